This is an optimization exercise on Yosys and OpenROAD, whose aim is small area, not a production implementation. The RTL was checked by simulation tests, not by an equivalence proof against the original design. Runs are listed by start time; runs that overlapped did not see each other's results, and the first one shown may already differ from the original design. The series may have gaps, and a smaller design here may also do less where the tests do not look. No driver is modelled on the clock port, so clocking that relies on it looks cheaper here than on a real chip. Power is estimated from default activity; no workload was simulated.

File: flow/design.v
  typedef logic [15:0] word_t;      
  typedef logic [3:0]  regAddr_t;   
  typedef logic [3:0]  opcode_t;    
  typedef logic [15:0] instr_t;     
  localparam opcode_t OpAdd = 4'd0;
  localparam opcode_t OpSub = 4'd1;
  localparam opcode_t OpAnd = 4'd2;
  localparam opcode_t OpNor = 4'd3;
  localparam opcode_t OpSll = 4'd4;
  localparam opcode_t OpSrl = 4'd5;
  localparam opcode_t OpSra = 4'd6;
  localparam opcode_t OpLhb = 4'd10;   
  localparam opcode_t OpLlb = 4'd11;   
  localparam opcode_t OpHlt = 4'd15;   
  typedef struct packed {
    logic     valid;   
    regAddr_t addr;
    word_t    data;
  } writeBack_t;
  typedef struct packed {
    writeBack_t wb;
    logic       halt;   
  } execOut_t;
  typedef struct packed {
    logic       valid;    
    logic       writes;   
    logic       halt;     
    opcode_t    op;
    regAddr_t   rd;
    regAddr_t   rs;
    regAddr_t   rt;       
    word_t      srcA;     
    word_t      srcB;     
    logic [7:0] imm;
  } decoded_t;
`timescale 1ns/1ns
module regFile (
  input  logic                clk,
  input  logic                rstN,
  input  regAddr_t    rdAddrA,
  input  regAddr_t    rdAddrB,
  input  writeBack_t wr,
  output word_t       rdDataA,
  output word_t       rdDataB
);
  word_t regs [0:15];   
  always_ff @(posedge clk) begin
    if (!rstN) begin
      for (int i = 0; i < 16; i++) begin
        regs[i] <= '0;   
      end
    end else if (wr.valid) begin
      regs[wr.addr] <= wr.data;
    end
  end
  assign rdDataA = (wr.valid && (wr.addr == rdAddrA)) ? wr.data : regs[rdAddrA];
  assign rdDataB = (wr.valid && (wr.addr == rdAddrB)) ? wr.data : regs[rdAddrB];
endmodule
`timescale 1ns/1ns
module decodeStage (
  input  logic              clk,
  input  logic              rstN,
  input  logic              instrValid,
  input  instr_t    instr,
  input  word_t     rdDataA,
  input  word_t     rdDataB,
  output regAddr_t  rdAddrA,
  output regAddr_t  rdAddrB,
  output decoded_t dec
);
  opcode_t  op;
  regAddr_t rd;
  regAddr_t rs;
  regAddr_t rt;
  logic     writes;    
  logic     isHalt;
  logic     accept;    
  logic     halted;    
  decoded_t decNext;
  assign op = instr[15:12];
  assign rd = instr[11:8];
  assign rs = instr[7:4];
  assign rt = instr[3:0];
  assign writes = (op == OpAdd) || (op == OpSub) || (op == OpAnd) || (op == OpNor) ||
                  (op == OpSll) || (op == OpSrl) || (op == OpSra) || (op == OpLhb) ||
                  (op == OpLlb);
  assign isHalt = (op == OpHlt);
  assign accept = instrValid && !halted;
  assign rdAddrA = (op == OpLhb) ? rd : rs;
  assign rdAddrB = rt;
  always_comb begin
    decNext.valid  = accept;
    decNext.writes = accept && writes;   
    decNext.halt   = accept && isHalt;
    decNext.op     = op;
    decNext.rd     = rd;
    decNext.rs     = rs;
    decNext.rt     = rt;
    decNext.srcA   = rdDataA;   
    decNext.srcB   = rdDataB;
    decNext.imm    = instr[7:0];
  end
  always_ff @(posedge clk) begin
    if (!rstN) begin
      dec    <= '0;
      halted <= 1'b0;
    end else begin
      dec <= decNext;
      if (accept && isHalt) begin
        halted <= 1'b1;   
      end
    end
  end
endmodule
`timescale 1ns/1ns
module executeStage (
  input  logic                clk,
  input  logic                rstN,
  input  decoded_t   dec,
  input  writeBack_t resultFwd,
  output execOut_t   exOut
);
  regAddr_t srcAddrA;   
  word_t    opA;
  word_t    opB;
  word_t    aluOut;
  execOut_t exNext;
  always_comb begin
    if (exOut.wb.valid && (exOut.wb.addr == srcAddrA)) begin
      opA = exOut.wb.data;         
    end else if (resultFwd.valid && (resultFwd.addr == srcAddrA)) begin
      opA = resultFwd.data;        
    end else begin
      opA = dec.srcA;              
    end
  end
  always_comb begin
    if (exOut.wb.valid && (exOut.wb.addr == dec.rt)) begin
      opB = exOut.wb.data;         
    end else if (resultFwd.valid && (resultFwd.addr == dec.rt)) begin
      opB = resultFwd.data;        
    end else begin
      opB = dec.srcB;              
    end
  end
  assign srcAddrA = (dec.op == OpLhb) ? dec.rd : dec.rs;
  always_comb begin
    case (dec.op)
      OpAdd:   aluOut = opA + opB;   
      OpSub:   aluOut = opA - opB;
      OpAnd:   aluOut = opA & opB;
      OpNor:   aluOut = ~(opA | opB);
      OpSll:   aluOut = opA << dec.rt;
      OpSrl:   aluOut = opA >> dec.rt;
      OpSra:   aluOut = word_t'($signed(opA) >>> dec.rt);   
      OpLhb:   aluOut = {dec.imm, opA[7:0]};                
      OpLlb:   aluOut = {{8{dec.imm[7]}}, dec.imm};
      default: aluOut = '0;   
    endcase
  end
  always_comb begin
    exNext.wb.valid = dec.valid && dec.writes;
    exNext.wb.addr  = dec.rd;
    exNext.wb.data  = aluOut;
    exNext.halt     = dec.valid && dec.halt;
  end
  always_ff @(posedge clk) begin
    if (!rstN) begin
      exOut <= '0;
    end else begin
      exOut <= exNext;   
    end
  end
endmodule
`timescale 1ns/1ns
module resultStage (
  input  logic                clk,
  input  logic                rstN,
  input  execOut_t   exOut,
  output writeBack_t wb,
  output logic                hlt
);
  always_ff @(posedge clk) begin
    if (!rstN) begin
      wb  <= '0;
      hlt <= 1'b0;
    end else begin
      wb <= exOut.wb;
      if (exOut.halt) begin
        hlt <= 1'b1;   
      end
    end
  end
endmodule
`timescale 1ns/1ns
module cpuCore (
  input  logic                clk,
  input  logic                rstN,
  input  logic                instrValid,
  input  instr_t      instr,
  output writeBack_t wb,
  output logic                hlt
);
  regAddr_t rdAddrA;
  regAddr_t rdAddrB;
  word_t    rdDataA;
  word_t    rdDataB;
  decoded_t dec;     
  execOut_t exOut;   
  regFile regFile0 (
    .clk     (clk),
    .rstN    (rstN),
    .rdAddrA (rdAddrA),
    .rdAddrB (rdAddrB),
    .wr      (wb),        
    .rdDataA (rdDataA),
    .rdDataB (rdDataB)
  );
  decodeStage decode0 (
    .clk        (clk),
    .rstN       (rstN),
    .instrValid (instrValid),
    .instr      (instr),
    .rdDataA    (rdDataA),
    .rdDataB    (rdDataB),
    .rdAddrA    (rdAddrA),
    .rdAddrB    (rdAddrB),
    .dec        (dec)
  );
  executeStage execute0 (
    .clk       (clk),
    .rstN      (rstN),
    .dec       (dec),
    .resultFwd (wb),      
    .exOut     (exOut)
  );
  resultStage result0 (
    .clk   (clk),
    .rstN  (rstN),
    .exOut (exOut),
    .wb    (wb),
    .hlt   (hlt)
  );
endmodule
File: flow/run.sh
#!/bin/bash
# synth_recipe.tcl (not shown) runs the flow's synth.tcl, then flattens the netlist and writes it again
# the make line also repeats each setting of config.mk as NAME=value (left out here)
make -C /OpenROAD-flow-scripts/flow DESIGN_CONFIG=/design/flow/config.mk WORK_HOME=/design/flow/orfs CLKGATE_MAP_FILE= SYNTH_SCRIPT=/design/flow/synth_recipe.tcl finish
File: flow/config.mk
export PLATFORM = sky130hd
export DESIGN_NAME = cpuCore
export DESIGN_NICKNAME = cpuCore
export VERILOG_FILES = /design/flow/design.v
export SDC_FILE = /design/flow/constraint.sdc
export NUM_CORES = 4
export LEC_CHECK = 0
export CAP_MARGIN = 20
export CORE_MARGIN = 2
export CORE_UTILIZATION = 40
export SLEW_MARGIN = 20
File: flow/constraint.sdc
create_clock -name core_clock -period 6.0 [get_ports {clk}]
set_input_delay 1.2000 -clock core_clock [delete_from_list [all_inputs] [get_ports {clk}]]
set_output_delay 1.2000 -clock core_clock [all_outputs]
set_load 0.01 [all_outputs]
==> Implementation_results.wiki, run 1 <==
{| class="wikitable"
! Metric !! Value
|-
| Mean instance size in the synthesized netlist || 11.7 sq um
|-
| Peak fanout along the critical path || 14
|-
| Cell types with the largest area share after synthesis || edfxtp_1 36%, mux4_2 17%, and2_1 9.4%
|-
| Placement Setup Slack || 0.455 ns
|-
| Clock Skews || 0.0333 ns
|-
| Clock transition at the registers of the reported paths || about 0.06 ns
|-
| FP Rows || 84
|-
| DR DRC count || 0
|-
| Slowest cell on the critical path || o41ai_1
|-
| Area of the mapped netlist || 0.0213 sq mm
|-
| Hold violation count in the final report || 0
|-
| Final critical path time including I/O delays and setup || 5.52 ns
|-
| Total of hold buffers inserted after clock tree synthesis || 0
|-
| Number of distinct standard cells referenced by the synthesized netlist || 82
|-
| Number of iterations in the first detailed-routing pass || 6
|-
| Via count of the first global-routing pass || ~15000
|-
| Leading cell type in the layout, fill and taps excluded || and2_1
|-
| Area of the multi-input gates || 0.0109 sq mm
|-
| Share of the synthesized area in the top cell type || 0.361
|-
| Fill cell instance count of the final layout || 4724
|-
| Area Growth Syn to Fin || 11.0%
|-
| Number of enable flip-flop cells after synthesis || 256
|-
| Number of DRC violations after detailed-routing iteration 0 || 1866
|-
| Critical Path RT || 6.48 ns
|-
| Starting Density || 0.405
|-
| Most used flip-flop cell after synthesis || edfxtp_1
|-
| Via density per instance || slightly above 6
|-
| Placed wire-length estimate || roughly 45000 microns
|-
| Port Buf Inserts || 40
|-
| Fraction of registers with async set or reset after synthesis || 0
|-
| Reg-to-reg setup timing slack || 0.48 ns
|-
| Routed Antenna Nets || 0
|-
| Synthesized flop and latch total || 352
|-
| Largest net degree at the start of global routing || 67
|-
| Leading cell types in the layout, fill and taps excluded || 318 x and2_1, 256 x edfxtp_1, 159 x mux4_2
|-
| Wire length of the first global-routing pass || 99400 microns
|-
| CP Data Arrival Time || around 6 ns
|-
| Portion of the post-synthesis area used by sequential elements || 0.452
|-
| Final RePlAce weighted congestion || 0.968
|-
| Peak clock frequency supported by timing || ~180 MHz
|-
| Number of setup violations in the final report || 0
|-
| Total power per unit cell area || 265 mW/mm^2
|-
| RSZ-0062 raised after global routing || false
|-
| Buffer count from post-CTS setup fixing || 0
|-
| Worst setup EP type || flop
|-
| All-Layer GR Usage || 0.244
|-
| Area of the die || roughly 0.055 sq mm
|-
| Max-slew violation count || 0
|-
| Core outline area || between 0.05 and 0.06 sq mm
|-
| Number of H-tree levels || 2
|-
| Clock Sink Count || 352
|-
| Latest clock arrival within the worst-skew pair || 0.58 ns
|-
| Syn Nets || 1857
|-
| Cell chosen for the clock root || clkbuf_16
|-
| Worst slew pin tran || 1.13 ns
|-
| Post-route clock period utilization || 0.921
|-
| Post-Route Setup TNS || 0 ns
|-
| CTS tree || done
|-
| Static leakage || just under 9 nW
|-
| Kind of cell with the highest combined delay on the critical path || compound AO/OA/AOI/OAI gates
|-
| Syn. warnings || 4
|-
| Library cell occupying the most area in the post-synthesis netlist || edfxtp_1
|-
| Horizontal extent of the die || 235 microns
|-
| Clock buffer depth || 3
|-
| Sequential Area || 0.00961 sq mm
|-
| Worst slew margin || 0.249
|-
| Run status || no timing/DRC/antenna violations
|-
| Worst-path cell chain || nor4bb_4 -> nand2_1 -> a31oi_1 -> nand4_1 -> mux2i_1 -> o21ai_2 -> inv_1 -> ha_1 -> nor2b_1 -> o21a_1 -> o21ai_0 -> buf_4 -> a2111oi_1 -> nor3_1 -> o41ai_1 -> a21o_1 -> a21oi_1 -> xnor2_1 -> nand2_1 -> a31oi_1
|-
| Hold WC Path Type || flop to flop
|-
| Number of antenna diodes || 0
|-
| Antenna violations before repair || 1
|-
| Peak supply drop || 187 uV
|-
| Final wirelength || 66900 microns
|-
| Wire length per cell || approximately 27 microns
|-
| Max capacitance violation total || 0
|-
| Fraction of final layout cells sized beyond drive strength 1 || 0.191
|-
| Floorplan die height || 235 microns
|-
| Worst setup path class || flop to flop
|-
| Total congestion overflow || 0
|-
| Min setup slack post-route || between 0.4 and 0.5 ns
|-
| Max stage delay on crit path || 0.67 ns
|-
| Via count || about 15000
|-
| Buffers & Inverters on Critical Path || 2
|-
| Setup crit start kind || flop
|-
| CTS buffer count || 40
|-
| Gate count after technology mapping || 1820
|-
| Final Net Count || 1825
|-
| Number of top-level pins || 41
|}
cells by family after synthesis:
kind of cell,after synthesis,share of synthesized area
xor gates and xnor gates,45,0.0185
DFF,352,0.452
AOI/OAI and AO/OA,273,0.0856
buffers and inverters,203,0.0426
muxes,254,0.216
adders and majority gates,18,0.0109
and+or+nand+nor,675,0.174
registers in the layout, summed over array words and instances, names as in the netlist:
name and flops:
regFile0.regs 256, execute0.exOut 22, decode0.dec 51, result0.hlt 1, result0.wb 21, decode0.halted 1
worst paths after layout:
kind                                   startpoint            endpoint  cells past startpoint
worst min register to register  execute0.exOut[0]         result0.hlt                      1
worst max register to register    decode0.dec[53]  execute0.exOut[16]                     20
worst max-delay path              decode0.dec[53]  execute0.exOut[16]                     20
worst min-delay path            execute0.exOut[0]         result0.hlt                      1
synth_stat cells (7+ instances only):
cell type and count:
nand2b_1 11, nand2_1 112, o21ai_0 50, buf_4 21, nor3_1 30, or3_1 11, and3_1 9, a211oi_1 20
nor2b_1 42, nand4_1 9, mux4_2 159, nand3_1 27, nor2_1 85, mux2_2 10, ha_1 17, inv_1 16
xnor2_1 31, buf_1 22, a21oi_1 53, a21o_1 8, edfxtp_1 256, buf_2 16, xor2_1 14, o21ai_1 11
clkbuf_1 113, mux2i_1 79, a31oi_1 44, dfxtp_1 96, inv_2 7, and2_1 318
report_power, final:
| group | internal (W) | switching, W | total (W) |
|---|---|---|---|
| Clock | 0.00129 | 0.00103 | 0.00233 |
| Sequential | 0.00271 | 0.000127 | 0.00284 |
| Combinational | 0.000469 | 0.000614 | 0.00108 |
| Total | 0.00448 | 0.00177 | 0.00625 |
metal layers:
layer	global-route usage	up-vias	part of all wire
met1	0.328	7819	0.41
met4	0.0812	2	0.032
met3	0.0451	130	0.078
li1	-	6700	-
met2	0.400	785	0.48
met5	0	-	0.00019
metrics by stage:
stage | std cells | hold slack (ns) | area (sq um) | util | total power, W
6_report | 2507 | 0.428 | 23600 | 0.449 | 0.00625
3_3_place_gp | 2434 | 0.423 | 22300 | 0.425 | 0.00395
2_1_floorplan | 1820 | 0.405 | 21300 | - | 0.00360
5_1_grt | 2507 | 0.455 | 23600 | 0.449 | 0.00646
4_1_cts | 2507 | 0.433 | 23600 | 0.449 | 0.00627
3_5_place_dp | 2434 | 0.420 | 22400 | 0.426 | 0.00395
final cells by class:
cell class | count | share of cell area
clock buffers | 51 | 0.0446
clock inverters | 22 | 0.00721
inverters | 25 | 0.00397
multi-input cells | 1265 | 0.463
flip-flops and latches | 352 | 0.407
well taps | 688 | 0.0365
repair buffers | 104 | 0.0379
repair_timing:
item / 4_1_cts / 5_1_grt
hold endpoints to repair: 0 / 0
resized for setup: 0 / 1
setup endpoints to repair: 0 / 2
==> run 2, diff against run 1 <==
==> flow/design.v (replaced) <==
`timescale 1ns/1ns
module cpuCore (
  input  logic        clk,
  input  logic        rstN,
  input  logic        instrValid,
  input  logic [15:0] instr,
  output logic [20:0] wb,
  output logic        hlt
);
  localparam logic [3:0] OpNop = 4'd7;
  logic [3:0]  op1, op2, op3;    
  logic [11:0] f1, f2, f3;       
  logic        halted;
  logic        accept;
  assign accept = rstN && instrValid && !halted;
  always_ff @(posedge clk) begin
    op1 <= accept ? instr[15:12] : OpNop;
    f1  <= instr[11:0];
    op2 <= rstN ? op1 : OpNop;
    f2  <= f1;
    op3 <= rstN ? op2 : OpNop;
    f3  <= f2;
    if (!rstN) begin
      halted <= 1'b0;
    end else if (accept && (instr[15:12] == 4'hf)) begin
      halted <= 1'b1;
    end
  end
  assign hlt = halted && (op1 != 4'hf) && (op2 != 4'hf);
  logic [3:0]  rd, rs, rt;
  logic [7:0]  imm;
  logic [15:0] regs [0:15];
  logic [15:0] opA, opB, res;
  logic        writes;
  assign rd  = f3[11:8];
  assign rs  = f3[7:4];
  assign rt  = f3[3:0];
  assign imm = f3[7:0];
  assign opA = regs[(op3 == 4'd10) ? rd : rs];
  assign opB = regs[rt];
  always_comb begin
    if (op3[3]) begin
      res = op3[0] ? {{8{imm[7]}}, imm} : {imm, opA[7:0]};   
    end else if (op3[2]) begin
      case (op3[1:0])
        2'd0:    res = opA << rt;
        2'd1:    res = opA >> rt;
        default: res = $signed(opA) >>> rt;
      endcase
    end else begin
      case (op3[1:0])
        2'd0:    res = opA + opB;
        2'd1:    res = opA - opB;
        2'd2:    res = opA & opB;
        default: res = ~(opA | opB);
      endcase
    end
  end
  assign writes = (op3 <= 4'd6) || (op3 == 4'd10) || (op3 == 4'd11);
  assign wb = {writes, rd, res};
  always_ff @(posedge clk) begin
    for (int i = 0; i < 16; i++) begin
      if (!rstN || (writes && (rd == i[3:0]))) begin
        regs[i] <= rstN ? res : 16'd0;
      end
    end
  end
endmodule
==> run 2 against run 1 <==
Effect of this change:
- the layout now fails its checks (negative setup slack)
- global-route usage is 20 points higher
- power is 21% higher
- cell count is 23% higher
- area after synthesis is 10% lower
- sequential share of layout area is 9.6 points lower
- worst hold slack worse by 0.10 ns
- clock skew is 0.010 ns higher
- cell area is 19% higher
- via count is 37% higher
- sequential power is 4% lower
- largest cell class unchanged
- highest routed layer unchanged
==> Implementation_results.wiki, run 2 <==
{| class="wikitable"
! Metric !! Value
|-
| Run status || complete, but fails checks (was no timing/DRC/antenna violations)
|-
| SO Viols || negative setup slack
|-
| Peak clock frequency supported by timing || 153 MHz (was 181 MHz)
|-
| Peak fanout along the critical path || 6 (was 14)
|-
| Number of top-level pins || 41 (unchanged)
|-
| Sequential Area || 0.00870 sq mm (was 0.00961 sq mm)
|-
| Area fraction in compound gates after synthesis || 0.223 (was 0.0856)
|-
| Via count || 21100 (was 15400)
|-
| Clock transition at the registers of the reported paths || 0.06 ns (about the same)
|-
| CP Data Arrival Time || 5.32 ns (was 6.00 ns)
|-
| Worst slew margin || 0.157 (was 0.249)
|-
| Number of flip-flops under the largest register name || 256 (unchanged)
|-
| Final Instance Area || 0.0280 sq mm (was 0.0236 sq mm)
|-
| Fill cell instance count of the final layout || 3994 (was 4724)
|-
| Worst slew pin tran || 1.26 ns (was 1.13 ns)
|-
| Overall Power || 0.00756 W (was 0.00625 W)
|-
| Most used flip-flop cell after synthesis || edfxtp_1 (unchanged)
|-
| Number of enable flip-flop cells after synthesis || 256 (unchanged)
|-
| Area after DPL || 0.0243 sq mm (was 0.0224 sq mm)
|-
| Most flops, register || regs (was regFile0.regs)
|-
| Max-slew violation count || 0 (unchanged)
|-
| Total congestion overflow || 0 (unchanged)
|-
| Area of the mapped netlist || 0.0191 sq mm (was 0.0213 sq mm)
|-
| Via density per instance || 6.83 (was 6.16)
|-
| Fraction of registers with async set or reset after synthesis || 0 (unchanged)
|-
| Worst setup path class || flop to primary output (was flop to flop)
|-
| Library cell occupying the most area in the post-synthesis netlist || edfxtp_1 (unchanged)
|-
| Adder-cell share of the synthesized area || 0.0129 (was 0.0109)
|-
| Syn Nets || 1889 (was 1857)
|-
| Port Buf Inserts || 40 (unchanged)
|-
| Worst setup EP type || primary output (was flop)
|-
| Post-synthesis mux area share || 0.0838 (was 0.216)
|-
| Hold violation count in the final report || 0 (unchanged)
|-
| Post-Route Setup TNS || -3.24 ns (was 0 ns)
|-
| Min setup slack post-route || -0.517 ns (was 0.475 ns)
|-
| Number of setup violations in the final report || 13 (was 0)
|-
| Latest clock arrival within the worst-skew pair || 0.60 ns (was 0.58 ns)
|-
| Via count of the first global-routing pass || 19900 (was 15100)
|-
| Area of the die || 0.0494 sq mm (was 0.0550 sq mm)
|-
| Synthesized flop and latch total || 305 (was 352)
|-
| All-Layer GR Usage || 0.444 (was 0.244)
|-
| Placement Setup Slack || -0.690 ns (was 0.455 ns)
|-
| Most frequently used cell type in the post-synthesis netlist || edfxtp_1 (was and2_1)
|-
| Wire length per cell || 36.7 microns (was 26.7 microns)
|-
| Setup crit start kind || flop (unchanged)
|-
| Leading cell type in the layout, fill and taps excluded || buf_4 (was and2_1)
|-
| Routed Antenna Nets || 0 (unchanged)
|-
| Critical Path RT || 4.80 ns (was 6.48 ns)
|-
| Total of hold buffers inserted after clock tree synthesis || 0 (unchanged)
|-
| Share of the synthesized area in the top cell type || 0.403 (was 0.361)
|-
| RSZ-0062 raised after global routing || true (was false)
|-
| CTS tree || done (unchanged)
|-
| Final critical path time including I/O delays and setup || 6.52 ns (was 5.52 ns)
|-
| End-of-flow core utilization || 0.599 (was 0.449)
|-
| Simple-gate area share of the yosys netlist || 0.166 (was 0.174)
|-
| Top cell types by occurrence after synthesis || 256 x edfxtp_1, 127 x nand2_1, 104 x nor2_1 (was 318 x and2_1, 256 x edfxtp_1, 159 x mux4_2)
|-
| Post-route clock period utilization || 1.09 (was 0.921)
|-
| Mean instance size in the synthesized netlist || 10.3 sq um (was 11.7 sq um)
|-
| Number of iterations in the first detailed-routing pass || 6 (unchanged)
|-
| Number of H-tree levels || 2 (unchanged)
|-
| Floorplan die height || 222 microns (was 235 microns)
|-
| Area of the multi-input gates || 0.0108 sq mm (was 0.0109 sq mm)
|-
| Fraction of final layout cells sized beyond drive strength 1 || 0.423 (was 0.191)
|-
| Combinational family with the most area after synthesis || compound AO/OA/AOI/OAI gates (was multiplexers)
|-
| Synthesized-area fraction occupied by xor and xnor cells || 0.0119 (was 0.0185)
|-
| Horizontal extent of the die || 222 microns (was 235 microns)
|-
| Cell chosen for the clock root || clkbuf_16 (unchanged)
|-
| Starting Density || 0.408 (was 0.405)
|-
| Hold WC Path Type || flop to flop (unchanged)
|-
| Cell types with the largest area share after synthesis || edfxtp_1 40%, dfxtp_1 5.1%, mux2i_1 4.4% (was edfxtp_1 36%, mux4_2 17%, and2_1 9.4%)
|-
| Static leakage || 11.2 nW (was 8.66 nW)
|-
| Gate count after technology mapping || 1851 (was 1820)
|-
| Core outline area || 0.0468 sq mm (was 0.0526 sq mm)
|-
| Leading cell types in the layout, fill and taps excluded || 583 x buf_4, 256 x edfxtp_1, 121 x nand2_1 (was 318 x and2_1, 256 x edfxtp_1, 159 x mux4_2)
|-
| Clock Skews || 0.0436 ns (was 0.0333 ns)
|-
| Final Net Count || 2488 (was 1825)
|-
| Peak supply drop || 253 uV (was 187 uV)
|-
| Final wirelength || 113000 microns (was 66900 microns)
|-
| FP Rows || 79 (was 84)
|-
| CTS buffer count || 36 (was 40)
|-
| Antenna violations before repair || 6 (was 1)
|-
| Number of DRC violations after detailed-routing iteration 0 || 3285 (was 1866)
|-
| Portion of the post-synthesis area used by sequential elements || 0.455 (was 0.452)
|-
| Area Growth Syn to Fin || 46.8% (was 11.0%)
|-
| Number of distinct standard cells referenced by the synthesized netlist || 104 (was 82)
|-
| Final RePlAce weighted congestion || 1.08 (was 0.968)
|-
| Placed wire-length estimate || 83200 microns (was 45400 microns)
|-
| Total power per unit cell area || 270 mW/mm^2 (was 265 mW/mm^2)
|-
| Wire length of the first global-routing pass || 153000 microns (was 99400 microns)
|-
| Largest net degree at the start of global routing || 50 (was 67)
|-
| Clock buffer depth || 3 (unchanged)
|-
| DR DRC count || 0 (unchanged)
|-
| Syn. warnings || 2 (was 4)
|-
| Max capacitance violation total || 0 (unchanged)
|-
| Clock Sink Count || 305 (was 352)
|}
[run 2: cell count changes in the layout (fill, tap and decap cells not counted), sizes merged, moves of 27 or more]
cell / previous run / this run
a21oi: 57 / 91
dfxtp: 96 / 49
a22o: 0 / 27
mux4: 159 / 2
and2: 318 / 22
mux2: 13 / 47
a22oi: 2 / 59
nand3: 28 / 60
o21ai: 63 / 105
nand2b: 11 / 57
buf: 67 / 690
[run 2: repair_timing]
| item | in CTS | in global routing |
|---|---|---|
| resized for setup | 264 | 117 |
| gates cloned | 4 | 0 |
| setup buffers | 79 | 36 |
| pin swaps | 93 | 88 |
| setup endpoints to repair | 16 | 16 |
[run 2: worst paths after layout]
| check | startpoint | end | slack (ns) | cells past startpoint |
|---|---|---|---|---|
| max reg2reg | f3[1] | regs[5][9] | 0.62 | 23 |
| min reg2reg | f2[10] | f3[10] | 0.33 | 0 |
| min | f2[10] | f3[10] | 0.33 | 0 |
| max | f3[1] | wb[15] | -0.52 | 22 |
[run 2: kinds of logic (layout without fill, tap and decap cells)]
group / after synthesis / count (layout)
AO/OA/AOI/OAI: 578 / 578
AND/OR/NAND/NOR: 585 / 585
buffers and inverters: 195 / 822
flip-flops: 305 / 305
adder cells (fa/ha/maj): 19 / 19
other: 0 / 3
multiplexers: 143 / 143
XOR/XNOR: 26 / 26
[run 2: worst max-delay path: stages, from the launching register on]
cell and delay, ns:
dfxtp_4 0.41, buf_8 0.14, buf_4 0.14, clkinvlp_4 0.18, nand2_1 0.30, o22ai_1 0.16
o21ai_0 0.32, a31oi_4 0.19, buf_4 0.18, nor4_2 0.27, buf_4 0.22, a21oi_4 0.09
xor2_1 0.19, ha_2 0.20, or3_4 0.40, o31ai_4 0.23, buf_6 0.15, o21ai_4 0.07
a31oi_4 0.22, or2_4 0.16, mux2i_2 0.07, o311ai_2 0.27, buf_2 0.18
[run 2: where the power goes]
| group | internal (W) | leakage [nW] | total (W) | switching [W] |
|---|---|---|---|---|
| combinational | 0.00115 | 7.58 | 0.00253 | 0.00138 |
| sequential | 0.00255 | 3.03 | 0.00273 | 0.000179 |
| clock | 0.00135 | 0.611 | 0.00230 | 0.000951 |
| total | 0.00505 | 11.2 | 0.00756 | 0.00251 |
[run 2: layout make-up]
class / instances / share of cell area
antenna: 3 / 0.000268
clock buffer: 51 / 0.0386
clock inverter: 15 / 0.00532
inverter: 40 / 0.00563
multi-input combinational: 1351 / 0.387
sequential: 305 / 0.311
tap: 607 / 0.0271
timing repair buffer: 716 / 0.225
[run 2: stage by stage]
stage	hold slack (ns)	std cells
after floorplan	0.310	1851
after global placement	0.310	2905
after detailed placement	0.312	2908
after CTS	0.326	3054
after global routing	0.331	3085
final	0.326	3088
[run 2: metal layers]
layer  share of wire  track usage  vias up  routed length [microns]
met1            0.38        0.578    10400                    42700
met4           0.074        0.261        6                     8340
met3            0.14        0.146      433                    15800
li1                -            -     8479                        -
met2            0.41        0.644     1743                    46300
met5         0.00041            0        -                       46
==> run 3, diff against run 2 <==
==> flow/design.v (replaced) <==
`timescale 1ns/1ns
module cpuCore (
  input  logic        clk,
  input  logic        rstN,
  input  logic        instrValid,
  input  logic [15:0] instr,
  output logic [20:0] wb,
  output logic        hlt
);
  localparam logic [3:0] OpNop = 4'd7;
  logic [3:0]  op1, op2;    
  logic [11:0] f1, f2;      
  logic [3:0]  a2;          
  logic        halted;
  logic        accept;
  assign accept = rstN && instrValid && !halted;
  always_ff @(posedge clk) begin
    op1 <= accept ? instr[15:12] : OpNop;
    f1  <= instr[11:0];
    op2 <= rstN ? op1 : OpNop;
    f2  <= f1;
    a2  <= (op1 == 4'd10) ? f1[11:8] : f1[7:4];
    if (!rstN) begin
      halted <= 1'b0;
    end else if (accept && (instr[15:12] == 4'hf)) begin
      halted <= 1'b1;
    end
  end
  assign hlt = halted && (op1 != 4'hf) && (op2 != 4'hf);
  logic [3:0]  rd, rt;
  logic [7:0]  imm;
  logic [15:0] regs [0:15];
  logic [15:0] opA, opB, res;
  logic        writes;
  assign rd  = f2[11:8];
  assign rt  = f2[3:0];
  assign imm = f2[7:0];
  assign opA = regs[a2];
  assign opB = regs[rt];
  logic        sub;
  logic [15:0] opBx, sum, gen, prop;
  logic [15:0] pg, pp;      
  logic [16:0] carry;
  assign sub  = op2[0];
  assign opBx = opB ^ {16{sub}};
  always_comb begin
    gen  = opA & opBx;
    prop = opA ^ opBx;
    pg   = gen;
    pp   = prop;
    pg[0] = gen[0] | (prop[0] & sub);
    for (int l = 1; l <= 4; l++) begin
      for (int j = (1 << l) - 1; j < 16; j += (1 << l)) begin
        pg[j] = pg[j] | (pp[j] & pg[j - (1 << (l - 1))]);
        pp[j] = pp[j] & pp[j - (1 << (l - 1))];
      end
    end
    for (int l = 3; l >= 1; l--) begin
      for (int j = (1 << l) + (1 << (l - 1)) - 1; j < 16; j += (1 << l)) begin
        pg[j] = pg[j] | (pp[j] & pg[j - (1 << (l - 1))]);
        pp[j] = pp[j] & pp[j - (1 << (l - 1))];
      end
    end
    carry[0] = sub;
    for (int i = 0; i < 16; i++) begin
      carry[i + 1] = pg[i];
    end
    sum = prop ^ carry[15:0];
  end
  logic        left;
  logic [15:0] shIn, shOut, shRes;
  assign left = (op2[1:0] == 2'd0);
  always_comb begin
    for (int i = 0; i < 16; i++) begin
      shIn[i] = left ? opA[15 - i] : opA[i];
    end
    shOut = 16'($signed({op2[1] & opA[15], shIn}) >>> rt);
    for (int i = 0; i < 16; i++) begin
      shRes[i] = left ? shOut[15 - i] : shOut[i];
    end
  end
  logic selLd, selSh, selLg, selAdd;
  assign selLd  = rstN && op2[3];
  assign selSh  = rstN && !op2[3] && op2[2];
  assign selLg  = rstN && !op2[3] && !op2[2] && op2[1];
  assign selAdd = rstN && !op2[3] && !op2[2] && !op2[1];
  always_comb begin
    res = ({16{selLd}}  & (op2[0] ? {{8{imm[7]}}, imm} : {imm, opA[7:0]}))   
        | ({16{selSh}}  & shRes)                                             
        | ({16{selLg}}  & (op2[0] ? ~(opA | opB) : (opA & opB)))             
        | ({16{selAdd}} & sum);                                              
  end
  assign writes = (op2 <= 4'd6) || (op2 == 4'd10) || (op2 == 4'd11);
  always_ff @(posedge clk) begin
    if (!rstN) begin
      wb[20] <= 1'b0;
    end else begin
      wb[20] <= writes;
    end
    wb[19:0] <= {rd, res};
    for (int i = 0; i < 16; i++) begin
      if (!rstN || (writes && (rd == i[3:0]))) begin
        regs[i] <= res;
      end
    end
  end
endmodule
==> flow/flow/run.sh (new file) <==
#!/bin/bash
# Standard ORFS layout; synthesis differs only in its combinational mapping:
# ABC's script (flow/abc.script via flow/synth.tcl) and no full-adder cells.
set -euo pipefail
W=$PWD
bash standard.sh SYNTH_SCRIPT=$W/flow/synth.tcl ADDER_MAP_FILE= finish > $W/run_make.log 2>&1
==> flow/flow/abc.script (new file) <==
strash; &get -n; &st; &dch; &nf -R 1000; &put
==> flow/flow/synth.tcl (new file) <==
# The standard synthesis script, with only ABC's mapping script replaced
# (abc.script beside this file). Registers, their names and cell types are
# left exactly as the standard synthesis makes them.
set my_abc_script [file join [file dirname [file normalize [info script]]] abc.script]
if {![file exists $my_abc_script]} {
  error "missing $my_abc_script"
}
proc synth {args} { yosys synth -nofsm -noshare {*}$args }
proc abc {args} {
  set i [lsearch -exact $args -script]
  if {$i >= 0} {
    set args [lreplace $args [expr {$i + 1}] [expr {$i + 1}] $::my_abc_script]
  }
  yosys abc {*}$args
}
source $::env(SCRIPTS_DIR)/synth.tcl
# left out here: clear keep_hierarchy, flatten, clean up, hide names made inside functions, write 1_2_yosys.v
==> flow/standard.sh (new file) <==
#!/bin/bash
# synth_recipe.tcl (not shown) runs the flow's synth.tcl, then flattens the netlist and writes it again
# the make line also repeats each setting of config.mk as NAME=value (left out here)
make -C /OpenROAD-flow-scripts/flow DESIGN_CONFIG=/design/flow/config.mk WORK_HOME=/design/flow/orfs CLKGATE_MAP_FILE= SYNTH_SCRIPT=/design/flow/synth_recipe.tcl "${@:-finish}"
--- a/flow/config.mk
+++ b/flow/config.mk
@@ -6,6 +6,7 @@
 export NUM_CORES = 4
 export LEC_CHECK = 0
+export ABC_AREA = 1
 export CAP_MARGIN = 20
 export CORE_MARGIN = 2
-export CORE_UTILIZATION = 40
+export CORE_UTILIZATION = 60
 export SLEW_MARGIN = 20
removed: flow/run.sh
==> run 3 against run 2 <==
Effect of this change:
- the run now finishes clean
- sequential share of layout area rose by 22 points
- clock skew down 0.012 ns
- combinational power decreased by 65%
- flip-flop and latch count increased by 9
- wire length fell by 62%
- critical endpoint is now regs[2][13]
- highest routed layer is now met4
==> Implementation_results.wiki, run 3 <==
{| class="wikitable"
! Metric !! Value
|-
| Run status || no timing/DRC/antenna violations (was complete, but fails checks)
|-
| RSZ-0062 raised after global routing || false (was true)
|-
| Wire length of the first global-routing pass || 64900 microns (was 153000 microns)
|-
| Floorplan die height || 157 microns (was 222 microns)
|-
| Placement Setup Slack || 0.622 ns (was -0.690 ns)
|-
| Number of enable flip-flop cells after synthesis || 256 (unchanged)
|-
| Gate count after technology mapping || 1181 (was 1851)
|-
| Area of the die || 0.0246 sq mm (was 0.0494 sq mm)
|-
| Hold slack || 0.339 ns (was 0.326 ns)
|-
| DR DRC count || 0 (unchanged)
|-
| End-of-flow core utilization || 0.726 (was 0.599)
|-
| Hold WC Path Type || flop to flop (unchanged)
|-
| Start point of the worst min-delay path || f1[3] (was f2[10])
|-
| Number of top-level pins || 41 (unchanged)
|-
| Via count of the first global-routing pass || 10800 (was 19900)
|-
| Top Layer Used || met4 (was met5)
|-
| Clock buffer depth || 3 (unchanged)
|-
| Largest net degree at the start of global routing || 39 (was 50)
|-
| Port Buf Inserts || 40 (unchanged)
|-
| Max-slew violation count || 0 (unchanged)
|-
| Clock transition at the registers of the reported paths || 0.06 ns (about the same)
|-
| Core outline area || 0.0228 sq mm (was 0.0468 sq mm)
|-
| Routed Antenna Nets || 0 (unchanged)
|-
| Post-route met1 wirelength || 16800 microns (was 42700 microns)
|-
| Number of H-tree levels || 2 (unchanged)
|-
| Placed wire-length estimate || 29500 microns (was 83200 microns)
|-
| Worst slew margin || 0.204 (was 0.157)
|-
| Cell chosen for the clock root || clkbuf_16 (unchanged)
|-
| Number of antenna diodes || 0 (was 3)
|-
| Min setup slack post-route || 0.447 ns (was -0.517 ns)
|-
| Number of DRC violations after detailed-routing iteration 0 || 2066 (was 3285)
|-
| CP Data Arrival Time || 5.58 ns (was 5.32 ns)
|-
| Share of the synthesized area in the top cell type || 0.549 (was 0.403)
|-
| Peak supply drop || 410 uV (was 253 uV)
|-
| All-Layer GR Usage || 0.358 (was 0.444)
|-
| Syn Nets || 1200 (was 1889)
|-
| Cell types with the largest area share after synthesis || edfxtp_1 55%, a22oi_1 9.0%, dfxtp_1 8.3% (was edfxtp_1 40%, dfxtp_1 5.1%, mux2i_1 4.4%)
|-
| Setup crit start kind || flop (unchanged)
|-
| Area after DPL || 0.0154 sq mm (was 0.0243 sq mm)
|-
| Final Net Count || 1342 (was 2488)
|-
| Hold violation count in the final report || 0 (unchanged)
|-
| Worst setup path class || flop to flop (was flop to primary output)
|-
| Final critical path time including I/O delays and setup || 5.55 ns (was 6.52 ns)
|-
| Via density per instance || 6.94 (was 6.83)
|-
| Total of hold buffers inserted after clock tree synthesis || 0 (unchanged)
|-
| Buffer count from post-CTS setup fixing || 0 (was 79)
|-
| Most frequently used cell type in the post-synthesis netlist || edfxtp_1 (unchanged)
|-
| Number of setup violations in the final report || 0 (was 13)
|-
| Fraction of registers with async set or reset after synthesis || 0 (unchanged)
|-
| Horizontal extent of the die || 157 microns (was 222 microns)
|-
| CTS buffer count || 34 (was 36)
|-
| Clock Sink Count || 314 (was 305)
|-
| Worst setup EP type || flop (was primary output)
|-
| Number of cells upsized or downsized after cts || 0 (was 264)
|-
| Latest clock arrival within the worst-skew pair || 0.52 ns (was 0.60 ns)
|-
| Number of distinct standard cells referenced by the synthesized netlist || 41 (was 104)
|-
| Fraction of final layout cells sized beyond drive strength 1 || 0.102 (was 0.423)
|-
| R2R depth || 18 (was 23)
|-
| Worst r2r src || f2[3] (was f3[1])
|-
| Mean instance size in the synthesized netlist || 11.9 sq um (was 10.3 sq um)
|-
| Total power per unit cell area || 348 mW/mm^2 (was 270 mW/mm^2)
|-
| Leading cell type in the layout, fill and taps excluded || edfxtp_1 (was buf_4)
|-
| Static leakage || 5.86 nW (was 11.2 nW)
|-
| Met2 WL post-DR || 19500 microns (was 46300 microns)
|-
| Clock Skews || 0.0313 ns (was 0.0436 ns)
|-
| Max capacitance violation total || 0 (unchanged)
|-
| Number of stages on the worst hold path || 0 (unchanged)
|-
| Wire length per cell || 26.2 microns (was 36.7 microns)
|-
| Leading cell types in the layout, fill and taps excluded || 256 x edfxtp_1, 167 x a22oi_1, 132 x nand2_1 (was 583 x buf_4, 256 x edfxtp_1, 121 x nand2_1)
|-
| Final RePlAce weighted congestion || 1.02 (was 1.08)
|-
| Post-route clock period utilization || 0.925 (was 1.09)
|-
| Final wirelength || 43500 microns (was 113000 microns)
|-
| Area Growth Syn to Fin || 18.2% (was 46.8%)
|-
| Largest registers || regs x256, wb x21
|-
| Area of the mapped netlist || 0.0140 sq mm (was 0.0191 sq mm)
|-
| Top cell types by occurrence after synthesis || 256 x edfxtp_1, 167 x a22oi_1, 132 x nand2_1 (was 256 x edfxtp_1, 127 x nand2_1, 104 x nor2_1)
|-
| Most used flip-flop cell after synthesis || edfxtp_1 (unchanged)
|-
| Via count || 11500 (was 21100)
|-
| Number of iterations in the first detailed-routing pass || 8 (was 6)
|-
| Total congestion overflow || 0 (unchanged)
|-
| Hold Path Sink || f2[3] (was f3[10])
|-
| Synthesized flop and latch total || 314 (was 305)
|-
| Syn. warnings || 2 (unchanged)
|-
| WL met3 || 5200 microns (was 15800 microns)
|-
| Number of flip-flops under the largest register name || 256 (unchanged)
|-
| Starting Density || 0.615 (was 0.408)
|-
| Peak fanout along the critical path || 17 (was 6)
|-
| Critical Path RT || 6.03 ns (was 4.80 ns)
|-
| Post-Route Setup TNS || 0 ns (was -3.24 ns)
|-
| Most flops, register || regs (unchanged)
|-
| Portion of the post-synthesis area used by sequential elements || 0.632 (was 0.455)
|-
| Worst r2r dst || regs[2][13] (was regs[5][9])
|-
| CTS tree || done (unchanged)
|-
| Antenna violations before repair || 0 (was 6)
|-
| Library cell occupying the most area in the post-synthesis netlist || edfxtp_1 (unchanged)
|-
| Reg-to-reg setup timing slack || 0.45 ns (was 0.62 ns)
|-
| Peak clock frequency supported by timing || 180 MHz (was 153 MHz)
|-
| Final Instance Area || 0.0165 sq mm (was 0.0280 sq mm)
|-
| Worst slew pin tran || 1.19 ns (was 1.26 ns)
|-
| FP Rows || 55 (was 79)
|}
[run 3: cell types whose count changed after synthesis, sizes merged, moves of 24 or more]
| cell | previous run | this run |
|---|---|---|
| a21oi | 91 | 63 |
| clkbuf | 74 | 0 |
| inv | 40 | 0 |
| buf | 81 | 0 |
| and3 | 28 | 3 |
| mux2 | 47 | 6 |
| mux2i | 94 | 12 |
| nand2b | 57 | 14 |
| o21ai | 105 | 81 |
| a32oi | 25 | 1 |
| nand4 | 16 | 40 |
| a22oi | 59 | 167 |
| a222oi | 7 | 33 |
[run 3: where the power goes]
part / switching [W] / internal (W) / total [W]
Sequential: 0.000125 / 0.00264 / 0.00276
Clock: 0.000849 / 0.00127 / 0.00212
Combinational: 0.000578 / 0.000303 / 0.000881
Total: 0.00155 / 0.00421 / 0.00577
[run 3: how the worst max path moves through the flow]
stage / from / to / slack [ns] / cells after the start
2_1_floorplan: f2[1] / regs[0][15] / 1.21 / 19
3_3_place_gp: f2[3] / regs[13][13] / 0.71 / 18
3_5_place_dp: f2[3] / regs[9][13] / 0.62 / 18
4_1_cts: f2[3] / regs[2][13] / 0.59 / 18
5_1_grt: a2[2] / regs[0][13] / 0.1 / 18
6_report: f2[3] / regs[2][13] / 0.45 / 18
[run 3: cell type report]
cell class | count | area [sq um]
repair buffers | 106 | 896
flip-flops and latches | 314 | 8850
fillers | 1592 | 6230
clock inverters | 15 | 175
clock buffers | 47 | 972
multi-input cells | 852 | 5200
inverters | 15 | 56.3
well taps | 313 | 392
[run 3: worst max-delay path, stage by stage (launching register included)]
cell      delay [ns]
dfxtp_1         0.31
or2_0           0.40
nor3_2          0.70
buf_4           0.31
a21oi_1         0.06
nand4_1         0.09
o22ai_1         0.14
xnor2_1         0.29
xnor2_1         0.14
nand2b_1        0.18
o21ai_0         0.20
a31oi_1         0.24
o21ai_0         0.50
nand4_1         0.13
and3_1          0.24
maj3_1          0.38
xnor2_1         0.14
nand2_1         0.07
nand4_1         0.52
[run 3: logic make-up after synthesis]
| logic type | Yosys count | share of synthesized area |
|---|---|---|
| AO/OA/AOI/OAI | 404 | 0.199 |
| AND/OR/NAND/NOR | 389 | 0.126 |
| flip-flops | 314 | 0.632 |
| multiplexers | 18 | 0.0134 |
| buffers and inverters | 15 | 0.00402 |
| XOR/XNOR | 39 | 0.0244 |
| adder cells (fa/ha/maj) | 2 | 0.00143 |
[run 3: routing by layer]
metal | vias to the layer above | GRT usage
met1 | 5483 | 0.504
met4 | 0 | 0.159
met3 | 147 | 0.0676
met5 | - | 0
met2 | 869 | 0.546
li1 | 5042 | -
[run 3: stage by stage]
| stage | cells | total power (W) |
|---|---|---|
| after global routing | 1662 | 0.00595 |
| after CTS | 1662 | 0.00574 |
| after global placement | 1600 | 0.00364 |
| after floorplan | 1181 | 0.00330 |
| final | 1662 | 0.00577 |
| after detailed placement | 1600 | 0.00365 |
==> run 4, diff against run 3 <==
--- a/flow/config.mk
+++ b/flow/config.mk
@@ -9,4 +9,5 @@
 export CAP_MARGIN = 20
 export CORE_MARGIN = 2
-export CORE_UTILIZATION = 60
+export CORE_UTILIZATION = 72
+export PLACE_DENSITY = 0.8
 export SLEW_MARGIN = 20
==> run 4 against run 3 <==
Effect of this change:
- synthesized cell count unchanged
- still clean on timing, DRC and antenna
- clock-buffer cell count shrank 6
- flip-flop and latch count did not move
- power rose by 2.3%
- non-clock buffer count up 3
- critical path depth unchanged
- largest cell class unchanged
- global-route usage rose by 14 points
==> Implementation_results.wiki, run 4 <==
{| class="wikitable"
! Metric !! Value
|-
| Run status || no timing/DRC/antenna violations (unchanged)
|-
| Routed Antenna Nets || 0 (unchanged)
|-
| Final Net Count || 1342 (unchanged)
|-
| Switching share of power || 0.282 (was 0.269)
|-
| Slowest cell on the critical path || dfxtp_1 (was nor3_2)
|-
| Critical Path Sink || regs[2][14] (was regs[2][13])
|-
| Final RePlAce weighted congestion || 1.05 (was 1.02)
|-
| Number of H-tree levels || 1 (was 2)
|-
| Latest clock arrival within the worst-skew pair || 0.59 ns (was 0.52 ns)
|-
| WL met3 || 9030 microns (was 5200 microns)
|-
| Post-Layout Cell Count || 1608 (was 1662)
|-
| Post-route met1 wirelength || 15300 microns (was 16800 microns)
|-
| Combinational share of power || 0.160 (was 0.153)
|-
| Part of the power in registers || 0.474 (was 0.479)
|-
| Int Pwr || 0.00423 W (was 0.00421 W)
|-
| Clock Skews || 0.0294 ns (was 0.0313 ns)
|-
| Top Layer Used || met4 (unchanged)
|-
| Min setup slack post-route || 0.304 ns (was 0.447 ns)
|-
| Port Buf Inserts || 40 (unchanged)
|-
| Largest registers || regs x256, wb x21 (unchanged)
|-
| Post-route clock period utilization || 0.949 (was 0.925)
|-
| Via count || 13000 (was 11500)
|-
| Post-Route Setup TNS || 0 ns (unchanged)
|-
| Number of setup violations in the final report || 0 (unchanged)
|-
| CP Data Arrival Time || 5.83 ns (was 5.58 ns)
|-
| Area of the die || 0.0206 sq mm (was 0.0246 sq mm)
|-
| Worst-path cell chain || nand2b_1 -> nor2_1 -> buf_4 -> a22oi_1 -> nand4_1 -> nor3_1 -> nor2_1 -> xnor2_1 -> xor2_1 -> and2_0 -> nand2_1 -> o21ai_0 -> nand4_1 -> and3_1 -> o211ai_1 -> xnor2_1 -> a21oi_1 -> nand2_1 (was or2_0 -> nor3_2 -> buf_4 -> a21oi_1 -> nand4_1 -> o22ai_1 -> xnor2_1 -> xnor2_1 -> nand2b_1 -> o21ai_0 -> a31oi_1 -> o21ai_0 -> nand4_1 -> and3_1 -> maj3_1 -> xnor2_1 -> nand2_1 -> nand4_1)
|-
| Worst slew margin || 0.178 (was 0.204)
|-
| Wire length of the first global-routing pass || 75000 microns (was 64900 microns)
|-
| Peak clock frequency supported by timing || 176 MHz (was 180 MHz)
|-
| Placed cells || 1549 (was 1600)
|-
| Hold violation count in the final report || 0 (unchanged)
|-
| Cell chosen for the clock root || clkbuf_16 (unchanged)
|-
| Area of the mapped netlist || 0.0140 sq mm (unchanged)
|-
| Clock share of power || 0.367 (was 0.368)
|-
| Worst r2r src || f2[2] (was f2[3])
|-
| Cell types with the largest area share after synthesis || edfxtp_1 55%, a22oi_1 9.0%, dfxtp_1 8.3% (unchanged)
|-
| Setup crit start kind || flop (unchanged)
|-
| Final wirelength || 50400 microns (was 43500 microns)
|-
| Starting Density || 0.741 (was 0.615)
|-
| Peak fanout along the critical path || 21 (was 17)
|-
| Placed wire-length estimate || 29600 microns (was 29500 microns)
|-
| Via density per instance || 8.07 (was 6.94)
|-
| Total of hold buffers inserted after clock tree synthesis || 0 (unchanged)
|-
| CTS tree || done (unchanged)
|-
| Kind of cell with the highest combined delay on the critical path || simple AND/OR/NAND/NOR gates (unchanged)
|-
| Critical Path RT || 6.13 ns (was 6.03 ns)
|-
| Max stage delay on crit path || 0.68 ns (was 0.70 ns)
|-
| Placement Setup Slack || 0.345 ns (was 0.622 ns)
|-
| Top cell types by occurrence after synthesis || 256 x edfxtp_1, 167 x a22oi_1, 132 x nand2_1 (unchanged)
|-
| Peak supply drop || 385 uV (was 410 uV)
|-
| Fraction of final layout cells sized beyond drive strength 1 || 0.101 (was 0.102)
|-
| Most used flip-flop cell after synthesis || edfxtp_1 (unchanged)
|-
| CTS buffer count || 31 (was 34)
|-
| Total power per unit cell area || 357 mW/mm^2 (was 348 mW/mm^2)
|-
| Number of iterations in the first detailed-routing pass || 15 (was 8)
|-
| Most flops, register || regs (unchanged)
|-
| Syn. warnings || 2 (unchanged)
|-
| Portion of the post-synthesis area used by sequential elements || 0.632 (unchanged)
|-
| Via count of the first global-routing pass || 12300 (was 10800)
|-
| Floorplan die height || 143 microns (was 157 microns)
|-
| Most frequently used cell type in the post-synthesis netlist || edfxtp_1 (unchanged)
|-
| Buffers & Inverters on Critical Path || 1 (unchanged)
|-
| Total congestion overflow || 0 (unchanged)
|-
| Worst slew pin tran || 1.23 ns (was 1.19 ns)
|-
| Largest net degree at the start of global routing || 39 (unchanged)
|-
| Worst r2r dst || regs[2][14] (was regs[2][13])
|-
| Static leakage || 5.87 nW (was 5.86 nW)
|-
| All-Layer GR Usage || 0.498 (was 0.358)
|-
| Worst setup EP type || flop (unchanged)
|-
| Fraction of registers with async set or reset after synthesis || 0 (unchanged)
|-
| Leading cell type in the layout, fill and taps excluded || edfxtp_1 (unchanged)
|-
| End-of-flow core utilization || 0.873 (was 0.726)
|-
| Leading cell types in the layout, fill and taps excluded || 256 x edfxtp_1, 167 x a22oi_1, 132 x nand2_1 (unchanged)
|-
| Max capacitance violation total || 0 (unchanged)
|-
| Clock buffer depth || 3 (unchanged)
|-
| Worst setup path class || flop to flop (unchanged)
|-
| DR DRC count || 0 (unchanged)
|-
| Worst setup startpoint || f2[2] (was f2[3])
|-
| FP Rows || 50 (was 55)
|-
| Cell depth of the worst setup path || 18 (unchanged)
|-
| Number of top-level pins || 41 (unchanged)
|-
| Share of the synthesized area in the top cell type || 0.549 (unchanged)
|-
| Number of antenna diodes || 0 (unchanged)
|-
| Reg-to-reg setup timing slack || 0.30 ns (was 0.45 ns)
|-
| Area Growth Syn to Fin || 17.8% (was 18.2%)
|-
| Synthesized flop and latch total || 314 (unchanged)
|-
| Hold WC Path Type || flop to flop (unchanged)
|-
| Wire length per cell || 31.4 microns (was 26.2 microns)
|-
| R2R depth || 18 (unchanged)
|-
| RSZ-0062 raised after global routing || false (unchanged)
|-
| Syn Nets || 1200 (unchanged)
|-
| Mean instance size in the synthesized netlist || 11.9 sq um (unchanged)
|-
| Clock transition at the registers of the reported paths || 0.06 ns (about the same)
|-
| Number of enable flip-flop cells after synthesis || 256 (unchanged)
|-
| Number of distinct standard cells referenced by the synthesized netlist || 41 (unchanged)
|-
| Met2 WL post-DR || 21700 microns (was 19500 microns)
|-
| Gate count after technology mapping || 1181 (unchanged)
|-
| Horizontal extent of the die || 143 microns (was 157 microns)
|-
| Number of DRC violations after detailed-routing iteration 0 || 3003 (was 2066)
|-
| Antenna violations before repair || 0 (unchanged)
|-
| Library cell occupying the most area in the post-synthesis netlist || edfxtp_1 (unchanged)
|-
| Number of flip-flops under the largest register name || 256 (unchanged)
|-
| Sw Pwr || 0.00166 W (was 0.00155 W)
|-
| Max-slew violation count || 0 (unchanged)
|-
| Clock Sink Count || 314 (unchanged)
|-
| Final critical path time including I/O delays and setup || 5.70 ns (was 5.55 ns)
|-
| Core outline area || 0.0189 sq mm (was 0.0228 sq mm)
|}
-- run 4: per-stage QoR --
step	power, W	area, sq um	hold WS [ns]
floorplan	0.00330	14000	0.310
detailed placement	0.00366	15300	0.320
global placement	0.00363	15300	0.311
global route	0.00599	16500	0.342
CTS	0.00579	16400	0.340
finish	0.00590	16500	0.334
-- run 4: power by group through the flow --
stage               Combinational [W]  Clock, W  Sequential [W]
detailed placement           0.000860         0         0.00280
global route                 0.000986   0.00221         0.00280
CTS                          0.000884   0.00213         0.00277
global placement             0.000842         0         0.00279
floorplan                    0.000536         0         0.00277
finish                       0.000940   0.00216         0.00279
-- run 4: area by class of cell --
cell class / count / area (sq um)
multi-input combinational: 852 / 5230
clock inverter: 17 / 282
tap: 260 / 325
fill: 876 / 2400
sequential: 314 / 8850
clock buffer: 41 / 833
timing repair buffer: 109 / 918
inverter: 15 / 56.3
-- run 4: how the worst min path moves through the flow --
stage / start / to / slack [ns] / depth (start not counted)
after CTS: f1[2] / f2[2] / 0.34 / 0
after global placement: f1[2] / f2[2] / 0.31 / 0
final: f1[1] / f2[1] / 0.33 / 0
after global routing: f1[2] / f2[2] / 0.34 / 0
after floorplan: f1[0] / f2[0] / 0.31 / 0
after detailed placement: f1[1] / f2[1] / 0.32 / 0
-- run 4: worst register-to-register path, stage by stage, from the launching register on --
cell      delay [ns]
dfxtp_1         0.68
nand2b_1        0.35
nor2_1          0.30
buf_4           0.29
a22oi_1         0.25
nand4_1         0.31
nor3_1          0.48
nor2_1          0.11
xnor2_1         0.32
xor2_1          0.24
and2_0          0.19
nand2_1         0.09
o21ai_0         0.32
nand4_1         0.11
and3_1          0.21
o211ai_1        0.29
xnor2_1         0.12
a21oi_1         0.16
nand2_1         0.44
-- run 4: timing repair --
item,in CTS,in global routing
endpoints found under the setup margin,0,66
gates resized for setup,0,1
setup buffers,0,1
-- run 4: cell families after synthesis --
logic type / after synthesis / synth area share
DFF: 314 / 0.632
and+or+nand+nor: 389 / 0.126
buffers and inverters: 15 / 0.00402
muxes: 18 / 0.0134
AOI/OAI and AO/OA: 404 / 0.199
adders and majority gates: 2 / 0.00143
xor gates and xnor gates: 39 / 0.0244
-- run 4: per-layer routing --
metal,track usage,vias up
met5,0,-
met4,0.305,0
met3,0.163,431
met2,0.737,1637
met1,0.644,5867
li1,-,5049
==> run 5, diff against run 4 <==
==> flow/flow/run.sh (replaced) <==
#!/bin/bash
# Standard ORFS layout with three changes:
#  - synthesis maps combinational logic with flow/abc.script (flow/synth.tcl)
#    and without full-adder cells; registers are left as the standard synthesis
#    makes them;
#  - port buffers use the smallest buffer cell;
#  - clock tree: smaller buffers, no dummy loads.
set -euo pipefail
W=$PWD
bash standard.sh SYNTH_SCRIPT=$W/flow/synth.tcl ADDER_MAP_FILE= \
  "BUFFER_PORTS_ARGS=-buffer_cell sky130_fd_sc_hd__buf_1" \
  "CTS_ARGS=-sink_clustering_enable -repair_clock_nets -dont_use_dummy_load -buf_list {sky130_fd_sc_hd__clkbuf_4 sky130_fd_sc_hd__clkbuf_8}" \
  finish > $W/run_make.log 2>&1
--- a/flow/config.mk
+++ b/flow/config.mk
@@ -7,7 +7,7 @@
 export LEC_CHECK = 0
 export ABC_AREA = 1
-export CAP_MARGIN = 20
+export CAP_MARGIN = 5
 export CORE_MARGIN = 2
 export CORE_UTILIZATION = 72
 export PLACE_DENSITY = 0.8
-export SLEW_MARGIN = 20
+export SLEW_MARGIN = 5
==> run 5 against run 4 <==
Effect of this change:
- still clean on timing, DRC and antenna
- synthesized cell count unchanged
- clock skew grew 0.024 ns
- worst hold slack gained 0.0042 ns
- flip-flop and latch count unchanged
- wire length down 14%
- sequential power is essentially flat
- cell area fell by 4.9%
- combinational power decreased by 8.3%
- die area unchanged
- power decreased by 15%
- critical path type unchanged
==> Implementation_results.wiki, run 5 <==
{| class="wikitable"
! Metric !! Value
|-
| Run status || no timing/DRC/antenna violations (unchanged)
|-
| Syn Nets || 1200 (unchanged)
|-
| Cell chosen for the clock root || clkbuf_8 (was clkbuf_16)
|-
| Peak fanout along the critical path || 21 (unchanged)
|-
| Area Growth Syn to Fin || 12.0% (was 17.8%)
|-
| Worst slew margin || 0.0820 (was 0.178)
|-
| Share of the synthesized area in the top cell type || 0.549 (unchanged)
|-
| Setup crit start kind || flop (unchanged)
|-
| CTS tree || done (unchanged)
|-
| Peak supply drop || 352 uV (was 385 uV)
|-
| Port Buf Inserts || 40 (unchanged)
|-
| Leading cell type in the layout, fill and taps excluded || edfxtp_1 (unchanged)
|-
| Synthesized flop and latch total || 314 (unchanged)
|-
| Final wirelength || 43600 microns (was 50400 microns)
|-
| Number of cells upsized or downsized after cts || 0 (unchanged)
|-
| Final critical path time including I/O delays and setup || 5.61 ns (was 5.70 ns)
|-
| Final RePlAce weighted congestion || 1.03 (was 1.05)
|-
| Peak clock frequency supported by timing || 178 MHz (was 176 MHz)
|-
| CP Data Arrival Time || 5.71 ns (was 5.83 ns)
|-
| Core outline area || 0.0189 sq mm (unchanged)
|-
| Number of H-tree levels || 2 (was 1)
|-
| Largest net degree at the start of global routing || 39 (unchanged)
|-
| Most used flip-flop cell after synthesis || edfxtp_1 (unchanged)
|-
| Portion of the post-synthesis area used by sequential elements || 0.632 (unchanged)
|-
| Final Net Count || 1354 (was 1342)
|-
| DR DRC count || 0 (unchanged)
|-
| Wire length per cell || 27.4 microns (was 31.4 microns)
|-
| Number of antenna diodes || 0 (unchanged)
|-
| Total of hold buffers inserted after clock tree synthesis || 0 (unchanged)
|-
| Mean instance size in the synthesized netlist || 11.9 sq um (unchanged)
|-
| Final Instance Area || 0.0157 sq mm (was 0.0165 sq mm)
|-
| Syn. warnings || 2 (unchanged)
|-
| Number of DRC violations after detailed-routing iteration 0 || 2549 (was 3003)
|-
| Latest clock arrival within the worst-skew pair || 0.56 ns (was 0.59 ns)
|-
| Number of top-level pins || 41 (unchanged)
|-
| Wire length of the first global-routing pass || 65400 microns (was 75000 microns)
|-
| Cell types with the largest area share after synthesis || edfxtp_1 55%, a22oi_1 9.0%, dfxtp_1 8.3% (unchanged)
|-
| Number of flip-flops under the largest register name || 256 (unchanged)
|-
| Number of enable flip-flop cells after synthesis || 256 (unchanged)
|-
| Library cell occupying the most area in the post-synthesis netlist || edfxtp_1 (unchanged)
|-
| Via density per instance || 7.56 (was 8.07)
|-
| Area of the die || 0.0206 sq mm (unchanged)
|-
| FP Rows || 50 (unchanged)
|-
| Critical Path RT || 6.10 ns (was 6.13 ns)
|-
| Static leakage || 5.53 nW (was 5.87 nW)
|-
| Clock buffer depth || 3 (unchanged)
|-
| Most flops, register || regs (unchanged)
|-
| Hold slack || 0.339 ns (was 0.334 ns)
|-
| Worst setup EP type || flop (unchanged)
|-
| Total congestion overflow || 0 (unchanged)
|-
| Clock Sink Count || 314 (unchanged)
|-
| Starting Density || 0.741 (unchanged)
|-
| Worst slew pin tran || 1.38 ns (was 1.23 ns)
|-
| Via count of the first global-routing pass || 11300 (was 12300)
|-
| Horizontal extent of the die || 143 microns (unchanged)
|-
| Max-slew violation count || 0 (unchanged)
|-
| Leading cell types in the layout, fill and taps excluded || 256 x edfxtp_1, 167 x a22oi_1, 132 x nand2_1 (unchanged)
|-
| Total power per unit cell area || 320 mW/mm^2 (was 357 mW/mm^2)
|-
| Number of distinct standard cells referenced by the synthesized netlist || 41 (unchanged)
|-
| Fraction of final layout cells sized beyond drive strength 1 || 0.0983 (was 0.101)
|-
| All-Layer GR Usage || 0.431 (was 0.498)
|-
| Most frequently used cell type in the post-synthesis netlist || edfxtp_1 (unchanged)
|-
| Number of iterations in the first detailed-routing pass || 14 (was 15)
|-
| Top cell types by occurrence after synthesis || 256 x edfxtp_1, 167 x a22oi_1, 132 x nand2_1 (unchanged)
|-
| Worst setup path class || flop to flop (unchanged)
|-
| Number of setup violations in the final report || 0 (unchanged)
|-
| Fraction of registers with async set or reset after synthesis || 0 (unchanged)
|-
| Antenna violations before repair || 0 (unchanged)
|-
| Routed Antenna Nets || 0 (unchanged)
|-
| Post-route clock period utilization || 0.935 (was 0.949)
|-
| Max capacitance violation total || 0 (unchanged)
|-
| Hold violation count in the final report || 0 (unchanged)
|-
| Area after DPL || 0.0150 sq mm (was 0.0153 sq mm)
|-
| Clock Skews || 0.0531 ns (was 0.0294 ns)
|-
| Placed wire-length estimate || 28900 microns (was 29600 microns)
|-
| Hold WC Path Type || flop to flop (unchanged)
|-
| Clock transition at the registers of the reported paths || 0.06 ns (about the same)
|-
| Post-Route Setup TNS || 0 ns (unchanged)
|-
| Area of the mapped netlist || 0.0140 sq mm (unchanged)
|-
| CTS buffer count || 46 (was 31)
|-
| Largest registers || regs x256, wb x21 (unchanged)
|-
| Via count || 12000 (was 13000)
|-
| RSZ-0062 raised after global routing || false (unchanged)
|-
| Gate count after technology mapping || 1181 (unchanged)
|-
| Floorplan die height || 143 microns (unchanged)
|}
## run 5: cell counts after synthesis
No cell type changed its count.
## run 5: worst paths after layout
path / startpoint / cells past startpoint / endpoint / slack (ns)
max: f2[2] / 17 / regs[0][14] / 0.39
min: f1[1] / 0 / f2[1] / 0.34
max reg2reg: f2[2] / 17 / regs[0][14] / 0.39
min reg2reg: f1[1] / 0 / f2[1] / 0.34
## run 5: layout make-up
class	count	area (sq um)
sequential	314	8850
multi-input combinational	852	5170
fill	1090	3210
timing repair buffer	106	646
clock buffer	46	633
tap	260	325
inverter	15	56.3
## run 5: power breakdown
| part | internal (W) | switching, W | total (W) |
|---|---|---|---|
| registers | 0.00264 | 0.000137 | 0.00278 |
| logic | 0.000276 | 0.000586 | 0.000862 |
| clock network | 0.000676 | 0.000708 | 0.00138 |
## run 5: repair_timing
action | CTS | global route
setup buffers | 0 | 3
hold endpoints to repair | 0 | 0
setup endpoints to repair | 0 | 41
## run 5: critical path: stages, from the launching register on
cell and delay (ns):
dfxtp_1 0.71, or2_0 0.46, nor2_1 0.30, a222oi_1 0.46, nand3_1 0.12, or3_1 0.34
o21ai_0 0.14, xnor2_1 0.22, nor2_1 0.10, maj3_1 0.38, a31oi_1 0.32, o21ai_0 0.33
nand4_1 0.14, and3_1 0.27, o211ai_1 0.18, xnor2_1 0.16, a21oi_1 0.15, nand2_1 0.38
## run 5: layer usage
| metal | vias to the layer above | track usage | part of all wire |
|---|---|---|---|
| met3 | 229 | 0.0803 | 0.15 |
| met1 | 5512 | 0.599 | 0.34 |
| met2 | 1261 | 0.679 | 0.45 |
| met5 | - | 0 | 0 |
| li1 | 5036 | - | - |
| met4 | 0 | 0.180 | 0.053 |
## run 5: logic make-up after synthesis
group           count (synthesis)  share of synthesized area
compound gates                404                      0.199
simple gates                  389                      0.126
flops                         314                      0.632
xor+xnor                       39                     0.0244
mux                            18                     0.0134
buf+inv                        15                    0.00402
fa+ha+maj                       2                    0.00143
## run 5: metrics by stage
step	setup WS (ns)	std cells	util	power, W
after floorplan	1.21	1181	-	0.00330
after global placement	0.716	1544	0.795	0.00359
after detailed placement	0.486	1544	0.795	0.00361
after CTS	0.448	1590	0.829	0.00496
after global routing	0.0384	1593	0.830	0.00517
final	0.388	1593	0.830	0.00502
==> run 6, diff against run 5 <==
--- a/flow/design.v
+++ b/flow/design.v
@@ -11,5 +11,4 @@
   logic [3:0]  op1, op2;    
   logic [11:0] f1, f2;      
-  logic [3:0]  a2;          
   logic        halted;
   logic        accept;
@@ -20,5 +19,4 @@
     op2 <= rstN ? op1 : OpNop;
     f2  <= f1;
-    a2  <= (op1 == 4'd10) ? f1[11:8] : f1[7:4];
     if (!rstN) begin
       halted <= 1'b0;
@@ -36,5 +34,5 @@
   assign rt  = f2[3:0];
   assign imm = f2[7:0];
-  assign opA = regs[a2];
+  assign opA = regs[(op2 == 4'd10) ? rd : f2[7:4]];
   assign opB = regs[rt];
   logic        sub;
@@ -88,5 +86,5 @@
     res = ({16{selLd}}  & (op2[0] ? {{8{imm[7]}}, imm} : {imm, opA[7:0]}))   
         | ({16{selSh}}  & shRes)                                             
-        | ({16{selLg}}  & (op2[0] ? ~(opA | opB) : (opA & opB)))             
+        | ({16{selLg}}  & (op2[0] ? (prop & ~opA) : gen))                    
         | ({16{selAdd}} & sum);                                              
   end
--- a/flow/config.mk
+++ b/flow/config.mk
@@ -9,5 +9,4 @@
 export CAP_MARGIN = 5
 export CORE_MARGIN = 2
-export CORE_UTILIZATION = 72
-export PLACE_DENSITY = 0.8
+export CORE_UTILIZATION = 55
 export SLEW_MARGIN = 5
==> run 6 against run 5 <==
Effect of this change:
- still clean on timing, DRC and antenna
- global-route usage down 7.3 points
- worst setup slack worse by 0.049 ns
- critical path depth up 8
- cell area up 2.6%
- non-clock buffer count up 32
- clock-buffer cell count up 3
- die area up 29%
- sequential share of layout area down 1.9 points
- first-iteration DRC count down 17%
- combinational power up 8.1%
- utilization down 19 points
- critical endpoint is now regs[2][15]
- largest cell class unchanged
==> Implementation_results.wiki, run 6 <==
{| class="wikitable"
! Metric !! Value
|-
| Run status || no timing/DRC/antenna violations (unchanged)
|-
| Routed Antenna Nets || 0 (unchanged)
|-
| Peak clock frequency supported by timing || 177 MHz (was 178 MHz)
|-
| Share of the synthesized area in the top cell type || 0.554 (was 0.549)
|-
| Kind of cell with the highest combined delay on the critical path || compound AO/OA/AOI/OAI gates (was simple AND/OR/NAND/NOR gates)
|-
| Via count || 11600 (was 12000)
|-
| Most used flip-flop cell after synthesis || edfxtp_1 (unchanged)
|-
| Via density per instance || 7.01 (was 7.56)
|-
| Clock buffer depth || 3 (unchanged)
|-
| Fraction of final layout cells sized beyond drive strength 1 || 0.132 (was 0.0983)
|-
| Combinational share of power || 0.182 (was 0.172)
|-
| Most frequently used cell type in the post-synthesis netlist || edfxtp_1 (unchanged)
|-
| Slowest cell on the critical path || a221oi_1 (was dfxtp_1)
|-
| Max capacitance violation total || 0 (unchanged)
|-
| Post-Layout Cell Count || 1661 (was 1593)
|-
| Area of the mapped netlist || 0.0139 sq mm (was 0.0140 sq mm)
|-
| Part of the power in registers || 0.536 (was 0.553)
|-
| Latest clock arrival within the worst-skew pair || 0.57 ns (was 0.56 ns)
|-
| Post-route clock period utilization || 0.944 (was 0.935)
|-
| Wire length of the first global-routing pass || 69200 microns (was 65400 microns)
|-
| Syn Nets || 1163 (was 1200)
|-
| Cell chosen for the clock root || clkbuf_8 (unchanged)
|-
| Max stage delay on crit path || 0.39 ns (was 0.71 ns)
|-
| Floorplan die height || 163 microns (was 143 microns)
|-
| Final wirelength || 47300 microns (was 43600 microns)
|-
| DR DRC count || 0 (unchanged)
|-
| Horizontal extent of the die || 163 microns (was 143 microns)
|-
| Number of enable flip-flop cells after synthesis || 256 (unchanged)
|-
| Critical Path RT || 6.27 ns (was 6.10 ns)
|-
| Cell types with the largest area share after synthesis || edfxtp_1 55%, dfxtp_1 7.8%, a22oi_1 7.6% (was edfxtp_1 55%, a22oi_1 9.0%, dfxtp_1 8.3%)
|-
| Clock Skews || 0.0533 ns (was 0.0531 ns)
|-
| Clock share of power || 0.282 (was 0.276)
|-
| Final critical path time including I/O delays and setup || 5.66 ns (was 5.61 ns)
|-
| Fraction of registers with async set or reset after synthesis || 0 (unchanged)
|-
| Mean instance size in the synthesized netlist || 12.1 sq um (was 11.9 sq um)
|-
| Placed cells || 1612 (was 1544)
|-
| Number of DRC violations after detailed-routing iteration 0 || 2121 (was 2549)
|-
| Number of setup violations in the final report || 0 (unchanged)
|-
| CTS tree || done (unchanged)
|-
| CP Data Arrival Time || 5.94 ns (was 5.71 ns)
|-
| Buffers & Inverters on Critical Path || 5 (was 0)
|-
| Number of antenna diodes || 0 (unchanged)
|-
| Worst setup EP type || flop (unchanged)
|-
| Gate count after technology mapping || 1144 (was 1181)
|-
| Port Buf Inserts || 40 (unchanged)
|-
| Cell type with the highest occurrence count on the critical path || buf_4
|-
| Area Growth Syn to Fin || 16.0% (was 12.0%)
|-
| Number of top-level pins || 41 (unchanged)
|-
| Total power per unit cell area || 317 mW/mm^2 (was 320 mW/mm^2)
|-
| Clock transition at the registers of the reported paths || 0.05 ns (was 0.06 ns)
|-
| Switching share of power || 0.284 (was 0.285)
|-
| Hold WC Path Type || flop to flop (unchanged)
|-
| Core outline area || 0.0250 sq mm (was 0.0189 sq mm)
|-
| Number of H-tree levels || 2 (unchanged)
|-
| Most flops, register || regs (unchanged)
|-
| Number of distinct standard cells referenced by the synthesized netlist || 43 (was 41)
|-
| Library cell occupying the most area in the post-synthesis netlist || edfxtp_1 (unchanged)
|-
| Area after DPL || 0.0153 sq mm (was 0.0150 sq mm)
|-
| Setup crit start kind || flop (unchanged)
|-
| Top cell types by occurrence after synthesis || 256 x edfxtp_1, 140 x a22oi_1, 97 x nand2_1 (was 256 x edfxtp_1, 167 x a22oi_1, 132 x nand2_1)
|-
| Wire length per cell || 28.5 microns (was 27.4 microns)
|-
| Largest net degree at the start of global routing || 50 (was 39)
|-
| Max-slew violation count || 0 (unchanged)
|-
| Buffer count from post-CTS setup fixing || 0 (unchanged)
|-
| Final Net Count || 1352 (was 1354)
|-
| Antenna violations before repair || 0 (unchanged)
|-
| Worst slew margin || 0.128 (was 0.0820)
|-
| Portion of the post-synthesis area used by sequential elements || 0.632 (about the same)
|-
| Final RePlAce weighted congestion || 0.986 (was 1.03)
|-
| Hold violation count in the final report || 0 (unchanged)
|-
| Total congestion overflow || 0 (unchanged)
|-
| Peak supply drop || 230 uV (was 352 uV)
|-
| Final Instance Area || 0.0161 sq mm (was 0.0157 sq mm)
|-
| Leading cell type in the layout, fill and taps excluded || edfxtp_1 (unchanged)
|-
| Synthesized flop and latch total || 310 (was 314)
|-
| Clock Sink Count || 310 (was 314)
|-
| Number of flip-flops under the largest register name || 256 (unchanged)
|-
| Int Pwr || 0.00365 W (was 0.00359 W)
|-
| Static leakage || 5.67 nW (was 5.53 nW)
|-
| All-Layer GR Usage || 0.358 (was 0.431)
|-
| Peak fanout along the critical path || 17 (was 21)
|-
| Leading cell types in the layout, fill and taps excluded || 256 x edfxtp_1, 140 x a22oi_1, 97 x nand2_1 (was 256 x edfxtp_1, 167 x a22oi_1, 132 x nand2_1)
|-
| CTS buffer count || 49 (was 46)
|-
| Placed wire-length estimate || 32400 microns (was 28900 microns)
|-
| Largest registers || regs x256, wb x21 (unchanged)
|-
| Syn. warnings || 2 (unchanged)
|-
| Area of the die || 0.0265 sq mm (was 0.0206 sq mm)
|-
| RSZ-0062 raised after global routing || false (unchanged)
|-
| Worst setup path class || flop to flop (unchanged)
|-
| Number of iterations in the first detailed-routing pass || 9 (was 14)
|-
| Via count of the first global-routing pass || 11100 (was 11300)
|-
| Worst slew pin tran || 1.31 ns (was 1.38 ns)
|-
| Starting Density || 0.556 (was 0.741)
|-
| Sw Pwr || 0.00145 W (was 0.00143 W)
|-
| FP Rows || 58 (was 50)
|}
## run 6: cell count changes in the layout (fill, tap and decap cells not counted), moves of 8 or more
| cell | before | now |
|---|---|---|
| nand2_1 | 132 | 97 |
| a22oi_1 | 167 | 140 |
| buf_4 | 66 | 90 |
| nor2_1 | 107 | 91 |
| o22ai_1 | 7 | 20 |
| nor3_2 | 10 | 0 |
| o21ai_1 | 9 | 0 |
| buf_12 | 0 | 8 |
## run 6: worst paths after layout
kind | from | end | slack (ns) | cells past startpoint
setup / recovery | op2[2] | regs[2][15] | 0.34 | 25
hold reg to reg | f1[7] | f2[7] | 0.32 | 0
setup reg to reg | op2[2] | regs[2][15] | 0.34 | 25
hold / removal | f1[7] | f2[7] | 0.32 | 0
## run 6: cells by family (layout without fill, tap and decap cells)
logic type,Yosys count,after routing,share of synthesized area
buf+inv,18,205,0.00487
xor+xnor,40,40,0.0252
simple gates,342,342,0.115
flops,310,310,0.632
mux,21,21,0.0151
fa+ha+maj,4,4,0.00288
compound gates,409,409,0.205
## run 6: metal layers
layer | GRT usage | vias up | share of wire
li1 | - | 5023 | -
met4 | 0.166 | 0 | 0.052
met2 | 0.533 | 895 | 0.44
met3 | 0.0738 | 170 | 0.12
met1 | 0.507 | 5560 | 0.39
met5 | 0 | - | 0
## run 6: layout make-up
cell class / count / area (sq um)
flip-flops and latches: 310 / 8770
repair buffers: 138 / 986
inverters: 18 / 67.6
clock buffers: 49 / 674
well taps: 330 / 413
multi-input cells: 816 / 5190
fillers: 1998 / 8860
## run 6: what timing repair did
item / CTS / global route
pin swaps: 0 / 1
resized for setup: 3 / 14
setup endpoints to repair: 32 / 85
hold buffers: 0 / 0
## run 6: through the flow
step | TNS (ns) | util | power [W] | hold WS (ns) | worst slack (ns)
4_1_cts | 0 | 0.642 | 0.00507 | 0.325 | 0.0418
3_3_place_gp | 0 | 0.615 | 0.00364 | 0.310 | 0.0237
2_1_floorplan | 0 | - | 0.00326 | 0.310 | 0.0268
5_1_grt | 0 | 0.645 | 0.00528 | 0.332 | 0.0175
3_5_place_dp | -2.89 | 0.615 | 0.00365 | 0.313 | -0.124
6_report | 0 | 0.645 | 0.00511 | 0.323 | 0.339
## run 6: power groups by stage
stage	registers (W)	logic [W]	clock network [W]
2_1_floorplan	0.00273	0.000524	0
3_3_place_gp	0.00276	0.000881	0
3_5_place_dp	0.00276	0.000886	0
4_1_cts	0.00272	0.000889	0.00146
5_1_grt	0.00275	0.000999	0.00154
6_report	0.00273	0.000932	0.00144
==> run 7, diff against run 6 <==
--- a/flow/design.v
+++ b/flow/design.v
@@ -11,4 +11,5 @@
   logic [3:0]  op1, op2;    
   logic [11:0] f1, f2;      
+  logic [3:0]  a2;          
   logic        halted;
   logic        accept;
@@ -19,4 +20,5 @@
     op2 <= rstN ? op1 : OpNop;
     f2  <= f1;
+    a2  <= (op1 == 4'd10) ? f1[11:8] : f1[7:4];
     if (!rstN) begin
       halted <= 1'b0;
@@ -34,5 +36,5 @@
   assign rt  = f2[3:0];
   assign imm = f2[7:0];
-  assign opA = regs[(op2 == 4'd10) ? rd : f2[7:4]];
+  assign opA = regs[a2];
   assign opB = regs[rt];
   logic        sub;
==> flow/flow/run.sh (replaced) <==
#!/bin/bash
# Standard ORFS layout with three changes:
#  - synthesis maps combinational logic with flow/abc.script (flow/synth.tcl)
#    and without full-adder cells; registers are left as the standard synthesis
#    makes them;
#  - port buffers use the smallest buffer cell;
#  - clock tree: clkbuf_8 only, larger sink clusters, no dummy loads.
set -euo pipefail
W=$PWD
bash standard.sh SYNTH_SCRIPT=$W/flow/synth.tcl ADDER_MAP_FILE= \
  "BUFFER_PORTS_ARGS=-buffer_cell sky130_fd_sc_hd__buf_1" \
  "CTS_ARGS=-sink_clustering_enable -repair_clock_nets -dont_use_dummy_load -buf_list {sky130_fd_sc_hd__clkbuf_8} -sink_clustering_size 16 -sink_clustering_max_diameter 100" \
  finish > $W/run_make.log 2>&1
--- a/flow/config.mk
+++ b/flow/config.mk
@@ -9,4 +9,4 @@
 export CAP_MARGIN = 5
 export CORE_MARGIN = 2
-export CORE_UTILIZATION = 55
+export CORE_UTILIZATION = 60
 export SLEW_MARGIN = 5
==> run 7 against run 6 <==
Effect of this change:
- largest power group unchanged
- combinational power is 7.6% lower
- utilization is 3.6 points higher
- non-clock buffer count is 20 lower
- synthesized cell count is 0.70% higher
- still clean
- global-route usage is 3.1 points higher
- largest cell class unchanged
- die area is 7.7% lower
==> Implementation_results.wiki, run 7 <==
{| class="wikitable"
! Metric !! Value
|-
| Run status || no timing/DRC/antenna violations (unchanged)
|-
| Reg-to-reg setup timing slack || 0.52 ns (was 0.34 ns)
|-
| Top cell types by occurrence after synthesis || 256 x edfxtp_1, 126 x a22oi_1, 98 x nor2_1 (was 256 x edfxtp_1, 140 x a22oi_1, 97 x nand2_1)
|-
| Via count of the first global-routing pass || 11000 (was 11100)
|-
| Hold violation count in the final report || 0 (unchanged)
|-
| Final wirelength || 47300 microns (about the same)
|-
| Mean instance size in the synthesized netlist || 12.1 sq um (about the same)
|-
| Wire length per cell || 30.0 microns (was 28.5 microns)
|-
| RSZ-0062 raised after global routing || false (unchanged)
|-
| DR DRC count || 0 (unchanged)
|-
| CTS buffer count || 23 (was 49)
|-
| Area fraction in compound gates after synthesis || 0.213 (was 0.205)
|-
| CP Data Arrival Time || 5.80 ns (was 5.94 ns)
|-
| Leading cell types in the layout, fill and taps excluded || 256 x edfxtp_1, 126 x a22oi_1, 98 x nor2_1 (was 256 x edfxtp_1, 140 x a22oi_1, 97 x nand2_1)
|-
| Syn. warnings || 2 (unchanged)
|-
| Peak clock frequency supported by timing || 182 MHz (was 177 MHz)
|-
| Peak fanout along the critical path || 19 (was 17)
|-
| Peak supply drop || 254 uV (was 230 uV)
|-
| Starting Density || 0.614 (was 0.556)
|-
| Synthesized flop and latch total || 314 (was 310)
|-
| Leading cell type in the layout, fill and taps excluded || edfxtp_1 (unchanged)
|-
| Fraction of final layout cells sized beyond drive strength 1 || 0.0959 (was 0.132)
|-
| Clock Sink Count || 314 (was 310)
|-
| Wire length of the first global-routing pass || 69000 microns (was 69200 microns)
|-
| Core outline area || 0.0227 sq mm (was 0.0250 sq mm)
|-
| Cell chosen for the clock root || clkbuf_8 (unchanged)
|-
| Floorplan die height || 156 microns (was 163 microns)
|-
| End-of-flow core utilization || 0.681 (was 0.645)
|-
| Worst slew pin tran || 1.34 ns (was 1.31 ns)
|-
| Post-synthesis mux area share || 0.0133 (was 0.0151)
|-
| Max capacitance violation total || 0 (unchanged)
|-
| Worst setup path class || flop to flop (unchanged)
|-
| Syn Nets || 1171 (was 1163)
|-
| Number of antenna diodes || 0 (unchanged)
|-
| Max-slew violation count || 0 (unchanged)
|-
| Number of cells upsized or downsized after cts || 0 (was 3)
|-
| Sequential Area || 0.00885 sq mm (was 0.00877 sq mm)
|-
| Number of top-level pins || 41 (unchanged)
|-
| Number of distinct standard cells referenced by the synthesized netlist || 40 (was 43)
|-
| Via count || 11800 (was 11600)
|-
| Number of H-tree levels || 1 (was 2)
|-
| Final Instance Area || 0.0155 sq mm (was 0.0161 sq mm)
|-
| Synthesized-area fraction occupied by xor and xnor cells || 0.0239 (was 0.0252)
|-
| Worst r2r dst || regs[3][15] (was regs[2][15])
|-
| Largest registers || regs x256, wb x21 (unchanged)
|-
| Horizontal extent of the die || 156 microns (was 163 microns)
|-
| Number of setup violations in the final report || 0 (unchanged)
|-
| Static leakage || 5.42 nW (was 5.67 nW)
|-
| Post-route clock period utilization || 0.914 (was 0.944)
|-
| All-Layer GR Usage || 0.388 (was 0.358)
|-
| Number of flip-flops under the largest register name || 256 (unchanged)
|-
| Clock buffer depth || 3 (unchanged)
|-
| Worst setup EP type || flop (unchanged)
|-
| Setup crit start kind || flop (unchanged)
|-
| Most flops, register || regs (unchanged)
|-
| Final Net Count || 1314 (was 1352)
|-
| Most used flip-flop cell after synthesis || edfxtp_1 (unchanged)
|-
| Area after DPL || 0.0152 sq mm (was 0.0153 sq mm)
|-
| Hold Path Sink || f2[3] (was f2[7])
|-
| Antenna violations before repair || 0 (unchanged)
|-
| Clock Skews || 0.0223 ns (was 0.0533 ns)
|-
| Post-Route Setup TNS || 0 ns (unchanged)
|-
| Most frequently used cell type in the post-synthesis netlist || edfxtp_1 (unchanged)
|-
| Latest clock arrival within the worst-skew pair || 0.58 ns (was 0.57 ns)
|-
| Worst r2r src || f2[2] (was op2[2])
|-
| Combinational family with the most area after synthesis || compound AO/OA/AOI/OAI gates (unchanged)
|-
| Portion of the post-synthesis area used by sequential elements || 0.634 (was 0.632)
|-
| Adder-cell share of the synthesized area || 0.00144 (was 0.00288)
|-
| Placed wire-length estimate || 30900 microns (was 32400 microns)
|-
| Simple-gate area share of the yosys netlist || 0.111 (was 0.115)
|-
| Buffer count from post-CTS setup fixing || 0 (unchanged)
|-
| Largest net degree at the start of global routing || 34 (was 50)
|-
| Via density per instance || 7.45 (was 7.01)
|-
| Routed Antenna Nets || 0 (unchanged)
|-
| Area of the mapped netlist || 0.0139 sq mm (about the same)
|-
| Library cell occupying the most area in the post-synthesis netlist || edfxtp_1 (unchanged)
|-
| Total congestion overflow || 0 (unchanged)
|-
| Fraction of registers with async set or reset after synthesis || 0 (unchanged)
|-
| Hold WC Path Type || flop to flop (unchanged)
|-
| Final critical path time including I/O delays and setup || 5.48 ns (was 5.66 ns)
|-
| Clock transition at the registers of the reported paths || 0.10 ns (was 0.05 ns)
|-
| Share of the synthesized area in the top cell type || 0.551 (was 0.554)
|-
| Final RePlAce weighted congestion || 0.993 (was 0.986)
|-
| Area Growth Syn to Fin || 10.9% (was 16.0%)
|-
| Number of DRC violations after detailed-routing iteration 0 || 2241 (was 2121)
|-
| CTS tree || done (unchanged)
|-
| R2R depth || 19 (was 25)
|-
| Gate count after technology mapping || 1152 (was 1144)
|-
| Start point of the worst min-delay path || f1[3] (was f1[7])
|-
| Total power per unit cell area || 297 mW/mm^2 (was 317 mW/mm^2)
|-
| Number of stages on the worst hold path || 0 (unchanged)
|-
| Area of the die || 0.0245 sq mm (was 0.0265 sq mm)
|-
| Cell types with the largest area share after synthesis || edfxtp_1 55%, dfxtp_1 8.3%, a22oi_1 6.8% (was edfxtp_1 55%, dfxtp_1 7.8%, a22oi_1 7.6%)
|-
| Number of iterations in the first detailed-routing pass || 8 (was 9)
|-
| Fill cell instance count of the final layout || 1734 (was 1998)
|-
| FP Rows || 55 (was 58)
|-
| Worst slew margin || 0.105 (was 0.128)
|-
| Port Buf Inserts || 40 (unchanged)
|-
| Total of hold buffers inserted after clock tree synthesis || 0 (unchanged)
|-
| Number of enable flip-flop cells after synthesis || 256 (unchanged)
|-
| Critical Path RT || 6.32 ns (was 6.27 ns)
|-
| Area of the multi-input gates || 0.00517 sq mm (was 0.00519 sq mm)
|}
## run 7: area by class of cell
class,instances,share of cell area
Timing Repair Buffer,118,0.0476
Inverter,12,0.00291
Sequential cell,314,0.572
Clock buffer,23,0.0205
Tap cell,285,0.0231
Multi-Input combinational cell,826,0.334
## run 7: cell families (layout without fill, tap and decap cells)
kind of cell | Yosys count | count (layout)
AO/OA/AOI/OAI | 434 | 434
AND/OR/NAND/NOR | 334 | 334
flip-flops | 314 | 314
XOR/XNOR | 38 | 38
multiplexers | 18 | 18
buffers and inverters | 12 | 153
adder cells (fa/ha/maj) | 2 | 2
## run 7: how the worst max path moves through the flow
stage	slack [ns]	to	startpoint	cells after the start
6_report	0.52	regs[3][15]	f2[2]	19
5_1_grt	0.23	regs[7][12]	f2[3]	17
4_1_cts	0.69	regs[14][13]	f2[2]	16
3_5_place_dp	0.73	regs[13][13]	f2[2]	16
3_3_place_gp	0.72	regs[8][15]	f2[2]	18
2_1_floorplan	1.03	regs[0][15]	f2[1]	18
## run 7: worst max-delay path, cell delays in order, from the launching register on
cell and delay (ns):
dfxtp_1 0.75, or2_0 0.21, buf_4 0.17, nor2_1 0.19, a222oi_1 0.54, nand3_1 0.15
or3_1 0.34, o21ai_0 0.19, xnor2_1 0.21, nor2_1 0.12, maj3_1 0.39, a31oi_1 0.35
o31ai_1 0.23, a31oi_1 0.27, o221ai_1 0.19, nor2b_1 0.18, or3_1 0.35, nand3_1 0.09
nand3_1 0.07, buf_4 0.20
## run 7: routing by layer
layer / share of wire / GRT usage
met5: 0 / 0
met4: 0.060 / 0.184
met3: 0.14 / 0.0908
met2: 0.44 / 0.599
met1: 0.35 / 0.525
## run 7: through the flow
step / total power (W) / hold WS [ns] / setup slack, ns / cells
finish: 0.00459 / 0.336 / 0.515 / 1578
floorplan: 0.00329 / 0.310 / 1.03 / 1152
global route: 0.00474 / 0.340 / 0.227 / 1578
global placement: 0.00361 / 0.311 / 0.717 / 1555
detailed placement: 0.00362 / 0.315 / 0.733 / 1555
CTS: 0.00455 / 0.338 / 0.693 / 1578
## run 7: power breakdown
part | internal [W] | total (W) | switching [W]
clock | 0.000344 | 0.000982 | 0.000638
sequential | 0.00263 | 0.00275 | 0.000122
combinational | 0.000279 | 0.000861 | 0.000582
==> run 8, diff against run 7 <==
--- a/flow/config.mk
+++ b/flow/config.mk
@@ -10,3 +10,4 @@
 export CORE_MARGIN = 2
 export CORE_UTILIZATION = 60
+export GPL_TIMING_DRIVEN = 0
 export SLEW_MARGIN = 5
==> run 8 against run 7 <==
Effect of this change:
- critical path type unchanged
- via count shrank 3.7%
- cell area grew 1.8%
- largest power group unchanged
- critical path depth shrank 2
==> Implementation_results.wiki, run 8 <==
{| class="wikitable"
! Metric !! Value
|-
| Run status || no timing/DRC/antenna violations (unchanged)
|-
| Max-slew violation count || 0 (unchanged)
|-
| WL met3 || 5300 microns (was 6840 microns)
|-
| Hold Path Sink || f2[2] (was f2[3])
|-
| Worst r2r dst || regs[12][15] (was regs[3][15])
|-
| Clock buffer depth || 3 (unchanged)
|-
| Hold violation count in the final report || 0 (unchanged)
|-
| Worst slew margin || 0.300 (was 0.105)
|-
| Final wirelength || 45500 microns (was 47300 microns)
|-
| Via count of the first global-routing pass || 10800 (was 11000)
|-
| Total power per unit cell area || 291 mW/mm^2 (was 297 mW/mm^2)
|-
| Met2 WL post-DR || 20600 microns (was 21000 microns)
|-
| Combinational share of power || 0.186 (was 0.188)
|-
| Part of the power in registers || 0.601 (was 0.599)
|-
| DR DRC count || 0 (unchanged)
|-
| Wire length of the first global-routing pass || 66400 microns (was 69000 microns)
|-
| Synthesized flop and latch total || 314 (unchanged)
|-
| Most flops, register || regs (unchanged)
|-
| Peak clock frequency supported by timing || 175 MHz (was 182 MHz)
|-
| Clock transition at the registers of the reported paths || 0.10 ns (about the same)
|-
| Clock Sink Count || 314 (unchanged)
|-
| Start point of the worst min-delay path || f1[2] (was f1[3])
|-
| RSZ-0062 raised after global routing || false (unchanged)
|-
| Fraction of final layout cells sized beyond drive strength 1 || 0.110 (was 0.0959)
|-
| Area of the mapped netlist || 0.0139 sq mm (unchanged)
|-
| Number of enable flip-flop cells after synthesis || 256 (unchanged)
|-
| Area after DPL || 0.0154 sq mm (was 0.0152 sq mm)
|-
| Number of iterations in the first detailed-routing pass || 7 (was 8)
|-
| Post-Route Setup TNS || 0 ns (unchanged)
|-
| CTS buffer count || 23 (unchanged)
|-
| Cell types with the largest area share after synthesis || edfxtp_1 55%, dfxtp_1 8.3%, a22oi_1 6.8% (unchanged)
|-
| Total congestion overflow || 0 (unchanged)
|-
| Reg-to-reg setup timing slack || 0.29 ns (was 0.52 ns)
|-
| Area of the die || 0.0245 sq mm (unchanged)
|-
| Latest clock arrival within the worst-skew pair || 0.57 ns (was 0.58 ns)
|-
| Critical Path RT || 6.19 ns (was 6.32 ns)
|-
| All-Layer GR Usage || 0.373 (was 0.388)
|-
| Number of antenna diodes || 0 (unchanged)
|-
| Worst r2r src || a2[3] (was f2[2])
|-
| Most frequently used cell type in the post-synthesis netlist || edfxtp_1 (unchanged)
|-
| Routed Antenna Nets || 0 (unchanged)
|-
| Port Buf Inserts || 40 (unchanged)
|-
| Core outline area || 0.0227 sq mm (unchanged)
|-
| Gate count after technology mapping || 1152 (unchanged)
|-
| FP Rows || 55 (unchanged)
|-
| Number of H-tree levels || 1 (unchanged)
|-
| Min setup slack post-route || 0.295 ns (was 0.515 ns)
|-
| Leading cell types in the layout, fill and taps excluded || 256 x edfxtp_1, 126 x a22oi_1, 96 x nand2_1 (was 256 x edfxtp_1, 126 x a22oi_1, 98 x nor2_1)
|-
| Largest registers || regs x256, wb x21 (unchanged)
|-
| Final critical path time including I/O delays and setup || 5.71 ns (was 5.48 ns)
|-
| Floorplan die height || 156 microns (unchanged)
|-
| Hold WC Path Type || flop to flop (unchanged)
|-
| Largest net degree at the start of global routing || 42 (was 34)
|-
| Number of distinct standard cells referenced by the synthesized netlist || 40 (unchanged)
|-
| Hold slack || 0.333 ns (was 0.336 ns)
|-
| Via count || 11300 (was 11800)
|-
| R2R depth || 17 (was 19)
|-
| Horizontal extent of the die || 156 microns (unchanged)
|-
| CP Data Arrival Time || 5.89 ns (was 5.80 ns)
|-
| Setup crit start kind || flop (unchanged)
|-
| Worst setup path class || flop to flop (unchanged)
|-
| Total of hold buffers inserted after clock tree synthesis || 0 (unchanged)
|-
| Peak fanout along the critical path || 17 (was 19)
|-
| Wire length per cell || 29.3 microns (was 30.0 microns)
|-
| Portion of the post-synthesis area used by sequential elements || 0.634 (unchanged)
|-
| Number of top-level pins || 41 (unchanged)
|-
| Worst setup EP type || flop (unchanged)
|-
| Most used flip-flop cell after synthesis || edfxtp_1 (unchanged)
|-
| Final Instance Area || 0.0157 sq mm (was 0.0155 sq mm)
|-
| Clock share of power || 0.212 (was 0.214)
|-
| Starting Density || 0.614 (unchanged)
|-
| Cell chosen for the clock root || clkbuf_8 (unchanged)
|-
| Number of flip-flops under the largest register name || 256 (unchanged)
|-
| Number of setup violations in the final report || 0 (unchanged)
|-
| Share of the synthesized area in the top cell type || 0.551 (unchanged)
|-
| Via density per instance || 7.28 (was 7.45)
|-
| Final Net Count || 1290 (was 1314)
|-
| Library cell occupying the most area in the post-synthesis netlist || edfxtp_1 (unchanged)
|-
| Fraction of registers with async set or reset after synthesis || 0 (unchanged)
|-
| Number of DRC violations after detailed-routing iteration 0 || 1890 (was 2241)
|-
| Placed wire-length estimate || 31200 microns (was 30900 microns)
|-
| Worst slew pin tran || 1.04 ns (was 1.34 ns)
|-
| Leading cell type in the layout, fill and taps excluded || edfxtp_1 (unchanged)
|-
| Area Growth Syn to Fin || 12.9% (was 10.9%)
|-
| Peak supply drop || 333 uV (was 254 uV)
|-
| Syn Nets || 1171 (unchanged)
|-
| Number of stages on the worst hold path || 0 (unchanged)
|-
| Placement Setup Slack || -0.984 ns (was 0.733 ns)
|-
| CTS tree || done (unchanged)
|-
| Top Layer Used || met4 (unchanged)
|-
| Sw Pwr || 0.00133 W (was 0.00134 W)
|-
| Int Pwr || 0.00325 W (about the same)
|-
| Max capacitance violation total || 0 (unchanged)
|-
| Clock Skews || 0.0348 ns (was 0.0223 ns)
|-
| Post-route met1 wirelength || 17200 microns (was 16700 microns)
|-
| Top cell types by occurrence after synthesis || 256 x edfxtp_1, 126 x a22oi_1, 98 x nor2_1 (unchanged)
|-
| Static leakage || 5.42 nW (about the same)
|-
| Final RePlAce weighted congestion || 0.925 (was 0.993)
|-
| Syn. warnings || 2 (unchanged)
|-
| Switching share of power || 0.291 (was 0.292)
|-
| Antenna violations before repair || 0 (unchanged)
|-
| Mean instance size in the synthesized netlist || 12.1 sq um (unchanged)
|-
| Post-route clock period utilization || 0.951 (was 0.914)
|}
## run 8: cell counts after synthesis
Identical to the previous run, type by type.
## run 8: per-layer routing
layer,global-route usage,up-vias
li1,-,4926
met1,0.511,5441
met2,0.573,807
met3,0.0706,139
met4,0.192,0
met5,0,-
## run 8: stage by stage
step	util	instances	total power, W
floorplan	-	1152	0.00329
global placement	0.636	1477	0.00355
detailed placement	0.676	1530	0.00361
CTS	0.691	1553	0.00454
global route	0.693	1554	0.00474
finish	0.693	1554	0.00458
## run 8: logic make-up after synthesis
logic type | Yosys count | share of synthesized area
AOI/OAI and AO/OA | 434 | 0.213
DFF | 314 | 0.634
adders and majority gates | 2 | 0.00144
muxes | 18 | 0.0133
buffers and inverters | 12 | 0.00323
and+or+nand+nor | 334 | 0.111
xor gates and xnor gates | 38 | 0.0239
## run 8: repair_timing
item	CTS	global route
resized for setup	5	14
setup endpoints to repair	151	219
setup buffers	0	0
## run 8: critical path, cell delays in order, from the launching register on
cell and delay [ns]:
dfxtp_1 0.57, nand2b_1 0.23, nor3_2 0.67, buf_4 0.34, a22o_1 0.15, a221oi_1 0.06
nand4_1 0.25, a221oi_1 0.09, a21oi_1 0.58, xor2_1 0.21, a31oi_2 0.46, o31ai_2 0.20
a31oi_1 0.32, o221ai_1 0.22, nor2b_1 0.18, or3_1 0.35, nand3_1 0.10, nand3_2 0.32
## run 8: power groups by stage
stage / sequential, W / clock (W) / combinational, W
after global placement: 0.00279 / 0 / 0.000759
after floorplan: 0.00276 / 0 / 0.000520
after detailed placement: 0.00280 / 0 / 0.000817
final: 0.00276 / 0.000974 / 0.000855
after CTS: 0.00275 / 0.000974 / 0.000821
after global routing: 0.00278 / 0.00104 / 0.000918
## run 8: worst max path at each step
stage | from | slack, ns | endpoint
2_1_floorplan | f2[1] | 1.03 | regs[0][15]
3_3_place_gp | f2[2] | -1.74 | regs[3][15]
3_5_place_dp | f2[0] | -0.98 | regs[3][15]
4_1_cts | f2[1] | 0.08 | regs[1][15]
5_1_grt | a2[3] | 0.009 | regs[2][15]
6_report | a2[3] | 0.29 | regs[12][15]
## run 8: cell type report
| cell class | count | area (sq um) |
|---|---|---|
| flip-flops and latches | 314 | 8860 |
| fillers | 1666 | 6960 |
| multi-input cells | 826 | 5280 |
| repair buffers | 94 | 886 |
| well taps | 285 | 357 |
| clock buffers | 23 | 317 |
| inverters | 12 | 48.8 |
==> run 9, diff against run 8 <==
==> flow/flow/run.sh (replaced) <==
#!/bin/bash
# Standard ORFS layout with these changes:
#  - synthesis maps combinational logic with flow/abc.script (flow/synth.tcl)
#    and without full-adder cells; registers are left as the standard synthesis
#    makes them;
#  - port buffers use the smallest buffer cell;
#  - clock tree: clkbuf_8 only, larger sink clusters, no dummy loads;
#  - the resizer's buffers are limited to buf_1 and buf_2 (flow/dontuse.tcl).
set -euo pipefail
W=$PWD
DU=$W/flow/dontuse.tcl
bash standard.sh SYNTH_SCRIPT=$W/flow/synth.tcl ADDER_MAP_FILE= \
  "BUFFER_PORTS_ARGS=-buffer_cell sky130_fd_sc_hd__buf_1" \
  "CTS_ARGS=-sink_clustering_enable -repair_clock_nets -dont_use_dummy_load -buf_list {sky130_fd_sc_hd__clkbuf_8} -sink_clustering_size 16 -sink_clustering_max_diameter 100" \
  PRE_GLOBAL_PLACE_TCL=$DU PRE_RESIZE_TCL=$DU PRE_CTS_TCL=$DU PRE_GLOBAL_ROUTE_TCL=$DU PRE_DETAIL_PLACE_TCL=$DU \
  finish > $W/run_make.log 2>&1
==> flow/flow/dontuse.tcl (new file) <==
# Keep the resizer's buffers small: it may use buf_1 and buf_2 only (the
# clock tree names its own buffer).
set_dont_use [get_lib_cells {sky130_fd_sc_hd__buf_4 sky130_fd_sc_hd__buf_6 sky130_fd_sc_hd__buf_8 sky130_fd_sc_hd__buf_12 sky130_fd_sc_hd__buf_16 sky130_fd_sc_hd__bufbuf_8 sky130_fd_sc_hd__bufbuf_16 sky130_fd_sc_hd__clkbuf_4 sky130_fd_sc_hd__clkbuf_16}]
--- a/flow/config.mk
+++ b/flow/config.mk
@@ -10,4 +10,3 @@
 export CORE_MARGIN = 2
 export CORE_UTILIZATION = 60
-export GPL_TIMING_DRIVEN = 0
 export SLEW_MARGIN = 5
==> run 9 against run 8 <==
Effect of this change:
- critical endpoint is now regs[2][11]
- still clean on timing, DRC and antenna
- global-route usage down 0.66 points
- cell count up 2.7%
- sequential share of layout area up 1.7 points
==> Implementation_results.wiki, run 9 <==
{| class="wikitable"
! Metric !! Value
|-
| Leading cell type in the layout, fill and taps excluded || edfxtp_1 (unchanged)
|-
| Part of the power in registers || 0.604 (was 0.601)
|-
| Worst r2r src || a2[0] (was a2[3])
|-
| Synthesized flop and latch total || 314 (unchanged)
|-
| Area after DPL || 0.0149 sq mm (was 0.0154 sq mm)
|-
| Number of flip-flops under the largest register name || 256 (unchanged)
|-
| Worst setup EP type || flop (unchanged)
|-
| Run status || no timing/DRC/antenna violations (unchanged)
|-
| Worst slew margin || 0.181 (was 0.300)
|-
| Final wirelength || 44800 microns (was 45500 microns)
|-
| Most frequently used cell type in the post-synthesis netlist || edfxtp_1 (unchanged)
|-
| Final Net Count || 1332 (was 1290)
|-
| Combinational share of power || 0.183 (was 0.186)
|-
| All-Layer GR Usage || 0.366 (was 0.373)
|-
| Final Instance Area || 0.0153 sq mm (was 0.0157 sq mm)
|-
| Via count || 11600 (was 11300)
|-
| Wire length per cell || 28.1 microns (was 29.3 microns)
|-
| Wire length of the first global-routing pass || 66500 microns (was 66400 microns)
|-
| Total congestion overflow || 0 (unchanged)
|-
| Largest registers || regs x256, wb x21 (unchanged)
|-
| Int Pwr || 0.00324 W (was 0.00325 W)
|-
| Area of the mapped netlist || 0.0139 sq mm (unchanged)
|-
| Hold WC Path Type || flop to flop (unchanged)
|-
| Total power per unit cell area || 300 mW/mm^2 (was 291 mW/mm^2)
|-
| Routed Antenna Nets || 0 (unchanged)
|-
| Antenna violations before repair || 0 (unchanged)
|-
| Post-route clock period utilization || 0.931 (was 0.951)
|-
| Library cell occupying the most area in the post-synthesis netlist || edfxtp_1 (unchanged)
|-
| Fill cell instance count of the final layout || 1760 (was 1666)
|-
| Number of top-level pins || 41 (unchanged)
|-
| Number of iterations in the first detailed-routing pass || 9 (was 7)
|-
| Horizontal extent of the die || 156 microns (unchanged)
|-
| Worst setup path class || flop to flop (unchanged)
|-
| Cell types with the largest area share after synthesis || edfxtp_1 55%, dfxtp_1 8.3%, a22oi_1 6.8% (unchanged)
|-
| Top cell types by occurrence after synthesis || 256 x edfxtp_1, 126 x a22oi_1, 98 x nor2_1 (unchanged)
|-
| Buffer count from post-CTS setup fixing || 0 (unchanged)
|-
| Largest net degree at the start of global routing || 38 (was 42)
|-
| Number of distinct standard cells referenced by the synthesized netlist || 40 (unchanged)
|-
| Worst slew pin tran || 1.23 ns (was 1.04 ns)
|-
| Hold Path Sink || f2[5] (was f2[2])
|-
| Peak clock frequency supported by timing || 179 MHz (was 175 MHz)
|-
| Switching share of power || 0.293 (was 0.291)
|-
| Peak fanout along the critical path || 17 (unchanged)
|-
| FP Rows || 55 (unchanged)
|-
| Critical Path RT || 6.03 ns (was 6.19 ns)
|-
| Sw Pwr || 0.00134 W (was 0.00133 W)
|-
| Port Buf Inserts || 40 (unchanged)
|-
| Most used flip-flop cell after synthesis || edfxtp_1 (unchanged)
|-
| Share of the synthesized area in the top cell type || 0.551 (unchanged)
|-
| Setup crit start kind || flop (unchanged)
|-
| Syn. warnings || 2 (unchanged)
|-
| Floorplan die height || 156 microns (unchanged)
|-
| Total of hold buffers inserted after clock tree synthesis || 0 (unchanged)
|-
| Worst r2r dst || regs[2][11] (was regs[12][15])
|-
| Gate count after technology mapping || 1152 (unchanged)
|-
| Peak supply drop || 231 uV (was 333 uV)
|-
| Area of the die || 0.0245 sq mm (unchanged)
|-
| Final critical path time including I/O delays and setup || 5.58 ns (was 5.71 ns)
|-
| RSZ-0062 raised after global routing || false (unchanged)
|-
| Leading cell types in the layout, fill and taps excluded || 256 x edfxtp_1, 126 x a22oi_1, 109 x buf_1 (was 256 x edfxtp_1, 126 x a22oi_1, 96 x nand2_1)
|-
| Number of antenna diodes || 0 (unchanged)
|-
| Portion of the post-synthesis area used by sequential elements || 0.634 (unchanged)
|-
| CP Data Arrival Time || 5.62 ns (was 5.89 ns)
|-
| Clock Sink Count || 314 (unchanged)
|-
| Number of stages on the worst hold path || 0 (unchanged)
|-
| Placed cells || 1573 (was 1530)
|-
| Clock transition at the registers of the reported paths || 0.11 ns (was 0.10 ns)
|-
| Number of setup violations in the final report || 0 (unchanged)
|-
| Reg-to-reg setup timing slack || 0.42 ns (was 0.29 ns)
|-
| Number of DRC violations after detailed-routing iteration 0 || 1982 (was 1890)
|-
| Starting Density || 0.614 (unchanged)
|-
| Placed wire-length estimate || 32100 microns (was 31200 microns)
|-
| Area Growth Syn to Fin || 9.46% (was 12.9%)
|-
| Via count of the first global-routing pass || 10900 (was 10800)
|-
| Core outline area || 0.0227 sq mm (unchanged)
|-
| Fraction of final layout cells sized beyond drive strength 1 || 0.0557 (was 0.110)
|-
| Clock Skews || 0.0827 ns (was 0.0348 ns)
|-
| Number of enable flip-flop cells after synthesis || 256 (unchanged)
|-
| Syn Nets || 1171 (unchanged)
|-
| Max capacitance violation total || 0 (unchanged)
|-
| CTS tree || done (unchanged)
|-
| Via density per instance || 7.28 (about the same)
|-
| Most flops, register || regs (unchanged)
|-
| Post-Route Setup TNS || 0 ns (unchanged)
|-
| Static leakage || 5.24 nW (was 5.42 nW)
|-
| Post-Layout Cell Count || 1596 (was 1554)
|-
| Hold violation count in the final report || 0 (unchanged)
|-
| Start point of the worst min-delay path || f1[5] (was f1[2])
|-
| CTS buffer count || 23 (unchanged)
|-
| R2R depth || 16 (was 17)
|-
| Clock share of power || 0.214 (was 0.212)
|-
| Fraction of registers with async set or reset after synthesis || 0 (unchanged)
|-
| Number of cells upsized or downsized after cts || 0 (was 5)
|-
| Mean instance size in the synthesized netlist || 12.1 sq um (unchanged)
|-
| Max-slew violation count || 0 (unchanged)
|-
| DR DRC count || 0 (unchanged)
|-
| Latest clock arrival within the worst-skew pair || 0.61 ns (was 0.57 ns)
|-
| Final RePlAce weighted congestion || 1.03 (was 0.925)
|}
-- run 9: cell count changes in the layout (fill, tap and decap cells not counted), sizes merged --
cell / previous run / this run
buf: 94 / 136
clkinv: 11 / 12
clkinvlp: 1 / 0
-- run 9: worst max-delay path, stage by stage (launching register included) --
cell and delay [ns]:
dfxtp_1 0.60, nand2b_1 0.20, nor2_1 0.77, buf_2 0.39, a22oi_1 0.14, nand4_1 0.10
o22ai_1 0.23, mux2i_1 0.40, maj3_1 0.31, a31oi_1 0.16, o31ai_1 0.37, buf_1 0.21
a21oi_1 0.11, o21ai_0 0.25, xnor2_1 0.10, nand2_1 0.07, nand4_1 0.59
-- run 9: metrics by stage --
step                      setup slack [ns]  hold WS (ns)  utilization  power [W]
after global routing                 0.143         0.353        0.672    0.00473
after floorplan                       1.03         0.310            -    0.00329
after global placement               0.715         0.312        0.658    0.00360
after detailed placement             0.590         0.315        0.658    0.00361
final                                0.416         0.338        0.672    0.00458
after CTS                            0.545         0.340        0.672    0.00455
-- run 9: power groups by stage --
stage	clock [W]	sequential, W	combinational [W]
6_report	0.000978	0.00276	0.000836
5_1_grt	0.00105	0.00278	0.000903
4_1_cts	0.000982	0.00275	0.000814
3_5_place_dp	0	0.00280	0.000811
3_3_place_gp	0	0.00280	0.000804
2_1_floorplan	0	0.00276	0.000520
-- run 9: kinds of logic after synthesis --
| kind of cell | synth area share |
|---|---|
| compound gates | 0.213 |
| xor+xnor | 0.0239 |
| fa+ha+maj | 0.00144 |
| buf+inv | 0.00323 |
| flops | 0.634 |
| mux | 0.0133 |
| simple gates | 0.111 |
-- run 9: layer usage --
layer  GRT usage  share of wire
met5           0              0
met2       0.571           0.46
met4       0.131          0.040
met3      0.0726           0.12
met1       0.516           0.38
-- run 9: layout make-up --
class	instances	area [sq um]	share of cell area
well taps	285	357	0.0234
inverters	12	45.0	0.00295
multi-input cells	826	5150	0.338
flip-flops and latches	314	8850	0.580
repair buffers	136	544	0.0357
clock buffers	23	317	0.0207
-- run 9: worst max-delay path by stage --
| stage | from | end | slack, ns | cells past startpoint |
|---|---|---|---|---|
| after global placement | a2[2] | regs[13][15] | 0.71 | 16 |
| after detailed placement | a2[2] | regs[13][15] | 0.59 | 16 |
| after floorplan | f2[1] | regs[0][15] | 1.03 | 18 |
| after CTS | a2[0] | regs[2][11] | 0.54 | 16 |
| final | a2[0] | regs[2][11] | 0.42 | 16 |
| after global routing | a2[2] | regs[10][1] | 0.14 | 19 |
==> run 10, diff against run 9 <==
--- a/flow/design.v
+++ b/flow/design.v
@@ -69,14 +69,19 @@
   end
   logic        left;
-  logic [15:0] shIn, shOut, shRes;
+  logic        fill;
+  logic [15:0] shSt [0:4];
+  logic [15:0] shRes;
   assign left = (op2[1:0] == 2'd0);
+  assign fill = op2[1] & opA[15];
   always_comb begin
-    for (int i = 0; i < 16; i++) begin
-      shIn[i] = left ? opA[15 - i] : opA[i];
+    shSt[0] = opA;
+    for (int k = 0; k < 4; k++) begin
+      for (int i = 0; i < 16; i++) begin
+        shSt[k + 1][i] = (!rt[k] & shSt[k][i])
+                       | (rt[k] & left & ((i >= (1 << k)) ? shSt[k][(i - (1 << k)) & 15] : 1'b0))
+                       | (rt[k] & !left & ((i + (1 << k) <= 15) ? shSt[k][(i + (1 << k)) & 15] : fill));
+      end
     end
-    shOut = 16'($signed({op2[1] & opA[15], shIn}) >>> rt);
-    for (int i = 0; i < 16; i++) begin
-      shRes[i] = left ? shOut[15 - i] : shOut[i];
-    end
+    shRes = shSt[4];
   end
   logic selLd, selSh, selLg, selAdd;
==> run 10 against run 9 <==
Effect of this change:
- sequential power hardly changed
- sequential share of layout area hardly changed
- register-to-register slack worse by 0.14 ns
- highest routed layer unchanged
==> Implementation_results.wiki, run 10 <==
{| class="wikitable"
! Metric !! Value
|-
| Via count of the first global-routing pass || 11100 (was 10900)
|-
| Antenna violations before repair || 0 (unchanged)
|-
| Wire length of the first global-routing pass || 66700 microns (was 66500 microns)
|-
| Port Buf Inserts || 40 (unchanged)
|-
| Clock share of power || 0.216 (was 0.214)
|-
| CTS tree || done (unchanged)
|-
| Clock Skews || 0.0562 ns (was 0.0827 ns)
|-
| Wire length per cell || 28.6 microns (was 28.1 microns)
|-
| Max capacitance violation total || 0 (unchanged)
|-
| Worst setup EP type || flop (unchanged)
|-
| Most flops, register || regs (unchanged)
|-
| Total congestion overflow || 0 (unchanged)
|-
| Placed wire-length estimate || 32100 microns (about the same)
|-
| Clock transition at the registers of the reported paths || 0.11 ns (about the same)
|-
| Via count || 11700 (was 11600)
|-
| Synthesized flop and latch total || 314 (unchanged)
|-
| Number of antenna diodes || 0 (unchanged)
|-
| All-Layer GR Usage || 0.371 (was 0.366)
|-
| Hold violation count in the final report || 0 (unchanged)
|-
| Overall Power || 0.00454 W (was 0.00458 W)
|-
| Syn Nets || 1144 (was 1171)
|-
| Starting Density || 0.612 (was 0.614)
|-
| Area of the multi-input gates || 0.00512 sq mm (was 0.00515 sq mm)
|-
| Area Growth Syn to Fin || 9.84% (was 9.46%)
|-
| Final critical path time including I/O delays and setup || 5.73 ns (was 5.58 ns)
|-
| Sw Pwr || 0.00132 W (was 0.00134 W)
|-
| Critical Path RT || 6.37 ns (was 6.03 ns)
|-
| Fraction of registers with async set or reset after synthesis || 0 (unchanged)
|-
| Part of the power in registers || 0.602 (was 0.604)
|-
| Total power per unit cell area || 298 mW/mm^2 (was 300 mW/mm^2)
|-
| Final Net Count || 1312 (was 1332)
|-
| Setup crit start kind || flop (unchanged)
|-
| Most frequently used cell type in the post-synthesis netlist || edfxtp_1 (unchanged)
|-
| Hold Path Sink || f2[2] (was f2[5])
|-
| Post-Route Setup TNS || 0 ns (unchanged)
|-
| Number of stages on the worst hold path || 0 (unchanged)
|-
| Placement Setup Slack || 0.0279 ns (was 0.590 ns)
|-
| Horizontal extent of the die || 156 microns (about the same)
|-
| Start point of the worst min-delay path || f1[2] (was f1[5])
|-
| Number of distinct standard cells referenced by the synthesized netlist || 41 (was 40)
|-
| Min setup slack post-route || 0.274 ns (was 0.416 ns)
|-
| Combinational share of power || 0.182 (was 0.183)
|-
| CTS buffer count || 23 (unchanged)
|-
| Gate count after technology mapping || 1125 (was 1152)
|-
| Largest net degree at the start of global routing || 45 (was 38)
|-
| Run status || no timing/DRC/antenna violations (unchanged)
|-
| Leading cell type in the layout, fill and taps excluded || edfxtp_1 (unchanged)
|-
| Max-slew violation count || 0 (unchanged)
|-
| Routed Antenna Nets || 0 (unchanged)
|-
| Final wirelength || 45100 microns (was 44800 microns)
|-
| Peak supply drop || 299 uV (was 231 uV)
|-
| Portion of the post-synthesis area used by sequential elements || 0.636 (was 0.634)
|-
| Number of flip-flops under the largest register name || 256 (unchanged)
|-
| Via density per instance || 7.42 (was 7.28)
|-
| Cell types with the largest area share after synthesis || edfxtp_1 55%, dfxtp_1 8.3%, a22oi_1 4.4% (was edfxtp_1 55%, dfxtp_1 8.3%, a22oi_1 6.8%)
|-
| Area of the die || 0.0244 sq mm (was 0.0245 sq mm)
|-
| Mean instance size in the synthesized netlist || 12.4 sq um (was 12.1 sq um)
|-
| FP Rows || 55 (unchanged)
|-
| Number of iterations in the first detailed-routing pass || 9 (unchanged)
|-
| Worst slew pin tran || 1.23 ns (about the same)
|-
| Area of the mapped netlist || 0.0139 sq mm (about the same)
|-
| Switching share of power || 0.291 (was 0.293)
|-
| R2R depth || 22 (was 16)
|-
| Floorplan die height || 156 microns (about the same)
|-
| Worst r2r src || f2[2] (was a2[0])
|-
| Placed cells || 1547 (was 1573)
|-
| Peak fanout along the critical path || 17 (unchanged)
|-
| Final RePlAce weighted congestion || 0.999 (was 1.03)
|-
| Share of the synthesized area in the top cell type || 0.553 (was 0.551)
|-
| Sequential Area || 0.00885 sq mm (about the same)
|-
| CP Data Arrival Time || 6.10 ns (was 5.62 ns)
|-
| Reg-to-reg setup timing slack || 0.27 ns (was 0.42 ns)
|-
| Post-route clock period utilization || 0.954 (was 0.931)
|-
| Peak clock frequency supported by timing || 175 MHz (was 179 MHz)
|-
| Total of hold buffers inserted after clock tree synthesis || 0 (unchanged)
|-
| Worst r2r dst || regs[9][15] (was regs[2][11])
|-
| Fraction of final layout cells sized beyond drive strength 1 || 0.0635 (was 0.0557)
|-
| Latest clock arrival within the worst-skew pair || 0.59 ns (was 0.61 ns)
|-
| Clock Sink Count || 314 (unchanged)
|-
| Largest registers || regs x256, wb x21 (unchanged)
|-
| RSZ-0062 raised after global routing || false (unchanged)
|-
| Post-Layout Cell Count || 1576 (was 1596)
|-
| Core outline area || 0.0227 sq mm (unchanged)
|-
| Syn. warnings || 3 (was 2)
|-
| Leading cell types in the layout, fill and taps excluded || 256 x edfxtp_1, 112 x buf_1, 94 x nand2_1 (was 256 x edfxtp_1, 126 x a22oi_1, 109 x buf_1)
|-
| Static leakage || 5.12 nW (was 5.24 nW)
|-
| Worst slew margin || 0.179 (was 0.181)
|-
| Hold WC Path Type || flop to flop (unchanged)
|-
| Fill cell instance count of the final layout || 1721 (was 1760)
|-
| Number of DRC violations after detailed-routing iteration 0 || 2019 (was 1982)
|-
| Most used flip-flop cell after synthesis || edfxtp_1 (unchanged)
|-
| Number of enable flip-flop cells after synthesis || 256 (unchanged)
|-
| Number of top-level pins || 41 (unchanged)
|-
| Worst setup path class || flop to flop (unchanged)
|-
| Top cell types by occurrence after synthesis || 256 x edfxtp_1, 94 x nand2_1, 81 x a22oi_1 (was 256 x edfxtp_1, 126 x a22oi_1, 98 x nor2_1)
|-
| Int Pwr || 0.00322 W (was 0.00324 W)
|-
| Number of setup violations in the final report || 0 (unchanged)
|-
| DR DRC count || 0 (unchanged)
|-
| Library cell occupying the most area in the post-synthesis netlist || edfxtp_1 (unchanged)
|}
-- run 10: cell count changes in the layout (fill, tap and decap cells not counted), sizes merged, moves of 6 or more --
| cell | previous run | this run |
|---|---|---|
| xor2 | 10 | 4 |
| a221oi | 31 | 51 |
| o21a | 9 | 2 |
| nor2 | 98 | 71 |
| a22oi | 126 | 81 |
| o22a | 0 | 9 |
| o21ai | 81 | 75 |
| nand3 | 29 | 22 |
| mux2i | 14 | 1 |
| a22o | 15 | 37 |
| buf | 136 | 143 |
| a21oi | 87 | 66 |
| o22ai | 17 | 51 |
| or2 | 11 | 5 |
-- run 10: per-stage QoR --
step	util	cell area, sq um	hold slack, ns
global placement	0.657	14900	0.310
detailed placement	0.657	14900	0.313
floorplan	-	13900	0.310
global route	0.673	15300	0.336
finish	0.673	15300	0.326
CTS	0.672	15300	0.328
-- run 10: layout make-up --
cell class              instances  share of cell area
flip-flops and latches        314               0.579
multi-input cells             795               0.335
repair buffers                143              0.0377
well taps                     285              0.0233
clock buffers                  23              0.0207
inverters                      16             0.00393
-- run 10: worst max-delay path, cell delays in order, from the launching register on --
cell and delay (ns):
dfxtp_1 0.64, clkinv_1 0.22, nand2_1 0.23, nor3_2 0.15, a22o_1 0.23, a221oi_1 0.27, nand4_1 0.30, o22ai_1 0.39
mux2i_1 0.17, maj3_1 0.45, o21ai_0 0.37, buf_1 0.20, and4_1 0.19, nor4_1 0.07, o31ai_1 0.43, buf_2 0.22
nand3_1 0.07, o211ai_1 0.14, a21oi_1 0.12, xnor2_1 0.16, nand2_1 0.07, nand4_1 0.11, buf_2 0.30
-- run 10: power groups by stage --
stage	logic [W]	registers, W	clock network (W)
2_1_floorplan	0.000514	0.00274	0
3_3_place_gp	0.000792	0.00277	0
3_5_place_dp	0.000797	0.00278	0
4_1_cts	0.000800	0.00273	0.000984
5_1_grt	0.000890	0.00275	0.00105
6_report	0.000827	0.00274	0.000981
-- run 10: timing repair --
action	in CTS	in global routing
resized for setup	0	3
endpoints found under the setup margin	32	101
setup buffers	2	4
pin swaps	0	0
-- run 10: kinds of logic (layout without fill, tap and decap cells) --
logic type	count (synthesis)	after routing	synth area share
flip-flops	314	314	0.636
AO/OA/AOI/OAI	446	446	0.226
buffers and inverters	16	182	0.00432
AND/OR/NAND/NOR	305	305	0.104
multiplexers	5	5	0.00396
XOR/XNOR	37	37	0.0233
adder cells (fa/ha/maj)	2	2	0.00144
-- run 10: how the worst max path moves through the flow --
| stage | end | slack (ns) | startpoint |
|---|---|---|---|
| after floorplan | regs[0][11] | 0.91 | f2[3] |
| after global placement | regs[15][15] | -0.05 | f2[3] |
| after detailed placement | regs[9][15] | 0.03 | f2[3] |
| after CTS | regs[15][11] | 0.16 | f2[3] |
| after global routing | regs[9][15] | 0.003 | a2[3] |
| final | regs[9][15] | 0.27 | f2[2] |
-- run 10: per-layer routing --
metal / part of all wire / wire length, microns / track usage
met5: 0 / 0 / 0
met4: 0.052 / 2360 / 0.173
met3: 0.12 / 5250 / 0.0654
met2: 0.46 / 20600 / 0.582
met1: 0.38 / 16900 / 0.508
==> run 11, diff against run 10 <==
--- a/flow/design.v
+++ b/flow/design.v
@@ -36,6 +36,23 @@
   assign rt  = f2[3:0];
   assign imm = f2[7:0];
-  assign opA = regs[a2];
-  assign opB = regs[rt];
+  logic [15:0] selA, selB;
+  logic [15:0] grpA [0:5];
+  logic [15:0] grpB [0:5];
+  assign selA = 16'd1 << a2;
+  assign selB = 16'd1 << rt;
+  always_comb begin
+    for (int k = 0; k < 5; k++) begin
+      grpA[k] = (regs[3 * k] & {16{selA[3 * k]}})
+              | (regs[3 * k + 1] & {16{selA[3 * k + 1]}})
+              | (regs[3 * k + 2] & {16{selA[3 * k + 2]}});
+      grpB[k] = (regs[3 * k] & {16{selB[3 * k]}})
+              | (regs[3 * k + 1] & {16{selB[3 * k + 1]}})
+              | (regs[3 * k + 2] & {16{selB[3 * k + 2]}});
+    end
+    grpA[5] = regs[15] & {16{selA[15]}};
+    grpB[5] = regs[15] & {16{selB[15]}};
+    opA = grpA[0] | grpA[1] | grpA[2] | grpA[3] | grpA[4] | grpA[5];
+    opB = grpB[0] | grpB[1] | grpB[2] | grpB[3] | grpB[4] | grpB[5];
+  end
   logic        sub;
   logic [15:0] opBx, sum, gen, prop;
==> run 11 against run 10 <==
Effect of this change:
- clock-buffer cell count rose by 1
- sequential share of layout area is 1.3 points higher
- wire length fell by 5.6%
- worst setup slack better by 0.098 ns
==> Implementation_results.wiki, run 11 <==
{| class="wikitable"
! Metric !! Value
|-
| Largest net degree at the start of global routing || 24 (was 45)
|-
| Number of setup violations in the final report || 0 (unchanged)
|-
| Horizontal extent of the die || 155 microns (was 156 microns)
|-
| Clock Sink Count || 314 (unchanged)
|-
| Via count of the first global-routing pass || 10300 (was 11100)
|-
| Antenna violations before repair || 1 (was 0)
|-
| Critical Path RT || 6.09 ns (was 6.37 ns)
|-
| CP Data Arrival Time || 5.72 ns (was 6.10 ns)
|-
| Latest clock arrival within the worst-skew pair || 0.60 ns (was 0.59 ns)
|-
| Placed cells || 1440 (was 1547)
|-
| Final critical path time including I/O delays and setup || 5.63 ns (was 5.73 ns)
|-
| Total congestion overflow || 0 (unchanged)
|-
| Via density per instance || 7.50 (was 7.42)
|-
| Most frequently used cell type in the post-synthesis netlist || edfxtp_1 (unchanged)
|-
| Wire length per cell || 29.1 microns (was 28.6 microns)
|-
| Area of the multi-input gates || 0.00491 sq mm (was 0.00512 sq mm)
|-
| Worst-path cell chain || nand3_1 -> nor2_1 -> buf_2 -> a222oi_1 -> and3_1 -> nand3_1 -> a21oi_1 -> xnor2_1 -> xor2_1 -> nor2b_1 -> a221o_1 -> a41oi_1 -> nor4_1 -> nor2_1 -> nor2_1 -> or3_1 -> nand3_1 -> nand3_1 (was clkinv_1 -> nand2_1 -> nor3_2 -> a22o_1 -> a221oi_1 -> nand4_1 -> o22ai_1 -> mux2i_1 -> maj3_1 -> o21ai_0 -> buf_1 -> and4_1 -> nor4_1 -> o31ai_1 -> buf_2 -> nand3_1 -> o211ai_1 -> a21oi_1 -> xnor2_1 -> nand2_1 -> nand4_1 -> buf_2)
|-
| Starting Density || 0.606 (was 0.612)
|-
| Most flops, register || regs (unchanged)
|-
| CTS buffer count || 24 (was 23)
|-
| Fraction of registers with async set or reset after synthesis || 0 (unchanged)
|-
| Post-Route Setup TNS || 0 ns (unchanged)
|-
| Setup crit start kind || flop (unchanged)
|-
| Area of the die || 0.0239 sq mm (was 0.0244 sq mm)
|-
| Number of iterations in the first detailed-routing pass || 11 (was 9)
|-
| RSZ-0062 raised after global routing || false (unchanged)
|-
| Syn. warnings || 5 (was 3)
|-
| Worst slew pin tran || 1.29 ns (was 1.23 ns)
|-
| Floorplan die height || 155 microns (was 156 microns)
|-
| Post-route clock period utilization || 0.938 (was 0.954)
|-
| Final Net Count || 1201 (was 1312)
|-
| Via count || 11000 (was 11700)
|-
| Slowest cell on the critical path || dfxtp_1 (unchanged)
|-
| Total power per unit cell area || 302 mW/mm^2 (was 298 mW/mm^2)
|-
| All-Layer GR Usage || 0.349 (was 0.371)
|-
| Fraction of final layout cells sized beyond drive strength 1 || 0.0686 (was 0.0635)
|-
| DR DRC count || 0 (unchanged)
|-
| Run status || no timing/DRC/antenna violations (unchanged)
|-
| Fill cell instance count of the final layout || 1725 (was 1721)
|-
| Share of the synthesized area in the top cell type || 0.564 (was 0.553)
|-
| Worst slew margin || 0.137 (was 0.179)
|-
| CTS tree || done (unchanged)
|-
| Final RePlAce weighted congestion || 0.992 (was 0.999)
|-
| Hold WC Path Type || flop to flop (unchanged)
|-
| Worst setup path class || flop to flop (unchanged)
|-
| Leading cell types in the layout, fill and taps excluded || 256 x edfxtp_1, 160 x a222oi_1, 94 x nor2_1 (was 256 x edfxtp_1, 112 x buf_1, 94 x nand2_1)
|-
| Total of hold buffers inserted after clock tree synthesis || 0 (unchanged)
|-
| Top cell types by occurrence after synthesis || 256 x edfxtp_1, 160 x a222oi_1, 94 x nor2_1 (was 256 x edfxtp_1, 94 x nand2_1, 81 x a22oi_1)
|-
| Kind of cell with the highest combined delay on the critical path || simple AND/OR/NAND/NOR gates (was compound AO/OA/AOI/OAI gates)
|-
| Synthesized flop and latch total || 314 (unchanged)
|-
| Wire length of the first global-routing pass || 62100 microns (was 66700 microns)
|-
| Core outline area || 0.0225 sq mm (was 0.0227 sq mm)
|-
| Library cell occupying the most area in the post-synthesis netlist || edfxtp_1 (unchanged)
|-
| Most used flip-flop cell after synthesis || edfxtp_1 (unchanged)
|-
| Gate count after technology mapping || 1045 (was 1125)
|-
| Syn Nets || 1064 (was 1144)
|-
| Min setup slack post-route || 0.372 ns (was 0.274 ns)
|-
| Placed wire-length estimate || 29600 microns (was 32100 microns)
|-
| Number of top-level pins || 41 (unchanged)
|-
| Static leakage || 4.92 nW (was 5.12 nW)
|-
| Clock transition at the registers of the reported paths || 0.10 ns (was 0.11 ns)
|-
| Area of the mapped netlist || 0.0136 sq mm (was 0.0139 sq mm)
|-
| Clock Skews || 0.0719 ns (was 0.0562 ns)
|-
| Cell types with the largest area share after synthesis || edfxtp_1 56%, a222oi_1 12%, dfxtp_1 8.5% (was edfxtp_1 55%, dfxtp_1 8.3%, a22oi_1 4.4%)
|-
| Max stage delay on crit path || 0.82 ns (was 0.64 ns)
|-
| Peak clock frequency supported by timing || 178 MHz (was 175 MHz)
|-
| Worst setup EP type || flop (unchanged)
|-
| Max capacitance violation total || 0 (unchanged)
|-
| Buffers & Inverters on Critical Path || 1 (was 4)
|-
| Peak supply drop || 268 uV (was 299 uV)
|-
| FP Rows || 55 (unchanged)
|-
| Port Buf Inserts || 40 (unchanged)
|-
| Sequential Area || 0.00885 sq mm (about the same)
|-
| Routed Antenna Nets || 0 (unchanged)
|-
| Leading cell type in the layout, fill and taps excluded || edfxtp_1 (unchanged)
|-
| Max-slew violation count || 0 (unchanged)
|-
| Number of antenna diodes || 0 (unchanged)
|-
| Area Growth Syn to Fin || 9.67% (was 9.84%)
|-
| Number of distinct standard cells referenced by the synthesized netlist || 45 (was 41)
|-
| Hold violation count in the final report || 0 (unchanged)
|-
| Mean instance size in the synthesized netlist || 13.0 sq um (was 12.4 sq um)
|-
| Largest registers || regs x256, wb x21 (unchanged)
|-
| Peak fanout along the critical path || 17 (unchanged)
|-
| Number of enable flip-flop cells after synthesis || 256 (unchanged)
|-
| Cell type with the highest occurrence count on the critical path || nand3_1
|-
| Post-Layout Cell Count || 1465 (was 1576)
|-
| Number of DRC violations after detailed-routing iteration 0 || 2215 (was 2019)
|-
| Number of flip-flops under the largest register name || 256 (unchanged)
|-
| Final wirelength || 42600 microns (was 45100 microns)
|-
| Placement Setup Slack || 0.211 ns (was 0.0279 ns)
|-
| Portion of the post-synthesis area used by sequential elements || 0.649 (was 0.636)
|}
==> run 11: cell count changes in the layout (fill, tap and decap cells not counted), moves of 10 or more <==
cell | before | now
a21oi_1 | 66 | 56
a221oi_1 | 51 | 0
a222oi_1 | 39 | 160
a22o_1 | 37 | 0
a22oi_1 | 81 | 6
and3_1 | 2 | 33
buf_1 | 112 | 86
nand2_1 | 94 | 64
nand3_1 | 22 | 42
nand4_1 | 45 | 4
nor2_1 | 70 | 94
nor3_2 | 13 | 3
o21ai_0 | 59 | 36
o22ai_1 | 51 | 40
==> run 11: layout make-up <==
cell class / instances / share of cell area
Clock buffer: 24 / 0.0221
Inverter: 14 / 0.00377
Multi-Input combinational cell: 717 / 0.328
Sequential cell: 314 / 0.592
Tap cell: 285 / 0.0239
Timing Repair Buffer: 111 / 0.0300
==> run 11: cell families after synthesis <==
family                   after synthesis  synth area share
multiplexers                           6           0.00477
AO/OA/AOI/OAI                        363             0.206
adder cells (fa/ha/maj)                1          0.000734
XOR/XNOR                              35            0.0225
AND/OR/NAND/NOR                      312             0.113
buffers and inverters                 14           0.00386
flip-flops                           314             0.649
==> run 11: worst paths after layout <==
kind | startpoint | to | slack [ns] | cells after the start
worst max register to register | f2[1] | regs[14][13] | 0.37 | 18
worst min-delay path | f1[7] | f2[7] | 0.35 | 0
worst max-delay path | f2[1] | regs[14][13] | 0.37 | 18
worst min register to register | f1[7] | f2[7] | 0.35 | 0
==> run 11: repair_timing <==
item                                    4_1_cts  5_1_grt
hold endpoints to repair                      0        0
endpoints found under the setup margin        0      124
setup buffers                                 0        1
gates resized for setup                       0        8
==> run 11: where the power goes <==
part,total [W],switching (W),internal (W)
sequential,0.00273,0.000116,0.00261
clock,0.000999,0.000641,0.000358
combinational,0.000789,0.000540,0.000249
==> run 11: worst reg2reg max path: stages (launching register included) <==
cell and delay (ns):
dfxtp_1 0.82, nand3_1 0.21, nor2_1 0.75, buf_2 0.29, a222oi_1 0.09, and3_1 0.30, nand3_1 0.10, a21oi_1 0.06
xnor2_1 0.27, xor2_1 0.32, nor2b_1 0.13, a221o_1 0.32, a41oi_1 0.26, nor4_1 0.10, nor2_1 0.18, nor2_1 0.10
or3_1 0.31, nand3_1 0.09, nand3_1 0.50
==> run 11: metal layers <==
layer / GRT usage / wire [microns]
met1: 0.474 / 15800
met2: 0.540 / 19200
met3: 0.0905 / 5690
met4: 0.152 / 1920
met5: 0 / 0
==> run 11: metrics by stage <==
stage / hold slack [ns] / instance area, sq um / total power (W) / utilization
global route: 0.362 / 14900 / 0.00467 / 0.664
detailed placement: 0.331 / 14600 / 0.00353 / 0.648
finish: 0.351 / 14900 / 0.00451 / 0.664
CTS: 0.351 / 14900 / 0.00449 / 0.663
global placement: 0.335 / 14600 / 0.00351 / 0.648
floorplan: 0.310 / 13600 / 0.00324 / -
==> run 12, diff against run 11 <==
--- a/flow/config.mk
+++ b/flow/config.mk
@@ -10,3 +10,4 @@
 export CORE_MARGIN = 2
 export CORE_UTILIZATION = 60
+export SETUP_SLACK_MARGIN = 0.1
 export SLEW_MARGIN = 5
==> run 12 against run 11 <==
Effect of this change:
- still clean on timing, DRC and antenna
- combinational power shrank 1%
- power is 0.86% lower
- cell count rose by 1.0%
- first-iteration DRC count increased by 37%
- sequential share of layout area shrank 0.11 points
- register-to-register slack better by 0.04 ns
- wire length decreased by 2.5%
- critical path type unchanged
- largest cell class unchanged
- largest power group unchanged
==> Implementation_results.wiki, run 12 <==
{| class="wikitable"
! Metric !! Value
|-
| Peak clock frequency supported by timing || 179 MHz (was 178 MHz)
|-
| CTS buffer count || 23 (was 24)
|-
| Mean instance size in the synthesized netlist || 13.0 sq um (unchanged)
|-
| Area Growth Syn to Fin || 9.88% (was 9.67%)
|-
| Library cell occupying the most area in the post-synthesis netlist || edfxtp_1 (unchanged)
|-
| Antenna violations before repair || 0 (was 1)
|-
| Portion of the post-synthesis area used by sequential elements || 0.649 (unchanged)
|-
| Top cell types by occurrence after synthesis || 256 x edfxtp_1, 160 x a222oi_1, 94 x nor2_1 (unchanged)
|-
| Number of stages on the worst hold path || 0 (unchanged)
|-
| Sequential Area || 0.00885 sq mm (unchanged)
|-
| Final RePlAce weighted congestion || 0.962 (was 0.992)
|-
| Final wirelength || 41500 microns (was 42600 microns)
|-
| Latest clock arrival within the worst-skew pair || 0.57 ns (was 0.60 ns)
|-
| Hold WC Path Type || flop to flop (unchanged)
|-
| Setup crit start kind || flop (unchanged)
|-
| Placed cells || 1455 (was 1440)
|-
| Leading cell types in the layout, fill and taps excluded || 256 x edfxtp_1, 160 x a222oi_1, 99 x buf_1 (was 256 x edfxtp_1, 160 x a222oi_1, 94 x nor2_1)
|-
| Total of hold buffers inserted after clock tree synthesis || 0 (unchanged)
|-
| Cell depth of the worst setup path || 18 (unchanged)
|-
| Final critical path time including I/O delays and setup || 5.59 ns (was 5.63 ns)
|-
| Kind of cell with the highest combined delay on the critical path || simple AND/OR/NAND/NOR gates (unchanged)
|-
| Total power per unit cell area || 299 mW/mm^2 (was 302 mW/mm^2)
|-
| Via density per instance || 7.46 (was 7.50)
|-
| Fraction of final layout cells sized beyond drive strength 1 || 0.0686 (about the same)
|-
| FP Rows || 55 (unchanged)
|-
| Wire length per cell || 28.0 microns (was 29.1 microns)
|-
| Fill cell instance count of the final layout || 1702 (was 1725)
|-
| Max-slew violation count || 0 (unchanged)
|-
| Clock transition at the registers of the reported paths || 0.09 ns (was 0.10 ns)
|-
| Worst-path cell chain || clkinv_1 -> nor4_2 -> buf_2 -> a222oi_1 -> and3_1 -> nand3_1 -> a21oi_1 -> xnor2_1 -> xor2_1 -> nor2b_1 -> a221o_1 -> a41oi_1 -> nor4_1 -> nor2_1 -> nor2_1 -> or3_1 -> nand3_1 -> nand3_1 (was nand3_1 -> nor2_1 -> buf_2 -> a222oi_1 -> and3_1 -> nand3_1 -> a21oi_1 -> xnor2_1 -> xor2_1 -> nor2b_1 -> a221o_1 -> a41oi_1 -> nor4_1 -> nor2_1 -> nor2_1 -> or3_1 -> nand3_1 -> nand3_1)
|-
| Final Net Count || 1216 (was 1201)
|-
| R2R depth || 18 (unchanged)
|-
| Post-Layout Cell Count || 1480 (was 1465)
|-
| Max capacitance violation total || 0 (unchanged)
|-
| Number of antenna diodes || 0 (unchanged)
|-
| Peak fanout along the critical path || 17 (unchanged)
|-
| Starting Density || 0.606 (unchanged)
|-
| Post-route clock period utilization || 0.931 (was 0.938)
|-
| Share of the synthesized area in the top cell type || 0.564 (unchanged)
|-
| Routed Antenna Nets || 0 (unchanged)
|-
| Cell types with the largest area share after synthesis || edfxtp_1 56%, a222oi_1 12%, dfxtp_1 8.5% (unchanged)
|-
| Gate count after technology mapping || 1045 (unchanged)
|-
| Most flops, register || regs (unchanged)
|-
| Worst slew margin || 0.181 (was 0.137)
|-
| Worst slew pin tran || 1.23 ns (was 1.29 ns)
|-
| Hold slack || 0.334 ns (was 0.351 ns)
|-
| Cell type with the highest occurrence count on the critical path || nand3_1 (unchanged)
|-
| Number of flip-flops under the largest register name || 256 (unchanged)
|-
| Area of the die || 0.0239 sq mm (unchanged)
|-
| Number of DRC violations after detailed-routing iteration 0 || 3038 (was 2215)
|-
| DR DRC count || 0 (unchanged)
|-
| Max stage delay on crit path || 0.69 ns (was 0.82 ns)
|-
| Most used flip-flop cell after synthesis || edfxtp_1 (unchanged)
|-
| CP Data Arrival Time || 5.70 ns (was 5.72 ns)
|-
| Buffers & Inverters on Critical Path || 2 (was 1)
|-
| Largest registers || regs x256, wb x21 (unchanged)
|-
| Number of iterations in the first detailed-routing pass || 11 (unchanged)
|-
| Number of setup violations in the final report || 0 (unchanged)
|-
| Critical Path RT || 6.12 ns (was 6.09 ns)
|-
| Post-Route Setup TNS || 0 ns (unchanged)
|-
| Syn. warnings || 5 (unchanged)
|-
| Clock Sink Count || 314 (unchanged)
|-
| Horizontal extent of the die || 155 microns (unchanged)
|-
| All-Layer GR Usage || 0.342 (was 0.349)
|-
| Total congestion overflow || 0 (unchanged)
|-
| Leading cell type in the layout, fill and taps excluded || edfxtp_1 (unchanged)
|-
| Via count of the first global-routing pass || 10200 (was 10300)
|-
| Static leakage || 4.95 nW (was 4.92 nW)
|-
| Placed wire-length estimate || 29500 microns (was 29600 microns)
|-
| Area of the mapped netlist || 0.0136 sq mm (unchanged)
|-
| Most frequently used cell type in the post-synthesis netlist || edfxtp_1 (unchanged)
|-
| Number of top-level pins || 41 (unchanged)
|-
| Largest net degree at the start of global routing || 28 (was 24)
|-
| Floorplan die height || 155 microns (unchanged)
|-
| Clock Skews || 0.0405 ns (was 0.0719 ns)
|-
| Wire length of the first global-routing pass || 61400 microns (was 62100 microns)
|-
| Worst setup path class || flop to flop (unchanged)
|-
| RSZ-0062 raised after global routing || false (unchanged)
|-
| Fraction of registers with async set or reset after synthesis || 0 (unchanged)
|-
| Worst setup EP type || flop (unchanged)
|-
| Peak supply drop || 216 uV (was 268 uV)
|-
| Run status || no timing/DRC/antenna violations (unchanged)
|-
| Hold violation count in the final report || 0 (unchanged)
|-
| Overall Power || 0.00447 W (was 0.00451 W)
|-
| Via count || 11000 (about the same)
|-
| Syn Nets || 1064 (unchanged)
|-
| CTS tree || done (unchanged)
|-
| Slowest cell on the critical path || dfxtp_1 (unchanged)
|-
| Core outline area || 0.0225 sq mm (unchanged)
|-
| Area of the multi-input gates || 0.00489 sq mm (was 0.00491 sq mm)
|-
| Synthesized flop and latch total || 314 (unchanged)
|-
| Port Buf Inserts || 40 (unchanged)
|-
| Number of distinct standard cells referenced by the synthesized netlist || 45 (unchanged)
|-
| Number of enable flip-flop cells after synthesis || 256 (unchanged)
|}
run 12: final cells by class:
class	count	share of cell area
clock buffer	23	0.0211
inverter	14	0.00351
multi-input combinational	717	0.327
sequential	314	0.591
tap	285	0.0238
timing repair buffer	127	0.0342
run 12: cells by family (layout without fill, tap and decap cells):
kind of cell | Yosys count | after routing | synth area share
muxes | 6 | 6 | 0.00477
DFF | 314 | 314 | 0.649
and+or+nand+nor | 312 | 312 | 0.113
buffers and inverters | 14 | 164 | 0.00386
xor gates and xnor gates | 35 | 35 | 0.0225
AOI/OAI and AO/OA | 363 | 363 | 0.206
adders and majority gates | 1 | 1 | 0.000734
run 12: path summary, 6_finish.rpt:
kind,slack [ns],to,from
setup / recovery,0.41,regs[8][13],f2[2]
hold / removal,0.33,f2[2],f1[2]
setup reg to reg,0.41,regs[8][13],f2[2]
hold reg to reg,0.33,f2[2],f1[2]
run 12: repair_timing:
action,in CTS,in global routing
setup endpoints to repair,0,50
resized for setup,0,2
setup buffers,0,2
hold endpoints to repair,0,0
run 12: power breakdown:
part | switching [W] | internal, W
clock network | 0.000621 | 0.000345
registers | 0.000122 | 0.00261
logic | 0.000527 | 0.000252
total | 0.00127 | 0.00321
run 12: worst reg2reg max path, stage by stage, from the launching register on:
cell      delay, ns
dfxtp_1        0.69
clkinv_1       0.46
nor4_2         0.56
buf_2          0.42
a222oi_1       0.18
and3_1         0.24
nand3_1        0.10
a21oi_1        0.06
xnor2_1        0.24
xor2_1         0.28
nor2b_1        0.10
a221o_1        0.30
a41oi_1        0.28
nor4_1         0.11
nor2_1         0.19
nor2_1         0.09
or3_1          0.31
nand3_1        0.10
nand3_1        0.46
run 12: per-layer routing:
metal	GRT usage	part of all wire	vias up
met5	0	0	-
met4	0.116	0.036	0
met3	0.0569	0.13	92
met2	0.530	0.45	862
met1	0.496	0.39	5289
li1	-	-	4803
run 12: stage by stage:
step	worst slack [ns]	utilization	area [sq um]
after floorplan	0.123	-	13700
after global placement	0.389	0.651	14600
after detailed placement	0.412	0.651	14600
after CTS	0.409	0.665	15000
after global routing	0.108	0.666	15000
final	0.412	0.666	15000

[port drivers added, routing unchanged]
The results above use ideal ports. As a check the final layouts listed here were re-extracted and re-timed, cells and wires unchanged. Step 1, drivers: a clkbuf_16 drives clk and a buf_2 each remaining input, both assumed. Step 2 moves the port delays by t, midway between the first and last clock arrival at a register: inputs arrive t later, outputs are due t later. That takes back most of the time a late clock gives input paths. Three values: no drivers, after step 1, after step 2; two values: the first two.
run	shift t [ns]	slack for setup (ns)	worst setup path after step 2	worst data-port slew with drivers (ns)
run 1	0.625	0.475 / 0.475 / 0.475	register to register	0.06
run 2	0.631	-0.517 / -0.574 / 0.057	register to output	0.05
run 3	0.558	0.447 / 0.447 / 0.447	register to register	0.04
run 4	0.628	0.304 / 0.304 / 0.304	register to register	0.05
run 5	0.576	0.388 / 0.388 / 0.388	register to register	0.04
run 6	0.593	0.339 / 0.339 / 0.339	register to register	0.03
run 7	0.616	0.515 / 0.515 / 0.515	register to register	0.03
run 8	0.597	0.295 / 0.295 / 0.295	register to register	0.03
run 9	0.615	0.416 / 0.416 / 0.416	register to register	0.04
run 10	0.605	0.274 / 0.274 / 0.274	register to register	0.04
run 11	0.608	0.372 / 0.372 / 0.372	register to register	0.06
run 12	0.595	0.412 / 0.412 / 0.412	register to register	0.03
